What follows belongs to an exercise in optimizing a design on an open flow for small area, a short achievable clock period and few clock cycles per item; a production flow would make more cautious choices. In this exercise RTL edits were held to simulation tests only and were not proved equivalent to the original. The runs stand in the order in which they began. Some may have run side by side, so a run need not build on the results above it, and the first need not be the original design. Not every run is shown, and edits may drop behaviour that the tests do not exercise. The flow treats the clock pin as an ideal source, which a real chip does not have.

File: flow/design.v
`default_nettype none
package dac_cfg_pkg;
    localparam int SAMPLE_W = 10;
    localparam int COE_W    = 10;
    localparam int MAX_COLS = 64;
    localparam int MAX_ROWS = 8;
    localparam int COL_W    = 6;
    localparam int ROW_W    = 3;
    localparam int ACC_W    = 26;
    localparam int DIV_W    = 5;
    localparam int DAC_W    = 10;
    localparam int DAC_MAX  = 1023;
    typedef struct packed {
        logic [ROW_W-1:0] row;
        logic [DAC_W-1:0] sample;
    } dac_result_t;
    typedef enum logic [1:0] {
        idle,
        accumulate,
        drain,
        divide_wait
    } engine_state_t;
endpackage
`default_nettype wire
`default_nettype none
package dac_bus_pkg;
    typedef struct packed {
        logic        psel;
        logic        penable;
        logic        pwrite;
        logic [15:0] paddr;
        logic [31:0] pwdata;
    } apb_req_t;
    localparam logic [1:0] REGION_CFG = 2'd0;
    localparam logic [1:0] REGION_VEC = 2'd1;
    localparam logic [1:0] REGION_COE = 2'd2;
    localparam logic [1:0] CFG_ROWS = 2'd0;
    localparam logic [1:0] CFG_COLS = 2'd1;
    localparam logic [1:0] CFG_DIV  = 2'd2;
    typedef struct packed {
        logic [1:0]  region;
        logic [11:0] rsvd;
        logic [1:0]  index;
    } cfg_addr_t;
    typedef struct packed {
        logic [1:0] region;
        logic [7:0] rsvd;
        logic [5:0] col;
    } vec_addr_t;
    typedef struct packed {
        logic [1:0] region;
        logic [4:0] rsvd;
        logic [2:0] row;
        logic [5:0] col;
    } coe_addr_t;
    typedef union packed {
        cfg_addr_t cfg;
        vec_addr_t vec;
        coe_addr_t coe;
    } apb_addr_u;
endpackage
`default_nettype wire
`default_nettype none
module sample_ram #(
    parameter int DEPTH = 64,
    parameter int WIDTH = 10
) (
    input  logic                     clk_250MHz,
    input  logic                     wen,
    input  logic [$clog2(DEPTH)-1:0] waddr,
    input  logic [WIDTH-1:0]         wdat,
    input  logic [$clog2(DEPTH)-1:0] raddr,
    output logic [WIDTH-1:0]         rdat
);
    logic [WIDTH-1:0] mem [DEPTH];
    always_ff @(posedge clk_250MHz) begin
        if (wen) begin
            mem[waddr] <= wdat;
        end
        rdat <= mem[raddr];
    end
endmodule
`default_nettype wire
`default_nettype none
import dac_cfg_pkg::*;
module mac_unit
(
    input  logic                clk_250MHz,
    input  logic                rst,
    input  logic                mac_clear,
    input  logic                mac_acc,
    input  logic [SAMPLE_W-1:0] sample,
    input  logic [COE_W-1:0]    coe,
    output logic [ACC_W-1:0]    sum,
    output logic                sum_valid
);
    logic [SAMPLE_W+COE_W-1:0] product;
    logic                      acc_q;
    assign product = {{COE_W{1'b0}}, sample} * {{SAMPLE_W{1'b0}}, coe};
    always_ff @(posedge clk_250MHz) begin
        if (rst) begin
            acc_q <= 1'b0;
        end else begin
            acc_q <= mac_acc;
        end
    end
    always_ff @(posedge clk_250MHz) begin
        if (mac_acc) begin
            sum <= mac_clear ? ACC_W'(product) : sum + ACC_W'(product);
        end
    end
    assign sum_valid = acc_q && (mac_clear || !mac_acc);
endmodule
`default_nettype wire
`default_nettype none
import dac_cfg_pkg::*;
module dac_divider
(
    input  logic             clk_250MHz,
    input  logic             rst,
    input  logic             div_start,
    input  logic [ACC_W-1:0] dividend,
    input  logic [ROW_W-1:0] div_row,
    input  logic [DIV_W-1:0] divisor,
    output logic             busy,
    output logic             dac_en,
    output dac_cfg_pkg::dac_result_t      dac_out
);
    logic [ACC_W-1:0]         quo;
    logic [DIV_W-1:0]         rem;
    logic [DIV_W-1:0]         dvs;
    logic [ROW_W-1:0]         row;
    logic [$clog2(ACC_W)-1:0] step;
    logic [DIV_W:0]           rem_sh;
    logic [DIV_W+1:0]         trial;
    logic                     borrow;
    logic [ACC_W-1:0]         quo_nxt;
    logic                     last_step;
    assign rem_sh    = {rem, quo[ACC_W-1]};
    assign trial     = {1'b0, rem_sh} - {2'b00, dvs};
    assign borrow    = trial[DIV_W+1];
    assign quo_nxt   = {quo[ACC_W-2:0], !borrow};
    assign last_step = busy && (int'(step) == ACC_W - 1);
    always_ff @(posedge clk_250MHz) begin
        if (rst) begin
            busy   <= 1'b0;
            dac_en <= 1'b0;
            step   <= '0;
        end else begin
            dac_en <= last_step;
            if (div_start) begin
                busy <= 1'b1;
                step <= '0;
            end else if (busy) begin
                step <= step + 1'b1;
                if (last_step) begin
                    busy <= 1'b0;
                end
            end
        end
    end
    always_ff @(posedge clk_250MHz) begin
        if (div_start) begin
            quo <= dividend;
            rem <= '0;
            dvs <= divisor;
            row <= div_row;
        end else if (busy) begin
            quo <= quo_nxt;
            rem <= borrow ? rem_sh[DIV_W-1:0] : trial[DIV_W-1:0];
        end
        if (last_step) begin
            dac_out.row    <= row;
            dac_out.sample <= (quo_nxt > ACC_W'(DAC_MAX)) ? DAC_W'(DAC_MAX)
                                                          : quo_nxt[DAC_W-1:0];
        end
    end
endmodule
`default_nettype wire
`default_nettype none
import dac_cfg_pkg::*;
module mvm_ctrl
(
    input  logic                   clk_250MHz,
    input  logic                   rst,
    input  logic                   trg,
    input  logic [ROW_W:0]         num_rows,
    input  logic [COL_W:0]         num_cols,
    input  logic                   div_busy,
    output logic [COL_W-1:0]       vec_raddr,
    output logic [ROW_W+COL_W-1:0] coe_raddr,
    output logic                   mac_clear,
    output logic                   mac_acc,
    input  logic                   sum_valid,
    output logic                   div_start,
    output logic [ROW_W-1:0]       div_row,
    output dac_cfg_pkg::engine_state_t          state
);
    logic [ROW_W-1:0] row;
    logic [COL_W-1:0] col;
    logic [ROW_W-1:0] row_rd;
    logic [ROW_W-1:0] row_sum;
    logic             all_sent;
    logic             issue;
    logic             col_last;
    logic             sum_last;
    logic             handoff;
    assign issue     = (state == accumulate);
    assign vec_raddr = col;
    assign coe_raddr = {row, col};
    assign col_last = ({1'b0, col} == num_cols - 1'b1) || (&col);
    assign sum_last = ({1'b0, row_sum} == num_rows - 1'b1) || (&row_sum);
    always_comb begin
        handoff = 1'b0;
        if (state == drain && !all_sent) begin
            handoff = sum_valid && !div_busy;
        end else if (state == divide_wait) begin
            handoff = !div_busy;
        end
    end
    assign div_start = handoff;
    assign div_row   = row_sum;
    always_ff @(posedge clk_250MHz) begin
        if (rst) begin
            state     <= idle;
            row       <= '0;
            col       <= '0;
            all_sent  <= 1'b0;
            mac_acc   <= 1'b0;
            mac_clear <= 1'b0;
        end else begin
            mac_acc   <= issue;
            mac_clear <= issue && (col == '0);
            case (state)
                idle: begin
                    if (trg) begin
                        state    <= accumulate;
                        row      <= '0;
                        col      <= '0;
                        all_sent <= 1'b0;
                    end
                end
                accumulate: begin
                    if (col_last) begin
                        col   <= '0;
                        row   <= row + 1'b1;
                        state <= drain;
                    end else begin
                        col <= col + 1'b1;
                    end
                end
                drain: begin
                    if (all_sent && !div_busy) begin
                        state <= idle;
                    end else if (!all_sent && sum_valid && div_busy) begin
                        state <= divide_wait;
                    end
                end
                default: ;
            endcase
            if (handoff) begin
                if (sum_last) begin
                    state    <= drain;
                    all_sent <= 1'b1;
                end else begin
                    state <= accumulate;
                end
            end
        end
    end
    always_ff @(posedge clk_250MHz) begin
        if (issue) begin
            row_rd <= row;
        end
        if (mac_acc) begin
            row_sum <= row_rd;
        end
    end
endmodule
`default_nettype wire
`default_nettype none
import dac_cfg_pkg::*;
import dac_bus_pkg::*;
module apb_loader
(
    input  logic                   clk_250MHz,
    input  logic                   rst,
    input  dac_bus_pkg::apb_req_t               apb,
    input  logic                   engine_idle,
    output logic [31:0]            prdata,
    output logic                   pready,
    output logic                   pslverr,
    output logic                   vec_wen,
    output logic [COL_W-1:0]       vec_waddr,
    output logic [SAMPLE_W-1:0]    vec_wdat,
    output logic                   coe_wen,
    output logic [ROW_W+COL_W-1:0] coe_waddr,
    output logic [COE_W-1:0]       coe_wdat,
    output logic [ROW_W:0]         num_rows,
    output logic [COL_W:0]         num_cols,
    output logic [DIV_W-1:0]       divisor
);
    dac_bus_pkg::apb_addr_u  addr;
    logic [1:0] region;
    logic       bad_addr;
    logic       wr;
    assign addr     = apb.paddr;
    assign region   = addr.cfg.region;
    assign bad_addr = (region == 2'd3) || (region == REGION_CFG && addr.cfg.index == 2'd3);
    assign pready  = apb.psel && apb.penable && engine_idle;
    assign pslverr = pready && bad_addr;
    assign wr      = pready && apb.pwrite && !bad_addr;
    assign vec_wen   = wr && (region == REGION_VEC);
    assign vec_waddr = addr.vec.col;
    assign vec_wdat  = apb.pwdata[SAMPLE_W-1:0];
    assign coe_wen   = wr && (region == REGION_COE);
    assign coe_waddr = {addr.coe.row, addr.coe.col};
    assign coe_wdat  = apb.pwdata[COE_W-1:0];
    always_comb begin
        prdata = '0;
        if (region == REGION_CFG) begin
            case (addr.cfg.index)
                CFG_ROWS: prdata = 32'(num_rows);
                CFG_COLS: prdata = 32'(num_cols);
                CFG_DIV:  prdata = 32'(divisor);
                default:  prdata = '0;
            endcase
        end
    end
    always_ff @(posedge clk_250MHz) begin
        if (rst) begin
            num_rows <= {{ROW_W{1'b0}}, 1'b1};
            num_cols <= {{COL_W{1'b0}}, 1'b1};
            divisor  <= {{(DIV_W-1){1'b0}}, 1'b1};
        end else if (wr && region == REGION_CFG) begin
            case (addr.cfg.index)
                CFG_ROWS: num_rows <= apb.pwdata[ROW_W:0];
                CFG_COLS: num_cols <= apb.pwdata[COL_W:0];
                CFG_DIV:  divisor  <= apb.pwdata[DIV_W-1:0];
                default:  ;
            endcase
        end
    end
endmodule
`default_nettype wire
`default_nettype none
import dac_cfg_pkg::*;
import dac_bus_pkg::*;
module matrix_dac_top
(
    input  logic          clk_250MHz,
    input  logic          rst,
    input  logic          trg,
    input  logic          psel,
    input  logic          penable,
    input  logic          pwrite,
    input  logic [15:0]   paddr,
    input  logic [31:0]   pwdata,
    output logic [31:0]   prdata,
    output logic          pready,
    output logic          pslverr,
    output logic [1:0]    state,
    output logic          dac_en,
    output logic [2:0]    dac_row,
    output logic [9:0]    dac_sample
);
    dac_bus_pkg::apb_req_t      apb;
    dac_cfg_pkg::engine_state_t state_e;
    dac_cfg_pkg::dac_result_t   dac_out;
    assign apb.psel    = psel;
    assign apb.penable = penable;
    assign apb.pwrite  = pwrite;
    assign apb.paddr   = paddr;
    assign apb.pwdata  = pwdata;
    assign state       = state_e;
    assign dac_row     = dac_out.row;
    assign dac_sample  = dac_out.sample;
    logic                    engine_idle;
    logic                    vec_wen;
    logic [COL_W-1:0]        vec_waddr;
    logic [SAMPLE_W-1:0]     vec_wdat;
    logic                    coe_wen;
    logic [ROW_W+COL_W-1:0]  coe_waddr;
    logic [COE_W-1:0]        coe_wdat;
    logic [ROW_W:0]          num_rows;
    logic [COL_W:0]          num_cols;
    logic [DIV_W-1:0]        divisor;
    logic [COL_W-1:0]        vec_raddr;
    logic [ROW_W+COL_W-1:0]  coe_raddr;
    logic [SAMPLE_W-1:0]     vec_rdat;
    logic [COE_W-1:0]        coe_rdat;
    logic                    mac_clear;
    logic                    mac_acc;
    logic [ACC_W-1:0]        sum;
    logic                    sum_valid;
    logic                    div_start;
    logic [ROW_W-1:0]        div_row;
    logic                    div_busy;
    assign engine_idle = (state_e == idle);
    apb_loader loader_i (
        .clk_250MHz  (clk_250MHz),
        .rst         (rst),
        .apb         (apb),
        .engine_idle (engine_idle),
        .prdata      (prdata),
        .pready      (pready),
        .pslverr     (pslverr),
        .vec_wen     (vec_wen),
        .vec_waddr   (vec_waddr),
        .vec_wdat    (vec_wdat),
        .coe_wen     (coe_wen),
        .coe_waddr   (coe_waddr),
        .coe_wdat    (coe_wdat),
        .num_rows    (num_rows),
        .num_cols    (num_cols),
        .divisor     (divisor)
    );
    sample_ram #(.DEPTH(MAX_COLS), .WIDTH(SAMPLE_W)) vec_ram_i (
        .clk_250MHz (clk_250MHz),
        .wen        (vec_wen),
        .waddr      (vec_waddr),
        .wdat       (vec_wdat),
        .raddr      (vec_raddr),
        .rdat       (vec_rdat)
    );
    sample_ram #(.DEPTH(MAX_ROWS * MAX_COLS), .WIDTH(COE_W)) coe_ram_i (
        .clk_250MHz (clk_250MHz),
        .wen        (coe_wen),
        .waddr      (coe_waddr),
        .wdat       (coe_wdat),
        .raddr      (coe_raddr),
        .rdat       (coe_rdat)
    );
    mvm_ctrl ctrl_i (
        .clk_250MHz (clk_250MHz),
        .rst        (rst),
        .trg        (trg),
        .num_rows   (num_rows),
        .num_cols   (num_cols),
        .div_busy   (div_busy),
        .vec_raddr  (vec_raddr),
        .coe_raddr  (coe_raddr),
        .mac_clear  (mac_clear),
        .mac_acc    (mac_acc),
        .sum_valid  (sum_valid),
        .div_start  (div_start),
        .div_row    (div_row),
        .state      (state_e)
    );
    mac_unit mac_i (
        .clk_250MHz (clk_250MHz),
        .rst        (rst),
        .mac_clear  (mac_clear),
        .mac_acc    (mac_acc),
        .sample     (vec_rdat),
        .coe        (coe_rdat),
        .sum        (sum),
        .sum_valid  (sum_valid)
    );
    dac_divider div_i (
        .clk_250MHz (clk_250MHz),
        .rst        (rst),
        .div_start  (div_start),
        .dividend   (sum),
        .div_row    (div_row),
        .divisor    (divisor),
        .busy       (div_busy),
        .dac_en     (dac_en),
        .dac_out    (dac_out)
    );
endmodule
`default_nettype wire
File: flow/run.sh
#!/bin/bash
# synth_recipe.tcl (not shown) runs the flow's synth.tcl, then flattens the netlist and writes it again
# the make line also repeats each setting of config.mk as NAME=value (left out here)
make -C /OpenROAD-flow-scripts/flow DESIGN_CONFIG=/design/flow/config.mk WORK_HOME=/design/flow/orfs CLKGATE_MAP_FILE= SYNTH_SCRIPT=/design/flow/synth_recipe.tcl finish
File: flow/config.mk
export PLATFORM = sky130hd
export DESIGN_NAME = matrix_dac_top
export DESIGN_NICKNAME = matrix_dac_top
export VERILOG_FILES = /design/flow/design.v
export SDC_FILE = /design/flow/constraint.sdc
export NUM_CORES = 4
export LEC_CHECK = 0
export CAP_MARGIN = 20
export CORE_MARGIN = 2
export CORE_UTILIZATION = 30
export PLACE_DENSITY = 0.5
export SLEW_MARGIN = 20
export SYNTH_MEMORY_MAX_BITS = 8192
File: flow/constraint.sdc
create_clock -name core_clock -period 10.0 [get_ports {clk_250MHz}]
set_input_delay 2.0000 -clock core_clock [delete_from_list [all_inputs] [get_ports {clk_250MHz}]]
set_output_delay 2.0000 -clock core_clock [all_outputs]
set_load 0.01 [all_outputs]
==> results of run 1 <==
-- worst register-to-register path, cell delays in order (launching register included) --
cell and delay, ps:
dfxtp_1 580, nand2_1 150, fa_1 550, inv_1 50, fa_1 500, inv_1 60, fa_1 530, inv_1 50
fa_1 480, inv_1 50, fa_1 470, inv_1 40, ha_1 330, a2111oi_0 420, nand3_1 170, o211ai_1 270
o21ai_0 170, xor2_1 190, ha_1 390, nand4_1 150, a2111oi_0 390, nor2_1 150, o21a_1 270, o21ai_0 220
mux2_2 360
-- through the flow --
step / std cells / util (%)
floorplan: 11252 / -
global placement: 21343 / 31.9
detailed placement: 21364 / 32.0
CTS: 22487 / 34.5
global route: 22512 / 34.6
finish: 22546 / 34.6
-- layout by cell type, fill, tap and decap left out, types with 27 or more instances in the layout --
master / synthesis / routed
dfxtp_1: 63 / 54
clkinv_1: 4 / 152
mux4_2: 1401 / 1401
nand2_2: 0 / 34
inv_1: 111 / 109
diode_2: 0 / 40
buf_12: 2 / 53
a22oi_1: 130 / 130
o211ai_1: 31 / 31
mux2i_1: 407 / 407
nor3_1: 64 / 62
clkdlybuf4s50_1: 0 / 41
and2_1: 74 / 72
bufinv_16: 0 / 36
nor2_1: 743 / 604
o22ai_1: 139 / 139
buf_4: 117 / 434
fa_1: 64 / 64
a21oi_1: 163 / 163
edfxtp_1: 5839 / 5839
a31oi_1: 27 / 27
nand2_1: 447 / 412
nand3_1: 65 / 63
nor2_2: 0 / 133
xnor2_1: 38 / 38
clkbuf_16: 0 / 633
mux2_2: 29 / 29
o21ai_0: 116 / 112
a221oi_1: 74 / 74
a211oi_1: 62 / 60
clkbuf_1: 263 / 142
ha_1: 92 / 92
nor2b_1: 37 / 30
clkinv_2: 0 / 92
a22o_1: 31 / 31
-- worst max-delay path by stage --
stage,startpoint,endpoint,slack (ps),cells after the start
4_1_cts,vec_ram_i.rdat[7],mac_i.sum[21],2630,24
5_1_grt,vec_ram_i.rdat[8],mac_i.sum[21],2150,23
6_report,vec_ram_i.rdat[7],mac_i.sum[21],2730,24
3_5_place_dp,vec_ram_i.rdat[7],mac_i.sum[21],2680,24
2_1_floorplan,coe_ram_i.rdat[1],mac_i.sum[21],3420,25
3_3_place_gp,psel,coe_ram_i.mem[139][8],2420,7
-- routing by layer --
| metal | up-vias | GRT usage, % |
|---|---|---|
| li1 | 47592 | - |
| met1 | 65602 | 26.7 |
| met2 | 6034 | 28.7 |
| met3 | 1149 | 3.98 |
| met4 | 22 | 6.49 |
| met5 | - | 0 |
-- flip-flops by register name, summed over array words and instances, names as in the netlist, 2 cells and up --
| register | flops |
|---|---|
| coe_ram_i.mem | 5120 |
| vec_ram_i.mem | 640 |
| div_i.quo | 26 |
| mac_i.sum | 26 |
| div_i.dac_out | 13 |
| coe_ram_i.rdat | 10 |
| vec_ram_i.rdat | 10 |
| loader_i.num_cols | 7 |
| ctrl_i.col | 6 |
| div_i.dvs | 5 |
| div_i.rem | 5 |
| div_i.step | 5 |
| loader_i.divisor | 5 |
| loader_i.num_rows | 4 |
| ctrl_i.row | 3 |
| ctrl_i.row_rd | 3 |
| ctrl_i.row_sum | 3 |
| div_i.row | 3 |
| ctrl_i.state | 2 |
-- cell type report --
| type | instances | area [um^2] |
|---|---|---|
| Antenna cell | 40 | 100 |
| Clock inverter | 346 | 3090 |
| Timing Repair Buffer | 550 | 5050 |
| Multi-Input combinational cell | 4578 | 52800 |
| Clock buffer | 777 | 16400 |
| Inverter | 116 | 459 |
| Sequential cell | 5902 | 177000 |
| Tap cell | 10237 | 12800 |
| Fill cell | 72397 | 506000 |
-- kinds of logic (layout without fill, tap and decap cells) --
| group | after synthesis | in the layout |
|---|---|---|
| AOI/OAI and AO/OA | 948 | 948 |
| xor gates and xnor gates | 53 | 53 |
| adders and majority gates | 156 | 156 |
| buffers and inverters | 772 | 1789 |
| DFF | 5902 | 5902 |
| muxes | 1837 | 1837 |
| other | 1 | 65 |
| and+or+nand+nor | 1559 | 1559 |
==> flow_summary_export.csv, run 1 <==
group,metric,value,unit
yosys,syn_inst,11228,
critical_path,rr_worst_depth,24,
critical_path,worstPathCellList,"nand2_1 -> fa_1 -> inv_1 -> fa_1 -> inv_1 -> fa_1 -> inv_1 -> fa_1 -> inv_1 -> fa_1 -> inv_1 -> ha_1 -> a2111oi_0 -> nand3_1 -> o211ai_1 -> o21ai_0 -> xor2_1 -> ha_1 -> nand4_1 -> a2111oi_0 -> nor2_1 -> o21a_1 -> o21ai_0 -> mux2_2",
critical_path,r2r-start,"vec_ram_i.rdat[7]",
place,dp_hpwl,475000,um
sta,final.setup.tns,0,ps
worst_hold_path,min_from,"ctrl_i.row_rd[1]",
drt,drt_pass1_iterations,7,
grt,grt_max_degree,196,
sta,timing.fmax,0.138,GHz
clock_network,clockRootBuffer,"clkbuf_16",
grt,grt_pass1_wl,1030000,um
yosys,synth_most_common_cell,"edfxtp_1",
floorplan,start_util,30.1,%
yosys,yosys.area_share.simple,2.87,%
drt,wire_per_inst,33.7,um
critical_path,crit_path_end_kind,"flip-flop",
floorplan,dieArea,783000,um^2
yosys,synthArstFlopShare,0,%
clock_network,numCtsBuffers,623,
drt,wl_met1,317000,um
floorplan,row_count,323,
yosys,syn_area_per_cell,20.7,um^2
sta,finalWorstSetupSlack,2730,ps
place,gp_congestion,0.852,
critical_path,max_stage_delay,580,ps
yosys,ys_ff_latch,5902,
yosys,synth-compound-area-share,2.80,%
drt,met2_length,344000,um
yosys,ys_top_cells_by_count,"edfxtp_1 (5839), mux4_2 (1401), nor2_1 (743)",
sta,hold_viol_final,0,
yosys,synth_cell_type_count,82,
drt,vias,120399,
floorplan,pin_count,104,
place,io_buffers,51,
grt,grt_pass1_vias,117661,
cells_and_area,final_cell_area,267000,um^2
sta,period_share,72.7,%
drt,vias_per_cell,5.34,
yosys,ys_seq_area_share,75.9,%
sta,setup_viol,0,
yosys,synth_top_area_cell,"edfxtp_1",
yosys,yosys-top-cells-area,"edfxtp_1 (75%), mux4_2 (14%), mux2i_1 (1.8%), nor2_1 (1.2%), nand2_1 (0.72%)",
yosys,synthesis.area,233000,um^2
clock_network,cts_hold_buffers,0,
cells_and_area,drive_gt1_share,24.5,%
sta,holdWs,419,ps
critical_path,cp.arrival,8150,ps
job,max_cap_violations,0,
yosys,synth_edf_count,5839,
worst_hold_path,hold_path_class,"flip-flop to flip-flop",
sta,max_slew.worst_pin.slew,1290,ps
critical_path,worst-setup-path-type,"flip-flop to flip-flop",
sta,slew_headroom,14.3,%
grt,antenna_found_initial,101,
clock_network,clock_latency,1140,ps
yosys,synth_mux_area_share,15.4,%
drt,wl,759000,um
floorplan,die_y,885,um
critical_path,reg2reg_slack,2730,ps
worst_hold_path,whs_path_depth,0,
cells_and_area,area_delta_synth_final,14.9,%
clock_network,clockBufferDepth,4,
critical_path,cp_num_buf_inv,5,
cells_and_area,fin_nets,11981,
drt,highest_layer,"met5",
clock_network,clkTransAtPathRegs,60,ps
floorplan,coreArea,774000,um^2
grt,grt_overflow_total,0,
worst_hold_path,holdPathEnd,"ctrl_i.row_sum[1]",
yosys,synth-xor-area-share,0.199,%
critical_path,crit_slowest_cell,"dfxtp_1",
clock_network,htree_num_levels,6,
yosys,yosysTopAreaCellShare,75.3,%
critical_path,cp_max_fo,10,
sta,fin_skew,49.1,ps
floorplan,die_w,885,um
yosys,synth_ff_type,"edfxtp_1",
critical_path,worstSetupStartpointType,"flip-flop",
yosys,synth_comb_area_leader,"multiplexers",
drt,dr.first_iter.drc_count,17479,
sta,maxSlewViolCount,0,
critical_path,critical_path.top_delay_family,"adder cells",
drt,drc,0,
clock_network,cts.sinks,5902,
place,pre_cts_ws,2680,ps
yosys,yosys_warnings,6,
clock_network,cts_tree,"done",
sta,rsz0062_at_grt,"no",
sta,min_period,7270,ps
drt,wl_met3,70600,um
drt,drtAntennaViolNets,0,
critical_path,worstPathRequired,10880,ps
outcome,status,"complete, no violations",
clock_network,ctsResizeCount,0,
place,placed_area,247000,um^2
clock_network,cts_setup_buffers,0,
grt,track_usage,18.8,%
yosys,synth_fa_ha_area_share,1.04,%
critical_path,r2r-end,"mac_i.sum[21]",
Testbench counts, summed over its fixed seeds: cycles 44,000, runs 96.
Power of run 1 is not shown: the default activity estimate is doubtful for this run.
==> run 2: changes to the inputs <==
==> flow/design.v (replaced) <==
`default_nettype none
package dac_cfg_pkg;
    localparam int SAMPLE_W = 10;
    localparam int COE_W    = 10;
    localparam int MAX_COLS = 64;
    localparam int MAX_ROWS = 8;
    localparam int COL_W    = 6;
    localparam int ROW_W    = 3;
    localparam int ACC_W    = 26;
    localparam int DIV_W    = 5;
    localparam int DAC_W    = 10;
    localparam int DAC_MAX  = 1023;
endpackage
`default_nettype wire
`default_nettype none
package dac_bus_pkg;
    typedef struct packed {
        logic        psel;
        logic        penable;
        logic        pwrite;
        logic [15:0] paddr;
        logic [31:0] pwdata;
    } apb_req_t;
    localparam logic [1:0] REGION_CFG = 2'd0;
    localparam logic [1:0] REGION_VEC = 2'd1;
    localparam logic [1:0] REGION_COE = 2'd2;
    localparam logic [1:0] CFG_ROWS = 2'd0;
    localparam logic [1:0] CFG_COLS = 2'd1;
    localparam logic [1:0] CFG_DIV  = 2'd2;
    typedef struct packed {
        logic [1:0]  region;
        logic [11:0] rsvd;
        logic [1:0]  index;
    } cfg_addr_t;
    typedef struct packed {
        logic [1:0] region;
        logic [7:0] rsvd;
        logic [5:0] col;
    } vec_addr_t;
    typedef struct packed {
        logic [1:0] region;
        logic [4:0] rsvd;
        logic [2:0] row;
        logic [5:0] col;
    } coe_addr_t;
    typedef union packed {
        cfg_addr_t cfg;
        vec_addr_t vec;
        coe_addr_t coe;
    } apb_addr_u;
endpackage
`default_nettype wire
`default_nettype none
module sample_ram #(
    parameter int DEPTH = 64,
    parameter int WIDTH = 10
) (
    input  logic                     clk_250MHz,
    input  logic                     wen,
    input  logic [$clog2(DEPTH)-1:0] waddr,
    input  logic [WIDTH-1:0]         wdat,
    input  logic [$clog2(DEPTH)-1:0] raddr,
    output logic [WIDTH-1:0]         rdat
);
    logic [WIDTH-1:0] mem [DEPTH];
    always_ff @(posedge clk_250MHz) begin
        if (wen) begin
            mem[waddr] <= wdat;
        end
    end
    assign rdat = mem[raddr];
endmodule
`default_nettype wire
`default_nettype none
import dac_cfg_pkg::*;
module mac_unit
(
    input  logic                        clk_250MHz,
    input  logic                        clear,
    input  logic                        issue,
    input  logic [SAMPLE_W:0]           x_in,
    input  logic [MAX_ROWS*COE_W-1:0]   y_in,
    output logic                        busy,
    output logic [MAX_ROWS*ACC_W-1:0]   sums
);
    logic                      op_valid;
    logic [SAMPLE_W:0]         x;
    logic [MAX_ROWS*COE_W-1:0] y;
    logic [ACC_W-1:0]          acc [MAX_ROWS];
    assign busy = op_valid;
    always_ff @(posedge clk_250MHz) begin
        if (clear) begin
            op_valid <= 1'b0;
        end else begin
            op_valid <= issue;
        end
        x <= x_in;
        y <= y_in;
    end
    for (genvar r = 0; r < MAX_ROWS; r++) begin : g_lane
        logic signed [SAMPLE_W:0]         xs;
        logic signed [COE_W:0]            ys;
        logic signed [SAMPLE_W+COE_W+1:0] prod;
        assign xs   = x;
        assign ys   = {1'b0, y[r*COE_W +: COE_W]};
        assign prod = xs * ys;
        always_ff @(posedge clk_250MHz) begin
            if (clear) begin
                acc[r] <= '0;
            end else if (op_valid) begin
                acc[r] <= acc[r] + ACC_W'(prod);
            end
        end
        assign sums[r*ACC_W +: ACC_W] = acc[r];
    end
endmodule
`default_nettype wire
`default_nettype none
import dac_cfg_pkg::*;
module dac_divider
(
    input  logic                       clk_250MHz,
    input  logic                       rst,
    input  logic                       go,
    input  logic                       last,
    input  logic [ROW_W-1:0]           row,
    input  logic [MAX_ROWS*ACC_W-1:0]  sums,
    input  logic [DIV_W-1:0]           divisor,
    output logic                       done,
    output logic                       dac_en,
    output logic [ROW_W-1:0]           dac_row,
    output logic [DAC_W-1:0]           dac_sample
);
    localparam int HALF = DAC_W / 2;
    logic [ACC_W-1:0] dividend;
    logic             ovf;
    logic [DIV_W-1:0] rem_a;
    logic [HALF-1:0]  q_a;
    logic [DIV_W-1:0] rem_b;
    logic [HALF-1:0]  q_b;
    logic [DIV_W:0]   t_a;
    logic [DIV_W:0]   t_b;
    logic             v1;
    logic             last1;
    logic [ROW_W-1:0] row1;
    logic             ovf1;
    logic [DIV_W-1:0] rem1;
    logic [HALF-1:0]  qh1;
    logic [HALF-1:0]  low1;
    assign dividend = sums[row*ACC_W +: ACC_W];
    assign ovf = dividend[ACC_W-1:DAC_W] >= (ACC_W-DAC_W)'(divisor);
    always_comb begin
        rem_a = dividend[DAC_W+DIV_W-1:DAC_W];
        for (int i = HALF - 1; i >= 0; i--) begin
            t_a = {rem_a, dividend[HALF+i]};
            q_a[i] = t_a >= {1'b0, divisor};
            rem_a  = q_a[i] ? DIV_W'(t_a - {1'b0, divisor}) : t_a[DIV_W-1:0];
        end
    end
    always_comb begin
        rem_b = rem1;
        for (int i = HALF - 1; i >= 0; i--) begin
            t_b = {rem_b, low1[i]};
            q_b[i] = t_b >= {1'b0, divisor};
            rem_b  = q_b[i] ? DIV_W'(t_b - {1'b0, divisor}) : t_b[DIV_W-1:0];
        end
    end
    always_ff @(posedge clk_250MHz) begin
        if (rst) begin
            v1     <= 1'b0;
            dac_en <= 1'b0;
        end else begin
            v1     <= go;
            dac_en <= v1;
        end
        last1      <= last;
        row1       <= row;
        ovf1       <= ovf;
        rem1       <= rem_a;
        qh1        <= q_a;
        low1       <= dividend[HALF-1:0];
        dac_row    <= row1;
        dac_sample <= ovf1 ? DAC_W'(DAC_MAX) : {qh1, q_b};
    end
    assign done = v1 && last1;
endmodule
`default_nettype wire
`default_nettype none
import dac_cfg_pkg::*;
module mvm_ctrl
(
    input  logic                clk_250MHz,
    input  logic                rst,
    input  logic                trg,
    input  logic [ROW_W:0]      num_rows,
    input  logic [COL_W:0]      num_cols,
    input  logic                req_vec,
    input  logic                req_coe,
    input  logic [COL_W-1:0]    req_col,
    input  logic [SAMPLE_W-1:0] req_dat,
    input  logic                cols_wr,
    input  logic [SAMPLE_W-1:0] vec_rdat,
    input  logic                mac_busy,
    input  logic                div_done,
    output logic [COL_W-1:0]    rd_col,
    output logic                clear,
    output logic                issue,
    output logic [SAMPLE_W:0]   mac_x,
    output logic                out_go,
    output logic [ROW_W-1:0]    out_row,
    output logic                out_last,
    output logic                busy
);
    logic [COL_W:0]   sweep;
    logic [COL_W:0]   cols_eff;
    logic [ROW_W-1:0] rows_last;
    logic             sent;
    logic             commit;
    logic             sweep_go;
    logic             drained;
    assign cols_eff  = (num_cols == '0 || num_cols > (COL_W+1)'(MAX_COLS))
                       ? (COL_W+1)'(MAX_COLS) : num_cols;
    assign rows_last = (num_rows == '0 || num_rows > (ROW_W+1)'(MAX_ROWS))
                       ? ROW_W'(MAX_ROWS - 1) : ROW_W'(num_rows - 1'b1);
    assign commit   = req_vec || req_coe;
    assign clear    = rst || cols_wr || req_coe;
    assign sweep_go = !commit && (sweep < cols_eff);
    assign rd_col   = commit ? req_col : sweep[COL_W-1:0];
    assign issue    = !clear && (req_vec ? ({1'b0, req_col} < sweep) : sweep_go);
    assign mac_x    = req_vec ? ({1'b0, req_dat} - {1'b0, vec_rdat})
                              : {1'b0, vec_rdat};
    always_ff @(posedge clk_250MHz) begin
        if (clear) begin
            sweep <= '0;
        end else if (sweep_go) begin
            sweep <= sweep + 1'b1;
        end
    end
    assign drained  = !sweep_go && !commit && !mac_busy;
    assign out_go   = busy && !sent && drained;
    assign out_last = out_row == rows_last;
    always_ff @(posedge clk_250MHz) begin
        if (rst) begin
            busy    <= 1'b0;
            sent    <= 1'b0;
            out_row <= '0;
        end else begin
            if (!busy) begin
                busy    <= trg;
                sent    <= 1'b0;
                out_row <= '0;
            end else begin
                if (out_go) begin
                    out_row <= out_row + 1'b1;
                    if (out_last) begin
                        sent <= 1'b1;
                    end
                end
                if (div_done) begin
                    busy <= 1'b0;
                end
            end
        end
    end
endmodule
`default_nettype wire
`default_nettype none
import dac_cfg_pkg::*;
import dac_bus_pkg::*;
module apb_loader
(
    input  logic                   clk_250MHz,
    input  logic                   rst,
    input  dac_bus_pkg::apb_req_t  apb,
    input  logic                   engine_idle,
    output logic [31:0]            prdata,
    output logic                   pready,
    output logic                   pslverr,
    output logic                   req_vec,
    output logic                   req_coe,
    output logic [ROW_W-1:0]       req_row,
    output logic [COL_W-1:0]       req_col,
    output logic [SAMPLE_W-1:0]    req_dat,
    output logic                   cols_wr,
    output logic [ROW_W:0]         num_rows,
    output logic [COL_W:0]         num_cols,
    output logic [DIV_W-1:0]       divisor
);
    dac_bus_pkg::apb_addr_u  addr;
    logic [1:0] region;
    logic       bad_addr;
    logic       wr;
    assign addr     = apb.paddr;
    assign region   = addr.cfg.region;
    assign bad_addr = (region == 2'd3) || (region == REGION_CFG && addr.cfg.index == 2'd3);
    assign pready  = apb.psel && apb.penable && engine_idle;
    assign pslverr = pready && bad_addr;
    assign wr      = pready && apb.pwrite && !bad_addr;
    assign cols_wr = wr && region == REGION_CFG && addr.cfg.index == CFG_COLS;
    always_comb begin
        prdata = '0;
        if (region == REGION_CFG) begin
            case (addr.cfg.index)
                CFG_ROWS: prdata = 32'(num_rows);
                CFG_COLS: prdata = 32'(num_cols);
                CFG_DIV:  prdata = 32'(divisor);
                default:  prdata = '0;
            endcase
        end
    end
    always_ff @(posedge clk_250MHz) begin
        if (rst) begin
            num_rows <= {{ROW_W{1'b0}}, 1'b1};
            num_cols <= {{COL_W{1'b0}}, 1'b1};
            divisor  <= {{(DIV_W-1){1'b0}}, 1'b1};
        end else if (wr && region == REGION_CFG) begin
            case (addr.cfg.index)
                CFG_ROWS: num_rows <= apb.pwdata[ROW_W:0];
                CFG_COLS: num_cols <= apb.pwdata[COL_W:0];
                CFG_DIV:  divisor  <= apb.pwdata[DIV_W-1:0];
                default:  ;
            endcase
        end
    end
    always_ff @(posedge clk_250MHz) begin
        if (rst) begin
            req_vec <= 1'b0;
            req_coe <= 1'b0;
        end else begin
            req_vec <= wr && region == REGION_VEC;
            req_coe <= wr && region == REGION_COE;
        end
    end
    always_ff @(posedge clk_250MHz) begin
        if (wr) begin
            req_row <= addr.coe.row;
            req_col <= addr.coe.col;
            req_dat <= apb.pwdata[SAMPLE_W-1:0];
        end
    end
endmodule
`default_nettype wire
`default_nettype none
import dac_cfg_pkg::*;
import dac_bus_pkg::*;
module matrix_dac_top
(
    input  logic          clk_250MHz,
    input  logic          rst,
    input  logic          trg,
    input  logic          psel,
    input  logic          penable,
    input  logic          pwrite,
    input  logic [15:0]   paddr,
    input  logic [31:0]   pwdata,
    output logic [31:0]   prdata,
    output logic          pready,
    output logic          pslverr,
    output logic [1:0]    state,
    output logic          dac_en,
    output logic [2:0]    dac_row,
    output logic [9:0]    dac_sample
);
    dac_bus_pkg::apb_req_t apb;
    assign apb.psel    = psel;
    assign apb.penable = penable;
    assign apb.pwrite  = pwrite;
    assign apb.paddr   = paddr;
    assign apb.pwdata  = pwdata;
    logic                        busy;
    logic                        req_vec;
    logic                        req_coe;
    logic [ROW_W-1:0]            req_row;
    logic [COL_W-1:0]            req_col;
    logic [SAMPLE_W-1:0]         req_dat;
    logic                        cols_wr;
    logic [ROW_W:0]              num_rows;
    logic [COL_W:0]              num_cols;
    logic [DIV_W-1:0]            divisor;
    logic [COL_W-1:0]            rd_col;
    logic [SAMPLE_W-1:0]         vec_rdat;
    logic [MAX_ROWS*COE_W-1:0]   coe_rdat;
    logic                        clear;
    logic                        issue;
    logic [SAMPLE_W:0]           mac_x;
    logic                        mac_busy;
    logic [MAX_ROWS*ACC_W-1:0]   sums;
    logic                        out_go;
    logic [ROW_W-1:0]            out_row;
    logic                        out_last;
    logic                        div_done;
    assign state = {1'b0, busy};
    apb_loader loader_i (
        .clk_250MHz  (clk_250MHz),
        .rst         (rst),
        .apb         (apb),
        .engine_idle (!busy),
        .prdata      (prdata),
        .pready      (pready),
        .pslverr     (pslverr),
        .req_vec     (req_vec),
        .req_coe     (req_coe),
        .req_row     (req_row),
        .req_col     (req_col),
        .req_dat     (req_dat),
        .cols_wr     (cols_wr),
        .num_rows    (num_rows),
        .num_cols    (num_cols),
        .divisor     (divisor)
    );
    sample_ram #(.DEPTH(MAX_COLS), .WIDTH(SAMPLE_W)) vec_ram_i (
        .clk_250MHz (clk_250MHz),
        .wen        (req_vec),
        .waddr      (req_col),
        .wdat       (req_dat),
        .raddr      (rd_col),
        .rdat       (vec_rdat)
    );
    for (genvar r = 0; r < MAX_ROWS; r++) begin : g_coe
        sample_ram #(.DEPTH(MAX_COLS), .WIDTH(COE_W)) coe_ram_i (
            .clk_250MHz (clk_250MHz),
            .wen        (req_coe && req_row == ROW_W'(r)),
            .waddr      (req_col),
            .wdat       (req_dat),
            .raddr      (rd_col),
            .rdat       (coe_rdat[r*COE_W +: COE_W])
        );
    end
    mvm_ctrl ctrl_i (
        .clk_250MHz (clk_250MHz),
        .rst        (rst),
        .trg        (trg),
        .num_rows   (num_rows),
        .num_cols   (num_cols),
        .req_vec    (req_vec),
        .req_coe    (req_coe),
        .req_col    (req_col),
        .req_dat    (req_dat),
        .cols_wr    (cols_wr),
        .vec_rdat   (vec_rdat),
        .mac_busy   (mac_busy),
        .div_done   (div_done),
        .rd_col     (rd_col),
        .clear      (clear),
        .issue      (issue),
        .mac_x      (mac_x),
        .out_go     (out_go),
        .out_row    (out_row),
        .out_last   (out_last),
        .busy       (busy)
    );
    mac_unit mac_i (
        .clk_250MHz (clk_250MHz),
        .clear      (clear),
        .issue      (issue),
        .x_in       (mac_x),
        .y_in       (coe_rdat),
        .busy       (mac_busy),
        .sums       (sums)
    );
    dac_divider div_i (
        .clk_250MHz (clk_250MHz),
        .rst        (rst),
        .go         (out_go),
        .last       (out_last),
        .row        (out_row),
        .sums       (sums),
        .divisor    (divisor),
        .done       (div_done),
        .dac_en     (dac_en),
        .dac_row    (dac_row),
        .dac_sample (dac_sample)
    );
endmodule
`default_nettype wire
==> flow_summary_export.csv, run 2 <==
group,metric,value,unit
grt,grt_max_degree,188,
cells_and_area,final_cell_mix,"edfxtp_1 (5779), mux4_2 (1466), nand2_1 (1232)",
grt,grt_overflow_total,0,
grt,track_usage,16.3,%
yosys,synth_fa_ha_area_share,9.10,%
sta,period_share,92.8,%
critical_path,worst-setup-path-type,"flip-flop to flip-flop",
clock_network,ctsResizeCount,0,
floorplan,coreArea,940000,um^2
critical_path,cp_num_buf_inv,2,
yosys,synthArstFlopShare,0,%
clock_network,clkTransAtPathRegs,60,ps
grt,grt_pass1_vias,157656,
sta,hold_viol_final,0,
sta,max_slew.worst_pin.slew,1320,ps
cells_and_area,final_cell_area,322000,um^2
sta,setup_viol,0,
critical_path,cp_common_cell,"o21ai_0",
critical_path,max_stage_delay,570,ps
sta,maxSlewViolCount,0,
yosys,synth_ff_type,"edfxtp_1",
critical_path,worstSetupStartpointType,"flip-flop",
clock_network,htree_num_levels,6,
critical_path,worstPathRequired,11000,ps
floorplan,start_util,30.1,%
drt,drtAntennaViolNets,0,
drt,drc,0,
yosys,synth_edf_count,5779,
yosys,yosys.area_share.simple,6.00,%
drt,dr.first_iter.drc_count,13516,
place,placed_area,300000,um^2
yosys,synth_mux_area_share,12.4,%
cells_and_area,fin_nets,19143,
yosys,syn_inst,17384,
drt,wl,797000,um
yosys,synthesis.area,283000,um^2
floorplan,row_count,356,
yosys,yosysTopAreaCellShare,61.3,%
clock_network,clockBufferDepth,4,
yosys,synth-compound-area-share,4.65,%
yosys,yosys_warnings,6,
drt,vias_per_cell,4.99,
floorplan,pin_count,104,
drt,drt_pass1_iterations,5,
clock_network,clockRootBuffer,"clkbuf_16",
grt,grt_pass1_wl,1150000,um
yosys,ys_seq_area_share,63.8,%
job,max_cap_violations,0,
critical_path,critical_path.top_delay_family,"compound AO/OA/AOI/OAI gates",
place,io_buffers,50,
critical_path,cp.arrival,10270,ps
grt,antenna_found_initial,40,
sta,timing.fmax,0.108,GHz
sta,finalWorstSetupSlack,721,ps
place,dp_hpwl,504000,um
sta,min_period,9280,ps
cells_and_area,drive_gt1_share,17.1,%
critical_path,crit_path_end_kind,"flip-flop",
cells_and_area,area_delta_synth_final,13.5,%
yosys,synth_most_common_cell,"edfxtp_1",
sta,fin_skew,56.3,ps
drt,vias,152934,
yosys,ys_top_cells_by_count,"edfxtp_1 (5779), mux4_2 (1466), nand2_1 (1283)",
yosys,ys_ff_latch,6144,
clock_network,numCtsBuffers,674,
cells_and_area,final_common_cell,"edfxtp_1",
cells_and_area,regMostFlops,"g_coe.coe_ram_i.mem",
yosys,synth_cell_type_count,83,
place,pre_cts_ws,680,ps
sta,final.setup.tns,0,ps
critical_path,cp_max_fo,14,
sta,slew_headroom,12.1,%
clock_network,cts.sinks,6144,
floorplan,dieArea,952000,um^2
clock_network,cts_hold_buffers,0,
yosys,synth_comb_area_leader,"multiplexers",
cells_and_area,top_regs,"g_coe.coe_ram_i.mem x5120, vec_ram_i.mem x640, mac_i.acc x208",
clock_network,cts_tree,"done",
yosys,yosys-top-cells-area,"edfxtp_1 (61%), mux4_2 (12%), fa_1 (6.1%), ha_1 (3.0%), dfxtp_1 (2.6%)",
floorplan,die_w,976,um
place,gp_congestion,0.789,
outcome,status,"complete, no violations",
yosys,syn_area_per_cell,16.3,um^2
sta,rsz0062_at_grt,"no",
clock_network,clock_latency,1120,ps
critical_path,crit_slowest_cell,"mux4_2",
cells_and_area,largest_reg_flops,5120,
worst_hold_path,hold_path_class,"flip-flop to flip-flop",
floorplan,die_y,976,um
yosys,synth-xor-area-share,1.17,%
clock_network,cts_setup_buffers,0,
yosys,synth_top_area_cell,"edfxtp_1",
drt,wire_per_inst,26.0,um
-- run 2: changes by cell type in the layout (fill, tap and decap cells not counted), moves of 185 or more --
cell	delta
ha_1	+595
dfxtp_1	+295
a211oi_1	+421
nor2_1	+185
xnor2_1	+236
fa_1	+794
and2_1	+837
mux2i_1	-254
nand2_1	+820
a21oi_1	+332
inv_1	+988
-- run 2: kinds of logic (layout without fill, tap and decap cells) --
| logic type | after synthesis | in the layout |
|---|---|---|
| flops | 6144 | 6144 |
| simple gates | 3614 | 3614 |
| buf+inv | 2094 | 2771 |
| compound gates | 1945 | 1945 |
| mux | 1662 | 1662 |
| fa+ha+maj | 1545 | 1545 |
| xor+xnor | 379 | 379 |
| other cells | 1 | 68 |
-- run 2: through the flow --
step | util [%] | hold WS [ps] | cells
4_1_cts | 34.1 | 324 | 30601
2_1_floorplan | - | 310 | 17409
3_5_place_dp | 31.9 | 312 | 29383
5_1_grt | 34.2 | 330 | 30617
6_report | 34.2 | 324 | 30658
3_3_place_gp | 31.9 | 317 | 29378
-- run 2: per-layer routing --
metal,routed length (um),vias up,track usage [%]
li1,-,66283,-
met1,357000,81834,23.2
met2,380000,3950,26.8
met3,43800,859,2.33
met4,16400,8,3.40
met5,206,-,0
-- run 2: worst register-to-register path, delay by kind of cell (launching register included) --
family | cells | cell delay, ps
AO/OA/AOI/OAI | 17 | 3690
adder cells (fa/ha/maj) | 6 | 2130
buffers and inverters | 2 | 220
flip-flops | 1 | 490
multiplexers | 6 | 1920
AND/OR/NAND/NOR | 6 | 700
-- run 2: worst paths after layout --
kind                startpoint          endpoint  slack [ps]  cells after the start
min reg2reg      div_i.row1[2]  div_i.dac_row[2]         320                      0
max          ctrl_i.out_row[0]     div_i.rem1[2]         720                     37
min              div_i.row1[2]  div_i.dac_row[2]         320                      0
max reg2reg  ctrl_i.out_row[0]     div_i.rem1[2]         720                     37
-- run 2: layout make-up --
type / count / area, um^2
fill: 89538 / 619000
sequential: 6144 / 181000
multi-input combinational: 9171 / 95300
clock buffer: 882 / 18100
tap: 12530 / 15700
timing repair buffer: 455 / 4250
inverter: 1098 / 4120
clock inverter: 336 / 3130
antenna: 42 / 105
Testbench counts for the RTL of run 2, summed over its fixed seeds: cycles 9,773, runs 96.
Power of run 2 is not shown: default switching activity piles up to over one toggle a cycle in this logic, so the estimate is an artifact.
==> run 3: changes to the inputs <==
--- a/flow/design.v
+++ b/flow/design.v
@@ -61,12 +61,19 @@
     input  logic [WIDTH-1:0]         wdat,
-    input  logic [$clog2(DEPTH)-1:0] raddr,
+    input  logic [DEPTH-1:0]         rsel,
     output logic [WIDTH-1:0]         rdat
 );
-    logic [WIDTH-1:0] mem [DEPTH];
-    always_ff @(posedge clk_250MHz) begin
-        if (wen) begin
-            mem[waddr] <= wdat;
+    logic [DEPTH-1:0][WIDTH-1:0] mem;
+    for (genvar i = 0; i < DEPTH; i++) begin : g_word
+        always_ff @(posedge clk_250MHz) begin
+            if (wen && waddr == i) begin
+                mem[i] <= wdat;
+            end
+        end
+    end
+    always_comb begin
+        rdat = '0;
+        for (int i = 0; i < DEPTH; i++) begin
+            rdat = rdat | (mem[i] & {WIDTH{rsel[i]}});
         end
     end
-    assign rdat = mem[raddr];
 endmodule
@@ -78,38 +85,55 @@
     input  logic                        clk_250MHz,
-    input  logic                        clear,
+    input  logic                        rst,
     input  logic                        issue,
-    input  logic [SAMPLE_W:0]           x_in,
+    input  logic                        first_in,
+    input  logic [SAMPLE_W-1:0]         x_in,
     input  logic [MAX_ROWS*COE_W-1:0]   y_in,
-    output logic                        busy,
-    output logic [MAX_ROWS*ACC_W-1:0]   sums
+    output logic                        free,
+    output logic                        half0,
+    output logic                        mid,
+    output logic [MAX_ROWS*ACC_W/2-1:0] sums_a,
+    output logic [MAX_ROWS*ACC_W/2-1:0] sums_b
 );
-    logic                      op_valid;
-    logic [SAMPLE_W:0]         x;
-    logic [MAX_ROWS*COE_W-1:0] y;
-    logic [ACC_W-1:0]          acc [MAX_ROWS];
-    assign busy = op_valid;
+    localparam int LANES = MAX_ROWS / 2;
+    logic                   half1;
+    logic                   first_op;
+    logic [SAMPLE_W-1:0]    x;
+    logic [LANES*COE_W-1:0] y_cur;
+    logic [LANES*COE_W-1:0] y_nxt;
+    assign free = !half0;
+    assign mid  = half1;
     always_ff @(posedge clk_250MHz) begin
-        if (clear) begin
-            op_valid <= 1'b0;
+        if (rst) begin
+            half0 <= 1'b0;
+            half1 <= 1'b0;
         end else begin
-            op_valid <= issue;
+            half0 <= issue;
+            half1 <= half0 && !issue;
         end
-        x <= x_in;
-        y <= y_in;
     end
-    for (genvar r = 0; r < MAX_ROWS; r++) begin : g_lane
-        logic signed [SAMPLE_W:0]         xs;
-        logic signed [COE_W:0]            ys;
-        logic signed [SAMPLE_W+COE_W+1:0] prod;
-        assign xs   = x;
-        assign ys   = {1'b0, y[r*COE_W +: COE_W]};
-        assign prod = xs * ys;
+    always_ff @(posedge clk_250MHz) begin
+        if (issue) begin
+            x        <= x_in;
+            first_op <= first_in;
+            y_cur    <= y_in[LANES*COE_W-1:0];
+            y_nxt    <= y_in[MAX_ROWS*COE_W-1:LANES*COE_W];
+        end else begin
+            y_cur    <= y_nxt;
+        end
+    end
+    for (genvar l = 0; l < LANES; l++) begin : g_lane
+        logic [ACC_W-1:0]          acc_a;
+        logic [ACC_W-1:0]          acc_b;
+        logic [ACC_W-1:0]          base;
+        logic [SAMPLE_W+COE_W-1:0] prod;
+        assign base = first_op ? '0 : acc_a;
+        assign prod = x * y_cur[l*COE_W +: COE_W];
         always_ff @(posedge clk_250MHz) begin
-            if (clear) begin
-                acc[r] <= '0;
-            end else if (op_valid) begin
-                acc[r] <= acc[r] + ACC_W'(prod);
+            if (half0 || half1) begin
+                acc_a <= acc_b;
+                acc_b <= base + ACC_W'(prod);
             end
         end
-        assign sums[r*ACC_W +: ACC_W] = acc[r];
+        assign sums_a[l*ACC_W +: ACC_W] = acc_a;
+        assign sums_b[l*ACC_W +: ACC_W] = acc_b;
     end
@@ -126,3 +150,5 @@
     input  logic [ROW_W-1:0]           row,
-    input  logic [MAX_ROWS*ACC_W-1:0]  sums,
+    input  logic [MAX_ROWS*ACC_W/2-1:0] sums_a,
+    input  logic [MAX_ROWS*ACC_W/2-1:0] sums_b,
+    input  logic                       mid,
     input  logic [DIV_W-1:0]           divisor,
@@ -133,34 +159,42 @@
 );
-    localparam int HALF = DAC_W / 2;
     logic [ACC_W-1:0] dividend;
-    logic             ovf;
-    logic [DIV_W-1:0] rem_a;
-    logic [HALF-1:0]  q_a;
-    logic [DIV_W-1:0] rem_b;
-    logic [HALF-1:0]  q_b;
-    logic [DIV_W:0]   t_a;
-    logic [DIV_W:0]   t_b;
-    logic             v1;
-    logic             last1;
-    logic [ROW_W-1:0] row1;
-    logic             ovf1;
-    logic [DIV_W-1:0] rem1;
-    logic [HALF-1:0]  qh1;
-    logic [HALF-1:0]  low1;
-    assign dividend = sums[row*ACC_W +: ACC_W];
-    assign ovf = dividend[ACC_W-1:DAC_W] >= (ACC_W-DAC_W)'(divisor);
-    always_comb begin
-        rem_a = dividend[DAC_W+DIV_W-1:DAC_W];
-        for (int i = HALF - 1; i >= 0; i--) begin
-            t_a = {rem_a, dividend[HALF+i]};
-            q_a[i] = t_a >= {1'b0, divisor};
-            rem_a  = q_a[i] ? DIV_W'(t_a - {1'b0, divisor}) : t_a[DIV_W-1:0];
-        end
-    end
-    always_comb begin
-        rem_b = rem1;
-        for (int i = HALF - 1; i >= 0; i--) begin
-            t_b = {rem_b, low1[i]};
-            q_b[i] = t_b >= {1'b0, divisor};
-            rem_b  = q_b[i] ? DIV_W'(t_b - {1'b0, divisor}) : t_b[DIV_W-1:0];
+    logic [3:1]       v;
+    logic [3:1]       lst;
+    logic [ROW_W-1:0] rw   [1:3];
+    logic [3:1]       sat;
+    logic [DIV_W-1:0] rem  [1:3];
+    logic [DAC_W-1:0] quo  [1:3];
+    logic [DAC_W-1:0] low  [1:3];
+    logic [DIV_W-1:0] r_in  [1:4];
+    logic [DAC_W-1:0] q_in  [1:4];
+    logic [DAC_W-1:0] l_in  [1:4];
+    logic [DIV_W-1:0] r_out [1:4];
+    logic [DAC_W-1:0] q_out [1:4];
+    logic [DAC_W-1:0] l_out [1:4];
+    logic             use_b;
+    logic [1:0]       lane;
+    assign use_b    = row[ROW_W-1] || mid;
+    assign lane     = row[1:0];
+    assign dividend = use_b ? sums_b[lane*ACC_W +: ACC_W] : sums_a[lane*ACC_W +: ACC_W];
+    assign r_in[1] = dividend[DAC_W+DIV_W-1:DAC_W];
+    assign q_in[1] = '0;
+    assign l_in[1] = dividend[DAC_W-1:0];
+    for (genvar s = 2; s <= 4; s++) begin : g_in
+        assign r_in[s] = rem[s-1];
+        assign q_in[s] = quo[s-1];
+        assign l_in[s] = low[s-1];
+    end
+    for (genvar s = 1; s <= 4; s++) begin : g_stage
+        localparam int STEPS = (s == 1 || s == 4) ? 2 : 3;
+        logic [DIV_W:0] t;
+        always_comb begin
+            r_out[s] = r_in[s];
+            q_out[s] = q_in[s];
+            l_out[s] = l_in[s];
+            for (int i = 0; i < STEPS; i++) begin
+                t = {r_out[s], l_out[s][DAC_W-1]};
+                l_out[s] = {l_out[s][DAC_W-2:0], 1'b0};
+                q_out[s] = {q_out[s][DAC_W-2:0], t >= {1'b0, divisor}};
+                r_out[s] = q_out[s][0] ? DIV_W'(t - {1'b0, divisor}) : t[DIV_W-1:0];
+            end
         end
@@ -169,18 +203,24 @@
         if (rst) begin
-            v1     <= 1'b0;
+            v      <= '0;
             dac_en <= 1'b0;
         end else begin
-            v1     <= go;
-            dac_en <= v1;
+            v      <= {v[2:1], go};
+            dac_en <= v[3];
         end
-        last1      <= last;
-        row1       <= row;
-        ovf1       <= ovf;
-        rem1       <= rem_a;
-        qh1        <= q_a;
-        low1       <= dividend[HALF-1:0];
-        dac_row    <= row1;
-        dac_sample <= ovf1 ? DAC_W'(DAC_MAX) : {qh1, q_b};
+        lst <= {lst[2:1], last};
+        sat[1] <= dividend[ACC_W-1:DAC_W] >= (ACC_W-DAC_W)'(divisor);
+        rw[1]  <= row;
+        for (int s = 2; s <= 3; s++) begin
+            sat[s] <= sat[s-1];
+            rw[s]  <= rw[s-1];
+        end
+        for (int s = 1; s <= 3; s++) begin
+            rem[s] <= r_out[s];
+            quo[s] <= q_out[s];
+            low[s] <= l_out[s];
+        end
+        dac_row    <= rw[3];
+        dac_sample <= sat[3] ? DAC_W'(DAC_MAX) : q_out[4];
     end
-    assign done = v1 && last1;
+    assign done = v[3] && lst[3];
 endmodule
@@ -199,11 +239,10 @@
     input  logic [COL_W-1:0]    req_col,
-    input  logic [SAMPLE_W-1:0] req_dat,
     input  logic                cols_wr,
-    input  logic [SAMPLE_W-1:0] vec_rdat,
-    input  logic                mac_busy,
+    input  logic                mac_free,
+    input  logic                mac_half0,
     input  logic                div_done,
     output logic [COL_W-1:0]    rd_col,
-    output logic                clear,
+    output logic                restart,
+    output logic                first_op,
     output logic                issue,
-    output logic [SAMPLE_W:0]   mac_x,
     output logic                out_go,
@@ -216,5 +255,6 @@
     logic [ROW_W-1:0] rows_last;
+    logic             cols_wr_q;
+    logic             first;
     logic             sent;
     logic             commit;
-    logic             sweep_go;
     logic             drained;
@@ -225,16 +265,20 @@
     assign commit   = req_vec || req_coe;
-    assign clear    = rst || cols_wr || req_coe;
-    assign sweep_go = !commit && (sweep < cols_eff);
-    assign rd_col   = commit ? req_col : sweep[COL_W-1:0];
-    assign issue    = !clear && (req_vec ? ({1'b0, req_col} < sweep) : sweep_go);
-    assign mac_x    = req_vec ? ({1'b0, req_dat} - {1'b0, vec_rdat})
-                              : {1'b0, vec_rdat};
+    assign restart  = cols_wr_q || (commit && ({1'b0, req_col} < sweep));
+    assign issue    = !rst && (restart || (mac_free && sweep < cols_eff));
+    assign rd_col   = restart ? '0 : sweep[COL_W-1:0];
+    assign first_op = restart || first;
     always_ff @(posedge clk_250MHz) begin
-        if (clear) begin
-            sweep <= '0;
-        end else if (sweep_go) begin
-            sweep <= sweep + 1'b1;
+        if (rst) begin
+            cols_wr_q <= 1'b0;
+            first     <= 1'b1;
+            sweep     <= '0;
+        end else begin
+            cols_wr_q <= cols_wr;
+            if (issue) begin
+                first <= 1'b0;
+                sweep <= restart ? (COL_W+1)'(1) : sweep + 1'b1;
+            end
         end
     end
-    assign drained  = !sweep_go && !commit && !mac_busy;
+    assign drained  = !commit && !cols_wr_q && !mac_half0 && (sweep >= cols_eff);
     assign out_go   = busy && !sent && drained;
@@ -334,7 +378,5 @@
     always_ff @(posedge clk_250MHz) begin
-        if (wr) begin
-            req_row <= addr.coe.row;
-            req_col <= addr.coe.col;
-            req_dat <= apb.pwdata[SAMPLE_W-1:0];
-        end
+        req_row <= addr.coe.row;
+        req_col <= addr.coe.col;
+        req_dat <= apb.pwdata[SAMPLE_W-1:0];
     end
@@ -380,9 +422,16 @@
     logic [COL_W-1:0]            rd_col;
+    logic [MAX_COLS-1:0]         rd_sel;
     logic [SAMPLE_W-1:0]         vec_rdat;
     logic [MAX_ROWS*COE_W-1:0]   coe_rdat;
-    logic                        clear;
+    logic                        restart;
+    logic                        first_op;
     logic                        issue;
-    logic [SAMPLE_W:0]           mac_x;
-    logic                        mac_busy;
-    logic [MAX_ROWS*ACC_W-1:0]   sums;
+    logic                        mac_free;
+    logic                        mac_half0;
+    logic                        mac_mid;
+    logic [SAMPLE_W-1:0]         mac_x;
+    logic [MAX_ROWS*COE_W-1:0]   mac_y;
+    logic [MAX_ROWS*ACC_W/2-1:0] sums_a;
+    logic [MAX_ROWS*ACC_W/2-1:0] sums_b;
+    logic                        bypass;
     logic                        out_go;
@@ -392,2 +441,6 @@
     assign state = {1'b0, busy};
+    always_comb begin
+        rd_sel = '0;
+        rd_sel[rd_col] = 1'b1;
+    end
     apb_loader loader_i (
@@ -415,3 +468,3 @@
         .wdat       (req_dat),
-        .raddr      (rd_col),
+        .rsel       (rd_sel),
         .rdat       (vec_rdat)
@@ -424,3 +477,3 @@
             .wdat       (req_dat),
-            .raddr      (rd_col),
+            .rsel       (rd_sel),
             .rdat       (coe_rdat[r*COE_W +: COE_W])
@@ -428,2 +481,8 @@
     end
+    assign bypass = req_col == rd_col;
+    assign mac_x  = (req_vec && bypass) ? req_dat : vec_rdat;
+    for (genvar r = 0; r < MAX_ROWS; r++) begin : g_byp
+        assign mac_y[r*COE_W +: COE_W] = (req_coe && bypass && req_row == ROW_W'(r))
+                                         ? req_dat : coe_rdat[r*COE_W +: COE_W];
+    end
     mvm_ctrl ctrl_i (
@@ -437,11 +496,10 @@
         .req_col    (req_col),
-        .req_dat    (req_dat),
         .cols_wr    (cols_wr),
-        .vec_rdat   (vec_rdat),
-        .mac_busy   (mac_busy),
+        .mac_free   (mac_free),
+        .mac_half0  (mac_half0),
         .div_done   (div_done),
         .rd_col     (rd_col),
-        .clear      (clear),
+        .restart    (restart),
+        .first_op   (first_op),
         .issue      (issue),
-        .mac_x      (mac_x),
         .out_go     (out_go),
@@ -453,8 +511,12 @@
         .clk_250MHz (clk_250MHz),
-        .clear      (clear),
+        .rst        (rst),
         .issue      (issue),
+        .first_in   (first_op),
         .x_in       (mac_x),
-        .y_in       (coe_rdat),
-        .busy       (mac_busy),
-        .sums       (sums)
+        .y_in       (mac_y),
+        .free       (mac_free),
+        .half0      (mac_half0),
+        .mid        (mac_mid),
+        .sums_a     (sums_a),
+        .sums_b     (sums_b)
     );
@@ -466,3 +528,5 @@
         .row        (out_row),
-        .sums       (sums),
+        .sums_a     (sums_a),
+        .sums_b     (sums_b),
+        .mid        (mac_mid),
         .divisor    (divisor),
--- a/flow/config.mk
+++ b/flow/config.mk
@@ -11,2 +11,3 @@
 export PLACE_DENSITY = 0.5
+export SETUP_SLACK_MARGIN = 4
 export SLEW_MARGIN = 20
==> flow_summary_export.csv, run 3 <==
group,metric,value,unit
sta,slew_headroom,3.72,%
critical_path,crit_slowest_cell,"dfxtp_1",
critical_path,worst-setup-path-type,"flip-flop to flip-flop",
place,dp_hpwl,737000,um
clock_network,htree_num_levels,6,
critical_path,critical_path.top_delay_family,"compound AO/OA/AOI/OAI gates",
yosys,yosysTopAreaCellShare,73.4,%
worst_hold_path,min_from,"div_i.low[1][3]",
floorplan,start_util,30.1,%
yosys,ys_top_cells_by_count,"edfxtp_1 (6019), nand2_1 (984), a22oi_1 (910)",
clock_network,numCtsBuffers,641,
cells_and_area,fin_nets,16888,
sta,period_share,64.1,%
yosys,synth_comb_area_leader,"compound AO/OA/AOI/OAI gates",
drt,dr.first_iter.drc_count,35728,
drt,wl,1180000,um
grt,track_usage,27.1,%
grt,antenna_found_initial,204,
yosys,synth_cell_type_count,102,
cells_and_area,drive_gt1_share,17.9,%
clock_network,clock_latency,1210,ps
sta,max_slew.worst_pin.slew,1440,ps
critical_path,rr_worst_depth,12,
floorplan,coreArea,818000,um^2
yosys,synth_top_area_cell,"edfxtp_1",
cells_and_area,final_common_cell,"edfxtp_1",
critical_path,cp.arrival,7390,ps
critical_path,crit_path_end_kind,"flip-flop",
critical_path,r2r-end,"mac_i.y_cur[34]",
drt,vias_per_cell,6.18,
clock_network,clockBufferDepth,4,
clock_network,cts.sinks,6189,
sta,maxSlewViolCount,0,
clock_network,clockRootBuffer,"clkbuf_16",
worst_hold_path,whs_path_depth,0,
yosys,synth_mux_area_share,1.13,%
cells_and_area,largest_reg_flops,5120,
yosys,yosys_warnings,16,
drt,drt_pass1_iterations,9,
cells_and_area,area_delta_synth_final,18.7,%
grt,grt_pass1_wl,1500000,um
clock_network,cts_hold_buffers,0,
sta,rsz0062_at_grt,"yes",
yosys,syn_inst,15140,
floorplan,row_count,332,
cells_and_area,regMostFlops,"g_coe.coe_ram_i.mem",
drt,vias,171871,
job,max_cap_violations,0,
clock_network,clkTransAtPathRegs,70,ps
sta,setup_viol,0,
yosys,synth_most_common_cell,"edfxtp_1",
yosys,synthArstFlopShare,0,%
drt,drc,0,
critical_path,cp_max_fo,49,
outcome,status,"complete, no violations",
cells_and_area,final_cell_mix,"edfxtp_1 (6019), buf_4 (1055), nand2_1 (920)",
critical_path,reg2reg_slack,3590,ps
grt,grt_overflow_total,0,
place,gp_congestion,0.980,
grt,grt_pass1_vias,152018,
yosys,synth_ff_type,"edfxtp_1",
yosys,yosys.area_share.simple,6.47,%
floorplan,dieArea,828000,um^2
sta,hold_viol_final,0,
sta,holdWs,322,ps
critical_path,worstPathCellList,"and4b_1 -> a21oi_4 -> buf_6 -> buf_12 -> o21ai_1 -> nand2_2 -> buf_4 -> mux2_2 -> a222oi_1 -> o211ai_1 -> nor2_1 -> a21oi_1",
critical_path,worstSetupStartpointType,"flip-flop",
yosys,synthesis.area,246000,um^2
sta,final.setup.tns,0,ps
sta,timing.fmax,0.156,GHz
yosys,ys_ff_latch,6189,
place,io_buffers,50,
yosys,yosys-top-cells-area,"edfxtp_1 (73%), a22oi_1 (2.8%), fa_1 (2.7%), ha_1 (1.6%), nand2_1 (1.5%)",
yosys,synth-xor-area-share,0.413,%
critical_path,r2r-start,"ctrl_i.sweep[6]",
yosys,ys_seq_area_share,74.8,%
sta,fin_skew,115,ps
yosys,synth-compound-area-share,10.4,%
worst_hold_path,holdPathEnd,"div_i.low[2][6]",
yosys,syn_area_per_cell,16.3,um^2
worst_hold_path,hold_path_class,"flip-flop to flip-flop",
grt,grt_max_degree,183,
cells_and_area,top_regs,"g_coe.coe_ram_i.mem x5120, vec_ram_i.mem x640",
critical_path,cp_num_buf_inv,3,
floorplan,die_y,910,um
sta,min_period,6410,ps
floorplan,die_w,910,um
clock_network,cts_tree,"done",
drt,wire_per_inst,42.2,um
critical_path,max_stage_delay,1060,ps
critical_path,worstPathRequired,10990,ps
cells_and_area,num-fill-cells,77227,
yosys,synth_fa_ha_area_share,4.32,%
floorplan,pin_count,104,
yosys,synth_edf_count,6019,
drt,drtAntennaViolNets,0,
==> run 3: per-stage QoR <==
step / setup WS, ps / utilization, % / instances / cell area, um^2
detailed placement: 2090 / 32.6 / 26149 / 267000
CTS: 3920 / 35.4 / 27460 / 289000
global placement: 2200 / 32.6 / 26137 / 266000
global route: 3790 / 35.7 / 27631 / 292000
floorplan: 4190 / - / 15165 / 246000
finish: 3590 / 35.7 / 27822 / 292000
==> run 3: what timing repair did <==
action | CTS | global route
pin swaps | 49 | 103
gates cloned | 14 | 7
setup buffers | 131 | 91
resized for setup | 228 | 218
setup endpoints to repair | 159 | 130
==> run 3: layout make-up <==
type	instances	area (um^2)	share of cell area, %
clock buffer	816	16900	5.80
antenna	258	646	0.221
tap	10855	13600	4.65
multi-input combinational	7538	59600	20.4
inverter	528	2000	0.684
clock inverter	350	3510	1.20
sequential	6189	184000	63.1
timing repair buffer	1288	11600	3.97
==> run 3: worst max-delay path by stage <==
stage | start | to | slack [ps] | cells after the start
3_5_place_dp | ctrl_i.sweep[4] | mac_i.y_nxt[21] | 2090 | 20
6_report | ctrl_i.sweep[6] | mac_i.y_cur[34] | 3590 | 12
2_1_floorplan | loader_i.divisor[1] | div_i.rem[2][3] | 4190 | 23
5_1_grt | mac_i.x[6] | mac_i.g_lane[1].acc_b[25] | 3790 | 24
3_3_place_gp | ctrl_i.sweep[4] | mac_i.y_nxt[21] | 2200 | 19
4_1_cts | mac_i.x[6] | mac_i.g_lane[1].acc_b[23] | 3920 | 24
==> run 3: metal layers <==
metal,GRT usage (%),vias to the layer above,routed length [um]
met5,1.57,-,2090
met4,16.5,92,83000
li1,-,62952,-
met2,37.3,16319,477000
met3,11.9,3524,185000
met1,34.9,88984,429000
==> run 3: cells by family (layout without fill, tap and decap cells) <==
logic type / count (synthesis) / after routing
xor gates and xnor gates: 116 / 116
AOI/OAI and AO/OA: 3221 / 3222
DFF: 6189 / 6189
muxes: 228 / 228
adders and majority gates: 648 / 648
other: 1 / 284
buffers and inverters: 1451 / 2982
and+or+nand+nor: 3286 / 3298
Testbench counts for the RTL of run 3, summed over its fixed seeds: cycles 9,965, runs 96.
Power of run 3 is not shown: the default activity estimate is doubtful for this run.
==> run 4: changes to the inputs <==
--- a/flow/design.v
+++ b/flow/design.v
@@ -62,3 +62,4 @@
     input  logic [DEPTH-1:0]         rsel,
-    output logic [WIDTH-1:0]         rdat
+    output logic [WIDTH-1:0]         rdat,
+    output logic [WIDTH-1:0]         rdat0
 );
@@ -72,2 +73,3 @@
     end
+    assign rdat0 = mem[0];
     always_comb begin
@@ -91,3 +93,3 @@
     output logic                        free,
-    output logic                        half0,
+    output logic                        busy,
     output logic                        mid,
@@ -97,5 +99,10 @@
     localparam int LANES = MAX_ROWS / 2;
+    localparam int PROD_W = SAMPLE_W + COE_W;
+    logic                   half0;
     logic                   half1;
+    logic                   acc0;
+    logic                   acc1;
     logic                   first_op;
-    logic [SAMPLE_W-1:0]    x;
+    logic                   first_acc;
+    logic [SAMPLE_W-1:0]    x [LANES];
     logic [LANES*COE_W-1:0] y_cur;
@@ -103,3 +110,4 @@
     assign free = !half0;
-    assign mid  = half1;
+    assign busy = half0 || half1 || acc0;
+    assign mid  = acc1;
     always_ff @(posedge clk_250MHz) begin
@@ -108,2 +116,4 @@
             half1 <= 1'b0;
+            acc0  <= 1'b0;
+            acc1  <= 1'b0;
         end else begin
@@ -111,2 +121,4 @@
             half1 <= half0 && !issue;
+            acc0  <= half0;
+            acc1  <= half1;
         end
@@ -115,3 +127,2 @@
         if (issue) begin
-            x        <= x_in;
             first_op <= first_in;
@@ -122,12 +133,18 @@
         end
+        first_acc <= first_op;
     end
     for (genvar l = 0; l < LANES; l++) begin : g_lane
-        logic [ACC_W-1:0]          acc_a;
-        logic [ACC_W-1:0]          acc_b;
-        logic [ACC_W-1:0]          base;
-        logic [SAMPLE_W+COE_W-1:0] prod;
-        assign base = first_op ? '0 : acc_a;
-        assign prod = x * y_cur[l*COE_W +: COE_W];
+        logic [ACC_W-1:0]  acc_a;
+        logic [ACC_W-1:0]  acc_b;
+        logic [ACC_W-1:0]  base;
+        logic [PROD_W-1:0] prod;
         always_ff @(posedge clk_250MHz) begin
-            if (half0 || half1) begin
+            if (issue) begin
+                x[l] <= x_in;
+            end
+            prod <= x[l] * y_cur[l*COE_W +: COE_W];
+        end
+        assign base = first_acc ? '0 : acc_a;
+        always_ff @(posedge clk_250MHz) begin
+            if (acc0 || acc1) begin
                 acc_a <= acc_b;
@@ -241,5 +258,6 @@
     input  logic                mac_free,
-    input  logic                mac_half0,
+    input  logic                mac_busy,
     input  logic                div_done,
-    output logic [COL_W-1:0]    rd_col,
+    output logic [MAX_COLS-1:0] rd_sel,
+    output logic                rd_hit,
     output logic                restart,
@@ -267,3 +285,3 @@
     assign issue    = !rst && (restart || (mac_free && sweep < cols_eff));
-    assign rd_col   = restart ? '0 : sweep[COL_W-1:0];
+    assign rd_hit   = restart ? (req_col == '0) : (req_col == sweep[COL_W-1:0]);
     assign first_op = restart || first;
@@ -274,2 +292,3 @@
             sweep     <= '0;
+            rd_sel    <= MAX_COLS'(1);
         end else begin
@@ -277,4 +296,5 @@
             if (issue) begin
-                first <= 1'b0;
-                sweep <= restart ? (COL_W+1)'(1) : sweep + 1'b1;
+                first  <= 1'b0;
+                sweep  <= restart ? (COL_W+1)'(1) : sweep + 1'b1;
+                rd_sel <= restart ? MAX_COLS'(2) : {rd_sel[MAX_COLS-2:0], 1'b0};
             end
@@ -282,3 +302,3 @@
     end
-    assign drained  = !commit && !cols_wr_q && !mac_half0 && (sweep >= cols_eff);
+    assign drained  = !commit && !cols_wr_q && !mac_busy && (sweep >= cols_eff);
     assign out_go   = busy && !sent && drained;
@@ -421,6 +441,10 @@
     logic [DIV_W-1:0]            divisor;
-    logic [COL_W-1:0]            rd_col;
     logic [MAX_COLS-1:0]         rd_sel;
+    logic                        rd_hit;
     logic [SAMPLE_W-1:0]         vec_rdat;
     logic [MAX_ROWS*COE_W-1:0]   coe_rdat;
+    logic [SAMPLE_W-1:0]         vec_rdat0;
+    logic [MAX_ROWS*COE_W-1:0]   coe_rdat0;
+    logic [SAMPLE_W-1:0]         vec_col;
+    logic [MAX_ROWS*COE_W-1:0]   coe_col;
     logic                        restart;
@@ -429,3 +453,3 @@
     logic                        mac_free;
-    logic                        mac_half0;
+    logic                        mac_busy;
     logic                        mac_mid;
@@ -435,3 +459,2 @@
     logic [MAX_ROWS*ACC_W/2-1:0] sums_b;
-    logic                        bypass;
     logic                        out_go;
@@ -441,6 +464,2 @@
     assign state = {1'b0, busy};
-    always_comb begin
-        rd_sel = '0;
-        rd_sel[rd_col] = 1'b1;
-    end
     apb_loader loader_i (
@@ -469,3 +488,4 @@
         .rsel       (rd_sel),
-        .rdat       (vec_rdat)
+        .rdat       (vec_rdat),
+        .rdat0      (vec_rdat0)
     );
@@ -478,10 +498,12 @@
             .rsel       (rd_sel),
-            .rdat       (coe_rdat[r*COE_W +: COE_W])
+            .rdat       (coe_rdat[r*COE_W +: COE_W]),
+            .rdat0      (coe_rdat0[r*COE_W +: COE_W])
         );
     end
-    assign bypass = req_col == rd_col;
-    assign mac_x  = (req_vec && bypass) ? req_dat : vec_rdat;
+    assign vec_col = restart ? vec_rdat0 : vec_rdat;
+    assign coe_col = restart ? coe_rdat0 : coe_rdat;
+    assign mac_x   = (req_vec && rd_hit) ? req_dat : vec_col;
     for (genvar r = 0; r < MAX_ROWS; r++) begin : g_byp
-        assign mac_y[r*COE_W +: COE_W] = (req_coe && bypass && req_row == ROW_W'(r))
-                                         ? req_dat : coe_rdat[r*COE_W +: COE_W];
+        assign mac_y[r*COE_W +: COE_W] = (req_coe && rd_hit && req_row == ROW_W'(r))
+                                         ? req_dat : coe_col[r*COE_W +: COE_W];
     end
@@ -498,5 +520,6 @@
         .mac_free   (mac_free),
-        .mac_half0  (mac_half0),
+        .mac_busy   (mac_busy),
         .div_done   (div_done),
-        .rd_col     (rd_col),
+        .rd_sel     (rd_sel),
+        .rd_hit     (rd_hit),
         .restart    (restart),
@@ -517,3 +540,3 @@
         .free       (mac_free),
-        .half0      (mac_half0),
+        .busy       (mac_busy),
         .mid        (mac_mid),
--- a/flow/config.mk
+++ b/flow/config.mk
@@ -7,8 +7,9 @@
 export LEC_CHECK = 0
-export CAP_MARGIN = 20
+export CAP_MARGIN = 30
 export CORE_MARGIN = 2
 export CORE_UTILIZATION = 30
+export CTS_BUF_LIST = sky130_fd_sc_hd__clkbuf_8
 export PLACE_DENSITY = 0.5
-export SETUP_SLACK_MARGIN = 4
-export SLEW_MARGIN = 20
+export SETUP_SLACK_MARGIN = 5
+export SLEW_MARGIN = 40
 export SYNTH_MEMORY_MAX_BITS = 8192
==> flow_summary_export.csv, run 4 <==
group,metric,value,unit
sta,fin_skew,114,ps
sta,maxSlewViolCount,0,
grt,antenna_found_initial,85,
drt,drt_pass1_iterations,6,
cells_and_area,area_delta_synth_final,16.4,%
yosys,synth_mux_area_share,0.623,%
critical_path,worstSetupStartpointType,"flip-flop",
yosys,syn_area_per_cell,16.5,um^2
clock_network,htree_num_levels,6,
drt,drtAntennaViolNets,0,
yosys,yosys.area_share.simple,5.48,%
cells_and_area,largest_reg_flops,5120,
floorplan,pin_count,104,
floorplan,dieArea,829000,um^2
yosys,syn_inst,14935,
yosys,synth_top_area_cell,"edfxtp_1",
drt,wl,1120000,um
worst_hold_path,hold_path_class,"flip-flop to flip-flop",
yosys,yosysTopAreaCellShare,73.3,%
critical_path,reg2reg_slack,4840,ps
yosys,synth_fa_ha_area_share,4.00,%
floorplan,die_w,910,um
drt,wire_per_inst,40.4,um
critical_path,cp_max_fo,4,
cells_and_area,final_cell_mix,"edfxtp_1 (6019), a22oi_1 (1440), clkbuf_8 (992)",
sta,timing.fmax,0.194,GHz
cells_and_area,top_regs,"g_coe.coe_ram_i.mem x5120, vec_ram_i.mem x640",
cells_and_area,final_common_cell,"edfxtp_1",
sta,min_period,5160,ps
sta,period_share,51.6,%
place,dp_hpwl,656000,um
yosys,synth-compound-area-share,11.4,%
clock_network,numCtsBuffers,962,
yosys,synth-xor-area-share,0.583,%
floorplan,start_util,30.1,%
cells_and_area,multi_input_area,57600,um^2
cells_and_area,regMostFlops,"g_coe.coe_ram_i.mem",
yosys,ys_seq_area_share,75.9,%
drt,vias,166594,
place,gp_congestion,0.906,
critical_path,crit_path_end_kind,"flip-flop",
clock_network,clock_latency,1490,ps
outcome,status,"complete, no violations",
floorplan,coreArea,818000,um^2
sta,rsz0062_at_grt,"yes",
clock_network,clockRootBuffer,"clkbuf_8",
clock_network,cts.sinks,6335,
sta,hold_viol_final,0,
yosys,synth_most_common_cell,"edfxtp_1",
grt,track_usage,25.8,%
clock_network,cts_tree,"done",
floorplan,row_count,332,
yosys,yosys_warnings,16,
critical_path,worstPathRequired,11300,ps
yosys,yosys-top-cells-area,"edfxtp_1 (73%), a22oi_1 (4.4%), dfxtp_1 (2.6%), a221oi_1 (2.6%), a22o_1 (2.6%)",
cells_and_area,fin_nets,16679,
grt,grt_pass1_vias,152769,
drt,dr.first_iter.drc_count,31325,
sta,slew_headroom,31.0,%
grt,grt_overflow_total,0,
cells_and_area,drive_gt1_share,16.9,%
critical_path,cp.arrival,6460,ps
clock_network,clockBufferDepth,4,
job,max_cap_violations,0,
yosys,ys_top_cells_by_count,"edfxtp_1 (6019), a22oi_1 (1440), nor2_1 (796)",
yosys,synthArstFlopShare,0,%
yosys,synth_comb_area_leader,"compound AO/OA/AOI/OAI gates",
sta,setup_viol,0,
critical_path,worst-setup-path-type,"flip-flop to flip-flop",
drt,drc,0,
cells_and_area,num-fill-cells,77813,
yosys,synthesis.area,246000,um^2
yosys,synth_edf_count,6019,
sta,max_slew.worst_pin.slew,1030,ps
sta,final.setup.tns,0,ps
grt,grt_max_degree,192,
clock_network,clkTransAtPathRegs,60,ps
cells_and_area,regArea,187000,um^2
place,io_buffers,50,
clock_network,cts_hold_buffers,0,
yosys,synth_ff_type,"edfxtp_1",
grt,grt_pass1_wl,1450000,um
yosys,synth_cell_type_count,85,
floorplan,die_y,910,um
drt,vias_per_cell,6.01,
yosys,ys_ff_latch,6335,
==> run 4: through the flow <==
step                hold WS, ps  area [um^2]  worst slack [ps]  utilization [%]  instances
floorplan                   310       247000              4940                -      14960
global placement            311       265000              3970             32.4      25755
detailed placement          312       267000              4030             32.6      25770
CTS                         310       285000              4790             34.9      27585
global route                330       287000              4670             35.0      27641
finish                      326       287000              4840             35.1      27702
==> run 4: path summary, 6_finish.rpt <==
kind	start	to	cells after the start
setup / recovery	mac_i.x[3][4]	mac_i.g_lane[3].prod[17]	20
hold / removal	div_i.lst[2]	div_i.lst[3]	0
setup reg to reg	mac_i.x[3][4]	mac_i.g_lane[3].prod[17]	20
hold reg to reg	div_i.lst[2]	div_i.lst[3]	0
==> run 4: layer usage <==
metal,GRT usage [%],part of all wire [%],vias to the layer above
met5,0,0.020,-
met4,12.6,5.9,30
met3,8.13,14,2771
met2,38.2,43,14003
met1,34.5,37,87317
li1,-,-,62473
==> run 4: layout make-up <==
type / count / area share [%]
Sequential cell: 6335 / 65.3
Inverter: 379 / 0.499
Timing Repair Buffer: 998 / 3.18
Clock buffer: 992 / 4.76
Clock inverter: 757 / 1.35
Tap cell: 10855 / 4.74
Antenna cell: 69 / 0.0602
Multi-Input combinational cell: 7317 / 20.1
==> run 4: critical path: stages, from the launching register on <==
cell      delay (ps)
edfxtp_1         490
buf_12           190
and2_4           150
fa_1             520
inv_2             40
fa_1             490
inv_1             40
ha_1             280
inv_2             40
fa_1             470
inv_1             50
fa_1             540
ha_4             230
o21ai_2          120
nand2b_1          70
o41a_1           130
a41o_1           220
o41a_1           380
a211o_1          310
a21oi_2          140
xnor2_1          140
==> run 4: logic make-up (layout without fill, tap and decap cells) <==
group,count (synthesis),after routing
xor gates and xnor gates,164,164
buffers and inverters,1309,3126
and+or+nand+nor,2783,2783
muxes,109,109
DFF,6335,6335
AOI/OAI and AO/OA,3602,3603
adders and majority gates,632,632
other,1,95
==> run 4: repair_timing <==
item	CTS	global route
pin swaps	86	78
endpoints found under the setup margin	63	51
setup buffers	57	38
resized for setup	169	111
cloned	9	4
Testbench counts for the RTL of run 4, summed over its fixed seeds: cycles 10,061, runs 96.
Power of run 4 is not shown: the default activity estimate is doubtful for this run.
==> run 5: changes to the inputs <==
--- a/flow/design.v
+++ b/flow/design.v
@@ -128,7 +128,5 @@
             first_op <= first_in;
-            y_cur    <= y_in[LANES*COE_W-1:0];
-            y_nxt    <= y_in[MAX_ROWS*COE_W-1:LANES*COE_W];
-        end else begin
-            y_cur    <= y_nxt;
         end
+        y_cur <= issue ? y_in[LANES*COE_W-1:0] : y_nxt;
+        y_nxt <= y_in[MAX_ROWS*COE_W-1:LANES*COE_W];
         first_acc <= first_op;
@@ -139,3 +137,15 @@
         logic [ACC_W-1:0]  base;
-        logic [PROD_W-1:0] prod;
+        logic [COE_W*PROD_W-1:0] pp;
+        logic [PROD_W-1:0] ps;
+        logic [PROD_W-1:0] pc;
+        logic [PROD_W-1:0] prod_s;
+        logic [PROD_W-1:0] prod_c;
+        for (genvar i = 0; i < COE_W; i++) begin : g_pp
+            assign pp[i*PROD_W +: PROD_W] = y_cur[l*COE_W + i] ? (PROD_W'(x[l]) << i) : '0;
+        end
+        csa_tree #(.N(COE_W), .W(PROD_W)) tree_i (
+            .rows (pp),
+            .sum  (ps),
+            .cry  (pc)
+        );
         always_ff @(posedge clk_250MHz) begin
@@ -144,3 +154,4 @@
             end
-            prod <= x[l] * y_cur[l*COE_W +: COE_W];
+            prod_s <= ps;
+            prod_c <= pc;
         end
@@ -150,3 +161,3 @@
                 acc_a <= acc_b;
-                acc_b <= base + ACC_W'(prod);
+                acc_b <= base + ACC_W'(prod_s) + ACC_W'(prod_c);
             end
@@ -159,2 +170,39 @@
 `default_nettype none
+module csa_tree #(
+    parameter int N = 10,
+    parameter int W = 20
+) (
+    input  logic [N*W-1:0] rows,
+    output logic [W-1:0]   sum,
+    output logic [W-1:0]   cry
+);
+    localparam int G  = N / 3;
+    localparam int M1 = N - G;
+    logic [M1*W-1:0] nxt;
+    for (genvar g = 0; g < G; g++) begin : g_fa
+        logic [W-1:0] a;
+        logic [W-1:0] b;
+        logic [W-1:0] c;
+        assign a = rows[(3*g)*W +: W];
+        assign b = rows[(3*g+1)*W +: W];
+        assign c = rows[(3*g+2)*W +: W];
+        assign nxt[(2*g)*W +: W]   = a ^ b ^ c;
+        assign nxt[(2*g+1)*W +: W] = ((a & b) | (a & c) | (b & c)) << 1;
+    end
+    for (genvar k = 0; k < N - 3*G; k++) begin : g_pass
+        assign nxt[(2*G+k)*W +: W] = rows[(3*G+k)*W +: W];
+    end
+    if (M1 <= 2) begin : g_done
+        assign sum = nxt[W-1:0];
+        assign cry = nxt[M1*W-1 -: W];
+    end else begin : g_more
+        csa_tree #(.N(M1), .W(W)) next_i (
+            .rows (nxt),
+            .sum  (sum),
+            .cry  (cry)
+        );
+    end
+endmodule
+`default_nettype wire
+`default_nettype none
 import dac_cfg_pkg::*;
@@ -171,2 +219,3 @@
     input  logic [DIV_W-1:0]           divisor,
+    input  logic [DIV_W+1:0]           neg_div,
     output logic                       done,
@@ -205,3 +254,4 @@
         localparam int STEPS = (s == 1 || s == 4) ? 2 : 3;
-        logic [DIV_W:0] t;
+        logic [DIV_W:0]   t;
+        logic [DIV_W+1:0] d;
         always_comb begin
@@ -212,5 +262,6 @@
                 t = {r_out[s], l_out[s][DAC_W-1]};
+                d = {1'b0, t} + neg_div;
                 l_out[s] = {l_out[s][DAC_W-2:0], 1'b0};
-                q_out[s] = {q_out[s][DAC_W-2:0], t >= {1'b0, divisor}};
-                r_out[s] = q_out[s][0] ? DIV_W'(t - {1'b0, divisor}) : t[DIV_W-1:0];
+                q_out[s] = {q_out[s][DAC_W-2:0], !d[DIV_W+1]};
+                r_out[s] = d[DIV_W+1] ? t[DIV_W-1:0] : d[DIV_W-1:0];
             end
@@ -350,3 +401,4 @@
     output logic [COL_W:0]         num_cols,
-    output logic [DIV_W-1:0]       divisor
+    output logic [DIV_W-1:0]       divisor,
+    output logic [DIV_W+1:0]       neg_div
 );
@@ -376,2 +428,9 @@
         if (rst) begin
+            neg_div <= '1;
+        end else if (wr && region == REGION_CFG && addr.cfg.index == CFG_DIV) begin
+            neg_div <= -{2'b00, apb.pwdata[DIV_W-1:0]};
+        end
+    end
+    always_ff @(posedge clk_250MHz) begin
+        if (rst) begin
             num_rows <= {{ROW_W{1'b0}}, 1'b1};
@@ -441,2 +500,3 @@
     logic [DIV_W-1:0]            divisor;
+    logic [DIV_W+1:0]            neg_div;
     logic [MAX_COLS-1:0]         rd_sel;
@@ -480,3 +540,4 @@
         .num_cols    (num_cols),
-        .divisor     (divisor)
+        .divisor     (divisor),
+        .neg_div     (neg_div)
     );
@@ -555,2 +616,3 @@
         .divisor    (divisor),
+        .neg_div    (neg_div),
         .done       (div_done),
--- a/flow/config.mk
+++ b/flow/config.mk
@@ -11,3 +11,3 @@
 export CTS_BUF_LIST = sky130_fd_sc_hd__clkbuf_8
-export PLACE_DENSITY = 0.5
+export PLACE_DENSITY = 0.45
 export SETUP_SLACK_MARGIN = 5
==> flow_summary_export.csv, run 5 <==
group,metric,value,unit
drt,vias_per_cell,5.93,
outcome,status,"complete, no violations",
floorplan,die_y,909,um
sta,final.setup.tns,0,ps
sta,max_slew.worst_pin.slew,1040,ps
floorplan,die_w,909,um
yosys,yosys_warnings,16,
worst_hold_path,hold_path_class,"flip-flop to flip-flop",
sta,period_share,53.4,%
sta,fin_skew,152,ps
job,max_cap_violations,0,
drt,drtAntennaViolNets,0,
cells_and_area,regMostFlops,"g_coe.coe_ram_i.mem",
critical_path,worst-setup-path-type,"flip-flop to flip-flop",
yosys,synth_most_common_cell,"edfxtp_1",
yosys,synthArstFlopShare,0,%
cells_and_area,largest_reg_flops,5120,
critical_path,cp_max_fo,5,
clock_network,clockBufferDepth,5,
cells_and_area,drive_gt1_share,17.2,%
grt,track_usage,27.2,%
clock_network,clockRootBuffer,"clkbuf_8",
place,dp_hpwl,686000,um
critical_path,cp.arrival,6670,ps
yosys,synth_ff_type,"edfxtp_1",
drt,drc,0,
yosys,synth_edf_count,5979,
floorplan,coreArea,817000,um^2
sta,setup_viol,0,
cells_and_area,final_common_cell,"edfxtp_1",
worst_hold_path,min_from,"div_i.low[2][5]",
yosys,ys_seq_area_share,76.4,%
clock_network,clkTransAtPathRegs,60,ps
grt,grt_max_degree,179,
floorplan,row_count,332,
yosys,syn_area_per_cell,17.0,um^2
critical_path,crit_path_end_kind,"flip-flop",
place,io_buffers,50,
clock_network,clock_latency,1520,ps
grt,grt_pass1_vias,151445,
yosys,synth_top_area_cell,"edfxtp_1",
sta,hold_viol_final,0,
yosys,syn_inst,14445,
yosys,ys_ff_latch,6393,
yosys,yosysTopAreaCellShare,73.1,%
sta,slew_headroom,31.0,%
cells_and_area,area_delta_synth_final,16.8,%
sta,min_period,5340,ps
grt,antenna_found_initial,114,
floorplan,pin_count,104,
clock_network,cts.sinks,6393,
critical_path,worstSetupStartpoint,"loader_i.neg_div[0]",
yosys,ys_top_cells_by_count,"edfxtp_1 (5979), a22o_1 (990), a221oi_1 (989)",
critical_path,worstSetupStartpointType,"flip-flop",
drt,drt_pass1_iterations,6,
drt,vias,163119,
drt,wl,1160000,um
drt,wire_per_inst,42.1,um
critical_path,worstPathRequired,11330,ps
cells_and_area,fin_nets,16441,
cells_and_area,final_cell_mix,"edfxtp_1 (5979), clkbuf_8 (1224), a22o_1 (990)",
sta,timing.fmax,0.187,GHz
drt,dr.first_iter.drc_count,30840,
sta,rsz0062_at_grt,"yes",
sta,maxSlewViolCount,0,
clock_network,htree_num_levels,7,
clock_network,numCtsBuffers,1156,
yosys,synth_cell_type_count,75,
grt,grt_pass1_wl,1490000,um
cells_and_area,top_regs,"g_coe.coe_ram_i.mem x5120, vec_ram_i.mem x640",
floorplan,dieArea,826000,um^2
yosys,yosys-top-cells-area,"edfxtp_1 (73%), a22o_1 (3.5%), a221oi_1 (3.5%), dfxtp_1 (3.4%), a22oi_1 (2.8%)",
yosys,synthesis.area,246000,um^2
grt,grt_overflow_total,0,
critical_path,r2r-start,"loader_i.neg_div[0]",
floorplan,start_util,30.1,%
place,gp_congestion,0.884,
clock_network,cts_tree,"done",
[run 5: stage by stage]
| stage | utilization [%] | std cells | setup WS, ps | hold slack [ps] | instance area, um^2 |
|---|---|---|---|---|---|
| 2_1_floorplan | - | 14470 | 4930 | 310 | 246000 |
| 6_report | 35.1 | 27496 | 4660 | 317 | 287000 |
| 4_1_cts | 35.1 | 27391 | 4590 | 319 | 286000 |
| 5_1_grt | 35.1 | 27460 | 4380 | 328 | 287000 |
| 3_5_place_dp | 32.6 | 25393 | 3600 | 312 | 266000 |
| 3_3_place_gp | 32.4 | 25376 | 3410 | 311 | 265000 |
[run 5: layer usage]
| metal | global-route usage, % | part of all wire [%] |
|---|---|---|
| met1 | 36.6 | 39 |
| met2 | 41.0 | 44 |
| met3 | 7.57 | 12 |
| met4 | 12.3 | 5.0 |
| met5 | 0 | 0.026 |
[run 5: layout make-up]
type	instances	area (um^2)
Antenna cell	84	210
Clock buffer	1224	16800
Clock inverter	730	3110
Fill cell	77994	530000
Inverter	293	1100
Multi-Input combinational cell	6881	55200
Sequential cell	6393	188000
Tap cell	10855	13600
Timing Repair Buffer	1036	8840
[run 5: cells by family (layout without fill, tap and decap cells)]
| kind of cell | count (synthesis) | count (layout) | share of synthesized area (%) |
|---|---|---|---|
| buf+inv | 1196 | 3283 | 1.96 |
| other cells | 1 | 110 | 0.00153 |
| simple gates | 2468 | 2468 | 4.98 |
| fa+ha+maj | 626 | 626 | 4.22 |
| flops | 6393 | 6393 | 76.4 |
| mux | 128 | 128 | 0.696 |
| xor+xnor | 127 | 127 | 0.453 |
| compound gates | 3506 | 3506 | 11.3 |
[run 5: what timing repair did]
action / 4_1_cts / 5_1_grt
setup buffers: 43 / 14
pin swaps: 25 / 30
gates resized for setup: 86 / 17
cloned: 1 / 0
hold buffers: 0 / 0
endpoints found under the setup margin: 27 / 31
[run 5: critical path, cell delays in order (launching register included)]
cell and delay (ps):
dfxtp_4 390, ha_4 170, fa_2 340, a21o_1 200
a21oi_2 170, o21bai_1 100, a21oi_2 240, xnor2_4 190
mux2_4 360, ha_4 240, nor2b_4 120, o21ai_2 110
nand2b_1 90, a21o_1 210, a21oi_4 180, xnor2_4 160
mux2_4 350, fa_2 360, a21o_1 190, a21oi_2 140
o21bai_1 110, a21oi_2 170, xnor2_2 200, inv_2 100
mux2_4 310
[run 5: path summary, 6_finish.rpt]
check	cells past startpoint	end	slack, ps
setup reg to reg	24	div_i.rem[2][3]	4660
setup / recovery	24	div_i.rem[2][3]	4660
hold reg to reg	0	div_i.low[3][8]	320
hold / removal	0	div_i.low[3][8]	320
Testbench counts for the RTL of run 5, summed over its fixed seeds: cycles 10,061, runs 96.
Power of run 5 is not shown: the default activity estimate is doubtful for this run.
==> run 6: changes to the inputs <==
==> flow/flow/run.sh (new file) <==
#!/bin/bash
# The standard layout, with one extra setup-repair pass on the placement
# after clock tree synthesis (aiming SETUP_TARGET_MARGIN ns below the
# constrained period). Each tool's output goes to a log file here.
set -euo pipefail
res=$(pwd)/orfs/results/${FLOW_PLATFORM}/matrix_dac_top/base
bash standard.sh cts > std_to_cts.log 2>&1
RES_DIR=$res SETUP_TARGET_MARGIN=5.6 openroad -no_init -exit flow/extra_repair.tcl > extra_repair.log 2>&1
bash standard.sh finish > std_finish.log 2>&1
test -s out/final.def
==> flow/flow/extra_repair.tcl (new file) <==
# Extra setup repair on the clock-tree-synthesised placement, aiming below the
# constraint's period by SETUP_TARGET_MARGIN ns; then re-legalise placement.
set pdir $::env(FLOW_HOME)/platforms/sky130hd
set res $::env(RES_DIR)
read_liberty $pdir/lib/sky130_fd_sc_hd__tt_025C_1v80.lib
read_db $res/4_cts.odb
read_sdc $res/4_cts.sdc
source $pdir/setRC.tcl
set dont_use {}
set f [open $pdir/config.mk r]
set txt [read $f]
close $f
if {[regexp {export DONT_USE_CELLS \+= \\\n((?:[^\n]*\\\n)*[^\n]*)} $txt -> block]} {
  foreach w [regsub -all {\\} $block " "] { lappend dont_use $w }
}
puts "dont_use: [llength $dont_use] cells"
set_dont_use $dont_use
estimate_parasitics -placement
puts "before: setup ws [worst_slack -max] hold ws [worst_slack -min]"
repair_timing -setup -setup_margin $::env(SETUP_TARGET_MARGIN) -repair_tns 100 -match_cell_footprint -verbose
estimate_parasitics -placement
puts "after setup repair: setup ws [worst_slack -max] hold ws [worst_slack -min]"
repair_timing -hold -hold_margin 0 -match_cell_footprint -verbose
set_placement_padding -global -left 0 -right 0
detailed_placement
check_placement -verbose
estimate_parasitics -placement
puts "final: setup ws [worst_slack -max] hold ws [worst_slack -min]"
write_db $res/4_cts.odb
==> flow/standard.sh (new file) <==
#!/bin/bash
# synth_recipe.tcl (not shown) runs the flow's synth.tcl, then flattens the netlist and writes it again
# the make line also repeats each setting of config.mk as NAME=value (left out here)
make -C /OpenROAD-flow-scripts/flow DESIGN_CONFIG=/design/flow/config.mk WORK_HOME=/design/flow/orfs CLKGATE_MAP_FILE= SYNTH_SCRIPT=/design/flow/synth_recipe.tcl "${@:-finish}"
removed: flow/run.sh
==> flow_summary_export.csv, run 6 <==
group,metric,value,unit
outcome,status,"complete, no violations",
clock_network,cts.sinks,6393,
critical_path,crit_slowest_cell,"dfxtp_4",
cells_and_area,drive_gt1_share,17.5,%
yosys,yosys-top-cells-area,"edfxtp_1 (73%), a22o_1 (3.5%), a221oi_1 (3.5%), dfxtp_1 (3.4%), a22oi_1 (2.8%)",
sta,period_share,54.0,%
sta,final.setup.tns,0,ps
sta,slew_headroom,30.1,%
drt,vias_per_cell,5.93,
grt,track_usage,27.2,%
sta,setup_viol,0,
drt,wire_per_inst,42.2,um
yosys,synth_most_common_cell,"edfxtp_1",
floorplan,row_count,332,
grt,grt_overflow_total,0,
grt,grt_pass1_wl,1490000,um
yosys,ys_seq_area_share,76.4,%
critical_path,cp_common_cell,"a21oi_2",
floorplan,dieArea,826000,um^2
clock_network,htree_num_levels,7,
yosys,synth_edf_count,5979,
cells_and_area,top_regs,"g_coe.coe_ram_i.mem x5120, vec_ram_i.mem x640",
floorplan,die_y,909,um
cells_and_area,fin_nets,16458,
clock_network,cts_tree,"done",
clock_network,clock_latency,1510,ps
floorplan,start_util,30.1,%
clock_network,clockRootBuffer,"clkbuf_8",
cells_and_area,regArea,188000,um^2
place,dp_hpwl,686000,um
sta,fin_skew,150,ps
critical_path,cp.arrival,6710,ps
grt,antenna_found_initial,104,
grt,grt_pass1_vias,151695,
cells_and_area,final_common_cell,"edfxtp_1",
clock_network,clkTransAtPathRegs,60,ps
critical_path,cp_max_fo,5,
yosys,synth_top_area_cell,"edfxtp_1",
drt,drt_pass1_iterations,8,
yosys,ys_ff_latch,6393,
sta,rsz0062_at_grt,"yes",
drt,drc,0,
sta,min_period,5400,ps
cells_and_area,num-fill-cells,77980,
clock_network,clockBufferDepth,5,
yosys,yosys_warnings,16,
critical_path,max_stage_delay,380,ps
yosys,synth_cell_type_count,75,
grt,grt_max_degree,179,
cells_and_area,final_cell_mix,"edfxtp_1 (5979), clkbuf_8 (1224), a22o_1 (990)",
drt,wl,1160000,um
job,max_cap_violations,0,
floorplan,coreArea,817000,um^2
yosys,synthesis.area,246000,um^2
cells_and_area,regMostFlops,"g_coe.coe_ram_i.mem",
drt,drtAntennaViolNets,0,
sta,max_slew.worst_pin.slew,1040,ps
sta,maxSlewViolCount,0,
yosys,yosysTopAreaCellShare,73.1,%
cells_and_area,area_delta_synth_final,16.9,%
yosys,syn_area_per_cell,17.0,um^2
worst_hold_path,hold_path_class,"flip-flop to flip-flop",
yosys,syn_inst,14445,
sta,timing.fmax,0.185,GHz
place,gp_congestion,0.884,
critical_path,worstPathCellList,"ha_4 -> fa_2 -> a21o_1 -> a21oi_2 -> o21bai_1 -> a21oi_2 -> xnor2_4 -> buf_4 -> buf_4 -> mux2_2 -> ha_1 -> a21o_1 -> a21oi_4 -> xnor2_4 -> mux2_4 -> fa_2 -> a21o_1 -> a21oi_2 -> o21bai_1 -> a21oi_2 -> xnor2_2 -> inv_2 -> mux2_4",
clock_network,numCtsBuffers,1156,
drt,dr.first_iter.drc_count,30751,
critical_path,worst-setup-path-type,"flip-flop to flip-flop",
floorplan,die_w,909,um
cells_and_area,stdcell_count,27508,
yosys,synth_ff_type,"edfxtp_1",
place,dpl.cell_count,25393,
critical_path,worstSetupStartpointType,"flip-flop",
yosys,ys_top_cells_by_count,"edfxtp_1 (5979), a22o_1 (990), a221oi_1 (989)",
yosys,synthArstFlopShare,0,%
clock_network,cts_hold_buffers,0,
drt,vias,163142,
critical_path,crit_path_end_kind,"flip-flop",
critical_path,worstPathRequired,11320,ps
floorplan,pin_count,104,
cells_and_area,multi_input_area,55300,um^2
cells_and_area,largest_reg_flops,5120,
place,io_buffers,50,
sta,hold_viol_final,0,
==> run 6: cell type report <==
type / count / share of cell area [%]
clock inverters: 730 / 1.08
multi-input cells: 6883 / 19.3
diodes: 79 / 0.0688
well taps: 10855 / 4.73
flip-flops and latches: 6393 / 65.5
clock buffers: 1224 / 5.86
repair buffers: 1051 / 3.13
inverters: 293 / 0.383
==> run 6: final timing paths <==
path | from | end | slack, ps | cells after the start
max | loader_i.neg_div[0] | div_i.rem[2][3] | 4600 | 23
min | div_i.low[2][5] | div_i.low[3][8] | 320 | 0
max reg2reg | loader_i.neg_div[0] | div_i.rem[2][3] | 4600 | 23
min reg2reg | div_i.low[2][5] | div_i.low[3][8] | 320 | 0
==> run 6: worst max-delay path: cells and delay by family (launching register included) <==
| family | cells | cell delay (ps) |
|---|---|---|
| AOI/OAI and AO/OA | 10 | 1790 |
| adders and majority gates | 4 | 1180 |
| DFF | 1 | 380 |
| buffers and inverters | 3 | 370 |
| muxes | 3 | 1000 |
| xor gates and xnor gates | 3 | 550 |
==> run 6: timing repair <==
item / 4_1_cts / 5_1_grt
gates resized for setup: 86 / 9
pin swaps: 25 / 19
setup buffers: 43 / 9
setup endpoints to repair: 27 / 18
gates cloned: 1 / 0
==> run 6: metal layers <==
| metal | vias to the layer above | wire length (um) | part of all wire (%) | global-route usage, % |
|---|---|---|---|---|
| met1 | 87094 | 447000 | 39 | 36.6 |
| met4 | 40 | 59700 | 5.2 | 12.4 |
| met2 | 12494 | 509000 | 44 | 41.0 |
| met3 | 2347 | 144000 | 12 | 7.69 |
| li1 | 61167 | - | - | - |
| met5 | - | 261 | 0.023 | 0 |
==> run 6: cells by family (layout without fill, tap and decap cells) <==
group / count (synthesis) / in the layout / synth area share (%)
compound gates: 3506 / 3508 / 11.3
xor+xnor: 127 / 127 / 0.453
fa+ha+maj: 626 / 626 / 4.22
buf+inv: 1196 / 3298 / 1.96
flops: 6393 / 6393 / 76.4
mux: 128 / 128 / 0.696
other cells: 1 / 105 / 0.00153
simple gates: 2468 / 2468 / 4.98
==> run 6: metrics by stage <==
stage | hold WS, ps | cell area [um^2] | setup WS [ps] | utilization (%)
finish | 319 | 287000 | 4600 | 35.2
global route | 328 | 287000 | 4340 | 35.2
floorplan | 310 | 246000 | 4930 | -
CTS | 319 | 286000 | 4590 | 35.1
detailed placement | 312 | 266000 | 3600 | 32.6
global placement | 311 | 265000 | 3410 | 32.4
Power of run 6 is not shown: the default activity estimate is doubtful for this run.
==> run 7: changes to the inputs <==
--- a/flow/design.v
+++ b/flow/design.v
@@ -219,3 +219,3 @@
     input  logic [DIV_W-1:0]           divisor,
-    input  logic [DIV_W+1:0]           neg_div,
+    input  logic [3*(DIV_W+3)-1:0]     neg_div,
     output logic                       done,
@@ -225,16 +225,4 @@
 );
+    localparam int SW = DIV_W + 3;
     logic [ACC_W-1:0] dividend;
-    logic [3:1]       v;
-    logic [3:1]       lst;
-    logic [ROW_W-1:0] rw   [1:3];
-    logic [3:1]       sat;
-    logic [DIV_W-1:0] rem  [1:3];
-    logic [DAC_W-1:0] quo  [1:3];
-    logic [DAC_W-1:0] low  [1:3];
-    logic [DIV_W-1:0] r_in  [1:4];
-    logic [DAC_W-1:0] q_in  [1:4];
-    logic [DAC_W-1:0] l_in  [1:4];
-    logic [DIV_W-1:0] r_out [1:4];
-    logic [DAC_W-1:0] q_out [1:4];
-    logic [DAC_W-1:0] l_out [1:4];
     logic             use_b;
@@ -244,2 +232,15 @@
     assign dividend = use_b ? sums_b[lane*ACC_W +: ACC_W] : sums_a[lane*ACC_W +: ACC_W];
+    logic [2:1]       v;
+    logic [2:1]       lst;
+    logic [ROW_W-1:0] rw   [1:2];
+    logic [2:1]       sat;
+    logic [DIV_W-1:0] rem  [1:2];
+    logic [DAC_W-1:0] quo  [1:2];
+    logic [DAC_W-1:0] low  [1:2];
+    logic [DIV_W-1:0] r_in  [1:3];
+    logic [DAC_W-1:0] q_in  [1:3];
+    logic [DAC_W-1:0] l_in  [1:3];
+    logic [DIV_W-1:0] r_out [1:3];
+    logic [DAC_W-1:0] q_out [1:3];
+    logic [DAC_W-1:0] l_out [1:3];
     assign r_in[1] = dividend[DAC_W+DIV_W-1:DAC_W];
@@ -247,3 +248,3 @@
     assign l_in[1] = dividend[DAC_W-1:0];
-    for (genvar s = 2; s <= 4; s++) begin : g_in
+    for (genvar s = 2; s <= 3; s++) begin : g_in
         assign r_in[s] = rem[s-1];
@@ -252,6 +253,8 @@
     end
-    for (genvar s = 1; s <= 4; s++) begin : g_stage
-        localparam int STEPS = (s == 1 || s == 4) ? 2 : 3;
-        logic [DIV_W:0]   t;
-        logic [DIV_W+1:0] d;
+    for (genvar s = 1; s <= 3; s++) begin : g_stage
+        localparam int STEPS = (s == 1) ? 1 : 2;
+        logic [DIV_W+1:0] t;
+        logic [SW-1:0]    d1;
+        logic [SW-1:0]    d2;
+        logic [SW-1:0]    d3;
         always_comb begin
@@ -261,7 +264,20 @@
             for (int i = 0; i < STEPS; i++) begin
-                t = {r_out[s], l_out[s][DAC_W-1]};
-                d = {1'b0, t} + neg_div;
-                l_out[s] = {l_out[s][DAC_W-2:0], 1'b0};
-                q_out[s] = {q_out[s][DAC_W-2:0], !d[DIV_W+1]};
-                r_out[s] = d[DIV_W+1] ? t[DIV_W-1:0] : d[DIV_W-1:0];
+                t  = {r_out[s], l_out[s][DAC_W-1:DAC_W-2]};
+                d1 = {1'b0, t} + neg_div[0*SW +: SW];
+                d2 = {1'b0, t} + neg_div[1*SW +: SW];
+                d3 = {1'b0, t} + neg_div[2*SW +: SW];
+                l_out[s] = {l_out[s][DAC_W-3:0], 2'b00};
+                if (!d3[SW-1]) begin
+                    q_out[s] = {q_out[s][DAC_W-3:0], 2'd3};
+                    r_out[s] = d3[DIV_W-1:0];
+                end else if (!d2[SW-1]) begin
+                    q_out[s] = {q_out[s][DAC_W-3:0], 2'd2};
+                    r_out[s] = d2[DIV_W-1:0];
+                end else if (!d1[SW-1]) begin
+                    q_out[s] = {q_out[s][DAC_W-3:0], 2'd1};
+                    r_out[s] = d1[DIV_W-1:0];
+                end else begin
+                    q_out[s] = {q_out[s][DAC_W-3:0], 2'd0};
+                    r_out[s] = t[DIV_W-1:0];
+                end
             end
@@ -274,13 +290,11 @@
         end else begin
-            v      <= {v[2:1], go};
-            dac_en <= v[3];
+            v      <= {v[1], go};
+            dac_en <= v[2];
         end
-        lst <= {lst[2:1], last};
+        lst <= {lst[1], last};
         sat[1] <= dividend[ACC_W-1:DAC_W] >= (ACC_W-DAC_W)'(divisor);
         rw[1]  <= row;
-        for (int s = 2; s <= 3; s++) begin
-            sat[s] <= sat[s-1];
-            rw[s]  <= rw[s-1];
-        end
-        for (int s = 1; s <= 3; s++) begin
+        sat[2] <= sat[1];
+        rw[2]  <= rw[1];
+        for (int s = 1; s <= 2; s++) begin
             rem[s] <= r_out[s];
@@ -289,6 +303,6 @@
         end
-        dac_row    <= rw[3];
-        dac_sample <= sat[3] ? DAC_W'(DAC_MAX) : q_out[4];
+        dac_row    <= rw[2];
+        dac_sample <= sat[2] ? DAC_W'(DAC_MAX) : q_out[3];
     end
-    assign done = v[3] && lst[3];
+    assign done = v[2] && lst[2];
 endmodule
@@ -402,3 +416,3 @@
     output logic [DIV_W-1:0]       divisor,
-    output logic [DIV_W+1:0]       neg_div
+    output logic [3*(DIV_W+3)-1:0] neg_div
 );
@@ -426,7 +440,11 @@
     end
+    logic [DIV_W+2:0] div1;
+    logic [DIV_W+2:0] div2;
+    assign div1 = (DIV_W+3)'(apb.pwdata[DIV_W-1:0]);
+    assign div2 = {div1[DIV_W+1:0], 1'b0};
     always_ff @(posedge clk_250MHz) begin
         if (rst) begin
-            neg_div <= '1;
+            neg_div <= {-(DIV_W+3)'(3), -(DIV_W+3)'(2), -(DIV_W+3)'(1)};
         end else if (wr && region == REGION_CFG && addr.cfg.index == CFG_DIV) begin
-            neg_div <= -{2'b00, apb.pwdata[DIV_W-1:0]};
+            neg_div <= {-(div1 + div2), -div2, -div1};
         end
@@ -500,3 +518,3 @@
     logic [DIV_W-1:0]            divisor;
-    logic [DIV_W+1:0]            neg_div;
+    logic [3*(DIV_W+3)-1:0]      neg_div;
     logic [MAX_COLS-1:0]         rd_sel;
==> flow/run.sh (new file) <==
#!/bin/bash
# synth_recipe.tcl (not shown) runs the flow's synth.tcl, then flattens the netlist and writes it again
# the make line also repeats each setting of config.mk as NAME=value (left out here)
make -C /OpenROAD-flow-scripts/flow DESIGN_CONFIG=/design/flow/config.mk WORK_HOME=/design/flow/orfs CLKGATE_MAP_FILE= SYNTH_SCRIPT=/design/flow/synth_recipe.tcl finish
--- a/flow/config.mk
+++ b/flow/config.mk
@@ -11,3 +11,3 @@
 export CTS_BUF_LIST = sky130_fd_sc_hd__clkbuf_8
-export PLACE_DENSITY = 0.45
+export PLACE_DENSITY = 0.5
 export SETUP_SLACK_MARGIN = 5
removed: flow/flow/run.sh
removed: flow/flow/extra_repair.tcl
removed: flow/standard.sh
==> flow_summary_export.csv, run 7 <==
group,metric,value,unit
sta,final.setup.tns,0,ps
floorplan,pin_count,104,
cells_and_area,final_cell_mix,"edfxtp_1 (5979), clkbuf_8 (1206), a221oi_1 (993)",
floorplan,die_w,912,um
floorplan,dieArea,832000,um^2
yosys,synth_ff_type,"edfxtp_1",
drt,vias,164126,
drt,vias_per_cell,5.99,
cells_and_area,final_common_cell,"edfxtp_1",
cells_and_area,largest_reg_flops,5120,
job,max_cap_violations,0,
yosys,syn_area_per_cell,17.0,um^2
sta,hold_viol_final,0,
yosys,synth_edf_count,5979,
sta,slew_headroom,29.0,%
drt,wl,1110000,um
critical_path,worstSetupStartpointType,"primary input",
clock_network,clock_latency,1500,ps
drt,drtAntennaViolNets,0,
yosys,synth_cell_type_count,84,
yosys,synthArstFlopShare,0,%
yosys,synthesis.area,247000,um^2
yosys,yosys-top-cells-area,"edfxtp_1 (73%), a221oi_1 (3.5%), a22o_1 (3.5%), dfxtp_1 (3.3%), fa_1 (2.8%)",
grt,grt_overflow_total,0,
sta,setup_viol,0,
drt,drc,0,
critical_path,crit_path_end_kind,"output port",
clock_network,clockRootBuffer,"clkbuf_8",
grt,track_usage,25.7,%
critical_path,cp_max_fo,3,
floorplan,start_util,30.1,%
sta,max_slew.worst_pin.slew,1070,ps
critical_path,worst-setup-path-type,"primary input to output port",
yosys,yosys_warnings,16,
clock_network,cts_tree,"done",
yosys,ys_top_cells_by_count,"edfxtp_1 (5979), a221oi_1 (994), a22o_1 (991)",
cells_and_area,area_delta_synth_final,16.2,%
yosys,synth_top_area_cell,"edfxtp_1",
yosys,ys_ff_latch,6381,
cells_and_area,fin_nets,16450,
critical_path,worstPathRequired,8000,ps
floorplan,coreArea,822000,um^2
grt,grt_pass1_vias,151209,
sta,maxSlewViolCount,0,
sta,period_share,49.4,%
grt,grt_max_degree,177,
place,dp_hpwl,648000,um
clock_network,numCtsBuffers,1155,
critical_path,worstSetupStartpoint,"psel",
drt,wire_per_inst,40.4,um
drt,drt_pass1_iterations,6,
cells_and_area,top_regs,"g_coe.coe_ram_i.mem x5120, vec_ram_i.mem x640",
sta,min_period,4940,ps
floorplan,row_count,333,
yosys,ys_seq_area_share,75.8,%
worst_hold_path,min_from,"div_i.rw[1][1]",
worst_hold_path,hold_path_class,"flip-flop to flip-flop",
place,io_buffers,50,
critical_path,r2r-start,"loader_i.req_col[2]",
place,gp_congestion,0.877,
critical_path,cp.arrival,2940,ps
sta,rsz0062_at_grt,"yes",
yosys,yosysTopAreaCellShare,72.6,%
clock_network,cts.sinks,6381,
clock_network,clkTransAtPathRegs,60,ps
cells_and_area,drive_gt1_share,17.0,%
clock_network,clockBufferDepth,5,
yosys,syn_inst,14518,
sta,fin_skew,128,ps
clock_network,htree_num_levels,7,
grt,antenna_found_initial,93,
floorplan,die_y,912,um
cells_and_area,regMostFlops,"g_coe.coe_ram_i.mem",
yosys,synth_most_common_cell,"edfxtp_1",
drt,dr.first_iter.drc_count,30174,
clock_network,cts_hold_buffers,0,
sta,timing.fmax,0.202,GHz
outcome,status,"complete, no violations",
grt,grt_pass1_wl,1440000,um
-- run 7: changes by cell type after synthesis, moves of 39 or more --
cell and delta:
or4_1 +41, a21oi_1 -75, nor2_1 +74, nor4_1 -42, o21ai_0 -92, ha_1 +47
mux2_2 +40, a31oi_1 +43, nand2_1 -96, buf_1 -39, clkbuf_1 -122, buf_2 +175
-- run 7: repair_timing --
action | CTS | global route
setup buffers | 2 | 4
pin swaps | 2 | 2
setup endpoints to repair | 16 | 20
gates resized for setup | 40 | 23
-- run 7: per-layer routing --
layer	routed length, um	global-route usage, %	vias up
li1	-	-	61229
met1	412000	33.5	86709
met2	488000	38.7	13462
met3	145000	7.99	2696
met4	61500	12.9	30
met5	218	0	-
-- run 7: layout make-up --
class                           count  area (um^2)
Antenna cell                       74          185
Clock buffer                     1206        16600
Clock inverter                    684         3030
Fill cell                       78199       535000
Inverter                          303         1140
Multi-Input combinational cell   6965        57100
Sequential cell                  6381       188000
Tap cell                        10887        13600
Timing Repair Buffer              913         7960
-- run 7: kinds of logic (layout without fill, tap and decap cells) --
group / count (synthesis) / after routing / synth area share (%)
DFF: 6381 / 6381 / 75.8
xor gates and xnor gates: 150 / 150 / 0.537
other: 1 / 100 / 0.00152
buffers and inverters: 1197 / 3106 / 1.96
and+or+nand+nor: 2463 / 2463 / 4.96
muxes: 222 / 222 / 1.16
AOI/OAI and AO/OA: 3427 / 3427 / 11.1
adders and majority gates: 677 / 677 / 4.46
-- run 7: metrics by stage --
stage	utilization [%]	worst slack (ps)	hold slack [ps]	instances	cell area, um^2
after detailed placement	32.5	4030	313	25432	267000
after global placement	32.3	4080	314	25411	266000
final	35.0	5060	325	27413	288000
after global routing	35.0	4950	332	27340	287000
after CTS	34.9	4780	326	27324	287000
after floorplan	-	5010	310	14543	248000
-- run 7: final timing paths --
check | cells after the start | slack [ps] | endpoint
min reg2reg | 0 | 320 | div_i.rw[2][1]
min | 0 | 320 | div_i.rw[2][1]
max reg2reg | 12 | 5090 | mac_i.y_cur[36]
max | 5 | 5060 | pslverr
-- run 7: critical path, cell delays in order --
cell             delay [ps]
clkdlybuf4s50_1         460
nand2_1                  80
nor2_4                  120
a21boi_2                150
buf_2                   130
Testbench counts for the RTL of run 7, summed over its fixed seeds: cycles 9,965, runs 96.
Power of run 7 is not shown: the default activity estimate is doubtful for this run.
==> run 8: changes to the inputs <==
--- a/flow/design.v
+++ b/flow/design.v
@@ -107,4 +107,6 @@
     logic [SAMPLE_W-1:0]    x [LANES];
+    logic [LANES*COE_W-1:0] y_lo;
+    logic [LANES*COE_W-1:0] y_hi;
+    logic [LANES*COE_W-1:0] y_hi2;
     logic [LANES*COE_W-1:0] y_cur;
-    logic [LANES*COE_W-1:0] y_nxt;
     assign free = !half0;
@@ -129,6 +131,8 @@
         end
-        y_cur <= issue ? y_in[LANES*COE_W-1:0] : y_nxt;
-        y_nxt <= y_in[MAX_ROWS*COE_W-1:LANES*COE_W];
+        y_lo  <= y_in[LANES*COE_W-1:0];
+        y_hi  <= y_in[MAX_ROWS*COE_W-1:LANES*COE_W];
+        y_hi2 <= y_hi;
         first_acc <= first_op;
     end
+    assign y_cur = half1 ? y_hi2 : y_lo;
     for (genvar l = 0; l < LANES; l++) begin : g_lane
==> flow_summary_export.csv, run 8 <==
group,metric,value,unit
clock_network,htree_num_levels,7,
yosys,synth_ff_type,"edfxtp_1",
critical_path,crit_path_end_kind,"output port",
critical_path,cp_num_buf_inv,2,
clock_network,cts_tree,"done",
critical_path,worstPathCellList,"buf_6 -> mux2i_2 -> nor2_1 -> a21oi_1 -> nor3_1 -> dlygate4sd2_1",
yosys,syn_inst,14355,
yosys,synthArstFlopShare,0,%
clock_network,numCtsBuffers,1143,
yosys,synthesis.area,248000,um^2
grt,grt_pass1_vias,150973,
cells_and_area,top_regs,"g_coe.coe_ram_i.mem x5120, vec_ram_i.mem x640",
drt,wl,1110000,um
grt,grt_pass1_wl,1440000,um
yosys,synth_most_common_cell,"edfxtp_1",
sta,rsz0062_at_grt,"yes",
critical_path,crit_slowest_cell,"dlygate4sd2_1",
critical_path,rr_worst_depth,10,
sta,maxSlewViolCount,0,
cells_and_area,fin_nets,16303,
clock_network,clockBufferDepth,5,
yosys,ys_seq_area_share,76.0,%
critical_path,worstSetupStartpointType,"primary input",
clock_network,cts_hold_buffers,0,
floorplan,start_util,30.1,%
drt,drtAntennaViolNets,0,
grt,use_met3,8.34,%
place,io_buffers,50,
place,gp_congestion,0.896,
grt,met2_usage,38.5,%
grt,busiest_layer,"met2",
yosys,yosys_warnings,16,
sta,fin_skew,195,ps
critical_path,critical_path.top_delay_family,"buffers and inverters",
sta,hold_viol_final,0,
critical_path,cp.depth,6,
worst_hold_path,hold_path_class,"flip-flop to flip-flop",
critical_path,cp_max_fo,13,
floorplan,row_count,333,
yosys,syn_area_per_cell,17.3,um^2
yosys,synth_top_area_cell,"edfxtp_1",
critical_path,worstPathRequired,8000,ps
floorplan,die_y,913,um
sta,slew_headroom,26.2,%
cells_and_area,area_delta_synth_final,16.3,%
cells_and_area,regMostFlops,"g_coe.coe_ram_i.mem",
cells_and_area,largest_reg_flops,5120,
place,dp_hpwl,649000,um
cells_and_area,stdcell_count,27233,
drt,wire_per_inst,40.8,um
cells_and_area,final_core_util,35.0,%
drt,vias_per_cell,5.99,
job,max_cap_violations,0,
cells_and_area,drive_gt1_share,17.5,%
floorplan,pin_count,104,
worst_hold_path,whs_path_depth,0,
drt,vias,163133,
sta,min_period,4990,ps
sta,final.setup.tns,0,ps
grt,grt_max_degree,180,
yosys,synth_edf_count,5979,
drt,dr.first_iter.drc_count,30721,
outcome,status,"complete, no violations",
grt,antenna_found_initial,90,
sta,max_slew.worst_pin.slew,1110,ps
place,dpl.cell_count,25286,
drt,drt_pass1_iterations,8,
grt,use_met1,33.4,%
clock_network,cts.sinks,6421,
floorplan,dieArea,834000,um^2
yosys,ys_ff_latch,6421,
yosys,ys_top_cells_by_count,"edfxtp_1 (5979), a221oi_1 (1443), a22o_1 (1442)",
yosys,synth_cell_type_count,82,
critical_path,cp.arrival,2990,ps
floorplan,die_w,913,um
drt,drc,0,
yosys,yosys-top-cells-area,"edfxtp_1 (72%), a221oi_1 (5.1%), a22o_1 (5.1%), dfxtp_1 (3.6%), fa_1 (2.8%)",
cells_and_area,final_common_cell,"edfxtp_1",
cells_and_area,final_cell_mix,"edfxtp_1 (5979), a22o_1 (1442), a221oi_1 (1439)",
floorplan,coreArea,823000,um^2
clock_network,clock_latency,1460,ps
clock_network,clkTransAtPathRegs,50,ps
sta,period_share,49.9,%
critical_path,max_stage_delay,290,ps
sta,setup_viol,0,
yosys,yosysTopAreaCellShare,72.4,%
sta,holdWs,321,ps
grt,track_usage,25.7,%
sta,timing.fmax,0.200,GHz
clock_network,clockRootBuffer,"clkbuf_8",
critical_path,worst-setup-path-type,"primary input to output port",
grt,grt_overflow_total,0,
critical_path,reg2reg_slack,5060,ps
## run 8: logic make-up after synthesis
group	share of synthesized area, %
xor gates and xnor gates	0.488
AOI/OAI and AO/OA	11.6
and+or+nand+nor	4.56
adders and majority gates	4.45
DFF	76.0
buffers and inverters	1.84
other	0.00151
muxes	1.10
## run 8: final cells by class
class | instances | area [um^2]
antenna | 64 | 160
sequential | 6421 | 189000
timing repair buffer | 916 | 8060
fill | 77882 | 535000
inverter | 317 | 1190
tap | 10887 | 13600
clock buffer | 1198 | 16500
clock inverter | 657 | 2840
multi-input combinational | 6773 | 57200
## run 8: final timing paths
check | startpoint | end
min | mac_i.y_hi[14] | mac_i.y_hi2[14]
min reg2reg | mac_i.y_hi[14] | mac_i.y_hi2[14]
max reg2reg | loader_i.req_col[1] | mac_i.y_hi[14]
max | paddr[1] | prdata[1]
## run 8: metrics by stage
stage | instance area (um^2) | setup slack [ps]
3_5_place_dp | 268000 | 3980
3_3_place_gp | 267000 | 3980
4_1_cts | 288000 | 5010
6_report | 288000 | 5010
2_1_floorplan | 248000 | 5090
5_1_grt | 288000 | 4810
## run 8: routing by layer
layer  vias up  wire length, um
met5         -              361
met4        44            66000
met3      2748           149000
met2     13422           483000
met1     85903           412000
li1      61016                -
## run 8: timing repair
item,CTS,global route
resized for setup,48,23
pin swaps,6,2
setup buffers,8,2
cloned,0,0
setup endpoints to repair,24,18
Testbench counts for the RTL of run 8, summed over its fixed seeds: cycles 9,965, runs 96.
Power of run 8 is not shown: the default activity estimate is doubtful for this run.
==> run 9: changes to the inputs <==
--- a/flow/config.mk
+++ b/flow/config.mk
@@ -9,5 +9,5 @@
 export CORE_MARGIN = 2
-export CORE_UTILIZATION = 30
+export CORE_UTILIZATION = 40
 export CTS_BUF_LIST = sky130_fd_sc_hd__clkbuf_8
-export PLACE_DENSITY = 0.5
+export PLACE_DENSITY = 0.6
 export SETUP_SLACK_MARGIN = 5
==> flow_summary_export.csv, run 9 <==
group,metric,value,unit
outcome,status,"complete, no violations",
worst_hold_path,hold_path_class,"flip-flop to flip-flop",
sta,min_period,4940,ps
cells_and_area,drive_gt1_share,16.6,%
sta,hold_viol_final,0,
floorplan,coreArea,618000,um^2
critical_path,crit_slowest_cell,"mux2_2",
place,placed_area,264000,um^2
critical_path,cp_common_cell,"fa_1",
critical_path,crit_path_end_kind,"flip-flop",
sta,fin_skew,188,ps
critical_path,worstPathRequired,11220,ps
floorplan,start_util,40.1,%
job,max_cap_violations,0,
yosys,synth-compound-area-share,11.6,%
yosys,synth_top_area_cell,"edfxtp_1",
floorplan,die_w,791,um
drt,drt_pass1_iterations,7,
sta,setup_viol,0,
yosys,syn_area_per_cell,17.3,um^2
critical_path,worstSetupStartpoint,"mac_i.half1",
cells_and_area,final_cell_area,283000,um^2
yosys,yosys_warnings,16,
drt,drc,0,
yosys,ys_seq_area_share,76.0,%
critical_path,max_stage_delay,820,ps
cells_and_area,fin_nets,15944,
yosys,synthesis.area,248000,um^2
critical_path,worstPathCellList,"buf_6 -> mux2_2 -> nand2_1 -> fa_1 -> inv_1 -> fa_1 -> inv_1 -> fa_1 -> inv_1 -> fa_1 -> fa_1",
yosys,synth_ff_type,"edfxtp_1",
yosys,yosys.area_share.simple,4.56,%
cells_and_area,area_delta_synth_final,14.1,%
sta,rsz0062_at_grt,"yes",
yosys,yosys-top-cells-area,"edfxtp_1 (72%), a221oi_1 (5.1%), a22o_1 (5.1%), dfxtp_1 (3.6%), fa_1 (2.8%)",
grt,grt_max_degree,192,
cells_and_area,multi_input_area,58200,um^2
yosys,synth_edf_count,5979,
clock_network,htree_num_levels,6,
clock_network,numCtsBuffers,957,
drt,vias_per_cell,6.73,
cells_and_area,regArea,189000,um^2
grt,grt_overflow_total,0,
sta,holdWs,308,ps
yosys,ys_ff_latch,6421,
yosys,synth_fa_ha_area_share,4.45,%
place,io_buffers,50,
worst_hold_path,min_from,"mac_i.y_hi[18]",
floorplan,die_y,791,um
yosys,synth_most_common_cell,"edfxtp_1",
yosys,syn_inst,14355,
critical_path,cp.arrival,6160,ps
floorplan,pin_count,104,
drt,wl,1020000,um
sta,period_share,49.4,%
grt,antenna_found_initial,66,
sta,final.setup.tns,0,ps
yosys,ys_top_cells_by_count,"edfxtp_1 (5979), a221oi_1 (1443), a22o_1 (1442)",
yosys,synth_cell_type_count,82,
grt,grt_pass1_wl,1340000,um
critical_path,r2r-start,"mac_i.half1",
cells_and_area,largest_reg_flops,5120,
grt,grt_pass1_vias,148599,
yosys,yosysTopAreaCellShare,72.4,%
clock_network,cts_tree,"done",
cells_and_area,regMostFlops,"g_coe.coe_ram_i.mem",
cells_and_area,num-fill-cells,52998,
clock_network,clockRootBuffer,"clkbuf_8",
yosys,synthArstFlopShare,0,%
cells_and_area,final_common_cell,"edfxtp_1",
drt,wire_per_inst,42.2,um
grt,track_usage,31.5,%
clock_network,cts.sinks,6421,
drt,drtAntennaViolNets,0,
sta,maxSlewViolCount,0,
critical_path,worstSetupStartpointType,"flip-flop",
clock_network,cts_hold_buffers,0,
sta,timing.fmax,0.202,GHz
drt,vias,162999,
drt,dr.first_iter.drc_count,32142,
sta,max_slew.worst_pin.slew,1040,ps
critical_path,cp_max_fo,30,
yosys,synth_mux_area_share,1.10,%
yosys,synth-xor-area-share,0.488,%
place,gp_congestion,0.939,
cells_and_area,final_cell_mix,"edfxtp_1 (5979), a221oi_1 (1443), a22o_1 (1442)",
yosys,synth_comb_area_leader,"compound AO/OA/AOI/OAI gates",
clock_network,clockBufferDepth,4,
clock_network,clkTransAtPathRegs,70,ps
clock_network,clock_latency,1530,ps
sta,slew_headroom,30.5,%
critical_path,worst-setup-path-type,"flip-flop to flip-flop",
floorplan,dieArea,626000,um^2
cells_and_area,top_regs,"g_coe.coe_ram_i.mem x5120, vec_ram_i.mem x640",
floorplan,row_count,289,
place,dp_hpwl,590000,um
run 9: final timing paths:
path | to | cells past startpoint | slack [ps]
min | mac_i.y_hi2[18] | 0 | 310
max | mac_i.g_lane[2].prod_s[11] | 11 | 5060
max reg2reg | mac_i.g_lane[2].prod_s[11] | 11 | 5060
min reg2reg | mac_i.y_hi2[18] | 0 | 310
run 9: per-stage QoR:
stage	util, %	worst slack [ps]	std cells
CTS	45.6	5010	24146
global placement	42.4	4100	22376
finish	45.7	5060	24222
global route	45.7	4960	24169
detailed placement	42.8	4060	22382
floorplan	-	5090	14380
run 9: cell type report:
cell class / instances / share of cell area [%]
Antenna cell: 60 / 0.0531
Multi-Input combinational cell: 6773 / 20.6
Tap cell: 8148 / 3.60
Clock buffer: 1004 / 4.89
Clock inverter: 756 / 1.40
Timing Repair Buffer: 743 / 2.35
Inverter: 317 / 0.421
Sequential cell: 6421 / 66.7
run 9: critical path: cells and delay by family, from the launching register on:
| family | cells | cell delay, ps |
|---|---|---|
| adders and majority gates | 5 | 2450 |
| buffers and inverters | 4 | 690 |
| DFF | 1 | 600 |
| muxes | 1 | 820 |
| and+or+nand+nor | 1 | 170 |
run 9: cells by family (layout without fill, tap and decap cells):
logic type / after synthesis / in the layout
flops: 6421 / 6421
compound gates: 3440 / 3440
simple gates: 2273 / 2273
buf+inv: 1186 / 2820
fa+ha+maj: 677 / 677
mux: 219 / 219
xor+xnor: 138 / 138
other cells: 1 / 86
run 9: what timing repair did:
| item | in CTS | in global routing |
|---|---|---|
| setup endpoints to repair | 22 | 19 |
| pin swaps | 4 | 3 |
| hold endpoints to repair | 0 | 0 |
| setup buffers | 4 | 2 |
| gates cloned | 0 | 0 |
| resized for setup | 49 | 18 |
run 9: metal layers:
layer	global-route usage, %	wire, um	vias up
met1	40.1	343000	82974
met3	12.6	172000	3452
met5	0.198	719	-
li1	-	-	60401
met2	45.1	426000	16134
met4	19.3	78600	38
Power of run 9 is not shown: the default activity estimate is doubtful for this run.
==> run 10: changes to the inputs <==
--- a/flow/config.mk
+++ b/flow/config.mk
@@ -9,5 +9,7 @@
 export CORE_MARGIN = 2
-export CORE_UTILIZATION = 40
-export CTS_BUF_LIST = sky130_fd_sc_hd__clkbuf_8
-export PLACE_DENSITY = 0.6
+export CORE_UTILIZATION = 30
+export CTS_BUF_LIST = sky130_fd_sc_hd__clkbuf_16
+export CTS_CLUSTER_DIAMETER = 80
+export CTS_CLUSTER_SIZE = 24
+export PLACE_DENSITY = 0.5
 export SETUP_SLACK_MARGIN = 5
==> flow_summary_export.csv, run 10 <==
group,metric,value,unit
clock_network,htree_num_levels,5,
grt,antenna_found_initial,96,
drt,drt_pass1_iterations,6,
clock_network,cts_tree,"done",
clock_network,clockBufferDepth,4,
clock_network,cts.sinks,6421,
sta,final.setup.tns,0,ps
sta,max_slew.worst_pin.slew,1340,ps
grt,grt_pass1_wl,1420000,um
drt,vias,158066,
cells_and_area,num-fill-cells,77926,
yosys,synth_edf_count,5979,
drt,wl,1100000,um
grt,met2_usage,38.1,%
critical_path,crit_path_end_kind,"output port",
clock_network,clockRootBuffer,"clkbuf_16",
cells_and_area,fin_nets,15513,
yosys,synthArstFlopShare,0,%
drt,drc,0,
drt,wire_per_inst,42.2,um
critical_path,worstSetupStartpointType,"primary input",
cells_and_area,drive_gt1_share,13.8,%
cells_and_area,final_common_cell,"edfxtp_1",
cells_and_area,final_cell_mix,"edfxtp_1 (5979), a22o_1 (1442), a221oi_1 (1439)",
sta,period_share,49.8,%
grt,use_met1,33.5,%
sta,maxSlewViolCount,0,
critical_path,cp.arrival,2980,ps
floorplan,die_w,913,um
yosys,syn_area_per_cell,17.3,um^2
critical_path,worstSetupStartpoint,"paddr[1]",
cells_and_area,largest_reg_flops,5120,
floorplan,die_y,913,um
sta,rsz0062_at_grt,"yes",
cells_and_area,regArea,189000,um^2
drt,drtAntennaViolNets,0,
outcome,status,"complete, no violations",
yosys,synth_cell_type_count,82,
yosys,synth_ff_type,"edfxtp_1",
critical_path,crit_end,"prdata[1]",
cells_and_area,multi_input_area,57200,um^2
floorplan,start_util,30.1,%
clock_network,clock_latency,1130,ps
cells_and_area,regMostFlops,"g_coe.coe_ram_i.mem",
yosys,ys_seq_area_share,76.0,%
grt,grt_pass1_vias,143754,
yosys,synthesis.area,248000,um^2
cells_and_area,area_delta_synth_final,13.0,%
floorplan,pin_count,104,
sta,min_period,4980,ps
critical_path,cp_max_fo,13,
critical_path,r2r-start,"div_i.low[1][9]",
clock_network,clkTransAtPathRegs,90,ps
grt,use_met3,7.08,%
grt,busiest_layer,"met2",
critical_path,max_stage_delay,290,ps
critical_path,worst-setup-path-type,"primary input to output port",
place,dp_hpwl,649000,um
critical_path,rr_worst_depth,19,
floorplan,row_count,333,
place,pre_cts_ws,3980,ps
critical_path,reg2reg_slack,5120,ps
drt,dr.first_iter.drc_count,29829,
yosys,ys_top_cells_by_count,"edfxtp_1 (5979), a221oi_1 (1443), a22o_1 (1442)",
sta,fin_skew,110,ps
yosys,yosysTopAreaCellShare,72.4,%
yosys,yosys-top-cells-area,"edfxtp_1 (72%), a221oi_1 (5.1%), a22o_1 (5.1%), dfxtp_1 (3.6%), fa_1 (2.8%)",
sta,timing.fmax,0.201,GHz
yosys,yosys_warnings,16,
sta,finalWorstSetupSlack,5020,ps
clock_network,numCtsBuffers,351,
place,io_buffers,50,
floorplan,coreArea,823000,um^2
critical_path,crit_slowest_cell,"dlygate4sd2_1",
critical_path,worstPathRequired,8000,ps
yosys,ys_ff_latch,6421,
yosys,synth_most_common_cell,"edfxtp_1",
sta,slew_headroom,10.5,%
critical_path,r2r-end,"div_i.rem[2][4]",
place,gp_congestion,0.896,
grt,grt_max_degree,180,
sta,hold_viol_final,0,
drt,vias_per_cell,6.09,
yosys,synth_top_area_cell,"edfxtp_1",
grt,grt_overflow_total,0,
worst_hold_path,hold_path_class,"flip-flop to flip-flop",
critical_path,worstPathCellList,"buf_6 -> mux2i_2 -> nor2_1 -> a21oi_1 -> nor3_1 -> dlygate4sd2_1",
job,max_cap_violations,0,
yosys,syn_inst,14355,
sta,setup_viol,0,
floorplan,dieArea,834000,um^2
grt,track_usage,25.2,%
cells_and_area,top_regs,"g_coe.coe_ram_i.mem x5120, vec_ram_i.mem x640",
==> run 10: cell types whose count changed in the layout (fill, tap and decap cells not counted), moves of 111 or more <==
cell / before / now
clkbuf_8: 1005 / 0
clkbuf_16: 0 / 356
inv_1: 688 / 367
clkinv_1: 208 / 19
buf_4: 584 / 752
nor2_4: 272 / 161
==> run 10: cell type report <==
cell class              count  share of cell area, %
flip-flops and latches   6421                   67.4
well taps               10887                   4.86
clock buffers             356                   3.18
clock inverters           223                  0.789
inverters                 317                  0.425
multi-input cells        6773                   20.4
diodes                     77                 0.0688
repair buffers            918                   2.88
==> run 10: critical path: cells and delay by family <==
kind                   cells  cell delay, ps
AO/OA/AOI/OAI              1             180
buffers and inverters      2             450
multiplexers               1             220
AND/OR/NAND/NOR            2             130
==> run 10: cell families (layout without fill, tap and decap cells) <==
family / Yosys count / after routing / share of synthesized area [%]
other: 1 / 103 / 0.00151
AND/OR/NAND/NOR: 2273 / 2273 / 4.56
flip-flops: 6421 / 6421 / 76.0
AO/OA/AOI/OAI: 3440 / 3440 / 11.6
adder cells (fa/ha/maj): 677 / 677 / 4.45
multiplexers: 219 / 219 / 1.10
XOR/XNOR: 138 / 138 / 0.488
buffers and inverters: 1186 / 1814 / 1.84
==> run 10: worst min-delay path by stage <==
stage / startpoint / end / slack, ps / depth (start not counted)
2_1_floorplan: div_i.rw[2][0] / div_i.dac_row[0] / 310 / 0
3_3_place_gp: div_i.low[1][4] / div_i.low[2][8] / 310 / 0
3_5_place_dp: mac_i.y_hi[39] / mac_i.y_hi2[39] / 310 / 0
4_1_cts: mac_i.y_hi[32] / mac_i.y_hi2[32] / 320 / 0
5_1_grt: mac_i.y_hi[32] / mac_i.y_hi2[32] / 330 / 0
6_report: mac_i.y_hi[32] / mac_i.y_hi2[32] / 310 / 0
==> run 10: what timing repair did <==
action                     4_1_cts  5_1_grt
pin swaps                        6        2
setup buffers                    8        2
hold buffers                     0        0
setup endpoints to repair       31       22
gates resized for setup         48       26
gates cloned                     0        0
==> run 10: metal layers <==
metal / part of all wire (%) / vias to the layer above / wire length, um
li1: - / 59078 / -
met1: 37 / 84496 / 410000
met2: 44 / 12215 / 479000
met3: 13 / 2227 / 143000
met4: 5.8 / 50 / 63200
met5: 0.042 / - / 460
==> run 10: stage by stage <==
step / util, % / hold slack [ps] / cell area [um^2] / std cells
floorplan: - / 310 / 248000 / 14380
global placement: 32.4 / 311 / 267000 / 25273
detailed placement: 32.6 / 312 / 268000 / 25286
CTS: 33.9 / 318 / 279000 / 25873
global route: 34.0 / 327 / 280000 / 25897
finish: 34.0 / 314 / 280000 / 25972
Power of run 10 is not shown: the default activity estimate is doubtful for this run.
==> run 11: changes to the inputs <==
--- a/flow/design.v
+++ b/flow/design.v
@@ -326,2 +326,5 @@
     input  logic                cols_wr,
+    input  logic                now_vec,
+    input  logic                now_coe,
+    input  logic [COL_W-1:0]    now_col,
     input  logic                mac_free,
@@ -330,3 +333,3 @@
     output logic [MAX_COLS-1:0] rd_sel,
-    output logic                rd_hit,
+    output logic                now_hit,
     output logic                restart,
@@ -342,3 +345,2 @@
     logic [ROW_W-1:0] rows_last;
-    logic             cols_wr_q;
     logic             first;
@@ -347,2 +349,3 @@
     logic             drained;
+    logic             rd_hit;
     assign cols_eff  = (num_cols == '0 || num_cols > (COL_W+1)'(MAX_COLS))
@@ -352,5 +355,6 @@
     assign commit   = req_vec || req_coe;
-    assign restart  = cols_wr_q || (commit && ({1'b0, req_col} < sweep));
-    assign issue    = !rst && (restart || (mac_free && sweep < cols_eff));
-    assign rd_hit   = restart ? (req_col == '0) : (req_col == sweep[COL_W-1:0]);
+    assign restart  = cols_wr || ((now_vec || now_coe) && ({1'b0, now_col} < sweep));
+    assign issue    = !rst && (restart || (mac_free && sweep < cols_eff && !(commit && rd_hit)));
+    assign rd_hit   = req_col == sweep[COL_W-1:0];
+    assign now_hit  = restart ? (now_col == '0) : (now_col == sweep[COL_W-1:0]);
     assign first_op = restart || first;
@@ -358,3 +362,2 @@
         if (rst) begin
-            cols_wr_q <= 1'b0;
             first     <= 1'b1;
@@ -363,3 +366,2 @@
         end else begin
-            cols_wr_q <= cols_wr;
             if (issue) begin
@@ -371,3 +373,3 @@
     end
-    assign drained  = !commit && !cols_wr_q && !mac_busy && (sweep >= cols_eff);
+    assign drained  = !commit && !mac_busy && (sweep >= cols_eff);
     assign out_go   = busy && !sent && drained;
@@ -417,2 +419,7 @@
     output logic                   cols_wr,
+    output logic                   now_vec,
+    output logic                   now_coe,
+    output logic [ROW_W-1:0]       now_row,
+    output logic [COL_W-1:0]       now_col,
+    output logic [SAMPLE_W-1:0]    now_dat,
     output logic [ROW_W:0]         num_rows,
@@ -433,2 +440,7 @@
     assign cols_wr = wr && region == REGION_CFG && addr.cfg.index == CFG_COLS;
+    assign now_vec = wr && region == REGION_VEC;
+    assign now_coe = wr && region == REGION_COE;
+    assign now_row = addr.coe.row;
+    assign now_col = addr.coe.col;
+    assign now_dat = apb.pwdata[SAMPLE_W-1:0];
     always_comb begin
@@ -519,2 +531,8 @@
     logic                        cols_wr;
+    logic                        now_vec;
+    logic                        now_coe;
+    logic [ROW_W-1:0]            now_row;
+    logic [COL_W-1:0]            now_col;
+    logic [SAMPLE_W-1:0]         now_dat;
+    logic                        now_hit;
     logic [ROW_W:0]              num_rows;
@@ -524,3 +542,2 @@
     logic [MAX_COLS-1:0]         rd_sel;
-    logic                        rd_hit;
     logic [SAMPLE_W-1:0]         vec_rdat;
@@ -560,2 +577,7 @@
         .cols_wr     (cols_wr),
+        .now_vec     (now_vec),
+        .now_coe     (now_coe),
+        .now_row     (now_row),
+        .now_col     (now_col),
+        .now_dat     (now_dat),
         .num_rows    (num_rows),
@@ -587,6 +609,6 @@
     assign coe_col = restart ? coe_rdat0 : coe_rdat;
-    assign mac_x   = (req_vec && rd_hit) ? req_dat : vec_col;
+    assign mac_x   = (now_vec && now_hit) ? now_dat : vec_col;
     for (genvar r = 0; r < MAX_ROWS; r++) begin : g_byp
-        assign mac_y[r*COE_W +: COE_W] = (req_coe && rd_hit && req_row == ROW_W'(r))
-                                         ? req_dat : coe_col[r*COE_W +: COE_W];
+        assign mac_y[r*COE_W +: COE_W] =
+            (now_coe && now_hit && now_row == ROW_W'(r)) ? now_dat : coe_col[r*COE_W +: COE_W];
     end
@@ -602,2 +624,5 @@
         .cols_wr    (cols_wr),
+        .now_vec    (now_vec),
+        .now_coe    (now_coe),
+        .now_col    (now_col),
         .mac_free   (mac_free),
@@ -606,3 +631,3 @@
         .rd_sel     (rd_sel),
-        .rd_hit     (rd_hit),
+        .now_hit    (now_hit),
         .restart    (restart),
==> flow_summary_export.csv, run 11 <==
group,metric,value,unit
critical_path,cp_max_fo,12,
clock_network,clkTransAtPathRegs,100,ps
grt,grt_overflow_total,0,
critical_path,crit_slowest_cell,"dlygate4sd2_1",
worst_hold_path,hold_path_class,"flip-flop to flip-flop",
clock_network,clock_latency,1120,ps
floorplan,pin_count,104,
critical_path,cp.arrival,3020,ps
worst_hold_path,whs_path_depth,0,
yosys,synth_top_area_cell,"edfxtp_1",
cells_and_area,largest_reg_flops,5120,
clock_network,cts.sinks,6420,
yosys,ys_seq_area_share,75.7,%
clock_network,numCtsBuffers,353,
floorplan,dieArea,837000,um^2
yosys,synth_cell_type_count,87,
clock_network,cts_tree,"done",
cells_and_area,area_delta_synth_final,12.8,%
yosys,yosys_warnings,16,
yosys,ys_ff_latch,6420,
sta,setup_viol,0,
critical_path,worstSetupStartpointType,"primary input",
yosys,synthesis.area,249000,um^2
yosys,syn_area_per_cell,17.5,um^2
drt,vias_per_cell,6.09,
floorplan,coreArea,827000,um^2
critical_path,crit_path_end_kind,"output port",
cells_and_area,regMostFlops,"g_coe.coe_ram_i.mem",
sta,fin_skew,101,ps
outcome,status,"complete, no violations",
yosys,ys_top_cells_by_count,"edfxtp_1 (5979), a22o_1 (1422), a221oi_1 (1421)",
cells_and_area,final_common_cell,"edfxtp_1",
cells_and_area,num-fill-cells,78426,
yosys,syn_inst,14231,
sta,max_slew.worst_pin.slew,1020,ps
grt,antenna_found_initial,105,
place,gp_congestion,0.904,
drt,drtAntennaViolNets,0,
critical_path,worstPathCellList,"buf_4 -> mux2i_1 -> nor2_1 -> a21oi_1 -> nor3_2 -> dlygate4sd2_1",
yosys,synth_edf_count,5979,
place,io_buffers,50,
cells_and_area,drive_gt1_share,13.6,%
floorplan,row_count,334,
floorplan,die_y,915,um
yosys,yosys-top-cells-area,"edfxtp_1 (72%), a22o_1 (5.0%), a221oi_1 (5.0%), dfxtp_1 (3.5%), fa_1 (2.7%)",
floorplan,die_w,915,um
clock_network,htree_num_levels,5,
clock_network,clockRootBuffer,"clkbuf_16",
place,dp_hpwl,662000,um
cells_and_area,final_cell_mix,"edfxtp_1 (5979), a22o_1 (1422), a221oi_1 (1417)",
grt,grt_pass1_vias,144261,
critical_path,max_stage_delay,290,ps
grt,grt_pass1_wl,1430000,um
yosys,synth_most_common_cell,"edfxtp_1",
drt,drc,0,
grt,track_usage,25.4,%
sta,slew_headroom,32.0,%
job,max_cap_violations,0,
cells_and_area,fin_nets,15383,
drt,vias,157647,
drt,dr.first_iter.drc_count,29763,
critical_path,worst-setup-path-type,"primary input to output port",
floorplan,start_util,30.1,%
yosys,synthArstFlopShare,0,%
clock_network,clockBufferDepth,4,
sta,period_share,50.2,%
critical_path,rr_worst_depth,12,
drt,wl,1100000,um
yosys,yosysTopAreaCellShare,72.1,%
cells_and_area,top_regs,"g_coe.coe_ram_i.mem x5120, vec_ram_i.mem x640",
sta,hold_viol_final,0,
place,placed_area,269000,um^2
grt,grt_max_degree,176,
drt,drt_pass1_iterations,8,
sta,final.setup.tns,0,ps
critical_path,reg2reg_slack,5190,ps
sta,timing.fmax,0.199,GHz
sta,min_period,5020,ps
cells_and_area,final_cell_area,281000,um^2
critical_path,worstPathRequired,8000,ps
yosys,synth_ff_type,"edfxtp_1",
sta,rsz0062_at_grt,"yes",
sta,maxSlewViolCount,0,
drt,wire_per_inst,42.7,um
[run 11: cell count changes after synthesis, moves of 95 or more]
cell / previous run / this run
nand2_1: 454 / 250
o21ai_0: 154 / 59
mux2i_1: 54 / 253
buf_2: 12 / 147
clkbuf_1: 603 / 414
[run 11: cells by family after synthesis]
family / Yosys count / share of synthesized area (%)
AND/OR/NAND/NOR: 2156 / 4.41
buffers and inverters: 1173 / 2.06
flip-flops: 6420 / 75.7
adder cells (fa/ha/maj): 677 / 4.43
AO/OA/AOI/OAI: 3283 / 11.2
multiplexers: 363 / 1.67
XOR/XNOR: 158 / 0.562
other: 1 / 0.00151
[run 11: per-stage QoR]
| stage | setup WS [ps] | hold slack, ps | cells | util [%] |
|---|---|---|---|---|
| after floorplan | 5020 | 310 | 14256 | - |
| after global placement | 3690 | 314 | 25163 | 32.3 |
| after detailed placement | 3710 | 312 | 25194 | 32.5 |
| after CTS | 4960 | 315 | 25809 | 33.9 |
| after global routing | 4920 | 318 | 25835 | 33.9 |
| final | 4980 | 309 | 25879 | 33.9 |
[run 11: worst max-delay path: cells and delay by family]
family,cells,cell delay [ps]
simple gates,2,110
buf+inv,2,490
mux,1,210
compound gates,1,200
[run 11: layer usage]
metal | global-route usage [%] | share of wire (%)
met1 | 33.5 | 37
met2 | 38.5 | 44
met3 | 7.06 | 13
met4 | 12.6 | 6.2
met5 | 0 | 0.030
[run 11: timing repair]
| action | 4_1_cts | 5_1_grt |
|---|---|---|
| hold buffers | 0 | 0 |
| setup buffers | 2 | 7 |
| setup endpoints to repair | 64 | 26 |
| gates resized for setup | 49 | 26 |
| pin swaps | 1 | 4 |
[run 11: layout make-up]
| type | count | area, um^2 | area share (%) |
|---|---|---|---|
| multi-input cells | 6663 | 57700 | 20.6 |
| clock buffers | 361 | 9030 | 3.22 |
| well taps | 10920 | 13700 | 4.87 |
| clock inverters | 252 | 2260 | 0.806 |
| diodes | 49 | 123 | 0.0437 |
| repair buffers | 897 | 8090 | 2.88 |
| inverters | 317 | 1190 | 0.424 |
| flip-flops and latches | 6420 | 189000 | 67.2 |
[run 11: final timing paths]
check	from	end
max	paddr[1]	prdata[3]
min	mac_i.y_hi[14]	mac_i.y_hi2[14]
min reg2reg	mac_i.y_hi[14]	mac_i.y_hi2[14]
max reg2reg	mac_i.half1	mac_i.g_lane[1].prod_s[12]
Testbench counts for the RTL of run 11, summed over its fixed seeds: cycles 9,869, runs 96.
Power of run 11 is not shown: the default activity estimate is doubtful for this run.
==> run 12: changes to the inputs <==
==> flow/design.v: back to that of run 8 <==
--- a/flow/config.mk
+++ b/flow/config.mk
@@ -9,3 +9,3 @@
 export CORE_MARGIN = 2
-export CORE_UTILIZATION = 30
+export CORE_UTILIZATION = 40
 export CTS_BUF_LIST = sky130_fd_sc_hd__clkbuf_16
@@ -13,3 +13,3 @@
 export CTS_CLUSTER_SIZE = 24
-export PLACE_DENSITY = 0.5
+export PLACE_DENSITY = 0.6
 export SETUP_SLACK_MARGIN = 5
==> flow_summary_export.csv, run 12 <==
group,metric,value,unit
outcome,status,"complete, no violations",
sta,max_slew.worst_pin.slew,1060,ps
yosys,synthesis.area,248000,um^2
drt,wire_per_inst,43.9,um
floorplan,coreArea,618000,um^2
place,io_buffers,50,
floorplan,pin_count,104,
clock_network,cts.sinks,6421,
clock_network,clock_latency,1110,ps
drt,vias,157819,
cells_and_area,regMostFlops,"g_coe.coe_ram_i.mem",
grt,track_usage,31.1,%
critical_path,worstPathRequired,8000,ps
drt,drtAntennaViolNets,0,
sta,timing.fmax,0.203,GHz
yosys,synth_ff_type,"edfxtp_1",
critical_path,cp.arrival,2940,ps
grt,grt_overflow_total,0,
sta,setup_viol,0,
sta,maxSlewViolCount,0,
grt,antenna_found_initial,64,
yosys,yosys_warnings,16,
critical_path,reg2reg_slack,5100,ps
yosys,ys_ff_latch,6421,
floorplan,row_count,289,
floorplan,dieArea,626000,um^2
worst_hold_path,min_from,"mac_i.y_hi[36]",
clock_network,htree_num_levels,5,
sta,slew_headroom,28.5,%
cells_and_area,area_delta_synth_final,10.7,%
worst_hold_path,hold_path_class,"flip-flop to flip-flop",
yosys,synth_cell_type_count,82,
yosys,synth_top_area_cell,"edfxtp_1",
sta,rsz0062_at_grt,"yes",
yosys,syn_inst,14355,
grt,grt_pass1_wl,1320000,um
cells_and_area,num-fill-cells,53287,
cells_and_area,drive_gt1_share,12.6,%
sta,fin_skew,143,ps
cells_and_area,final_core_util,44.4,%
cells_and_area,final_common_cell,"edfxtp_1",
floorplan,die_w,791,um
grt,grt_max_degree,192,
yosys,ys_top_cells_by_count,"edfxtp_1 (5979), a221oi_1 (1443), a22o_1 (1442)",
critical_path,worstSetupStartpointType,"primary input",
clock_network,clockBufferDepth,4,
worst_hold_path,whs_path_depth,0,
clock_network,clockRootBuffer,"clkbuf_16",
grt,grt_pass1_vias,142792,
critical_path,cp_max_fo,13,
floorplan,die_y,791,um
sta,period_share,49.4,%
clock_network,cts_tree,"done",
cells_and_area,top_regs,"g_coe.coe_ram_i.mem x5120, vec_ram_i.mem x640",
critical_path,crit_path_end_kind,"output port",
yosys,yosys-top-cells-area,"edfxtp_1 (72%), a221oi_1 (5.1%), a22o_1 (5.1%), dfxtp_1 (3.6%), fa_1 (2.8%)",
drt,wl,1010000,um
yosys,synth_most_common_cell,"edfxtp_1",
job,max_cap_violations,0,
clock_network,numCtsBuffers,319,
cells_and_area,regArea,189000,um^2
clock_network,clkTransAtPathRegs,90,ps
drt,drc,0,
cells_and_area,fin_nets,15305,
drt,drt_pass1_iterations,8,
sta,hold_viol_final,0,
critical_path,r2r-end,"mac_i.g_lane[2].prod_s[11]",
cells_and_area,largest_reg_flops,5120,
cells_and_area,multi_input_area,58200,um^2
yosys,synthArstFlopShare,0,%
place,gp_congestion,0.939,
critical_path,rr_worst_depth,11,
yosys,synth_edf_count,5979,
yosys,syn_area_per_cell,17.3,um^2
cells_and_area,final_cell_mix,"edfxtp_1 (5979), a221oi_1 (1443), a22o_1 (1442)",
critical_path,worst-setup-path-type,"primary input to output port",
drt,vias_per_cell,6.88,
floorplan,start_util,40.1,%
yosys,yosysTopAreaCellShare,72.4,%
place,dp_hpwl,590000,um
worst_hold_path,holdPathEnd,"mac_i.y_hi2[36]",
drt,dr.first_iter.drc_count,33160,
sta,final.setup.tns,0,ps
yosys,ys_seq_area_share,76.0,%
critical_path,r2r-start,"mac_i.half1",
sta,min_period,4940,ps
[run 12: routing by layer]
layer	vias up	part of all wire, %	track usage, %	wire, um
met5	-	0.049	0.0915	495
li1	58519	-	-	-
met2	14841	42	44.7	421000
met3	3062	17	11.7	167000
met1	81341	34	40.2	341000
met4	56	7.8	18.6	78300
[run 12: per-stage QoR]
stage          cell area (um^2)  hold WS (ps)  setup slack (ps)  instances
6_report                 274000           315              5060      22937
5_1_grt                  274000           320              4940      22895
4_1_cts                  274000           309              5010      22878
3_5_place_dp             264000           312              4060      22382
3_3_place_gp             262000           312              4100      22376
2_1_floorplan            248000           310              5090      14380
[run 12: worst max path at each step]
stage,startpoint,endpoint,slack (ps),depth (start not counted)
floorplan,paddr[0],prdata[4],5090,4
CTS,paddr[14],prdata[5],5010,5
global placement,paddr[1],prdata[4],4100,5
global route,loader_i.neg_div[16],div_i.rem[2][4],4940,20
detailed placement,paddr[0],prdata[2],4060,5
finish,paddr[1],prdata[0],5060,6
[run 12: area by class of cell]
| type | count | share of cell area [%] |
|---|---|---|
| inverter | 317 | 0.434 |
| timing repair buffer | 742 | 2.41 |
| antenna | 44 | 0.0401 |
| sequential | 6421 | 68.8 |
| clock buffer | 331 | 3.02 |
| multi-input combinational | 6773 | 21.2 |
| clock inverter | 161 | 0.391 |
| tap | 8148 | 3.72 |
[run 12: worst max-delay path, cell delays in order]
cell and delay, ps:
buf_6 150, mux2i_1 200, nor2_1 50, a21oi_1 220, nor3_2 80, clkdlybuf4s15_1 230
[run 12: what timing repair did]
| item | 4_1_cts | 5_1_grt |
|---|---|---|
| gates resized for setup | 49 | 18 |
| pin swaps | 4 | 3 |
| endpoints found under the hold margin | 0 | 0 |
| setup buffers | 4 | 2 |
| hold buffers | 0 | 0 |
| endpoints found under the setup margin | 21 | 19 |
[run 12: cell families after synthesis]
group	after synthesis	synth area share [%]
fa+ha+maj	677	4.45
other cells	1	0.00151
compound gates	3440	11.6
mux	219	1.10
buf+inv	1186	1.84
xor+xnor	138	0.488
simple gates	2273	4.56
flops	6421	76.0
Testbench counts for the RTL of run 12, summed over its fixed seeds: cycles 9,965, runs 96.
Power of run 12 is not shown: the default activity estimate is doubtful for this run.
==> run 13: changes to the inputs <==
==> flow/design.v: back to that of run 11 <==
==> flow_summary_export.csv, run 13 <==
group,metric,value,unit
drt,wl,1020000,um
critical_path,rr_worst_depth,11,
critical_path,cp_max_fo,5,
sta,setup_viol,0,
worst_hold_path,whs_path_depth,0,
outcome,status,"complete, no violations",
drt,drt_pass1_iterations,7,
drt,dr.first_iter.drc_count,34479,
sta,timing.fmax,0.196,GHz
critical_path,cp.arrival,3100,ps
place,gp_congestion,0.926,
sta,hold_viol_final,0,
clock_network,clkTransAtPathRegs,100,ps
yosys,synth_most_common_cell,"edfxtp_1",
critical_path,worstSetupStartpoint,"paddr[1]",
drt,drtAntennaViolNets,0,
sta,fin_skew,126,ps
grt,grt_pass1_vias,143039,
job,max_cap_violations,0,
cells_and_area,largest_reg_flops,5120,
sta,rsz0062_at_grt,"yes",
yosys,synth_edf_count,5979,
cells_and_area,area_delta_synth_final,10.8,%
floorplan,pin_count,104,
yosys,synth_cell_type_count,87,
critical_path,r2r-start,"mac_i.half1",
drt,wire_per_inst,44.3,um
clock_network,numCtsBuffers,327,
drt,drc,0,
grt,grt_max_degree,200,
yosys,syn_area_per_cell,17.5,um^2
yosys,ys_seq_area_share,75.7,%
critical_path,worst-setup-path-type,"primary input to output port",
cells_and_area,regMostFlops,"g_coe.coe_ram_i.mem",
yosys,yosys_warnings,16,
place,pre_cts_ws,3010,ps
floorplan,die_y,793,um
yosys,ys_top_cells_by_count,"edfxtp_1 (5979), a22o_1 (1422), a221oi_1 (1421)",
yosys,synthesis.area,249000,um^2
grt,antenna_found_initial,107,
critical_path,worstSetupStartpointType,"primary input",
clock_network,cts_tree,"done",
cells_and_area,num-fill-cells,53401,
cells_and_area,final_common_cell,"edfxtp_1",
yosys,syn_inst,14231,
critical_path,crit_path_end_kind,"output port",
sta,period_share,51.0,%
place,io_buffers,50,
floorplan,die_w,793,um
yosys,yosys-top-cells-area,"edfxtp_1 (72%), a22o_1 (5.0%), a221oi_1 (5.0%), dfxtp_1 (3.5%), fa_1 (2.7%)",
drt,vias,158439,
critical_path,worstPathRequired,8000,ps
yosys,yosysTopAreaCellShare,72.1,%
cells_and_area,top_regs,"g_coe.coe_ram_i.mem x5120, vec_ram_i.mem x640",
yosys,synth_top_area_cell,"edfxtp_1",
cells_and_area,final_cell_mix,"edfxtp_1 (5979), a22o_1 (1422), a221oi_1 (1417)",
floorplan,start_util,40.2,%
drt,vias_per_cell,6.88,
clock_network,cts.sinks,6420,
yosys,synthArstFlopShare,0,%
cells_and_area,final_core_util,44.5,%
clock_network,htree_num_levels,5,
sta,slew_headroom,25.1,%
clock_network,clockRootBuffer,"clkbuf_16",
place,dp_hpwl,602000,um
floorplan,dieArea,628000,um^2
sta,max_slew.worst_pin.slew,1120,ps
worst_hold_path,hold_path_class,"flip-flop to flip-flop",
floorplan,coreArea,620000,um^2
sta,min_period,5100,ps
sta,maxSlewViolCount,0,
sta,finalWorstSetupSlack,4900,ps
grt,grt_overflow_total,0,
yosys,synth_ff_type,"edfxtp_1",
cells_and_area,drive_gt1_share,12.5,%
cells_and_area,fin_nets,15190,
grt,grt_pass1_wl,1330000,um
floorplan,row_count,289,
clock_network,clockBufferDepth,4,
yosys,ys_ff_latch,6420,
grt,track_usage,31.5,%
clock_network,clock_latency,1140,ps
critical_path,reg2reg_slack,5130,ps
worst_hold_path,min_from,"mac_i.y_hi[19]",
sta,final.setup.tns,0,ps
## run 13: worst paths after layout
check / end
setup / recovery: prdata[1]
hold / removal: mac_i.y_hi2[19]
setup reg to reg: mac_i.g_lane[0].prod_s[12]
hold reg to reg: mac_i.y_hi2[19]
## run 13: kinds of logic (layout without fill, tap and decap cells)
group	after synthesis	after routing	share of synthesized area, %
flops	6420	6420	75.7
compound gates	3283	3283	11.2
simple gates	2156	2156	4.41
buf+inv	1173	1588	2.06
fa+ha+maj	677	677	4.43
mux	363	363	1.67
xor+xnor	158	158	0.562
other cells	1	107	0.00151
## run 13: metal layers
layer	up-vias	part of all wire, %	track usage [%]
met4	80	7.6	18.9
li1	58272	-	-
met5	-	0.052	0
met2	15395	42	45.5
met3	3329	17	12.3
met1	81363	34	40.0
## run 13: what timing repair did
action | CTS | global route
hold endpoints to repair | 0 | 0
endpoints found under the setup margin | 15 | 22
setup buffers | 13 | 1
pin swaps | 16 | 10
gates cloned | 1 | 0
resized for setup | 117 | 11
hold buffers | 0 | 0
## run 13: worst max-delay path, stage by stage
cell and delay, ps:
buf_16 120, mux2i_1 120, nor2_1 130, a21oi_2 70, nor3_4 360, buf_6 180, buf_6 100
## run 13: area by class of cell
cell class                 count  area, um^2  share of cell area, %
antenna                       81         203                 0.0735
clock buffer                 334        8360                   3.03
clock inverter               207        1530                  0.555
inverter                     317        1190                  0.433
multi-input combinational   6663       58600                   21.3
sequential                  6420      189000                   68.4
tap                         8293       10400                   3.76
timing repair buffer         730        6810                   2.47
## run 13: per-stage QoR
stage / area (um^2) / hold WS (ps) / instances
after floorplan: 249000 / 310 / 14256
after global placement: 262000 / 310 / 22365
after detailed placement: 265000 / 312 / 22386
after CTS: 275000 / 321 / 22941
after global routing: 276000 / 321 / 22968
final: 276000 / 316 / 23045
Testbench counts for the RTL of run 13, summed over its fixed seeds: cycles 9,869, runs 96.
Power of run 13 is not shown: the default activity estimate is doubtful for this run.

==> static timing again, ports no longer ideal <==
The flow's constraints put no driver on any port. The routed layouts listed below were extracted and timed again, unchanged, in two steps. Step 1, drivers: a clkbuf_16 drives clk_250MHz and a buf_2 each remaining input, both assumed. Step 2, shift: input delay + t, output delay - t, t = (earliest + latest rising clock arrival at the registers) / 2. This alone moves slack from input paths to output paths. a / b / c = ideal ports / drivers / drivers and shift; a / b = the first two.
run | t, ns | slack for setup (ns) | clock arrival spread, ns
run 1 | 1.248 | 2.728 / 2.728 / 2.728 | 0.091 / 0.090
run 2 | 1.234 | 0.721 / 0.721 / 0.721 | 0.073 / 0.073
run 3 | 1.319 | 3.591 / 3.591 / 3.591 | 0.117 / 0.117
run 4 | 1.571 | 4.836 / 4.836 / 4.836 | 0.137 / 0.137
run 5 | 1.613 | 4.657 / 4.657 / 4.657 | 0.181 / 0.180
run 6 | 1.589 | 4.605 / 4.605 / 4.605 | 0.176 / 0.176
run 7 | 1.573 | 5.057 / 5.020 / 5.020 | 0.155 / 0.154
run 8 | 1.512 | 5.005 / 4.965 / 4.965 | 0.205 / 0.205
run 9 | 1.574 | 5.058 / 5.025 / 5.025 | 0.226 / 0.225
run 10 | 1.212 | 5.016 / 4.975 / 4.975 | 0.130 / 0.131
run 11 | 1.220 | 4.978 / 4.949 / 4.082 | 0.120 / 0.120
run 12 | 1.160 | 5.064 / 5.018 / 5.018 | 0.152 / 0.152
run 13 | 1.222 | 4.896 / 4.773 / 4.363 | 0.142 / 0.142
After both steps every run listed still meets setup and hold. For run 11, which loses most, drivers alone change the setup slack by -0.029 ns; drivers and shift together by -0.896 ns.
